This design comes from an exercise in tuning for a short achievable clock period and few clock cycles on the open sky130 flow, not from production work.
At most, simulation tests tie the RTL to the original design; equivalence was not proved.
The runs stand in the order in which they began. Some may have run side by side, so a run need not build on the results above it, and the first need not be the original design.
The series may have gaps, and a smaller design here may also do less where the tests do not look.
Only the layout flow was run in runs 1, 2, 4 to 6, 8 and 9; the RTL was not checked for function there.

**design/flow/design.v**
```verilog
package soc_pkg;
  localparam int ADDR_W = 16;
  localparam int DATA_W = 32;
  localparam int MEM_WORDS = 64;
  localparam int MEM_AW    = 6;
  localparam logic [ADDR_W-1:0] MEM_BASE  = 16'h0000;
  localparam logic [ADDR_W-1:0] MMIO_BASE = 16'h8000;
  localparam logic [ADDR_W-1:0] TXDATA_OFS = 16'h0000;
  localparam logic [ADDR_W-1:0] RXDATA_OFS = 16'h0004;
  localparam logic [ADDR_W-1:0] STATUS_OFS = 16'h0008;
  localparam int CLKS_PER_BIT = 8;
  localparam int CLKS_W       = 4;
  typedef enum logic [1:0] {
    ST_IDLE,
    ST_WAIT_TX,
    ST_ACCESS,
    ST_RESP
  } bus_state_e;
  typedef enum logic [1:0] {
    REG_TXDATA,
    REG_RXDATA,
    REG_STATUS
  } mmio_reg_e;
endpackage
`timescale 1ns/1ps
import soc_pkg::*;
module uart_tx (
  input  logic       clock,
  input  logic       rst_n,
  input  logic       tx_start,
  input  logic [7:0] tx_byte,
  output logic       tx_busy,
  output logic       tx
);
  logic [CLKS_W-1:0] clk_cnt;
  logic [3:0]        bit_cnt;
  logic [8:0]        shift_q;
  logic              bit_tick;
  logic              load;
  assign load     = tx_start && !tx_busy;
  assign bit_tick = tx_busy && (clk_cnt == CLKS_W'(CLKS_PER_BIT - 1));
  always_ff @(posedge clock or negedge rst_n) begin
    if (!rst_n) begin
      tx_busy <= 1'b0;
      tx      <= 1'b1;
      clk_cnt <= '0;
      bit_cnt <= '0;
    end else if (load) begin
      tx_busy <= 1'b1;
      tx      <= 1'b0;
      clk_cnt <= '0;
      bit_cnt <= '0;
    end else if (tx_busy) begin
      if (bit_tick) begin
        clk_cnt <= '0;
        if (bit_cnt == 4'd9) begin
          tx_busy <= 1'b0;
          tx      <= 1'b1;
        end else begin
          tx      <= shift_q[0];
          bit_cnt <= bit_cnt + 4'd1;
        end
      end else begin
        clk_cnt <= clk_cnt + 1'b1;
      end
    end
  end
  always_ff @(posedge clock) begin
    if (load) begin
      shift_q <= {1'b1, tx_byte};
    end else if (bit_tick) begin
      shift_q <= {1'b1, shift_q[8:1]};
    end
  end
endmodule
`timescale 1ns/1ps
import soc_pkg::*;
module uart_rx (
  input  logic       clock,
  input  logic       rst_n,
  input  logic       rx,
  output logic       rx_done,
  output logic [7:0] rx_byte
);
  logic              rx_meta;
  logic              rx_sync;
  logic              active;
  logic [CLKS_W-1:0] clk_cnt;
  logic [3:0]        bit_cnt;
  logic              sample;
  assign sample = active && (clk_cnt == CLKS_W'(CLKS_PER_BIT - 1));
  always_ff @(posedge clock or negedge rst_n) begin
    if (!rst_n) begin
      rx_meta <= 1'b1;
      rx_sync <= 1'b1;
      active  <= 1'b0;
      clk_cnt <= '0;
      bit_cnt <= '0;
      rx_done <= 1'b0;
    end else begin
      rx_meta <= rx;
      rx_sync <= rx_meta;
      rx_done <= 1'b0;
      if (!active) begin
        if (!rx_sync) begin
          active  <= 1'b1;
          clk_cnt <= CLKS_W'(CLKS_PER_BIT / 2);
          bit_cnt <= '0;
        end
      end else if (sample) begin
        clk_cnt <= '0;
        bit_cnt <= bit_cnt + 4'd1;
        if (bit_cnt == 4'd0 && rx_sync) begin
          active <= 1'b0;
        end else if (bit_cnt == 4'd9) begin
          active  <= 1'b0;
          rx_done <= rx_sync;
        end
      end else begin
        clk_cnt <= clk_cnt + 1'b1;
      end
    end
  end
  always_ff @(posedge clock) begin
    if (sample && bit_cnt >= 4'd1 && bit_cnt <= 4'd8) begin
      rx_byte <= {rx_sync, rx_byte[7:1]};
    end
  end
endmodule
`timescale 1ns/1ps
import soc_pkg::*;
module uart_mmio (
  input  logic              clock,
  input  logic              rst_n,
  input  logic              reg_wr,
  input  logic              reg_rd,
  input  logic [1:0]        reg_sel,
  input  logic [DATA_W-1:0] reg_wdata,
  output logic [DATA_W-1:0] reg_rdata,
  output logic              tx_busy,
  output logic              irq,
  output logic              tx,
  input  logic              rx
);
  logic       tx_start;
  logic [7:0] tx_byte;
  logic       eng_busy;
  logic       rx_done;
  logic [7:0] rx_byte;
  logic       rx_valid;
  logic [7:0] rx_hold;
  always_ff @(posedge clock or negedge rst_n) begin
    if (!rst_n) begin
      tx_start <= 1'b0;
      rx_valid <= 1'b0;
    end else begin
      tx_start <= reg_wr && (reg_sel == REG_TXDATA);
      if (rx_done) begin
        rx_valid <= 1'b1;
      end else if (reg_rd && reg_sel == REG_RXDATA) begin
        rx_valid <= 1'b0;
      end
    end
  end
  always_ff @(posedge clock) begin
    if (reg_wr && reg_sel == REG_TXDATA) begin
      tx_byte <= reg_wdata[7:0];
    end
    if (rx_done) begin
      rx_hold <= rx_byte;
    end
    if (reg_rd) begin
      case (reg_sel)
        REG_RXDATA: reg_rdata <= {{(DATA_W-8){1'b0}}, rx_hold};
        REG_STATUS: reg_rdata <= {{(DATA_W-2){1'b0}}, rx_valid, tx_busy};
        default:    reg_rdata <= '0;
      endcase
    end
  end
  assign tx_busy = eng_busy | tx_start;
  assign irq     = rx_valid;
  uart_tx tx_i (
    .clock    (clock),
    .rst_n    (rst_n),
    .tx_start (tx_start),
    .tx_byte  (tx_byte),
    .tx_busy  (eng_busy),
    .tx       (tx)
  );
  uart_rx rx_i (
    .clock   (clock),
    .rst_n   (rst_n),
    .rx      (rx),
    .rx_done (rx_done),
    .rx_byte (rx_byte)
  );
endmodule
`timescale 1ns/1ps
import soc_pkg::*;
module scratch_mem (
  input  logic              clock,
  input  logic              mem_en,
  input  logic              mem_we,
  input  logic [MEM_AW-1:0] mem_addr,
  input  logic [DATA_W-1:0] mem_wdata,
  output logic [DATA_W-1:0] mem_rdata
);
  logic [DATA_W-1:0] mem [MEM_WORDS];
  always_ff @(posedge clock) begin
    if (mem_en) begin
      if (mem_we) begin
        mem[mem_addr] <= mem_wdata;
      end else begin
        mem_rdata <= mem[mem_addr];
      end
    end
  end
endmodule
`timescale 1ns/1ps
import soc_pkg::*;
module bus_ctrl (
  input  logic              clock,
  input  logic              rst_n,
  input  logic              wb_cyc,
  input  logic              wb_stb,
  input  logic              wb_we,
  input  logic [ADDR_W-1:0] wb_adr,
  input  logic [DATA_W-1:0] wb_wdata,
  output logic [DATA_W-1:0] wb_rdata,
  output logic              wb_ack,
  output logic              wb_err,
  output logic              mem_en,
  output logic              mem_we,
  output logic [MEM_AW-1:0] mem_addr,
  output logic [DATA_W-1:0] mem_wdata,
  input  logic [DATA_W-1:0] mem_rdata,
  output logic              reg_wr,
  output logic              reg_rd,
  output logic [1:0]        reg_sel,
  output logic [DATA_W-1:0] reg_wdata,
  input  logic [DATA_W-1:0] reg_rdata,
  input  logic              tx_busy
);
  logic [1:0]        state;
  logic [ADDR_W-1:0] mem_ofs;
  logic [ADDR_W-1:0] mmio_ofs;
  logic              dec_mem;
  logic              dec_reg;
  logic [1:0]         dec_sel;
  logic              hit_mem_q;
  logic              hit_reg_q;
  logic              we_q;
  logic [MEM_AW-1:0] mem_addr_q;
  logic [1:0]         sel_q;
  logic [DATA_W-1:0] wdata_q;
  always_comb begin
    mem_ofs  = wb_adr - MEM_BASE;
    mmio_ofs = wb_adr - MMIO_BASE;
    dec_mem  = mem_ofs < ADDR_W'(MEM_WORDS * 4);
    dec_reg  = 1'b1;
    dec_sel  = REG_TXDATA;
    case (mmio_ofs)
      TXDATA_OFS: dec_sel = REG_TXDATA;
      RXDATA_OFS: dec_sel = REG_RXDATA;
      STATUS_OFS: dec_sel = REG_STATUS;
      default:    dec_reg = 1'b0;
    endcase
  end
  always_ff @(posedge clock or negedge rst_n) begin
    if (!rst_n) begin
      state     <= ST_IDLE;
      hit_mem_q <= 1'b0;
      hit_reg_q <= 1'b0;
      we_q      <= 1'b0;
      wb_ack    <= 1'b0;
      wb_err    <= 1'b0;
    end else begin
      wb_ack <= 1'b0;
      wb_err <= 1'b0;
      case (state)
        ST_IDLE: begin
          if (wb_cyc && wb_stb && !wb_ack && !wb_err) begin
            hit_mem_q <= dec_mem;
            hit_reg_q <= dec_reg;
            we_q      <= wb_we;
            if (dec_reg && dec_sel == REG_TXDATA && wb_we && tx_busy) begin
              state <= ST_WAIT_TX;
            end else begin
              state <= ST_ACCESS;
            end
          end
        end
        ST_WAIT_TX: begin
          if (!tx_busy) begin
            state <= ST_ACCESS;
          end
        end
        ST_ACCESS: state <= ST_RESP;
        ST_RESP: begin
          wb_ack <= hit_mem_q | hit_reg_q;
          wb_err <= ~(hit_mem_q | hit_reg_q);
          state  <= ST_IDLE;
        end
        default: state <= ST_IDLE;
      endcase
    end
  end
  always_ff @(posedge clock) begin
    if (state == ST_IDLE) begin
      mem_addr_q <= mem_ofs[MEM_AW+1:2];
      sel_q      <= dec_sel;
      wdata_q    <= wb_wdata;
    end
    if (state == ST_RESP) begin
      if (hit_mem_q) begin
        wb_rdata <= mem_rdata;
      end else if (hit_reg_q) begin
        wb_rdata <= reg_rdata;
      end else begin
        wb_rdata <= '0;
      end
    end
  end
  assign mem_en    = (state == ST_ACCESS) && hit_mem_q;
  assign mem_we    = mem_en && we_q;
  assign mem_addr  = mem_addr_q;
  assign mem_wdata = wdata_q;
  assign reg_wr    = (state == ST_ACCESS) && hit_reg_q && we_q;
  assign reg_rd    = (state == ST_ACCESS) && hit_reg_q && !we_q;
  assign reg_sel   = sel_q;
  assign reg_wdata = wdata_q;
endmodule
`timescale 1ns/1ps
import soc_pkg::*;
module soc_top (
  input  logic              clock,
  input  logic              rst_n,
  input  logic              wb_cyc,
  input  logic              wb_stb,
  input  logic              wb_we,
  input  logic [ADDR_W-1:0] wb_adr,
  input  logic [DATA_W-1:0] wb_wdata,
  output logic [DATA_W-1:0] wb_rdata,
  output logic              wb_ack,
  output logic              wb_err,
  output logic              tx,
  input  logic              rx,
  output logic              irq
);
  logic              mem_en;
  logic              mem_we;
  logic [MEM_AW-1:0] mem_addr;
  logic [DATA_W-1:0] mem_wdata;
  logic [DATA_W-1:0] mem_rdata;
  logic              reg_wr;
  logic              reg_rd;
  logic [1:0]         reg_sel;
  logic [DATA_W-1:0] reg_wdata;
  logic [DATA_W-1:0] reg_rdata;
  logic              tx_busy;
  bus_ctrl ctrl_i (
    .clock     (clock),
    .rst_n     (rst_n),
    .wb_cyc    (wb_cyc),
    .wb_stb    (wb_stb),
    .wb_we     (wb_we),
    .wb_adr    (wb_adr),
    .wb_wdata  (wb_wdata),
    .wb_rdata  (wb_rdata),
    .wb_ack    (wb_ack),
    .wb_err    (wb_err),
    .mem_en    (mem_en),
    .mem_we    (mem_we),
    .mem_addr  (mem_addr),
    .mem_wdata (mem_wdata),
    .mem_rdata (mem_rdata),
    .reg_wr    (reg_wr),
    .reg_rd    (reg_rd),
    .reg_sel   (reg_sel),
    .reg_wdata (reg_wdata),
    .reg_rdata (reg_rdata),
    .tx_busy   (tx_busy)
  );
  scratch_mem mem_i (
    .clock     (clock),
    .mem_en    (mem_en),
    .mem_we    (mem_we),
    .mem_addr  (mem_addr),
    .mem_wdata (mem_wdata),
    .mem_rdata (mem_rdata)
  );
  uart_mmio uart_i (
    .clock     (clock),
    .rst_n     (rst_n),
    .reg_wr    (reg_wr),
    .reg_rd    (reg_rd),
    .reg_sel   (reg_sel),
    .reg_wdata (reg_wdata),
    .reg_rdata (reg_rdata),
    .tx_busy   (tx_busy),
    .irq       (irq),
    .tx        (tx),
    .rx        (rx)
  );
endmodule
```
**design/flow/run.sh**
```bash
#!/bin/bash
# synth_recipe.tcl (not shown) runs the flow's synth.tcl, then flattens the netlist and writes it again
# the make line also repeats each setting of config.mk as NAME=value (left out here)
make -C /OpenROAD-flow-scripts/flow DESIGN_CONFIG=/design/flow/config.mk WORK_HOME=/design/flow/orfs CLKGATE_MAP_FILE= SYNTH_SCRIPT=/design/flow/synth_recipe.tcl finish
```
**design/flow/config.mk**
```make
export PLATFORM = sky130hd
export DESIGN_NAME = soc_top
export DESIGN_NICKNAME = soc_top
export VERILOG_FILES = /design/flow/design.v
export SDC_FILE = /design/flow/constraint.sdc
export NUM_CORES = 4
export LEC_CHECK = 0
export CAP_MARGIN = 20
export CELL_PAD_IN_SITES_DETAIL_PLACEMENT = 2
export CELL_PAD_IN_SITES_GLOBAL_PLACEMENT = 2
export CORE_MARGIN = 2
export CORE_UTILIZATION = 30
export PLACE_DENSITY = 0.4
export SLEW_MARGIN = 20
export SYNTH_MEMORY_MAX_BITS = 16384
```
**design/flow/constraint.sdc**
```tcl
create_clock -name core_clock -period 5.0 [get_ports {clock}]
set_input_delay 1.0000 -clock core_clock [delete_from_list [all_inputs] [get_ports {clock}]]
set_output_delay 1.0000 -clock core_clock [all_outputs]
set_load 0.01 [all_outputs]
```
==> results of run 1 <==
layout by cell type, fill, tap and decap left out, drive strengths merged, types with 11 or more instances in the layout:
cell / n
ha: 14
a21oi: 103
a22oi: 282
mux4: 46
inv: 16
buf: 337
a221o: 38
o22ai: 93
nand2: 113
and2: 37
diode: 12
clkdlybuf4s50: 88
clkinv: 89
dfrtp: 28
or3: 13
a311oi: 13
a41o: 20
nand3: 17
mux2i: 128
edfxtp: 2192
nor2b: 12
a31oi: 15
o21ai: 164
nand4: 23
nor3: 23
mux2: 136
a211o: 11
or3b: 12
nor2: 248
a22o: 39
clkbuf: 378
a221oi: 362
worst max-delay path, stage by stage, from the launching register on:
cell	delay, ps
edfxtp_1	630
buf_4	530
buf_4	450
mux2i_1	280
o22ai_1	110
o21ai_0	820
o2111ai_1	810
or3_1	600
metal layers:
layer	wire, microns	share of wire	up-vias	GRT usage
li1	-	-	20140	-
met1	153900	0.46	26670	0.3218
met2	162700	0.49	868	0.3896
met3	9629	0.029	344	0.02415
met4	6856	0.021	0	0.04816
met5	0	0	-	0
cell type report:
type | instances | share of cell area
Antenna cell | 12 | 0.0003004
Timing Repair Buffer | 426 | 0.04008
Tap cell | 3724 | 0.04662
Clock buffer | 378 | 0.07662
Clock inverter | 101 | 0.006309
Sequential cell | 2223 | 0.6664
Inverter | 12 | 0.0005383
Multi-Input combinational cell | 2083 | 0.1632
state kept, by name (all words and copies together) (netlist names), 6 cells and up:
signal,count
uart_i.tx_byte,8
uart_i.rx_hold,8
mem_i.mem_rdata,32
uart_i.reg_rdata,8
ctrl_i.wb_rdata,32
uart_i.rx_i.rx_byte,8
uart_i.tx_i.shift_q,8
mem_i.mem,2048
ctrl_i.mem_addr_q,6
ctrl_i.wdata_q,32
per-stage QoR:
stage	instances	setup slack, ps	hold slack [ps]
floorplan	4648	857.8	345.2
global placement	8466	48.51	347.0
detailed placement	8468	164.2	349.0
CTS	8947	147.8	174.8
global route	8953	293.6	237.4
finish	8959	412.3	225.2
cells by family (layout without fill, tap and decap cells):
kind of cell,Yosys count,after routing,share of synthesized area
DFF,2223,2223,0.7938
AOI/OAI and AO/OA,1214,1214,0.1081
and+or+nand+nor,539,539,0.02969
buffers and inverters,342,917,0.01983
muxes,310,310,0.04587
adders and majority gates,14,14,0.002088
xor gates and xnor gates,6,6,0.0006263
other,0,12,0
worst paths after layout:
kind | endpoint | depth (start not counted) | slack [ps] | from
worst min-delay path | uart_i.rx_i.bit_cnt[1]$_DFFE_PN0P_ | 1 | 230 | rst_n
worst max register to register | mem_i.mem_rdata[16]$_DFFE_PP_ | 7 | 410 | ctrl_i.mem_addr_q[2]$_DFFE_PP_
worst max-delay path | mem_i.mem_rdata[16]$_DFFE_PP_ | 7 | 410 | ctrl_i.mem_addr_q[2]$_DFFE_PP_
worst min register to register | uart_i.rx_i.rx_sync$_DFF_PN1_ | 0 | 360 | uart_i.rx_i.rx_meta$_DFF_PN1_
min in group core_clock | uart_i.rx_i.rx_sync$_DFF_PN1_ | 0 | 360 | uart_i.rx_i.rx_meta$_DFF_PN1_
max in group asynchronous | ctrl_i.hit_mem_q$_DFFE_PN0P_ | 1 | 4230 | rst_n
==> results.txt, run 1 <==
Startpoint Class register; most frequent cell after synthesis edfxtp_1; clock insertion delay at the later pin of the skew report around 880 ps; PortBufs a little under 90; Max Clock Freq ~0.22 GHz; cell taking the most area after synthesis edfxtp_1; Top FF cell, synth edfxtp_1; first-iteration detailed-routing DRC count between 3000 and 4000; final setup fails 0; top post-synthesis cells by count edfxtp_1 (2192), a221oi_1 (362), a22oi_1 (282); antenna-violating nets left 0; die extent in x approximately 530 microns; DIE HEIGHT between 500 and 600 microns; detailed placer's ending HPWL 203500 microns; post-synth cell types 71; outcome complete, no violations; via/cell ratio roughly 5.4; critical path class register to register; Hold Path Class input port to asynchronous set/reset pin; Post-CTS Setup Repair Bufs 0; synth top area cells edfxtp_1 (78%), a221oi_1 (3.8%), a22oi_1 (2.5%); Reg area 66600 sq um; via count of the routed design between 40000 and 50000; max cap viols 0; core area about 280000 sq um; CTS tree done; Relative slew margins 0.2419; Max Slew Vio Count 0; Cell Area, Placed between 90000 and 100000 sq um; WL/cell between 30 and 40 microns; Area Growth Syn to Fin 19.12%; Clock Sinks approximately 2200; all-layer global routing usage 0.2310; Mapped Area around 84000 sq um; flop and latch count out of synthesis about 2200; WP data required ~5600 ps; # resized after CTS 0; largest net degree at the start of global routing between 60 and 70; initial antenna violation count 15; H-tree lvl count 5; CTS Buffer Depth 4; gr ovfl total 0; Fin. Hold Viols 0; Seq/Total Area, Yosys 0.7938; Post-Syn Instances 4648; multi-input logic area ~16000 sq um; Synth top area share 0.7845; I/O pin cnt 90; die area roughly 280000 sq um; first-pass GRT wire length 454700 microns; crit path DAT 5190 ps; yosys warns 5; crit path time final around 4600 ps; fill count 27170; post-route design area approximately 100000 sq um; setup TNS 0 ps; RSZ-0062 raised after global routing no; CTS root buffer clkbuf_16; Final nets slightly above 5000; Starting Density 0.3008; number of global-route vias before repair just over 50000; CTS buffer count 276; drt drc 0; Post-synth ARST share 0.01395; gpl congestion 0.7478; Core Util, Final 0.3584; transition time of the tightest slew-check pin between 1000 and 1500 ps; # rows between 150 and 200; crit share post-route 0.9175; Worst-path clk slew ~60 ps; CP max FO 22; number of hold buffers added after cts 0; fraction of layout cells with a size suffix above 1 0.1853; Post-synth EDFFs 2192; Initial DRT Pass Iterations 5; Syn Area/Cell approximately 18 sq um; Post-Route WL 333100 microns; Worst setup EP type register; Worst Clk Skew between 20 and 30 ps
Power of run 1 is not shown: the default activity estimate is doubtful for this run.
==> run 2: changes to the inputs <==
==> design/flow/design.v (replaced) <==
package soc_pkg;
  localparam int ADDR_W = 16;
  localparam int DATA_W = 32;
  localparam int MEM_WORDS = 64;
  localparam int MEM_AW    = 6;
  localparam logic [ADDR_W-1:0] MEM_BASE  = 16'h0000;
  localparam logic [ADDR_W-1:0] MMIO_BASE = 16'h8000;
  localparam logic [ADDR_W-1:0] TXDATA_OFS = 16'h0000;
  localparam logic [ADDR_W-1:0] RXDATA_OFS = 16'h0004;
  localparam logic [ADDR_W-1:0] STATUS_OFS = 16'h0008;
  localparam int CLKS_PER_BIT = 8;
  localparam int CLKS_W       = 4;
  typedef enum logic [1:0] {
    ST_IDLE,
    ST_WAIT_TX,
    ST_ACCESS,
    ST_RESP
  } bus_state_e;
  typedef enum logic [1:0] {
    REG_TXDATA,
    REG_RXDATA,
    REG_STATUS
  } mmio_reg_e;
endpackage
`timescale 1ns/1ps
import soc_pkg::*;
module uart_tx (
  input  logic       clock,
  input  logic       rst_n,
  input  logic       tx_start,
  input  logic [7:0] tx_byte,
  output logic       tx_busy,
  output logic       tx
);
  logic [CLKS_W-1:0] clk_cnt;
  logic [3:0]        bit_cnt;
  logic [8:0]        shift_q;
  logic              bit_tick;
  logic              load;
  assign load     = tx_start && !tx_busy;
  assign bit_tick = tx_busy && (clk_cnt == CLKS_W'(CLKS_PER_BIT - 1));
  always_ff @(posedge clock or negedge rst_n) begin
    if (!rst_n) begin
      tx_busy <= 1'b0;
      tx      <= 1'b1;
      clk_cnt <= '0;
      bit_cnt <= '0;
    end else if (load) begin
      tx_busy <= 1'b1;
      tx      <= 1'b0;
      clk_cnt <= '0;
      bit_cnt <= '0;
    end else if (tx_busy) begin
      if (bit_tick) begin
        clk_cnt <= '0;
        if (bit_cnt == 4'd9) begin
          tx_busy <= 1'b0;
          tx      <= 1'b1;
        end else begin
          tx      <= shift_q[0];
          bit_cnt <= bit_cnt + 4'd1;
        end
      end else begin
        clk_cnt <= clk_cnt + 1'b1;
      end
    end
  end
  always_ff @(posedge clock) begin
    if (load) begin
      shift_q <= {1'b1, tx_byte};
    end else if (bit_tick) begin
      shift_q <= {1'b1, shift_q[8:1]};
    end
  end
endmodule
`timescale 1ns/1ps
import soc_pkg::*;
module uart_rx (
  input  logic       clock,
  input  logic       rst_n,
  input  logic       rx,
  output logic       rx_done,
  output logic [7:0] rx_byte
);
  logic              rx_meta;
  logic              rx_sync;
  logic              active;
  logic [CLKS_W-1:0] clk_cnt;
  logic [3:0]        bit_cnt;
  logic              sample;
  assign sample = active && (clk_cnt == CLKS_W'(CLKS_PER_BIT - 1));
  always_ff @(posedge clock or negedge rst_n) begin
    if (!rst_n) begin
      rx_meta <= 1'b1;
      rx_sync <= 1'b1;
      active  <= 1'b0;
      clk_cnt <= '0;
      bit_cnt <= '0;
      rx_done <= 1'b0;
    end else begin
      rx_meta <= rx;
      rx_sync <= rx_meta;
      rx_done <= 1'b0;
      if (!active) begin
        if (!rx_sync) begin
          active  <= 1'b1;
          clk_cnt <= CLKS_W'(CLKS_PER_BIT / 2);
          bit_cnt <= '0;
        end
      end else if (sample) begin
        clk_cnt <= '0;
        bit_cnt <= bit_cnt + 4'd1;
        if (bit_cnt == 4'd0 && rx_sync) begin
          active <= 1'b0;
        end else if (bit_cnt == 4'd9) begin
          active  <= 1'b0;
          rx_done <= rx_sync;
        end
      end else begin
        clk_cnt <= clk_cnt + 1'b1;
      end
    end
  end
  always_ff @(posedge clock) begin
    if (sample && bit_cnt >= 4'd1 && bit_cnt <= 4'd8) begin
      rx_byte <= {rx_sync, rx_byte[7:1]};
    end
  end
endmodule
`timescale 1ns/1ps
import soc_pkg::*;
module uart_mmio (
  input  logic              clock,
  input  logic              rst_n,
  input  logic              reg_wr,
  input  logic              reg_rd,
  input  logic [1:0]        reg_sel,
  input  logic [DATA_W-1:0] reg_wdata,
  output logic [7:0]        reg_rdata,
  output logic              tx_busy,
  output logic              irq,
  output logic              tx,
  input  logic              rx
);
  logic       tx_start;
  logic       rx_done;
  logic [7:0] rx_byte;
  logic       rx_valid;
  logic [7:0] rx_hold;
  assign tx_start = reg_wr && (reg_sel == REG_TXDATA);
  always_ff @(posedge clock or negedge rst_n) begin
    if (!rst_n) begin
      rx_valid <= 1'b0;
    end else begin
      if (rx_done) begin
        rx_valid <= 1'b1;
      end else if (reg_rd && reg_sel == REG_RXDATA) begin
        rx_valid <= 1'b0;
      end
    end
  end
  always_ff @(posedge clock) begin
    if (rx_done) begin
      rx_hold <= rx_byte;
    end
  end
  always_comb begin
    case (reg_sel)
      REG_RXDATA: reg_rdata = rx_hold;
      REG_STATUS: reg_rdata = {6'b0, rx_valid, tx_busy};
      default:    reg_rdata = '0;
    endcase
  end
  assign irq = rx_valid;
  uart_tx tx_i (
    .clock    (clock),
    .rst_n    (rst_n),
    .tx_start (tx_start),
    .tx_byte  (reg_wdata[7:0]),
    .tx_busy  (tx_busy),
    .tx       (tx)
  );
  uart_rx rx_i (
    .clock   (clock),
    .rst_n   (rst_n),
    .rx      (rx),
    .rx_done (rx_done),
    .rx_byte (rx_byte)
  );
endmodule
`timescale 1ns/1ps
import soc_pkg::*;
module scratch_mem (
  input  logic              clock,
  input  logic              mem_we,
  input  logic [MEM_AW-1:0] mem_addr,
  input  logic [DATA_W-1:0] mem_wdata,
  output logic [DATA_W-1:0] mem_rdata
);
  logic [DATA_W-1:0]    mem [MEM_WORDS];
  logic [MEM_WORDS-1:0] sel;
  always_ff @(posedge clock) begin
    if (mem_we) begin
      mem[mem_addr] <= mem_wdata;
    end
  end
  always_comb begin
    for (int w = 0; w < MEM_WORDS; w++) begin
      sel[w] = mem_addr == MEM_AW'(w);
    end
    mem_rdata = '0;
    for (int w = 0; w < MEM_WORDS; w++) begin
      mem_rdata = mem_rdata | (mem[w] & {DATA_W{sel[w]}});
    end
  end
endmodule
`timescale 1ns/1ps
import soc_pkg::*;
module bus_ctrl (
  input  logic              rst_n,
  input  logic              wb_cyc,
  input  logic              wb_stb,
  input  logic              wb_we,
  input  logic [ADDR_W-1:0] wb_adr,
  output logic [DATA_W-1:0] wb_rdata,
  output logic              wb_ack,
  output logic              wb_err,
  output logic              mem_we,
  input  logic [DATA_W-1:0] mem_rdata,
  output logic              reg_wr,
  output logic              reg_rd,
  output logic [1:0]        reg_sel,
  input  logic [7:0]        reg_rdata,
  input  logic              tx_busy
);
  logic req;
  logic dec_mem;
  logic dec_reg;
  logic stall;
  always_comb begin
    req     = wb_cyc && wb_stb && rst_n;
    dec_mem = wb_adr < ADDR_W'(MEM_WORDS * 4);
    dec_reg = 1'b1;
    reg_sel = REG_TXDATA;
    case (wb_adr)
      MMIO_BASE + TXDATA_OFS: reg_sel = REG_TXDATA;
      MMIO_BASE + RXDATA_OFS: reg_sel = REG_RXDATA;
      MMIO_BASE + STATUS_OFS: reg_sel = REG_STATUS;
      default:                dec_reg = 1'b0;
    endcase
    stall  = dec_reg && reg_sel == REG_TXDATA && wb_we && tx_busy;
    wb_ack = req && (dec_mem || dec_reg) && !stall;
    wb_err = req && !(dec_mem || dec_reg);
    mem_we = req && dec_mem && wb_we;
    reg_wr = req && dec_reg && wb_we && !stall;
    reg_rd = req && dec_reg && !wb_we;
  end
  assign wb_rdata[DATA_W-1:8] = wb_adr[15] ? '0 : mem_rdata[DATA_W-1:8];
  assign wb_rdata[7:0]        = wb_adr[15] ? reg_rdata : mem_rdata[7:0];
endmodule
`timescale 1ns/1ps
import soc_pkg::*;
module soc_top (
  input  logic              clock,
  input  logic              rst_n,
  input  logic              wb_cyc,
  input  logic              wb_stb,
  input  logic              wb_we,
  input  logic [ADDR_W-1:0] wb_adr,
  input  logic [DATA_W-1:0] wb_wdata,
  output logic [DATA_W-1:0] wb_rdata,
  output logic              wb_ack,
  output logic              wb_err,
  output logic              tx,
  input  logic              rx,
  output logic              irq
);
  logic              mem_we;
  logic [DATA_W-1:0] mem_rdata;
  logic              reg_wr;
  logic              reg_rd;
  logic [1:0]        reg_sel;
  logic [7:0]        reg_rdata;
  logic              tx_busy;
  bus_ctrl ctrl_i (
    .rst_n     (rst_n),
    .wb_cyc    (wb_cyc),
    .wb_stb    (wb_stb),
    .wb_we     (wb_we),
    .wb_adr    (wb_adr),
    .wb_rdata  (wb_rdata),
    .wb_ack    (wb_ack),
    .wb_err    (wb_err),
    .mem_we    (mem_we),
    .mem_rdata (mem_rdata),
    .reg_wr    (reg_wr),
    .reg_rd    (reg_rd),
    .reg_sel   (reg_sel),
    .reg_rdata (reg_rdata),
    .tx_busy   (tx_busy)
  );
  scratch_mem mem_i (
    .clock     (clock),
    .mem_we    (mem_we),
    .mem_addr  (wb_adr[MEM_AW+1:2]),
    .mem_wdata (wb_wdata),
    .mem_rdata (mem_rdata)
  );
  uart_mmio uart_i (
    .clock     (clock),
    .rst_n     (rst_n),
    .reg_wr    (reg_wr),
    .reg_rd    (reg_rd),
    .reg_sel   (reg_sel),
    .reg_wdata (wb_wdata),
    .reg_rdata (reg_rdata),
    .tx_busy   (tx_busy),
    .irq       (irq),
    .tx        (tx),
    .rx        (rx)
  );
endmodule
--- a/design/flow/config.mk
+++ b/design/flow/config.mk
@@ -5,11 +5,13 @@
 export SDC_FILE = /design/flow/constraint.sdc
 export NUM_CORES = 4
 export LEC_CHECK = 0
+export ABC_CLOCK_PERIOD_IN_PS = 500
 export CAP_MARGIN = 20
 export CELL_PAD_IN_SITES_DETAIL_PLACEMENT = 2
 export CELL_PAD_IN_SITES_GLOBAL_PLACEMENT = 2
 export CORE_MARGIN = 2
 export CORE_UTILIZATION = 30
 export PLACE_DENSITY = 0.4
+export SETUP_SLACK_MARGIN = 2.0
 export SLEW_MARGIN = 20
 export SYNTH_MEMORY_MAX_BITS = 16384
==> run 2 against run 1 <==
Synthesized area fell by 7.5%. Register-to-register slack improved by 2400 ps. Global-route usage grew 12 points.
==> results.txt, run 2 <==
CTS tree done; most frequent cell after synthesis edfxtp_1; flop and latch count out of synthesis between 2000 and 2500; die area between 200000 and 300000 sq um; Top FF cell, synth edfxtp_1; Hold Slack 355.6 ps; top post-synthesis cells by count edfxtp_1 (2072), a22oi_1 (783), nand2_1 (169); Final nets between 5000 and 6000; critical path depth 12; via count of the routed design roughly 56000; post-synth cell types 80; Largest register FFs approximately 2000; Relative slew margins 0.2028; gpl congestion ~0.86; antenna-violating nets left 0; commonest non-fill, non-tap cell in the layout edfxtp_1; H-tree lvl count 4; RSZ-0062 raised after global routing yes; Post-synth ARST share 0.01098; Reg2Reg Depth 6; Worst-path clk slew approximately 60 ps; I/O pin cnt 90; final setup fails 0; Initial DRT Pass Iterations 6; compound-gate portion of the synthesized area 0.1044; Worst Clk Skew between 10 and 15 ps; # rows between 150 and 200; synth top area cells edfxtp_1 (80%), a22oi_1 (7.6%), nand4_1 (1.1%); worst slack at placement -858.5 ps; gr ovfl total 0; PortBufs just under 90; most frequent cells in the layout edfxtp_1 (2072), buf_4 (831), a22oi_1 (672), buf_12 (286), clkbuf_16 (248); clock insertion delay at the later pin of the skew report 870 ps; post-synthesis adder-cell area fraction 0.001611; yosys warns 5; core area between 200000 and 300000 sq um; setup TNS 0 ps; Biggest register mem_i.mem; largest net degree at the start of global routing 66; Max Slew Vio Count 0; initial antenna violation count 60; Synth top area share 0.8013; crit path time final roughly 4600 ps; Post-synth EDFFs between 2000 and 2500; Hold Path Class register to register; number of global-route vias before repair 53740; Mapped Area just under 80000 sq um; crit path DAT approximately 3600 ps; DIE HEIGHT 512.7 microns; cell taking the most area after synthesis edfxtp_1; main combinational cell family by area after synthesis compound AO/OA/AOI/OAI gates; CP bufs+invs 6; Fin. Hold Viols 0; most used cell, CP buf_4; number of hold buffers added after cts 0; Post-Route WL approximately 470000 microns; CTS buffer count ~240; all-layer global routing usage 0.3502; first-iteration detailed-routing DRC count 8891; xor and xnor fraction of the mapped netlist area 0.0005640; CTS Buffer Depth 3; Clock Sinks 2095; Hold Path Depth 0; WL/cell a little over 50 microns; delay-heaviest family, CP simple AND/OR/NAND/NOR gates; CP max FO 6; transition time of the tightest slew-check pin approximately 1200 ps; Starting Density 0.3019; Max stage delay on crit path about 500 ps; max cap viols 0; fraction of layout cells with a size suffix above 1 0.3688; detailed placer's ending HPWL roughly 300000 microns; post-route design area about 110000 sq um; drt drc 0; outcome complete, no violations; critical path cell sequence bufbuf_16 -> buf_8 -> or2_4 -> buf_4 -> nor2_1 -> a32oi_1 -> buf_4 -> nand4_1 -> nor4_4 -> a41oi_4 -> buf_6 -> buf_2; Post-Syn Instances ~4300; crit share post-route 0.9103; CTS root buffer clkbuf_16; mux share of post-synthesis cell area 0.007880; simple-gate share of the synthesized area 0.05901; Seq/Total Area, Yosys 0.8088; Startpoint Class input port; via/cell ratio between 6 and 7; die extent in x roughly 510 microns; Critical-path top delay cell nor2_1; Max Clock Freq 0.2197 GHz; Cell Area, Placed just over 90000 sq um; critical path class input port to output port; PnR worst setup slack ~450 ps; Syn Area/Cell ~18 sq um; Area Growth Syn to Fin 37.15%; WP data required 4000 ps; Worst setup EP type output port; first-pass GRT wire length approximately 590000 microns
[run 2: final timing paths]
| kind | endpoint | slack (ps) | from |
|---|---|---|---|
| max | wb_rdata[12] | 450 | wb_adr[6] |
| min | uart_i.rx_i.rx_sync$_DFF_PN1_ | 360 | uart_i.rx_i.rx_meta$_DFF_PN1_ |
| max reg2reg | uart_i.rx_i.rx_byte[6]$_DFFE_PP_ | 2820 | uart_i.rx_i.clk_cnt[0]$_DFFE_PN0P_ |
| min reg2reg | uart_i.rx_i.rx_sync$_DFF_PN1_ | 360 | uart_i.rx_i.rx_meta$_DFF_PN1_ |
| max in group asynchronous | uart_i.tx_i.tx$_DFFE_PN1P_ | 4310 | rst_n |
| min in group asynchronous | uart_i.rx_i.bit_cnt[0]$_DFFE_PN0P_ | 390 | rst_n |
[run 2: layout make-up]
type / count / area, sq um
Inverter: 13 / 51.30
Tap cell: 3384 / 4234
Timing Repair Buffer: 1365 / 15130
Clock buffer: 326 / 6392
Fill cell: 24150 / 150700
Antenna cell: 12 / 30.03
Multi-Input combinational cell: 1954 / 17140
Sequential cell: 2095 / 62800
Clock inverter: 104 / 716.9
[run 2: repair_timing]
action	4_1_cts	5_1_grt
cloned	10	5
resized for setup	641	214
setup endpoints to repair	1658	1834
pin swaps	181	160
setup buffers	203	95
[run 2: per-stage QoR]
step,util,cells
finish,0.4141,9253
global route,0.4141,9247
CTS,0.4062,9139
detailed placement,0.3591,8496
global placement,0.3591,8496
floorplan,-,4324
[run 2: cells by family after synthesis]
| logic type | count (synthesis) |
|---|---|
| AND/OR/NAND/NOR | 819 |
| multiplexers | 58 |
| AO/OA/AOI/OAI | 1062 |
| adder cells (fa/ha/maj) | 10 |
| XOR/XNOR | 5 |
| buffers and inverters | 275 |
| flip-flops | 2095 |
[run 2: per-layer routing]
layer,track usage,share of wire,wire length [microns],vias to the layer above
li1,-,-,-,20870
met1,0.4985,0.43,203300,31240
met2,0.5552,0.46,215800,2939
met3,0.05077,0.074,34650,607
met4,0.1006,0.035,16230,12
met5,0,0.00016,77,-
Power of run 2 is not shown: the default activity estimate is doubtful for this run.
==> run 3: changes to the inputs <==
--- a/design/flow/design.v
+++ b/design/flow/design.v
@@ -197,22 +197,13 @@
   input  logic [DATA_W-1:0] mem_wdata,
   output logic [DATA_W-1:0] mem_rdata
 );
-  logic [DATA_W-1:0]    mem [MEM_WORDS];
-  logic [MEM_WORDS-1:0] sel;
+  logic [DATA_W-1:0] mem [MEM_WORDS];
   always_ff @(posedge clock) begin
     if (mem_we) begin
       mem[mem_addr] <= mem_wdata;
     end
   end
-  always_comb begin
-    for (int w = 0; w < MEM_WORDS; w++) begin
-      sel[w] = mem_addr == MEM_AW'(w);
-    end
-    mem_rdata = '0;
-    for (int w = 0; w < MEM_WORDS; w++) begin
-      mem_rdata = mem_rdata | (mem[w] & {DATA_W{sel[w]}});
-    end
-  end
+  assign mem_rdata = mem[mem_addr];
 endmodule
 `timescale 1ns/1ps
 import soc_pkg::*;
--- a/design/flow/config.mk
+++ b/design/flow/config.mk
@@ -5,7 +5,6 @@
 export SDC_FILE = /design/flow/constraint.sdc
 export NUM_CORES = 4
 export LEC_CHECK = 0
-export ABC_CLOCK_PERIOD_IN_PS = 500
 export CAP_MARGIN = 20
 export CELL_PAD_IN_SITES_DETAIL_PLACEMENT = 2
 export CELL_PAD_IN_SITES_GLOBAL_PLACEMENT = 2
==> run 3 against run 2 <==
Clock skew is 6.9 ps higher. Via count is 29% lower. Maximum frequency is 2.4% higher. Synthesized cell count is 21% lower.
==> results.txt, run 3 <==
Relative slew margins 0.3086; Hold Path Class register to register; Clock Sinks between 2000 and 2500; CTS buffer count around 240; fill count ~25000; Endpoint, Worst Hold uart_i.rx_i.rx_sync$_DFF_PN1_; most frequent cells in the layout edfxtp_1 (2072), mux4_2 (571), buf_4 (301), clkbuf_16 (239), buf_12 (104); Largest register FFs a little over 2000; Fin. Hold Viols 0; max cap viols 0; PortBufs 89; antenna-violating nets left 0; reg2reg setup slack roughly 2700 ps; Worst Clk Skew between 15 and 20 ps; gpl congestion between 0.7 and 0.8; Reg2Reg Launch Point uart_i.tx_i.tx_busy$_DFF_PN0_; Post-synth EDFFs between 2000 and 2500; number of global-route vias before repair 43630; Area Growth Syn to Fin 24.76%; crit path time final roughly 4400 ps; Seq/Total Area, Yosys 0.7830; Syn Area/Cell 23.44 sq um; detailed placer's ending HPWL 163600 microns; DIE HEIGHT ~520 microns; via count of the routed design ~40000; Reg area 62800 sq um; Reg2Reg Depth 4; outcome complete, no violations; gr ovfl total 0; Post-Route WL ~280000 microns; I/O pin cnt 90; yosys warns 5; synth top area cells edfxtp_1 (78%), mux4_2 (16%), mux2i_1 (0.90%); Startpoint Class input port; Max Slew Vio Count 0; Mapped Area approximately 80000 sq um; # rows about 190; Initial DRT Pass Iterations 5; CTS Buffer Depth 3; drt drc 0; critical path class input port to output port; Worst setup EP type output port; Starting Density 0.3020; Hold Path Depth 0; core area between 200000 and 300000 sq um; Worst-path clk slew 50 ps; first-pass GRT wire length between 300000 and 400000 microns; H-tree lvl count 4; top post-synthesis cells by count edfxtp_1 (2072), mux4_2 (571), nor2_1 (94); CP max FO 6; setup TNS 0 ps; all-layer global routing usage 0.2047; Synth top area share 0.7758; beginning of the worst hold path uart_i.rx_i.rx_meta$_DFF_PN1_; WL/cell approximately 35 microns; Top FF cell, synth edfxtp_1; Max Clock Freq 0.2249 GHz; commonest non-fill, non-tap cell in the layout edfxtp_1; largest net degree at the start of global routing 66; Core Util, Final 0.3768; RSZ-0062 raised after global routing yes; cell taking the most area after synthesis edfxtp_1; post-synth cell types 56; clock insertion delay at the later pin of the skew report slightly below 900 ps; initial antenna violation count 15; final setup fails 0; most frequent cell after synthesis edfxtp_1; first-iteration detailed-routing DRC count between 3000 and 4000; Biggest register mem_i.mem; PnR worst setup slack ~550 ps; multi-input logic area 18320 sq um; die extent in x approximately 520 microns; number of hold buffers added after cts 0; Post-Syn Instances between 3000 and 4000; via/cell ratio 5.047; crit path DAT between 3000 and 4000 ps; die area ~270000 sq um; Post-synth ARST share 0.01098; fraction of layout cells with a size suffix above 1 0.4103; crit share post-route 0.8893; WP data required 4000 ps; flop and latch count out of synthesis 2095; worst slack at placement -377.9 ps; CTS root buffer clkbuf_16; transition time of the tightest slew-check pin between 1000 and 1500 ps; Final nets ~4200; reg-to-reg endpoint uart_i.tx_i.shift_q[3]$_DFFE_PP_; CTS tree done
## run 3: cell type report
class / instances / share of cell area
Antenna cell: 5 / 0.0001250
Clock buffer: 307 / 0.06220
Clock inverter: 122 / 0.009104
Inverter: 8 / 0.0004002
Multi-Input combinational cell: 1140 / 0.1830
Sequential cell: 2095 / 0.6276
Tap cell: 3533 / 0.04418
Timing Repair Buffer: 622 / 0.07330
## run 3: worst max-delay path by stage
stage                          from          end  slack, ps  depth (start not counted)
final                     wb_adr[2]  wb_rdata[3]        550                         10
after global routing      wb_adr[2]  wb_rdata[3]        530                         10
after CTS                 wb_adr[2]  wb_rdata[3]        540                         12
after detailed placement  wb_adr[2]  wb_rdata[9]       -380                         11
after global placement    wb_adr[2]  wb_rdata[9]       -420                         11
after floorplan           wb_adr[2]  wb_rdata[3]       1340                          7
## run 3: stage by stage
stage | std cells | area, sq um | hold WS (ps)
after floorplan | 3422 | 81390 | 345.2
after global placement | 7223 | 88740 | 355.8
after detailed placement | 7223 | 88740 | 349.6
after CTS | 7784 | 99070 | 357.6
after global routing | 7829 | 100000 | 360.9
final | 7832 | 100100 | 357.5
## run 3: timing repair
item,in CTS,in global routing
pin swaps,70,68
setup endpoints to repair,1113,530
gates resized for setup,491,124
gates cloned,22,2
setup buffers,110,40
## run 3: metal layers
metal,up-vias,GRT usage,part of all wire
met4,8,0.05405,0.027
li1,16120,-,-
met5,-,0,0.00015
met3,334,0.03173,0.037
met1,22290,0.2778,0.44
met2,777,0.3429,0.49
## run 3: logic make-up after synthesis
kind of cell             after synthesis  synth area share
flip-flops                          2095            0.7830
multiplexers                         650            0.1703
AND/OR/NAND/NOR                      283           0.01652
AO/OA/AOI/OAI                        190           0.01635
buffers and inverters                187           0.01144
adder cells (fa/ha/maj)               10          0.001560
XOR/XNOR                               7         0.0007645
## run 3: critical path: stages
cell and delay (ps):
buf_16 140, buf_16 190, buf_12 140, mux4_2 520, mux4_2 570, a22oi_2 260
buf_6 200, nand3_2 110, buf_6 160, buf_6 110
Testbench counts for the RTL of run 3, summed over its fixed seeds: cycles 4,800.
Power of run 3 is not shown: the default activity estimate is doubtful for this run.
==> run 4: changes to the inputs <==
--- a/design/flow/design.v
+++ b/design/flow/design.v
@@ -208,6 +208,7 @@
 `timescale 1ns/1ps
 import soc_pkg::*;
 module bus_ctrl (
+  input  logic              clock,
   input  logic              rst_n,
   input  logic              wb_cyc,
   input  logic              wb_stb,
@@ -224,30 +225,37 @@
   input  logic [7:0]        reg_rdata,
   input  logic              tx_busy
 );
-  logic req;
-  logic dec_mem;
-  logic dec_reg;
-  logic stall;
+  logic              req;
+  logic              dec_mem;
+  logic              dec_reg;
+  logic              stall;
+  logic              rd_pend;
+  logic [DATA_W-1:0] rdata_q;
   always_comb begin
     req     = wb_cyc && wb_stb && rst_n;
     dec_mem = wb_adr < ADDR_W'(MEM_WORDS * 4);
-    dec_reg = 1'b1;
-    reg_sel = REG_TXDATA;
-    case (wb_adr)
-      MMIO_BASE + TXDATA_OFS: reg_sel = REG_TXDATA;
-      MMIO_BASE + RXDATA_OFS: reg_sel = REG_RXDATA;
-      MMIO_BASE + STATUS_OFS: reg_sel = REG_STATUS;
-      default:                dec_reg = 1'b0;
-    endcase
+    dec_reg = wb_adr == MMIO_BASE + TXDATA_OFS || wb_adr == MMIO_BASE + RXDATA_OFS ||
+              wb_adr == MMIO_BASE + STATUS_OFS;
+    reg_sel = wb_adr[3:2];
     stall  = dec_reg && reg_sel == REG_TXDATA && wb_we && tx_busy;
-    wb_ack = req && (dec_mem || dec_reg) && !stall;
+    wb_ack = req && ((dec_mem && (wb_we || rd_pend)) || (dec_reg && !stall));
     wb_err = req && !(dec_mem || dec_reg);
     mem_we = req && dec_mem && wb_we;
     reg_wr = req && dec_reg && wb_we && !stall;
     reg_rd = req && dec_reg && !wb_we;
   end
-  assign wb_rdata[DATA_W-1:8] = wb_adr[15] ? '0 : mem_rdata[DATA_W-1:8];
-  assign wb_rdata[7:0]        = wb_adr[15] ? reg_rdata : mem_rdata[7:0];
+  always_ff @(posedge clock or negedge rst_n) begin
+    if (!rst_n) begin
+      rd_pend <= 1'b0;
+    end else begin
+      rd_pend <= req && dec_mem && !wb_we && !rd_pend;
+    end
+  end
+  always_ff @(posedge clock) begin
+    rdata_q <= mem_rdata;
+  end
+  assign wb_rdata[DATA_W-1:8] = rd_pend ? rdata_q[DATA_W-1:8] : '0;
+  assign wb_rdata[7:0]        = rd_pend ? rdata_q[7:0] : reg_rdata;
 endmodule
 `timescale 1ns/1ps
 import soc_pkg::*;
@@ -274,6 +282,7 @@
   logic [7:0]        reg_rdata;
   logic              tx_busy;
   bus_ctrl ctrl_i (
+    .clock     (clock),
     .rst_n     (rst_n),
     .wb_cyc    (wb_cyc),
     .wb_stb    (wb_stb),
==> run 4 against run 3 <==
Still clean. Utilization fell by 0.38 points. Register-to-register slack got worse by 210 ps. Worst hold slack worse by 7.9 ps. Synthesized cell count rose by 29%. First-iteration DRC count increased by 78%. Maximum frequency up 21%. Die area up 1.3%. Non-clock buffer count shrank 29. Critical path depth decreased by 1. Synthesized area up 1.3%. Clock skew is 7.3 ps higher.
==> results.txt, run 4 <==
H-tree lvl count 5; critical path class input port to output port; Starting Density 0.3010; Worst-path clk slew roughly 50 ps; detailed placer's ending HPWL approximately 230000 microns; Clock Sinks approximately 2100; Max Clock Freq roughly 0.27 GHz; I/O pin cnt 90; first-pass GRT wire length around 510000 microns; PortBufs around 90; Final Non-Filler Cells 8765; critical path cell sequence buf_8 -> nor3_4 -> buf_6 -> o311ai_4 -> or3_4 -> a31oi_1 -> nor2_1 -> a21oi_2 -> buf_2; gpl congestion around 0.8; outcome complete, no violations; via count of the routed design ~50000; WP data required about 4000 ps; critical path depth 9; setup TNS 0 ps; die extent in x 524.5 microns; Relative slew margins 0.3316; flop and latch count out of synthesis 2128; Max Slew Vio Count 0; CTS tree done; Synth top area share 0.7656; crit path to wb_ack; clock insertion delay at the later pin of the skew report 880 ps; Core Util, Final 0.3730; final setup fails 0; delay-heaviest family, CP simple AND/OR/NAND/NOR gates; CTS buffer count 266; placed insts around 8200; Mapped Area about 80000 sq um; Critical-path top delay cell or3_4; die area 275100 sq um; Syn Area/Cell approximately 18 sq um; DIE HEIGHT around 520 microns; Reg2Reg Launch Point uart_i.rx_i.clk_cnt[0]$_DFFE_PN0P_; drt drc 0; yosys warns 5; Hold Slack 349.5 ps; transition time of the tightest slew-check pin around 1000 ps; crit path time final roughly 3700 ps; top post-synthesis cells by count edfxtp_1 (2072), mux2i_1 (299), a221oi_1 (190); cell taking the most area after synthesis edfxtp_1; RSZ-0062 raised after global routing yes; gr ovfl total 0; Post-Syn Instances 4415; number of global-route vias before repair a little over 50000; core area between 200000 and 300000 sq um; CP bufs+invs 3; Fin. Hold Viols 0; Area Growth Syn to Fin 23.92%; Post-synth EDFFs 2072; crit share post-route 0.7338; Largest regs mem_i.mem (2048), ctrl_i.rdata_q (32); reg2reg setup slack approximately 2500 ps; commonest non-fill, non-tap cell in the layout edfxtp_1; most frequent cell after synthesis edfxtp_1; post-synth cell types between 60 and 70; via/cell ratio about 5.6; Final nets 5053; CTS Buffer Depth 4; CP max FO 2; Top FF cell, synth edfxtp_1; Initial DRT Pass Iterations 5; Post-Route WL between 300000 and 400000 microns; max cap viols 0; Reg2Reg Depth 6; WL/cell about 44 microns; # rows between 150 and 200; CTS root buffer clkbuf_16; largest net degree at the start of global routing 65; reg-to-reg endpoint uart_i.rx_i.rx_byte[0]$_DFFE_PP_; fraction of layout cells with a size suffix above 1 0.2684; fill count about 26000; Largest register FFs about 2000; antenna-violating nets left 0; Worst Clk Skew approximately 26 ps; synth top area cells edfxtp_1 (77%), mux2i_1 (3.7%), mux4_2 (3.4%); most frequent cells in the layout edfxtp_1 (2072), buf_4 (307), mux2i_1 (291), clkbuf_16 (282), a221oi_1 (177); crit path DAT approximately 2700 ps; initial antenna violation count between 40 and 50; Worst setup EP type output port; first-iteration detailed-routing DRC count 5543; Startpoint Class input port; Worst Setup SP wb_adr[6]; Biggest register mem_i.mem; Hold Path Class input port to asynchronous set/reset pin; Post-synth ARST share 0.01128; Seq/Total Area, Yosys 0.7809; Max stage delay on crit path 390 ps; all-layer global routing usage 0.2764
==> run 4: cell types whose count changed after synthesis, moves of 58 or more <==
cell      before  now
mux4_2       571  123
mux2i_1       72  299
a221oi_1       4  190
mux2_2         7  132
o22ai_1        6  117
o21ai_0       15  122
a21oi_1       35  140
a22oi_1       83  172
nor2_1        94  180
nand2_1       70  144
clkbuf_1      61  119
==> run 4: what timing repair did <==
item,in CTS,in global routing
hold buffers,0,0
setup buffers,45,45
gates cloned,14,6
resized for setup,292,142
setup endpoints to repair,1879,257
pin swaps,21,34
==> run 4: per-layer routing <==
| metal | global-route usage | vias to the layer above | part of all wire |
|---|---|---|---|
| met1 | 0.3908 | 27830 | 0.45 |
| met4 | 0.06663 | 6 | 0.028 |
| met2 | 0.4551 | 1491 | 0.48 |
| li1 | - | 19420 | - |
| met3 | 0.02952 | 448 | 0.044 |
| met5 | 0 | - | 0.00011 |
==> run 4: how the worst min path moves through the flow <==
stage,start,depth (start not counted),endpoint
after floorplan,uart_i.rx_i.rx_meta$_DFF_PN1_,0,uart_i.rx_i.rx_sync$_DFF_PN1_
after global placement,uart_i.rx_i.rx_meta$_DFF_PN1_,0,uart_i.rx_i.rx_sync$_DFF_PN1_
after detailed placement,uart_i.rx_i.rx_meta$_DFF_PN1_,0,uart_i.rx_i.rx_sync$_DFF_PN1_
after CTS,rst_n,2,uart_i.rx_i.bit_cnt[2]$_DFFE_PN0P_
after global routing,uart_i.rx_i.rx_meta$_DFF_PN1_,0,uart_i.rx_i.rx_sync$_DFF_PN1_
final,rst_n,2,uart_i.rx_i.bit_cnt[2]$_DFFE_PN0P_
==> run 4: logic make-up after synthesis <==
kind of cell | Yosys count | synth area share
buf+inv | 295 | 0.01855
simple gates | 492 | 0.02791
compound gates | 928 | 0.08104
flops | 2128 | 0.7809
mux | 554 | 0.08920
xor+xnor | 8 | 0.0008622
fa+ha+maj | 10 | 0.001540
==> run 4: final cells by class <==
type                       count  area, sq um  share of cell area
timing repair buffer         593         6965             0.06916
clock inverter                93        658.1            0.006535
clock buffer                 376         7442             0.07389
sequential                  2128        63470              0.6302
inverter                       6        46.29           0.0004597
multi-input combinational   1994        17650              0.1752
antenna                        5        12.51           0.0001242
tap                         3570         4467             0.04435
==> run 4: through the flow <==
| stage | instance area [sq um] | worst slack (ps) |
|---|---|---|
| after detailed placement | 90230 | 300.6 |
| after global placement | 90210 | 236.6 |
| after CTS | 99590 | 1266 |
| final | 100700 | 1331 |
| after floorplan | 82130 | 1090 |
| after global routing | 100700 | 1277 |
Power of run 4 is not shown: the default activity estimate is doubtful for this run.
==> run 5: changes to the inputs <==
--- a/design/flow/design.v
+++ b/design/flow/design.v
@@ -195,20 +195,108 @@
   input  logic              mem_we,
   input  logic [MEM_AW-1:0] mem_addr,
   input  logic [DATA_W-1:0] mem_wdata,
+  input  logic              rd_off,
   output logic [DATA_W-1:0] mem_rdata
 );
-  logic [DATA_W-1:0] mem [MEM_WORDS];
+  logic [DATA_W-1:0]    mem [MEM_WORDS];
+  logic [MEM_WORDS-1:0] sel;
   always_ff @(posedge clock) begin
     if (mem_we) begin
       mem[mem_addr] <= mem_wdata;
     end
   end
-  assign mem_rdata = mem[mem_addr];
+  rd_dec dec_i (
+    .addr (mem_addr),
+    .off  (rd_off),
+    .sel  (sel)
+  );
+  for (genvar b = 0; b < DATA_W; b++) begin : g_bit
+    logic [MEM_WORDS-1:0] col;
+    for (genvar w = 0; w < MEM_WORDS; w++) begin : g_col
+      assign col[w] = mem[w][b];
+    end
+    rd_tree tree_i (
+      .d   (col),
+      .sel (sel),
+      .y   (mem_rdata[b])
+    );
+  end
+endmodule
+module rd_dec (
+  input  logic [MEM_AW-1:0]    addr,
+  input  logic                 off,
+  output logic [MEM_WORDS-1:0] sel
+);
+  logic [3:0] p0, p1, p2;
+  rd_pre2 pre0_i (.a(addr[1:0]), .en(1'b1), .y(p0));
+  rd_pre2 pre1_i (.a(addr[3:2]), .en(1'b1), .y(p1));
+  rd_pre2 pre2_i (.a(addr[5:4]), .en(!off), .y(p2));
+  for (genvar w = 0; w < MEM_WORDS; w++) begin : g_w
+    rd_and3 u (.a(p0[w % 4]), .b(p1[(w / 4) % 4]), .c(p2[w / 16]), .y(sel[w]));
+  end
+endmodule
+module rd_pre2 (
+  input  logic [1:0] a,
+  input  logic       en,
+  output logic [3:0] y
+);
+  always_comb begin
+    for (int i = 0; i < 4; i++) begin
+      y[i] = en && a == 2'(i);
+    end
+  end
+endmodule
+module rd_and3 (
+  input  logic a,
+  input  logic b,
+  input  logic c,
+  output logic y
+);
+  assign y = a && b && c;
+endmodule
+module rd_tree (
+  input  logic [MEM_WORDS-1:0] d,
+  input  logic [MEM_WORDS-1:0] sel,
+  output logic                 y
+);
+  logic [31:0] l1;
+  logic [7:0]  l2;
+  logic [3:0]  l3;
+  for (genvar i = 0; i < 32; i++) begin : g_l1
+    rd_aoi22 u (.a(d[2*i]), .sa(sel[2*i]), .b(d[2*i+1]), .sb(sel[2*i+1]), .y(l1[i]));
+  end
+  for (genvar i = 0; i < 8; i++) begin : g_l2
+    rd_nand4 u (.a(l1[4*i+3:4*i]), .y(l2[i]));
+  end
+  for (genvar i = 0; i < 4; i++) begin : g_l3
+    rd_nor2 u (.a(l2[2*i+1:2*i]), .y(l3[i]));
+  end
+  rd_nand4 u4 (.a(l3), .y(y));
+endmodule
+module rd_aoi22 (
+  input  logic a,
+  input  logic sa,
+  input  logic b,
+  input  logic sb,
+  output logic y
+);
+  assign y = !((a && sa) || (b && sb));
+endmodule
+module rd_nand4 (
+  input  logic [3:0] a,
+  output logic       y
+);
+  assign y = !(&a);
+endmodule
+module rd_nor2 (
+  input  logic [1:0] a,
+  output logic       y
+);
+  assign y = !(|a);
 endmodule
 `timescale 1ns/1ps
 import soc_pkg::*;
 module bus_ctrl (
-  input  logic              clock,
   input  logic              rst_n,
   input  logic              wb_cyc,
   input  logic              wb_stb,
@@ -225,12 +313,10 @@
   input  logic [7:0]        reg_rdata,
   input  logic              tx_busy
 );
-  logic              req;
-  logic              dec_mem;
-  logic              dec_reg;
-  logic              stall;
-  logic              rd_pend;
-  logic [DATA_W-1:0] rdata_q;
+  logic req;
+  logic dec_mem;
+  logic dec_reg;
+  logic stall;
   always_comb begin
     req     = wb_cyc && wb_stb && rst_n;
     dec_mem = wb_adr < ADDR_W'(MEM_WORDS * 4);
@@ -238,24 +324,14 @@
               wb_adr == MMIO_BASE + STATUS_OFS;
     reg_sel = wb_adr[3:2];
     stall  = dec_reg && reg_sel == REG_TXDATA && wb_we && tx_busy;
-    wb_ack = req && ((dec_mem && (wb_we || rd_pend)) || (dec_reg && !stall));
+    wb_ack = req && (dec_mem || dec_reg) && !stall;
     wb_err = req && !(dec_mem || dec_reg);
     mem_we = req && dec_mem && wb_we;
     reg_wr = req && dec_reg && wb_we && !stall;
     reg_rd = req && dec_reg && !wb_we;
   end
-  always_ff @(posedge clock or negedge rst_n) begin
-    if (!rst_n) begin
-      rd_pend <= 1'b0;
-    end else begin
-      rd_pend <= req && dec_mem && !wb_we && !rd_pend;
-    end
-  end
-  always_ff @(posedge clock) begin
-    rdata_q <= mem_rdata;
-  end
-  assign wb_rdata[DATA_W-1:8] = rd_pend ? rdata_q[DATA_W-1:8] : '0;
-  assign wb_rdata[7:0]        = rd_pend ? rdata_q[7:0] : reg_rdata;
+  assign wb_rdata[DATA_W-1:8] = mem_rdata[DATA_W-1:8];
+  assign wb_rdata[7:0]        = mem_rdata[7:0] | (wb_adr[15] ? reg_rdata : 8'h0);
 endmodule
 `timescale 1ns/1ps
 import soc_pkg::*;
@@ -282,7 +358,6 @@
   logic [7:0]        reg_rdata;
   logic              tx_busy;
   bus_ctrl ctrl_i (
-    .clock     (clock),
     .rst_n     (rst_n),
     .wb_cyc    (wb_cyc),
     .wb_stb    (wb_stb),
@@ -304,6 +379,7 @@
     .mem_we    (mem_we),
     .mem_addr  (wb_adr[MEM_AW+1:2]),
     .mem_wdata (wb_wdata),
+    .rd_off    (wb_adr[15]),
     .mem_rdata (mem_rdata)
   );
   uart_mmio uart_i (
--- a/design/flow/config.mk
+++ b/design/flow/config.mk
@@ -13,4 +13,5 @@
 export PLACE_DENSITY = 0.4
 export SETUP_SLACK_MARGIN = 2.0
 export SLEW_MARGIN = 20
+export SYNTH_HIERARCHICAL = 1
 export SYNTH_MEMORY_MAX_BITS = 16384
==> run 5 against run 4 <==
Critical path type unchanged. Global-route usage down 5.2 points. Clock-buffer cell count decreased by 77. Synthesized cell count fell by 12%. Critical endpoint is now wb_rdata[26].
==> results.txt, run 5 <==
gpl congestion approximately 0.76; Initial DRT Pass Iterations 5; M2 GR Usage 0.3828; Reg2Reg Launch Point uart_i.rx_i.clk_cnt[0]$_DFFE_PN0P_; reg2reg setup slack slightly below 3000 ps; top post-synthesis cells by count edfxtp_1 (2072), a22oi_2 (1024), nand4_1 (290); fraction of layout cells with a size suffix above 1 0.4875; WL/cell roughly 35 microns; multi-input logic area 18510 sq um; initial antenna violation count 30; CTS buffer count 240; Relative slew margins 0.2355; Mapped Area between 80000 and 90000 sq um; Reg area roughly 63000 sq um; Startpoint Class input port; Synth top area share 0.7757; Worst-path clk slew approximately 60 ps; Max stage delay on crit path a little over 300 ps; busiest layer in global routing met2; clock insertion delay at the later pin of the skew report about 880 ps; antenna-violating nets left 0; CP max FO 6; synth top area cells edfxtp_1 (78%), a22oi_2 (16%), nand4_1 (2.3%); met3 Use GR 0.02412; Top FF cell, synth edfxtp_1; most frequent cells in the layout edfxtp_1 (2072), a22oi_2 (1024), buf_4 (514), nand4_1 (290), clkbuf_16 (249); Largest register FFs around 2000; core area around 270000 sq um; Starting Density 0.3020; # rows about 190; crit path DAT between 3000 and 4000 ps; CP bufs+invs 7; detailed placer's ending HPWL between 150000 and 200000 microns; critical path cell sequence buf_6 -> buf_12 -> and3b_2 -> buf_12 -> buf_4 -> and3_4 -> buf_4 -> a22oi_2 -> nand4_1 -> nor2_4 -> nand4_1 -> clkbuf_16 -> buf_6; Critical-path top delay cell nor2_4; die extent in x approximately 520 microns; fill count ~25000; CTS root buffer clkbuf_16; Post-synth EDFFs 2072; gr ovfl total 0; critical path class input port to output port; Biggest register mem_i.mem; Seq/Total Area, Yosys 0.7829; drt drc 0; Post-Route WL 307300 microns; GR Util met1 0.3085; first-pass GRT wire length between 400000 and 500000 microns; flop and latch count out of synthesis roughly 2100; RSZ-0062 raised after global routing yes; crit share post-route 0.9205; yosys warns 12; reg-to-reg endpoint uart_i.rx_i.rx_byte[1]$_DFFE_PP_; Post-synth ARST share 0.01098; Max Clock Freq between 0.2 and 0.25 GHz; Worst setup EP type output port; most frequent cell after synthesis edfxtp_1; largest net degree at the start of global routing 49; Worst Clk Skew roughly 16 ps; Final Non-Filler Cells 8837; delay-heaviest family, CP simple AND/OR/NAND/NOR gates; all-layer global routing usage 0.2246; via/cell ratio between 5 and 6; placed insts between 8000 and 9000; H-tree lvl count 4; Max Slew Vio Count 0; I/O pin cnt 90; DIE HEIGHT roughly 520 microns; cell taking the most area after synthesis edfxtp_1; die area ~270000 sq um; transition time of the tightest slew-check pin roughly 1100 ps; WP data required around 4000 ps; Syn Area/Cell slightly above 20 sq um; crit path time final about 4600 ps; Area Growth Syn to Fin 30.17%; Reg2Reg Depth 3; Hold Path Class input port to asynchronous set/reset pin; Clock Sinks approximately 2100; Final nets 5137; commonest non-fill, non-tap cell in the layout edfxtp_1; CTS Buffer Depth 3; first-iteration detailed-routing DRC count around 3200; post-synth cell types 60; max cap viols 0; Fin. Hold Viols 0; via count of the routed design around 45000; CTS tree done; final setup fails 0; Post-Syn Instances around 3900; outcome complete, no violations; PortBufs 89; number of global-route vias before repair approximately 49000
[run 5: cell count changes after synthesis, moves of 58 or more]
| cell | delta |
|---|---|
| o21ai_0 | -112 |
| a22oi_2 | +1024 |
| buf_2 | -73 |
| and3_1 | +58 |
| a221oi_1 | -190 |
| clkbuf_1 | -116 |
| mux2i_1 | -298 |
| o22ai_1 | -117 |
| mux4_2 | -123 |
| a22oi_1 | -169 |
| a21oi_1 | -132 |
| nand4_1 | +275 |
| mux2_2 | -132 |
| nand2_1 | -113 |
[run 5: final cells by class]
type | count | share of cell area
antenna | 20 | 0.0004793
clock buffer | 299 | 0.06043
clock inverter | 154 | 0.01194
inverter | 11 | 0.0005153
multi-input combinational | 1750 | 0.1773
sequential | 2095 | 0.6015
tap | 3533 | 0.04234
timing repair buffer | 975 | 0.1056
[run 5: kinds of logic after synthesis]
group | after synthesis | share of synthesized area
and+or+nand+nor | 658 | 0.04664
xor gates and xnor gates | 2 | 0.0002184
muxes | 2 | 0.0002652
DFF | 2095 | 0.7829
adders and majority gates | 10 | 0.001560
AOI/OAI and AO/OA | 1069 | 0.1639
other | 1 | 0.00004675
buffers and inverters | 55 | 0.004415
[run 5: metrics by stage]
| step | hold slack (ps) | setup TNS [ps] | setup slack [ps] | utilization | area [sq um] |
|---|---|---|---|---|---|
| global route | 237.6 | 0 | 282.2 | 0.3930 | 104400 |
| floorplan | 345.2 | 0 | 1532 | - | 81160 |
| CTS | 356.8 | 0 | 331.9 | 0.3892 | 103400 |
| global placement | 352.0 | -16910 | -978.2 | 0.3519 | 93460 |
| detailed placement | 348.1 | -16320 | -889.8 | 0.3520 | 93480 |
| finish | 271.8 | 0 | 397.3 | 0.3932 | 104400 |
[run 5: modules after synthesis (local to each module, per instance), excerpt]
module,times used,flops+latches,cells
uart_tx,1,18,82
uart_mmio,1,9,27
rd_pre2,3,0,4
rd_aoi22,1024,0,1
rd_dec,1,0,2
rd_nand4,288,0,1
rd_and3,64,0,1
rd_nor2,128,0,1
[run 5: worst register-to-register path: stages, from the launching register on]
cell,delay [ps]
dfrtp_1,400
ha_1,260
nand4b_2,370
a211oi_2,700
[run 5: how the worst max path moves through the flow]
stage / depth (start not counted) / from / endpoint
global route: 15 / wb_adr[3] / wb_rdata[2]
floorplan: 8 / wb_adr[15] / wb_rdata[0]
CTS: 15 / wb_adr[3] / wb_rdata[2]
finish: 13 / wb_adr[4] / wb_rdata[26]
detailed placement: 12 / wb_adr[3] / wb_rdata[26]
global placement: 12 / wb_adr[3] / wb_rdata[26]
[run 5: what timing repair did]
action                                  4_1_cts  5_1_grt
endpoints found under the setup margin     2105     2008
pin swaps                                   168      124
hold buffers                                  0        0
endpoints found under the hold margin         0        0
setup buffers                               143       52
cloned                                        7        7
gates resized for setup                     408       94
[run 5: per-layer routing]
layer	part of all wire	up-vias	wire (microns)
met5	0	-	0
li1	-	19300	-
met4	0.021	0	6360
met2	0.50	841	152400
met3	0.034	271	10590
met1	0.45	24900	138000
Power of run 5 is not shown: the default activity estimate is doubtful for this run.
==> run 6: changes to the inputs <==
==> design/flow/config.mk (replaced) <==
export PLATFORM = sky130hd
export DESIGN_NAME = soc_top
export DESIGN_NICKNAME = soc_top
export VERILOG_FILES = /design/flow/design.v
export SDC_FILE = /design/flow/constraint.sdc
export NUM_CORES = 4
export LEC_CHECK = 0
export CAP_MARGIN = 20
export CELL_PAD_IN_SITES_DETAIL_PLACEMENT = 1
export CELL_PAD_IN_SITES_GLOBAL_PLACEMENT = 1
export CORE_MARGIN = 2
export CORE_UTILIZATION = 55
export PLACE_DENSITY = 0.65
export SETUP_SLACK_MARGIN = 1.2
export SLEW_MARGIN = 20
export SYNTH_HIERARCHICAL = 1
export SYNTH_MEMORY_MAX_BITS = 16384
==> run 6 against run 5 <==
Still clean. Setup slack worse by 150 ps. Utilization increased by 29 points. Via count up 0.34%. Final cell count is 22% lower.
==> results.txt, run 6 <==
crit path time final 4755 ps; crit path DAT roughly 3800 ps; all-layer global routing usage 0.3431; Syn Area/Cell approximately 21 sq um; most frequent cell after synthesis edfxtp_1; xor and xnor fraction of the mapped netlist area 0.0002184; Post-synth EDFFs ~2100; top post-synthesis cells by count edfxtp_1 (2072), a22oi_2 (1024), nand4_1 (290); gr ovfl total 0; PortBufs 89; Largest register FFs just over 2000; Fin. Hold Viols 0; Post-Route WL approximately 250000 microns; Worst Clk Skew 13.32 ps; RSZ-0062 raised after global routing yes; detailed placer's ending HPWL 157600 microns; Hold Path Depth 0; # rows 140; yosys warns 12; transition time of the tightest slew-check pin just under 1000 ps; Final nets between 4000 and 5000; WL/cell between 30 and 40 microns; Max Slew Vio Count 0; Reg2Reg Depth 5; Max stage delay on crit path approximately 350 ps; post-synth cell types 60; Hold Path Class register to register; Synth top area share 0.7757; CTS tree done; simple-gate share of the synthesized area 0.04664; Post-synth ARST share 0.01098; clock insertion delay at the later pin of the skew report 830 ps; first-pass GRT wire length ~360000 microns; diodes inserted 0; flop and latch count out of synthesis 2095; die extent in x ~390 microns; final setup fails 0; CTS buffer count around 210; main combinational cell family by area after synthesis compound AO/OA/AOI/OAI gates; crit share post-route 0.9510; Final Non-Filler Cells 6920; reg2reg setup slack ~2900 ps; Worst-path clk slew 60 ps; die area 148900 sq um; compound-gate portion of the synthesized area 0.1639; Startpoint Class input port; via/cell ratio around 6.6; number of global-route vias before repair ~47000; placed insts about 6400; I/O pin cnt 90; mux share of post-synthesis cell area 0.0002652; Max Clock Freq 0.2103 GHz; most used cell, CP buf_6; max cap viols 0; critical path class input port to output port; Hold Slack between 300 and 400 ps; via count of the routed design around 45000; drt drc 0; Endpoint, Worst Hold uart_i.rx_i.rx_sync$_DFF_PN1_; commonest non-fill, non-tap cell in the layout edfxtp_1; Top FF cell, synth edfxtp_1; Critical-path top delay cell nand4_1; H-tree lvl count 4; most frequent cells in the layout edfxtp_1 (2072), a22oi_2 (1024), buf_4 (440), nand4_1 (290), clkbuf_16 (212); Reg2Reg Launch Point uart_i.tx_i.tx_busy$_DFF_PN0_; outcome complete, no violations; beginning of the worst hold path uart_i.rx_i.rx_meta$_DFF_PN1_; Post-Syn Instances about 3900; Mapped Area approximately 80000 sq um; fraction of layout cells with a size suffix above 1 0.4605; critical path cell sequence buf_6 -> buf_8 -> buf_6 -> and3b_2 -> buf_12 -> buf_16 -> and3_4 -> buf_12 -> buf_6 -> a22oi_2 -> nand4_1 -> nor2_4 -> nand4_1 -> buf_12 -> buf_6; CTS Buffer Depth 3; post-synthesis adder-cell area fraction 0.001560; synth top area cells edfxtp_1 (78%), a22oi_2 (16%), nand4_1 (2.3%); Starting Density 0.5523; cell taking the most area after synthesis edfxtp_1; Area Growth Syn to Fin 22.84%; Clock Sinks about 2100; CTS root buffer clkbuf_16; largest net degree at the start of global routing 66; Seq/Total Area, Yosys 0.7829; first-iteration detailed-routing DRC count roughly 5000; core area roughly 150000 sq um; setup TNS 0 ps; DIE HEIGHT 385.9 microns; CP max FO 8; gpl congestion approximately 0.87; Initial DRT Pass Iterations 5; WP data required ~4000 ps; reg-to-reg endpoint uart_i.tx_i.shift_q[7]$_SDFFCE_PN1P_; antenna-violating nets left 0; Worst setup EP type output port; initial antenna violation count 11; Relative slew margins 0.3381; Biggest register mem_i.mem
run 6: cell counts after synthesis:
No cell type changed its count.
run 6: worst max-delay path by stage:
stage	startpoint	endpoint	slack (ps)
6_report	wb_adr[5]	wb_rdata[17]	240
5_1_grt	wb_adr[6]	wb_rdata[5]	240
3_3_place_gp	wb_adr[3]	wb_rdata[17]	-800
2_1_floorplan	wb_adr[10]	mem_i.mem[45][0]$_DFFE_PP_	940
4_1_cts	wb_adr[5]	wb_rdata[17]	350
3_5_place_dp	wb_adr[3]	wb_rdata[11]	-820
run 6: final cells by class:
class                           instances  area [sq um]
Sequential cell                      2095         62800
Fill cell                           11660         46680
Multi-Input combinational cell       1752         18380
Timing Repair Buffer                  771          8378
Clock buffer                          258          5478
Tap cell                             1917          2399
Clock inverter                        116          1051
Inverter                               11         46.29
run 6: timing repair:
item	CTS	global route
pin swaps	195	80
endpoints found under the setup margin	34	33
hold buffers	0	0
cloned	17	0
resized for setup	442	41
setup buffers	87	21
run 6: worst max-delay path, delay by kind of cell:
kind	cells	cell delay (ps)
AO/OA/AOI/OAI	1	130
buffers and inverters	9	1220
AND/OR/NAND/NOR	5	1380
run 6: routing by layer:
metal,part of all wire,track usage,wire (microns),vias to the layer above
met2,0.49,0.5570,122900,1945
met3,0.077,0.06332,19530,400
li1,-,-,-,18740
met5,0.000028,0,7,-
met4,0.036,0.1174,9188,2
met1,0.40,0.4697,100900,24380
run 6: stage by stage:
stage	util	cell area, sq um	worst slack (ps)
CTS	0.6764	98220	350.1
finish	0.6785	98530	244.8
global route	0.6785	98530	241.0
global placement	0.6171	89610	-803.0
floorplan	-	80460	937.3
detailed placement	0.6171	89610	-822.9
run 6: cell families (layout without fill, tap and decap cells):
family | after synthesis | in the layout
xor gates and xnor gates | 2 | 2
muxes | 2 | 2
DFF | 2095 | 2095
other | 1 | 8
and+or+nand+nor | 658 | 661
AOI/OAI and AO/OA | 1069 | 1069
adders and majority gates | 10 | 10
buffers and inverters | 55 | 1156
run 6: per-module statistics from Yosys (local to each module, per instance), a selection:
module | area [sq um] | flip-flops and latches
uart_mmio | 400.4 | 9
uart_tx | 860.8 | 18
rd_nor2 | 3.754 | 0
uart_rx | 869.6 | 20
rd_dec | 7.507 | 0
rd_and3 | 6.256 | 0
bus_ctrl | 425.4 | 0
rd_nand4 | 6.256 | 0
rd_pre2 | 37.54 | 0
Power of run 6 is not shown: the default activity estimate is doubtful for this run.
==> run 7: changes to the inputs <==
==> design/flow/design.v: back to that of run 3 <==
--- a/design/flow/config.mk
+++ b/design/flow/config.mk
@@ -13,5 +13,4 @@
 export PLACE_DENSITY = 0.65
 export SETUP_SLACK_MARGIN = 1.2
 export SLEW_MARGIN = 20
-export SYNTH_HIERARCHICAL = 1
 export SYNTH_MEMORY_MAX_BITS = 16384
==> run 7 against run 6 <==
Still clean. Critical path depth decreased by 1. Global-route usage shrank 2.7 points. Sequential share of layout area increased by 0.98 points. Setup slack improved by 410 ps. Clock-buffer cell count unchanged. Largest cell class unchanged.
==> results.txt, run 7 <==
outcome complete, no violations; CTS tree done; critical path cell sequence buf_16 -> buf_4 -> buf_12 -> buf_12 -> buf_4 -> mux4_2 -> a22oi_2 -> a21oi_1 -> buf_4 -> nor3_4 -> buf_4 -> a21oi_2 -> buf_4 -> buf_6; Synth top area share 0.7758; Post-Route WL between 200000 and 250000 microns; synth top area cells edfxtp_1 (78%), mux4_2 (16%), mux2i_1 (0.90%); Seq/Total Area, Yosys 0.7830; Largest register FFs around 2000; CP max FO 5; Hold Path Depth 0; xor and xnor fraction of the mapped netlist area 0.0007645; gpl congestion 0.8040; Worst setup EP type output port; Starting Density 0.5523; RSZ-0062 raised after global routing yes; crit path time final 4342 ps; Post-Syn Instances between 3000 and 4000; fraction of layout cells with a size suffix above 1 0.3961; I/O pin cnt 90; most frequent cells in the layout edfxtp_1 (2072), mux4_2 (571), buf_4 (319), clkbuf_16 (216), buf_12 (100); cell taking the most area after synthesis edfxtp_1; most used cell, CP buf_4; commonest non-fill, non-tap cell in the layout edfxtp_1; # rows between 100 and 150; detailed placer's ending HPWL 128900 microns; Top FF cell, synth edfxtp_1; Critical-path top delay cell mux4_2; Post-synth ARST share 0.01098; die area 148900 sq um; delay-heaviest family, CP buffers and inverters; antenna-violating nets left 0; post-synthesis adder-cell area fraction 0.001560; simple-gate share of the synthesized area 0.01652; die extent in x between 300 and 400 microns; DIE HEIGHT around 390 microns; yosys warns 5; Fin. Hold Viols 0; largest net degree at the start of global routing 66; Final nets roughly 4100; Max stage delay on crit path between 500 and 600 ps; mux share of post-synthesis cell area 0.1703; H-tree lvl count 4; CTS buffer count between 200 and 250; Max Slew Vio Count 0; critical path depth 14; Post-synth EDFFs 2072; WL/cell between 30 and 40 microns; post-synth cell types between 50 and 60; WP data required ~4000 ps; Worst Clk Skew around 26 ps; final setup fails 0; Syn Area/Cell about 23 sq um; CTS Buffer Depth 3; CP bufs+invs 9; Relative slew margins 0.2548; Initial DRT Pass Iterations 5; most frequent cell after synthesis edfxtp_1; Area Growth Syn to Fin 20.99%; clock insertion delay at the later pin of the skew report about 840 ps; all-layer global routing usage 0.3158; top post-synthesis cells by count edfxtp_1 (2072), mux4_2 (571), nor2_1 (94); Hold Slack roughly 360 ps; via/cell ratio around 6.6; Startpoint Class input port; crit share post-route 0.8684; PortBufs a little under 90; critical path class input port to output port; Worst-path clk slew ~60 ps; first-iteration detailed-routing DRC count 4561; number of hold buffers added after cts 0; transition time of the tightest slew-check pin around 1100 ps; max cap viols 0; first-pass GRT wire length 323300 microns; drt drc 0; via count of the routed design ~40000; number of global-route vias before repair 42340; core area between 100000 and 150000 sq um; gr ovfl total 0; Reg2Reg Depth 4; Clock Sinks around 2100; initial antenna violation count 6; Mapped Area around 80000 sq um; flop and latch count out of synthesis approximately 2100; crit path DAT 3340 ps; Max Clock Freq approximately 0.23 GHz; Hold Path Class register to register; compound-gate portion of the synthesized area 0.01635; CTS root buffer clkbuf_16; main combinational cell family by area after synthesis multiplexers; Biggest register mem_i.mem
-- run 7: cell types whose count changed after synthesis, moves of 15 or more --
cell / previous run / this run
a21oi_1: 8 / 35
a22oi_1: 3 / 83
a22oi_2: 1024 / 0
and3_1: 65 / 2
buf_2: 10 / 73
clkbuf_1: 3 / 61
mux2i_1: 1 / 72
mux4_2: 0 / 571
nand2_1: 31 / 70
nand3_1: 6 / 39
nand4_1: 290 / 6
nor2_1: 192 / 94
nor2b_1: 2 / 17
-- run 7: per-stage QoR --
step           std cells  instance area (sq um)  worst slack [ps]  TNS, ps    util
2_1_floorplan       3422                  80330             769.2        0       -
3_3_place_gp        5553                  86150            -228.6   -829.6  0.5932
3_5_place_dp        5553                  86150            -273.0   -731.6  0.5932
4_1_cts             6082                  96040             727.4        0  0.6613
5_1_grt             6138                  97030             610.8        0  0.6682
6_report            6139                  97030             658.2        0  0.6682
-- run 7: cell families after synthesis --
kind of cell | Yosys count
compound gates | 190
xor+xnor | 7
fa+ha+maj | 10
buf+inv | 187
flops | 2095
mux | 650
simple gates | 283
-- run 7: worst paths after layout --
| check | from | endpoint | slack [ps] |
|---|---|---|---|
| hold / removal | uart_i.rx_i.rx_meta$_DFF_PN1_ | uart_i.rx_i.rx_sync$_DFF_PN1_ | 360 |
| setup reg to reg | uart_i.tx_i.tx_busy$_DFF_PN0_ | uart_i.tx_i.shift_q[4]$_DFFE_PP_ | 2580 |
| max in group asynchronous | rst_n | uart_i.tx_i.tx$_DFFE_PN1P_ | 4170 |
| hold reg to reg | uart_i.rx_i.rx_meta$_DFF_PN1_ | uart_i.rx_i.rx_sync$_DFF_PN1_ | 360 |
| setup / recovery | wb_adr[2] | wb_rdata[11] | 660 |
| min in group asynchronous | rst_n | uart_i.tx_i.clk_cnt[0]$_DFFE_PN0P_ | 540 |
-- run 7: layout make-up --
cell class              instances  area (sq um)
diodes                          1         2.502
clock buffers                 258          5559
clock inverters               131          1365
fillers                     11080         48180
inverters                       8         42.54
multi-input cells            1140         17820
flip-flops and latches       2095         62800
well taps                    1917          2399
repair buffers                589          7046
-- run 7: what timing repair did --
action,4_1_cts,5_1_grt
endpoints found under the setup margin,34,33
setup buffers,114,51
pin swaps,61,46
gates resized for setup,404,91
cloned,26,3
-- run 7: layer usage --
metal  GRT usage  part of all wire  vias up
met3     0.05138             0.074      344
met1      0.4400              0.39    22270
met4      0.1025             0.033        8
li1            -                 -    15960
met5           0           0.00027        -
met2      0.5174              0.50     1865
Testbench counts for the RTL of run 7, summed over its fixed seeds: cycles 4,800.
Power of run 7 is not shown: the default activity estimate is doubtful for this run.
==> run 8: changes to the inputs <==
--- a/design/flow/design.v
+++ b/design/flow/design.v
@@ -195,19 +195,109 @@
   input  logic              mem_we,
   input  logic [MEM_AW-1:0] mem_addr,
   input  logic [DATA_W-1:0] mem_wdata,
+  input  logic              rd_off,
   output logic [DATA_W-1:0] mem_rdata
 );
-  logic [DATA_W-1:0] mem [MEM_WORDS];
+  logic [DATA_W-1:0]    mem [MEM_WORDS];
+  logic [MEM_WORDS-1:0] sel;
   always_ff @(posedge clock) begin
     if (mem_we) begin
       mem[mem_addr] <= mem_wdata;
     end
   end
-  assign mem_rdata = mem[mem_addr];
+  rd_dec dec_i (
+    .addr (mem_addr),
+    .off  (rd_off),
+    .sel  (sel)
+  );
+  for (genvar b = 0; b < DATA_W; b++) begin : g_bit
+    logic [MEM_WORDS-1:0] col;
+    for (genvar w = 0; w < MEM_WORDS; w++) begin : g_col
+      assign col[w] = mem[w][b];
+    end
+    rd_tree tree_i (
+      .d   (col),
+      .sel (sel),
+      .y   (mem_rdata[b])
+    );
+  end
+endmodule
+module rd_dec (
+  input  logic [MEM_AW-1:0]    addr,
+  input  logic                 off,
+  output logic [MEM_WORDS-1:0] sel
+);
+  logic [3:0] p0, p1, p2;
+  rd_pre2 pre0_i (.a(addr[1:0]), .en(1'b1), .y(p0));
+  rd_pre2 pre1_i (.a(addr[3:2]), .en(1'b1), .y(p1));
+  rd_pre2 pre2_i (.a(addr[5:4]), .en(!off), .y(p2));
+  for (genvar w = 0; w < MEM_WORDS; w++) begin : g_w
+    rd_and3 u (.a(p0[w % 4]), .b(p1[(w / 4) % 4]), .c(p2[w / 16]), .y(sel[w]));
+  end
+endmodule
+module rd_pre2 (
+  input  logic [1:0] a,
+  input  logic       en,
+  output logic [3:0] y
+);
+  always_comb begin
+    for (int i = 0; i < 4; i++) begin
+      y[i] = en && a == 2'(i);
+    end
+  end
+endmodule
+module rd_and3 (
+  input  logic a,
+  input  logic b,
+  input  logic c,
+  output logic y
+);
+  assign y = a && b && c;
+endmodule
+module rd_tree (
+  input  logic [MEM_WORDS-1:0] d,
+  input  logic [MEM_WORDS-1:0] sel,
+  output logic                 y
+);
+  logic [31:0] l1;
+  logic [7:0]  l2;
+  logic [3:0]  l3;
+  for (genvar i = 0; i < 32; i++) begin : g_l1
+    rd_aoi22 u (.a(d[2*i]), .sa(sel[2*i]), .b(d[2*i+1]), .sb(sel[2*i+1]), .y(l1[i]));
+  end
+  for (genvar i = 0; i < 8; i++) begin : g_l2
+    rd_nand4 u (.a(l1[4*i+3:4*i]), .y(l2[i]));
+  end
+  for (genvar i = 0; i < 4; i++) begin : g_l3
+    rd_nor2 u (.a(l2[2*i+1:2*i]), .y(l3[i]));
+  end
+  rd_nand4 u4 (.a(l3), .y(y));
+endmodule
+module rd_aoi22 (
+  input  logic a,
+  input  logic sa,
+  input  logic b,
+  input  logic sb,
+  output logic y
+);
+  assign y = !((a && sa) || (b && sb));
+endmodule
+module rd_nand4 (
+  input  logic [3:0] a,
+  output logic       y
+);
+  assign y = !(&a);
+endmodule
+module rd_nor2 (
+  input  logic [1:0] a,
+  output logic       y
+);
+  assign y = !(|a);
 endmodule
 `timescale 1ns/1ps
 import soc_pkg::*;
 module bus_ctrl (
+  input  logic              clock,
   input  logic              rst_n,
   input  logic              wb_cyc,
   input  logic              wb_stb,
@@ -217,6 +307,7 @@
   output logic              wb_ack,
   output logic              wb_err,
   output logic              mem_we,
+  output logic              mem_rd,
   input  logic [DATA_W-1:0] mem_rdata,
   output logic              reg_wr,
   output logic              reg_rd,
@@ -224,30 +315,93 @@
   input  logic [7:0]        reg_rdata,
   input  logic              tx_busy
 );
-  logic req;
-  logic dec_mem;
-  logic dec_reg;
-  logic stall;
+  logic              rd_pend;
+  logic [DATA_W-1:0] rdata_q;
+  ack_dec ack_i (
+    .rst_n   (rst_n),
+    .wb_cyc  (wb_cyc),
+    .wb_stb  (wb_stb),
+    .wb_we   (wb_we),
+    .wb_adr  (wb_adr),
+    .rd_pend (rd_pend),
+    .tx_busy (tx_busy),
+    .wb_ack  (wb_ack),
+    .wb_err  (wb_err)
+  );
+  side_dec side_i (
+    .rst_n   (rst_n),
+    .wb_cyc  (wb_cyc),
+    .wb_stb  (wb_stb),
+    .wb_we   (wb_we),
+    .wb_adr  (wb_adr),
+    .rd_pend (rd_pend),
+    .tx_busy (tx_busy),
+    .mem_we  (mem_we),
+    .mem_rd  (mem_rd),
+    .reg_wr  (reg_wr),
+    .reg_rd  (reg_rd)
+  );
+  assign reg_sel = wb_adr[3:2];
+  always_ff @(posedge clock or negedge rst_n) begin
+    if (!rst_n) begin
+      rd_pend <= 1'b0;
+    end else begin
+      rd_pend <= mem_rd;
+    end
+  end
+  always_ff @(posedge clock) begin
+    rdata_q <= mem_rdata;
+  end
+  assign wb_rdata[DATA_W-1:8] = rdata_q[DATA_W-1:8];
+  assign wb_rdata[7:0]        = rdata_q[7:0] | (wb_adr[15] ? reg_rdata : 8'h0);
+endmodule
+module ack_dec (
+  input  logic              rst_n,
+  input  logic              wb_cyc,
+  input  logic              wb_stb,
+  input  logic              wb_we,
+  input  logic [ADDR_W-1:0] wb_adr,
+  input  logic              rd_pend,
+  input  logic              tx_busy,
+  output logic              wb_ack,
+  output logic              wb_err
+);
+  logic req, dec_mem, dec_reg, stall;
+  always_comb begin
+    req     = wb_cyc && wb_stb && rst_n;
+    dec_mem = wb_adr < ADDR_W'(MEM_WORDS * 4);
+    dec_reg = wb_adr == MMIO_BASE + TXDATA_OFS || wb_adr == MMIO_BASE + RXDATA_OFS ||
+              wb_adr == MMIO_BASE + STATUS_OFS;
+    stall   = wb_adr[3:2] == 2'b00 && wb_we && tx_busy;
+    wb_ack  = req && ((dec_mem && (wb_we || rd_pend)) || (dec_reg && !stall));
+    wb_err  = req && !(dec_mem || dec_reg);
+  end
+endmodule
+module side_dec (
+  input  logic              rst_n,
+  input  logic              wb_cyc,
+  input  logic              wb_stb,
+  input  logic              wb_we,
+  input  logic [ADDR_W-1:0] wb_adr,
+  input  logic              rd_pend,
+  input  logic              tx_busy,
+  output logic              mem_we,
+  output logic              mem_rd,
+  output logic              reg_wr,
+  output logic              reg_rd
+);
+  logic req, dec_mem, dec_reg, stall;
   always_comb begin
     req     = wb_cyc && wb_stb && rst_n;
     dec_mem = wb_adr < ADDR_W'(MEM_WORDS * 4);
-    dec_reg = 1'b1;
-    reg_sel = REG_TXDATA;
-    case (wb_adr)
-      MMIO_BASE + TXDATA_OFS: reg_sel = REG_TXDATA;
-      MMIO_BASE + RXDATA_OFS: reg_sel = REG_RXDATA;
-      MMIO_BASE + STATUS_OFS: reg_sel = REG_STATUS;
-      default:                dec_reg = 1'b0;
-    endcase
-    stall  = dec_reg && reg_sel == REG_TXDATA && wb_we && tx_busy;
-    wb_ack = req && (dec_mem || dec_reg) && !stall;
-    wb_err = req && !(dec_mem || dec_reg);
-    mem_we = req && dec_mem && wb_we;
-    reg_wr = req && dec_reg && wb_we && !stall;
-    reg_rd = req && dec_reg && !wb_we;
+    dec_reg = wb_adr == MMIO_BASE + TXDATA_OFS || wb_adr == MMIO_BASE + RXDATA_OFS ||
+              wb_adr == MMIO_BASE + STATUS_OFS;
+    stall   = wb_adr[3:2] == 2'b00 && wb_we && tx_busy;
+    mem_we  = req && dec_mem && wb_we;
+    mem_rd  = req && dec_mem && !wb_we && !rd_pend;
+    reg_wr  = req && dec_reg && wb_we && !stall;
+    reg_rd  = req && dec_reg && !wb_we;
   end
-  assign wb_rdata[DATA_W-1:8] = wb_adr[15] ? '0 : mem_rdata[DATA_W-1:8];
-  assign wb_rdata[7:0]        = wb_adr[15] ? reg_rdata : mem_rdata[7:0];
 endmodule
 `timescale 1ns/1ps
 import soc_pkg::*;
@@ -267,6 +421,7 @@
   output logic              irq
 );
   logic              mem_we;
+  logic              mem_rd;
   logic [DATA_W-1:0] mem_rdata;
   logic              reg_wr;
   logic              reg_rd;
@@ -274,6 +429,7 @@
   logic [7:0]        reg_rdata;
   logic              tx_busy;
   bus_ctrl ctrl_i (
+    .clock     (clock),
     .rst_n     (rst_n),
     .wb_cyc    (wb_cyc),
     .wb_stb    (wb_stb),
@@ -283,6 +439,7 @@
     .wb_ack    (wb_ack),
     .wb_err    (wb_err),
     .mem_we    (mem_we),
+    .mem_rd    (mem_rd),
     .mem_rdata (mem_rdata),
     .reg_wr    (reg_wr),
     .reg_rd    (reg_rd),
@@ -295,6 +452,7 @@
     .mem_we    (mem_we),
     .mem_addr  (wb_adr[MEM_AW+1:2]),
     .mem_wdata (wb_wdata),
+    .rd_off    (!mem_rd),
     .mem_rdata (mem_rdata)
   );
   uart_mmio uart_i (
==> design/flow/config.mk (replaced) <==
export PLATFORM = sky130hd
export DESIGN_NAME = soc_top
export DESIGN_NICKNAME = soc_top
export VERILOG_FILES = /design/flow/design.v
export SDC_FILE = /design/flow/constraint.sdc
export NUM_CORES = 4
export LEC_CHECK = 0
export CAP_MARGIN = 20
export CELL_PAD_IN_SITES_DETAIL_PLACEMENT = 2
export CELL_PAD_IN_SITES_GLOBAL_PLACEMENT = 2
export CORE_MARGIN = 2
export CORE_UTILIZATION = 30
export PLACE_DENSITY = 0.4
export SETUP_SLACK_MARGIN = 2.5
export SLEW_MARGIN = 20
export SYNTH_HIERARCHICAL = 1
export SYNTH_MEMORY_MAX_BITS = 16384
==> run 8 against run 7 <==
Non-clock buffer count is 533 higher. Synthesized area is 0.92% higher. Critical path depth is 1 lower. Final cell count is 48% higher. Die area is 84% higher. Clock skew is 9.0 ps higher. Setup slack better by 1000 ps. Via count is 17% higher.
==> results.txt, run 8 <==
critical path class input port to register; Reg2Reg Depth 15; Reg area about 64000 sq um; crit path time final 3337 ps; drt drc 0; RSZ-0062 raised after global routing yes; met2 wire len approximately 170000 microns; Post-synth EDFFs between 2000 and 2500; post-route design area ~110000 sq um; most used cell, CP buf_4; Top FF cell, synth edfxtp_1; Post-synth ARST share 0.01128; via count of the routed design approximately 48000; transition time of the tightest slew-check pin roughly 1100 ps; Post-Route WL between 300000 and 400000 microns; fraction of layout cells with a size suffix above 1 0.5014; Worst-path clk slew about 60 ps; DIE HEIGHT about 520 microns; WL met3 around 12000 microns; top post-synthesis cells by count edfxtp_1 (2072), a22oi_2 (1024), nand4_1 (291); multi-input logic area between 15000 and 20000 sq um; CTS tree done; number of hold buffers added after cts 0; PnR worst setup slack between 1500 and 2000 ps; CP max FO 12; Critical-path top delay cell nand4_1; Max stage delay on crit path 510 ps; Largest regs mem_i.mem (2048), ctrl_i.rdata_q (32); Worst setup EP type register; Starting Density 0.3018; worst slack at placement -366.5 ps; gpl congestion between 0.7 and 0.8; PortBufs 89; CTS root buffer clkbuf_16; Clock Sinks approximately 2100; outcome complete, no violations; die area roughly 270000 sq um; first-pass GRT wire length ~450000 microns; crit path DAT 4030 ps; Seq/Total Area, Yosys 0.7841; Core Util, Final 0.4141; Hold Path Class input port to asynchronous set/reset pin; Syn Area/Cell a little over 20 sq um; Area Growth Syn to Fin 37.20%; initial antenna violation count 32; critical path cell sequence buf_6 -> buf_12 -> buf_4 -> buf_4 -> and3b_2 -> buf_4 -> and3_4 -> buf_12 -> a22oi_2 -> nand4_1 -> nor2_1 -> buf_4 -> nand4_1; # rows between 150 and 200; via/cell ratio approximately 5.2; Biggest register mem_i.mem; final setup fails 0; Worst Clk Skew approximately 35 ps; cell taking the most area after synthesis edfxtp_1; M1 WL 156100 microns; Startpoint Class input port; gr ovfl total 0; max cap viols 0; crit share post-route 0.6674; number of global-route vias before repair approximately 49000; flop and latch count out of synthesis 2128; Relative slew margins 0.2434; WL/cell 38.40 microns; largest net degree at the start of global routing 65; clock insertion delay at the later pin of the skew report roughly 860 ps; first-iteration detailed-routing DRC count between 4000 and 5000; WP data required ~5700 ps; DR top layer met4; synth top area cells edfxtp_1 (77%), a22oi_2 (16%), nand4_1 (2.2%); most frequent cell after synthesis edfxtp_1; Cell Area, Placed 91010 sq um; Fin. Hold Viols 0; all-layer global routing usage 0.2393; Initial DRT Pass Iterations 5; detailed placer's ending HPWL 189100 microns; Post-Syn Instances approximately 4000; yosys warns 14; Final nets 5366; I/O pin cnt 90; H-tree lvl count 5; core area 268200 sq um; CTS Buffer Depth 4; most frequent cells in the layout edfxtp_1 (2072), a22oi_2 (1026), buf_4 (375), clkbuf_16 (338), nand4_1 (291); die extent in x approximately 520 microns; Max Slew Vio Count 0; commonest non-fill, non-tap cell in the layout edfxtp_1; CTS buffer count between 200 and 300; fill count 24900; Largest register FFs between 2000 and 2500; Mapped Area 80940 sq um; post-synth cell types 59; Max Clock Freq ~0.30 GHz; Synth top area share 0.7688; antenna-violating nets left 0
## run 8: cell type report
| cell class | count | area share |
|---|---|---|
| repair buffers | 1122 | 0.1476 |
| well taps | 3552 | 0.04002 |
| diodes | 22 | 0.0004958 |
| clock buffers | 366 | 0.06584 |
| inverters | 12 | 0.0005296 |
| clock inverters | 100 | 0.006163 |
| flip-flops and latches | 2128 | 0.5719 |
| multi-input cells | 1771 | 0.1675 |
## run 8: per-stage QoR
step / cells / hold WS (ps) / setup TNS, ps
final: 9073 / 159.9 / 0
after global routing: 9053 / 152.6 / 0
after CTS: 8862 / 97.73 / 0
after detailed placement: 7914 / 352.2 / -1133
after global placement: 7911 / 348.0 / -2436
after floorplan: 3944 / 345.2 / 0
## run 8: cells by family after synthesis
group / count (synthesis) / share of synthesized area
AO/OA/AOI/OAI: 1068 / 0.1621
XOR/XNOR: 2 / 0.0002165
adder cells (fa/ha/maj): 10 / 0.001546
buffers and inverters: 56 / 0.004514
flip-flops: 2128 / 0.7841
multiplexers: 2 / 0.0002628
other: 1 / 0.00004633
AND/OR/NAND/NOR: 670 / 0.04721
## run 8: per-module statistics from Yosys (local to each module, per instance), a selection
module | times used | area [sq um] | cells
rd_nand4 | 288 | 6.256 | 1
soc_top | 1 | 3.754 | 1
uart_rx | 1 | 869.6 | 63
bus_ctrl | 1 | 932.1 | 68
rd_aoi22 | 1024 | 12.51 | 1
uart_tx | 1 | 860.8 | 82
rd_pre2 | 3 | 37.54 | 4
rd_dec | 1 | 7.507 | 2
scratch_mem | 1 | 62040 | 2149
rd_nor2 | 128 | 3.754 | 1
## run 8: worst paths after layout
kind | slack, ps | to | from
worst max-delay path | 1660 | ctrl_i.rdata_q[18]$_DFF_P_ | wb_adr[3]
worst min-delay path | 160 | uart_i.rx_valid$_DFFE_PN0P_ | rst_n
worst max register to register | 1830 | ctrl_i.rdata_q[25]$_DFF_P_ | ctrl_i.rd_pend$_DFF_PN0_
worst min register to register | 370 | uart_i.rx_i.rx_sync$_DFF_PN1_ | uart_i.rx_i.rx_meta$_DFF_PN1_
max in group asynchronous | 4520 | uart_i.rx_i.rx_sync$_DFF_PN1_ | rst_n
min in group core_clock | 370 | uart_i.rx_i.rx_sync$_DFF_PN1_ | uart_i.rx_i.rx_meta$_DFF_PN1_
## run 8: what timing repair did
item | 4_1_cts | 5_1_grt
gates resized for setup | 650 | 191
gates cloned | 115 | 89
setup buffers | 367 | 100
endpoints found under the hold margin | 0 | 0
endpoints found under the setup margin | 2142 | 2037
pin swaps | 174 | 123
## run 8: critical path, delay by kind of cell
kind / cells / cell delay (ps)
AOI/OAI and AO/OA: 1 / 130
and+or+nand+nor: 5 / 1590
buffers and inverters: 7 / 1250
## run 8: metal layers
layer	vias up	track usage
met5	-	0
met4	0	0.05229
met3	363	0.02493
met2	955	0.3983
met1	26230	0.3373
li1	19950	-
Power of run 8 is not shown: the default activity estimate is doubtful for this run.
==> run 9: changes to the inputs <==
--- a/design/flow/design.v
+++ b/design/flow/design.v
@@ -136,7 +136,8 @@
   input  logic              reg_rd,
   input  logic [1:0]        reg_sel,
   input  logic [DATA_W-1:0] reg_wdata,
-  output logic [7:0]        reg_rdata,
+  output logic [7:0]        reg_rxdata,
+  output logic [7:0]        reg_status,
   output logic              tx_busy,
   output logic              irq,
   output logic              tx,
@@ -164,13 +165,8 @@
       rx_hold <= rx_byte;
     end
   end
-  always_comb begin
-    case (reg_sel)
-      REG_RXDATA: reg_rdata = rx_hold;
-      REG_STATUS: reg_rdata = {6'b0, rx_valid, tx_busy};
-      default:    reg_rdata = '0;
-    endcase
-  end
+  assign reg_rxdata = rx_hold;
+  assign reg_status = {6'b0, rx_valid, tx_busy};
   assign irq = rx_valid;
   uart_tx tx_i (
     .clock    (clock),
@@ -195,7 +191,6 @@
   input  logic              mem_we,
   input  logic [MEM_AW-1:0] mem_addr,
   input  logic [DATA_W-1:0] mem_wdata,
-  input  logic              rd_off,
   output logic [DATA_W-1:0] mem_rdata
 );
   logic [DATA_W-1:0]    mem [MEM_WORDS];
@@ -207,7 +202,6 @@
   end
   rd_dec dec_i (
     .addr (mem_addr),
-    .off  (rd_off),
     .sel  (sel)
   );
   for (genvar b = 0; b < DATA_W; b++) begin : g_bit
@@ -224,25 +218,23 @@
 endmodule
 module rd_dec (
   input  logic [MEM_AW-1:0]    addr,
-  input  logic                 off,
   output logic [MEM_WORDS-1:0] sel
 );
   logic [3:0] p0, p1, p2;
-  rd_pre2 pre0_i (.a(addr[1:0]), .en(1'b1), .y(p0));
-  rd_pre2 pre1_i (.a(addr[3:2]), .en(1'b1), .y(p1));
-  rd_pre2 pre2_i (.a(addr[5:4]), .en(!off), .y(p2));
+  rd_pre2 pre0_i (.a(addr[1:0]), .y(p0));
+  rd_pre2 pre1_i (.a(addr[3:2]), .y(p1));
+  rd_pre2 pre2_i (.a(addr[5:4]), .y(p2));
   for (genvar w = 0; w < MEM_WORDS; w++) begin : g_w
     rd_and3 u (.a(p0[w % 4]), .b(p1[(w / 4) % 4]), .c(p2[w / 16]), .y(sel[w]));
   end
 endmodule
 module rd_pre2 (
   input  logic [1:0] a,
-  input  logic       en,
   output logic [3:0] y
 );
   always_comb begin
     for (int i = 0; i < 4; i++) begin
-      y[i] = en && a == 2'(i);
+      y[i] = a == 2'(i);
     end
   end
 endmodule
@@ -312,7 +304,8 @@
   output logic              reg_wr,
   output logic              reg_rd,
   output logic [1:0]        reg_sel,
-  input  logic [7:0]        reg_rdata,
+  input  logic [7:0]        reg_rxdata,
+  input  logic [7:0]        reg_status,
   input  logic              tx_busy
 );
   logic              rd_pend;
@@ -350,10 +343,15 @@
     end
   end
   always_ff @(posedge clock) begin
-    rdata_q <= mem_rdata;
+    rdata_q <= mem_rd ? mem_rdata : '0;
   end
+  logic [7:0] rx_g;
+  logic [7:0] st_g;
+  assign rx_g = reg_rxdata & {8{!rd_pend}};
+  assign st_g = reg_status & {8{!rd_pend}};
   assign wb_rdata[DATA_W-1:8] = rdata_q[DATA_W-1:8];
-  assign wb_rdata[7:0]        = rdata_q[7:0] | (wb_adr[15] ? reg_rdata : 8'h0);
+  assign wb_rdata[7:0]        = rdata_q[7:0] | (rx_g & {8{wb_adr[2] && !wb_adr[3]}}) |
+                                (st_g & {8{wb_adr[3]}});
 endmodule
 module ack_dec (
   input  logic              rst_n,
@@ -426,7 +424,8 @@
   logic              reg_wr;
   logic              reg_rd;
   logic [1:0]        reg_sel;
-  logic [7:0]        reg_rdata;
+  logic [7:0]        reg_rxdata;
+  logic [7:0]        reg_status;
   logic              tx_busy;
   bus_ctrl ctrl_i (
     .clock     (clock),
@@ -444,7 +443,8 @@
     .reg_wr    (reg_wr),
     .reg_rd    (reg_rd),
     .reg_sel   (reg_sel),
-    .reg_rdata (reg_rdata),
+    .reg_rxdata(reg_rxdata),
+    .reg_status(reg_status),
     .tx_busy   (tx_busy)
   );
   scratch_mem mem_i (
@@ -452,7 +452,6 @@
     .mem_we    (mem_we),
     .mem_addr  (wb_adr[MEM_AW+1:2]),
     .mem_wdata (wb_wdata),
-    .rd_off    (!mem_rd),
     .mem_rdata (mem_rdata)
   );
   uart_mmio uart_i (
@@ -462,7 +461,8 @@
     .reg_rd    (reg_rd),
     .reg_sel   (reg_sel),
     .reg_wdata (wb_wdata),
-    .reg_rdata (reg_rdata),
+    .reg_rxdata(reg_rxdata),
+    .reg_status(reg_status),
     .tx_busy   (tx_busy),
     .irq       (irq),
     .tx        (tx),
==> design/flow/config.mk (replaced) <==
export PLATFORM = sky130hd
export DESIGN_NAME = soc_top
export DESIGN_NICKNAME = soc_top
export VERILOG_FILES = /design/flow/design.v
export SDC_FILE = /design/flow/constraint.sdc
export NUM_CORES = 4
export LEC_CHECK = 0
export CAP_MARGIN = 20
export CELL_PAD_IN_SITES_DETAIL_PLACEMENT = 1
export CELL_PAD_IN_SITES_GLOBAL_PLACEMENT = 1
export CORE_MARGIN = 2
export CORE_UTILIZATION = 55
export PLACE_DENSITY = 0.65
export SETUP_SLACK_MARGIN = 2.4
export SLEW_MARGIN = 20
export SYNTH_HIERARCHICAL = 1
export SYNTH_MEMORY_MAX_BITS = 16384
==> run 9 against run 8 <==
Still clean. Synthesized area up 0.26%. Final cell count down 24%. Via count fell by 2.2%. Utilization up 26 points. Clock-buffer cell count is 82 lower. Synthesized cell count grew 0.97%. Wire length is 24% lower. Non-clock buffer count down 493. Global-route usage grew 9.3 points. Critical path depth shrank 6. Register-to-register slack improved by 1200 ps. Sequential cell count stayed put. Critical endpoint is now wb_ack.
==> results.txt, run 9 <==
die area between 150000 and 200000 sq um; core area roughly 150000 sq um; crit path DAT around 2200 ps; Worst setup EP type output port; first-iteration detailed-routing DRC count ~5700; Post-synth ARST share 0.01128; Top FF cell, synth edfxtp_1; top post-synthesis cells by count edfxtp_1 (2072), a22oi_2 (1024), nand4_1 (291); Startpoint Class input port; via/cell ratio about 6.7; gr ovfl total 0; Post-synth EDFFs between 2000 and 2500; all-layer global routing usage 0.3322; CTS root buffer clkbuf_16; Largest regs mem_i.mem (2048), ctrl_i.rdata_q (32); Reg2Reg Depth 5; Post-Route WL 263800 microns; main combinational cell family by area after synthesis compound AO/OA/AOI/OAI gates; compound-gate portion of the synthesized area 0.1617; Largest register FFs 2048; Worst-path clk slew 60 ps; Initial DRT Pass Iterations 5; synth top area cells edfxtp_1 (77%), a22oi_2 (16%), nand4_1 (2.2%); Biggest register mem_i.mem; crit path time final 3184 ps; post-synth cell types about 60; Clock Sinks between 2000 and 2500; initial antenna violation count 17; CTS tree done; most frequent cells in the layout edfxtp_1 (2072), a22oi_2 (1024), buf_4 (375), nand4_1 (291), clkbuf_16 (225); largest net degree at the start of global routing between 60 and 70; die extent in x a little under 400 microns; number of global-route vias before repair between 40000 and 50000; Synth top area share 0.7668; PortBufs 89; post-synthesis adder-cell area fraction 0.001079; antenna-violating nets left 0; max cap viols 0; M1 WL 105000 microns; mux share of post-synthesis cell area 0.0002621; final setup fails 0; setup TNS 0 ps; WL met3 23250 microns; number of hold buffers added after cts 0; Mapped Area 81140 sq um; RSZ-0062 raised after global routing yes; DR top layer met5; most frequent cell after synthesis edfxtp_1; CTS buffer count between 200 and 250; Fin. Hold Viols 0; clock insertion delay at the later pin of the skew report 850 ps; Post-Syn Instances just under 4000; met2 wire len about 130000 microns; DIE HEIGHT 388.1 microns; CTS Buffer Depth 3; Max Clock Freq around 0.31 GHz; flop and latch count out of synthesis 2128; PnR worst setup slack between 1500 and 2000 ps; outcome complete, no violations; via count of the routed design ~46000; H-tree lvl count 4; I/O pin cnt 90; worst slack at placement ~190 ps; Max Slew Vio Count 0; Syn Area/Cell 20.41 sq um; Area Growth Syn to Fin 20.51%; crit share post-route 0.6369; detailed placer's ending HPWL roughly 150000 microns; Hold Path Class input port to asynchronous set/reset pin; Final nets between 4000 and 5000; transition time of the tightest slew-check pin between 1000 and 1500 ps; xor and xnor fraction of the mapped netlist area 0.0002159; first-pass GRT wire length ~350000 microns; yosys warns 14; cell taking the most area after synthesis edfxtp_1; Starting Density 0.5554; WP data required ~4000 ps; WL/cell roughly 38 microns; Hold Slack 329.5 ps; Relative slew margins 0.3026; Worst Clk Skew around 30 ps; gpl congestion between 0.8 and 0.9; commonest non-fill, non-tap cell in the layout edfxtp_1; Seq/Total Area, Yosys 0.7821; CP max FO 10; fraction of layout cells with a size suffix above 1 0.4418; simple-gate share of the synthesized area 0.04931; Core Util, Final 0.6693; drt drc 0; # rows 140; critical path class input port to output port
[run 9: cell count changes in the layout (fill, tap and decap cells not counted), moves of 15 or more]
cell / change
nor2_4: +15
buf_8: -15
buf_6: -105
dlygate4sd2_1: +28
buf_2: -20
diode_2: -21
buf_16: -118
clkbuf_16: -113
and2_1: +35
buf_12: -212
clkbuf_1: -25
[run 9: area by class of cell]
class	instances	area [sq um]
diodes	1	2.502
clock buffers	284	5791
clock inverters	107	874.6
fillers	11880	48310
inverters	9	33.78
multi-input cells	1825	18930
flip-flops and latches	2128	63480
well taps	1917	2399
repair buffers	629	6274
[run 9: kinds of logic (layout without fill, tap and decap cells)]
family | Yosys count | count (layout)
simple gates | 705 | 742
fa+ha+maj | 7 | 7
mux | 2 | 2
other cells | 1 | 7
flops | 2128 | 2128
buf+inv | 64 | 1029
compound gates | 1066 | 1066
xor+xnor | 2 | 2
[run 9: repair_timing]
action                                  in CTS  in global routing
setup buffers                               92                163
gates resized for setup                    391                143
endpoints found under the setup margin    2124               1785
pin swaps                                   64                 95
cloned                                      18                 33
[run 9: per-stage QoR]
stage               instance area [sq um]  instances
finish                              97780       6900
global route                        97780       6900
CTS                                 95430       6703
floorplan                           81770       3980
detailed placement                  86790       6202
global placement                    86770       6201
[run 9: final timing paths]
check / from / end / slack (ps)
worst min register to register: uart_i.rx_i.rx_meta$_DFF_PN1_ / uart_i.rx_i.rx_sync$_DFF_PN1_ / 360
worst min-delay path: rst_n / uart_i.rx_i.clk_cnt[2]$_DFFE_PN0P_ / 330
max in group asynchronous: rst_n / uart_i.tx_i.bit_cnt[0]$_DFFE_PN0P_ / 4410
worst max-delay path: wb_adr[7] / wb_ack / 1820
worst max register to register: mem_i.mem[32][28]$_DFFE_PP_ / ctrl_i.rdata_q[28]$_SDFF_PN0_ / 3030
min in group core_clock: uart_i.rx_i.rx_meta$_DFF_PN1_ / uart_i.rx_i.rx_sync$_DFF_PN1_ / 360
[run 9: Yosys stat by module (local to each module, per instance), excerpt]
module       cells  area (sq um)  flops+latches  times used
scratch_mem   2149         62040           2048           1
uart_tx         82         860.8             18           1
side_dec        15         108.9              0           1
ack_dec         14         107.6              0           1
rd_pre2          4         26.28              0           3
rd_aoi22         1         12.51              0        1024
[run 9: routing by layer]
layer	global-route usage	vias up
met5	0	-
met4	0.09897	10
met3	0.05334	388
met2	0.5359	2421
met1	0.4706	24790
li1	-	18850
[run 9: worst max-delay path: stages]
cell	delay, ps
buf_12	130
buf_8	130
nor4b_4	290
buf_4	170
nand4_1	100
a211oi_2	200
buf_2	160
Power of run 9 is not shown: the default activity estimate is doubtful for this run.
==> run 10: changes to the inputs <==
==> design/flow/design.v: back to that of run 3 <==
==> design/flow/config.mk (replaced) <==
export PLATFORM = sky130hd
export DESIGN_NAME = soc_top
export DESIGN_NICKNAME = soc_top
export VERILOG_FILES = /design/flow/design.v
export SDC_FILE = /design/flow/constraint.sdc
export NUM_CORES = 4
export LEC_CHECK = 0
export CAP_MARGIN = 20
export CELL_PAD_IN_SITES_DETAIL_PLACEMENT = 0
export CELL_PAD_IN_SITES_GLOBAL_PLACEMENT = 0
export CORE_MARGIN = 2
export CORE_UTILIZATION = 70
export PLACE_DENSITY = 0.8
export SETUP_SLACK_MARGIN = 1.2
export SLEW_MARGIN = 20
export SYNTH_MEMORY_MAX_BITS = 16384
==> run 10 against run 9 <==
First-iteration DRC count increased by 74%. Global-route usage up 12 points. Final cell count decreased by 18%. Utilization is 17 points higher. Synthesized cell count shrank 14%. Setup slack got worse by 1300 ps. Maximum frequency is 30% lower. Clock skew fell by 14 ps. Clock-buffer cell count down 30. Still clean.
==> results.txt, run 10 <==
initial antenna violation count 8; reg2reg setup slack around 2500 ps; Worst Clk Skew around 16 ps; CTS tree done; RSZ-0062 raised after global routing yes; Max Clock Freq 0.2214 GHz; Fin. Hold Viols 0; cell taking the most area after synthesis edfxtp_1; H-tree lvl count 4; Max stage delay on crit path 640 ps; Reg area around 63000 sq um; Critical-path top delay cell mux4_2; crit path time final roughly 4500 ps; first-iteration detailed-routing DRC count ~10000; transition time of the tightest slew-check pin ~1200 ps; crit share post-route 0.9035; drt drc 0; WP data required 4000 ps; CP bufs+invs 8; number of global-route vias before repair 45250; Top FF cell, synth edfxtp_1; Mapped Area roughly 80000 sq um; Seq/Total Area, Yosys 0.7830; fill count roughly 4200; die area approximately 120000 sq um; Syn Area/Cell 23.44 sq um; Worst setup EP type output port; yosys warns 5; max cap viols 0; Worst-path clk slew ~60 ps; all-layer global routing usage 0.4550; multi-input logic area ~18000 sq um; Area Growth Syn to Fin 19.41%; most frequent cells in the layout edfxtp_1 (2072), mux4_2 (571), buf_4 (264), clkbuf_16 (206), buf_12 (86); outcome complete, no violations; gr ovfl total 0; number of hold buffers added after cts 0; Post-synth ARST share 0.01098; setup TNS 0 ps; crit path DAT ~3500 ps; most frequent cell after synthesis edfxtp_1; PortBufs a little under 90; first-pass GRT wire length between 300000 and 400000 microns; final setup fails 0; flop and latch count out of synthesis 2095; Final nets ~4000; antenna-violating nets left 0; Synth top area share 0.7758; Starting Density 0.7033; Post-Route WL roughly 280000 microns; WL/cell 49.43 microns; clock insertion delay at the later pin of the skew report just over 800 ps; fraction of layout cells with a size suffix above 1 0.3898; Hold Path Class register to register; Max Slew Vio Count 0; Biggest register mem_i.mem; die extent in x 342.5 microns; Initial DRT Pass Iterations 8; Relative slew margins 0.2016; via/cell ratio 8.157; DIE HEIGHT roughly 340 microns; Post-synth EDFFs roughly 2100; Clock Sinks ~2100; post-synth cell types 56; Post-Syn Instances ~3400; largest net degree at the start of global routing between 80 and 90; I/O pin cnt 90; commonest non-fill, non-tap cell in the layout edfxtp_1; critical path cell sequence buf_16 -> buf_16 -> buf_16 -> buf_16 -> buf_12 -> buf_12 -> mux4_2 -> mux2i_4 -> o21ai_1 -> nand2_2 -> nor3_2 -> buf_4 -> buf_6; # rows 124; top post-synthesis cells by count edfxtp_1 (2072), mux4_2 (571), nor2_1 (94); Startpoint Class input port; CTS buffer count slightly below 200; synth top area cells edfxtp_1 (78%), mux4_2 (16%), mux2i_1 (0.90%); critical path class input port to output port; via count of the routed design roughly 46000; CP max FO 8; most used cell, CP buf_16; gpl congestion 0.8463; detailed placer's ending HPWL roughly 120000 microns; CTS Buffer Depth 3; Largest register FFs 2048; delay-heaviest family, CP buffers and inverters; CTS root buffer clkbuf_16; core area about 110000 sq um
==> run 10: metal layers <==
layer / share of wire / track usage
met5: 0.00033 / 0
met4: 0.097 / 0.2938
met3: 0.16 / 0.1208
met2: 0.46 / 0.7039
met1: 0.28 / 0.5837
==> run 10: path summary, 6_finish.rpt <==
| kind | start | end | cells past startpoint |
|---|---|---|---|
| setup / recovery | wb_adr[2] | wb_rdata[21] | 13 |
| min in group asynchronous | rst_n | uart_i.tx_i.clk_cnt[2]$_DFFE_PN0P_ | 2 |
| setup reg to reg | uart_i.rx_i.clk_cnt[0]$_DFFE_PN0P_ | uart_i.rx_i.rx_byte[5]$_DFFE_PP_ | 5 |
| max in group asynchronous | rst_n | uart_i.tx_i.tx$_DFFE_PN1P_ | 2 |
| hold / removal | uart_i.rx_i.rx_meta$_DFF_PN1_ | uart_i.rx_i.rx_sync$_DFF_PN1_ | 0 |
| hold reg to reg | uart_i.rx_i.rx_meta$_DFF_PN1_ | uart_i.rx_i.rx_sync$_DFF_PN1_ | 0 |
==> run 10: worst register-to-register path: stages (launching register included) <==
cell	delay, ps
dfrtp_1	490
ha_1	250
nand2_1	90
nor2_1	340
nand2_1	310
a211oi_2	680
==> run 10: logic make-up after synthesis <==
family | synth area share
muxes | 0.1703
xor gates and xnor gates | 0.0007645
adders and majority gates | 0.001560
DFF | 0.7830
and+or+nand+nor | 0.01652
AOI/OAI and AO/OA | 0.01635
buffers and inverters | 0.01144
==> run 10: area by class of cell <==
class,count,share of cell area
Sequential cell,2095,0.6557
Multi-Input combinational cell,1140,0.1880
Timing Repair Buffer,540,0.07183
Clock buffer,254,0.05470
Tap cell,1512,0.01975
Clock inverter,101,0.009433
Inverter,8,0.0003658
Antenna cell,6,0.0001568
==> run 10: what timing repair did <==
action | in CTS | in global routing
endpoints found under the setup margin | 34 | 34
gates resized for setup | 437 | 119
setup buffers | 94 | 66
pin swaps | 79 | 54
cloned | 36 | 5
==> run 10: through the flow <==
step | cells | cell area (sq um) | setup slack, ps | hold WS [ps] | util
6_report | 5656 | 95770 | 482.6 | 362.1 | 0.8398
3_3_place_gp | 5092 | 85180 | 75.14 | 347.7 | 0.7470
3_5_place_dp | 5092 | 85190 | -18.08 | 352.8 | 0.7470
5_1_grt | 5650 | 95750 | 536.0 | 368.5 | 0.8397
2_1_floorplan | 3422 | 80330 | 769.2 | 345.2 | -
4_1_cts | 5577 | 94450 | 666.7 | 364.4 | 0.8283
Testbench counts for the RTL of run 10, summed over its fixed seeds: cycles 4,800.
Power of run 10 is not shown: the default activity estimate is doubtful for this run.
==> run 11: changes to the inputs <==
--- a/design/flow/design.v
+++ b/design/flow/design.v
@@ -195,15 +195,151 @@
   input  logic              mem_we,
   input  logic [MEM_AW-1:0] mem_addr,
   input  logic [DATA_W-1:0] mem_wdata,
+  input  logic              rd_off,
+  input  logic [7:0]        rd_or,
   output logic [DATA_W-1:0] mem_rdata
 );
-  logic [DATA_W-1:0] mem [MEM_WORDS];
+  logic [DATA_W-1:0]    mem [MEM_WORDS];
+  logic [MEM_WORDS-1:0] sel;
   always_ff @(posedge clock) begin
     if (mem_we) begin
       mem[mem_addr] <= mem_wdata;
     end
   end
-  assign mem_rdata = mem[mem_addr];
+  rd_dec dec_i (
+    .addr (mem_addr),
+    .off  (rd_off),
+    .sel  (sel)
+  );
+  for (genvar b = 0; b < DATA_W; b++) begin : g_bit
+    logic [MEM_WORDS-1:0] col;
+    for (genvar w = 0; w < MEM_WORDS; w++) begin : g_col
+      assign col[w] = mem[w][b];
+    end
+    if (b < 8) begin : g_x
+      rd_tree_x tree_i (
+        .d   (col),
+        .sel (sel),
+        .x   (rd_or[b]),
+        .y   (mem_rdata[b])
+      );
+    end else begin : g_n
+      rd_tree tree_i (
+        .d   (col),
+        .sel (sel),
+        .y   (mem_rdata[b])
+      );
+    end
+  end
+endmodule
+module rd_dec (
+  input  logic [MEM_AW-1:0]    addr,
+  input  logic                 off,
+  output logic [MEM_WORDS-1:0] sel
+);
+  logic [3:0] p0, p1, p2;
+  rd_pre2  pre0_i (.a(addr[1:0]), .y(p0));
+  rd_pre2  pre1_i (.a(addr[3:2]), .y(p1));
+  rd_pre2e pre2_i (.a(addr[5:4]), .off(off), .y(p2));
+  for (genvar w = 0; w < MEM_WORDS; w++) begin : g_w
+    rd_and3 u (.a(p0[w % 4]), .b(p1[(w / 4) % 4]), .c(p2[w / 16]), .y(sel[w]));
+  end
+endmodule
+module rd_pre2 (
+  input  logic [1:0] a,
+  output logic [3:0] y
+);
+  always_comb begin
+    for (int i = 0; i < 4; i++) begin
+      y[i] = a == 2'(i);
+    end
+  end
+endmodule
+module rd_pre2e (
+  input  logic [1:0] a,
+  input  logic       off,
+  output logic [3:0] y
+);
+  always_comb begin
+    for (int i = 0; i < 4; i++) begin
+      y[i] = !off && a == 2'(i);
+    end
+  end
+endmodule
+module rd_and3 (
+  input  logic a,
+  input  logic b,
+  input  logic c,
+  output logic y
+);
+  assign y = a && b && c;
+endmodule
+module rd_tree (
+  input  logic [MEM_WORDS-1:0] d,
+  input  logic [MEM_WORDS-1:0] sel,
+  output logic                 y
+);
+  logic [31:0] l1;
+  logic [7:0]  l2;
+  logic [3:0]  l3;
+  for (genvar i = 0; i < 32; i++) begin : g_l1
+    rd_aoi22 u (.a(d[2*i]), .sa(sel[2*i]), .b(d[2*i+1]), .sb(sel[2*i+1]), .y(l1[i]));
+  end
+  for (genvar i = 0; i < 8; i++) begin : g_l2
+    rd_nand4 u (.a(l1[4*i+3:4*i]), .y(l2[i]));
+  end
+  for (genvar i = 0; i < 4; i++) begin : g_l3
+    rd_nor2 u (.a(l2[2*i+1:2*i]), .y(l3[i]));
+  end
+  rd_nand4 u4 (.a(l3), .y(y));
+endmodule
+module rd_tree_x (
+  input  logic [MEM_WORDS-1:0] d,
+  input  logic [MEM_WORDS-1:0] sel,
+  input  logic                 x,
+  output logic                 y
+);
+  logic [31:0] l1;
+  logic [7:0]  l2;
+  logic [3:0]  l3;
+  for (genvar i = 0; i < 32; i++) begin : g_l1
+    rd_aoi22 u (.a(d[2*i]), .sa(sel[2*i]), .b(d[2*i+1]), .sb(sel[2*i+1]), .y(l1[i]));
+  end
+  for (genvar i = 0; i < 8; i++) begin : g_l2
+    rd_nand4 u (.a(l1[4*i+3:4*i]), .y(l2[i]));
+  end
+  for (genvar i = 0; i < 3; i++) begin : g_l3
+    rd_nor2 u (.a(l2[2*i+1:2*i]), .y(l3[i]));
+  end
+  rd_nor3 u3 (.a({x, l2[7:6]}), .y(l3[3]));
+  rd_nand4 u4 (.a(l3), .y(y));
+endmodule
+module rd_aoi22 (
+  input  logic a,
+  input  logic sa,
+  input  logic b,
+  input  logic sb,
+  output logic y
+);
+  assign y = !((a && sa) || (b && sb));
+endmodule
+module rd_nand4 (
+  input  logic [3:0] a,
+  output logic       y
+);
+  assign y = !(&a);
+endmodule
+module rd_nor2 (
+  input  logic [1:0] a,
+  output logic       y
+);
+  assign y = !(|a);
+endmodule
+module rd_nor3 (
+  input  logic [2:0] a,
+  output logic       y
+);
+  assign y = !(|a);
 endmodule
 `timescale 1ns/1ps
 import soc_pkg::*;
@@ -218,6 +354,7 @@
   output logic              wb_err,
   output logic              mem_we,
   input  logic [DATA_W-1:0] mem_rdata,
+  output logic [7:0]        rd_or,
   output logic              reg_wr,
   output logic              reg_rd,
   output logic [1:0]        reg_sel,
@@ -231,14 +368,9 @@
   always_comb begin
     req     = wb_cyc && wb_stb && rst_n;
     dec_mem = wb_adr < ADDR_W'(MEM_WORDS * 4);
-    dec_reg = 1'b1;
-    reg_sel = REG_TXDATA;
-    case (wb_adr)
-      MMIO_BASE + TXDATA_OFS: reg_sel = REG_TXDATA;
-      MMIO_BASE + RXDATA_OFS: reg_sel = REG_RXDATA;
-      MMIO_BASE + STATUS_OFS: reg_sel = REG_STATUS;
-      default:                dec_reg = 1'b0;
-    endcase
+    dec_reg = wb_adr == MMIO_BASE + TXDATA_OFS || wb_adr == MMIO_BASE + RXDATA_OFS ||
+              wb_adr == MMIO_BASE + STATUS_OFS;
+    reg_sel = wb_adr[3:2];
     stall  = dec_reg && reg_sel == REG_TXDATA && wb_we && tx_busy;
     wb_ack = req && (dec_mem || dec_reg) && !stall;
     wb_err = req && !(dec_mem || dec_reg);
@@ -246,8 +378,8 @@
     reg_wr = req && dec_reg && wb_we && !stall;
     reg_rd = req && dec_reg && !wb_we;
   end
-  assign wb_rdata[DATA_W-1:8] = wb_adr[15] ? '0 : mem_rdata[DATA_W-1:8];
-  assign wb_rdata[7:0]        = wb_adr[15] ? reg_rdata : mem_rdata[7:0];
+  assign rd_or    = wb_adr[15] ? reg_rdata : 8'h0;
+  assign wb_rdata = mem_rdata;
 endmodule
 `timescale 1ns/1ps
 import soc_pkg::*;
@@ -268,6 +400,7 @@
 );
   logic              mem_we;
   logic [DATA_W-1:0] mem_rdata;
+  logic [7:0]        rd_or;
   logic              reg_wr;
   logic              reg_rd;
   logic [1:0]        reg_sel;
@@ -284,6 +417,7 @@
     .wb_err    (wb_err),
     .mem_we    (mem_we),
     .mem_rdata (mem_rdata),
+    .rd_or     (rd_or),
     .reg_wr    (reg_wr),
     .reg_rd    (reg_rd),
     .reg_sel   (reg_sel),
@@ -295,6 +429,8 @@
     .mem_we    (mem_we),
     .mem_addr  (wb_adr[MEM_AW+1:2]),
     .mem_wdata (wb_wdata),
+    .rd_off    (wb_adr[15]),
+    .rd_or     (rd_or),
     .mem_rdata (mem_rdata)
   );
   uart_mmio uart_i (
==> design/flow/flow/run.sh (new file) <==
#!/bin/bash
# Standard layout, except that after the floorplan the scratch memory's
# flip-flops are placed in bit-slice blocks (flow/array.tcl) and fixed there,
# so that each bit's read multiplexer stays local. Each step's output goes to
# a log file of its own in this folder.
set -euo pipefail
bash standard.sh synth floorplan > 1_synth_floorplan.log 2>&1
ODB_FILE="orfs/results/${FLOW_PLATFORM}/soc_top/base/2_floorplan.odb" \
  openroad -no_init -exit flow/array.tcl > 2_array_place.log 2>&1
bash standard.sh > 3_place_to_finish.log 2>&1
==> design/flow/flow/array.tcl (new file) <==
# Places the scratch memory's flip-flops in bit-slice blocks and fixes them:
# block b holds bit b of all 64 words, so that the read multiplexer of each
# bit stays local. Reads and writes the floorplan database given in ODB_FILE.
# Blocks sit on a BX x BY grid; each holds ROWS_PER_BLOCK rows of SEGS_PER_BLOCK
# tap-to-tap segments with FLOPS_PER_SEG flip-flops each.
read_db $::env(ODB_FILE)
set block [ord::get_db_block]
set dbu [$block getDefUnits]

set BX 4
set BY 8
set ROWS_PER_BLOCK 16
set SEGS_PER_BLOCK 2
set FLOPS_PER_SEG 2
set GAP_ROWS [expr {[info exists ::env(GAP_ROWS)] ? $::env(GAP_ROWS) : 2}]
set GAP_SEGS [expr {[info exists ::env(GAP_SEGS)] ? $::env(GAP_SEGS) : 1}]

# rows bottom to top
set rows {}
foreach row [$block getRows] {
  lappend rows [list [lindex [$row getOrigin] 1] $row]
}
set rows [lsort -integer -index 0 $rows]
set nrows [llength $rows]

# tap cells per row y
array set taps {}
foreach inst [$block getInsts] {
  if {[string match "*tapvpwrvgnd*" [[$inst getMaster] getName]]} {
    set bb [$inst getBBox]
    lappend taps([$bb yMin]) [list [$bb xMin] [$bb xMax]]
  }
}

set flop_w 0
set flops {}
foreach inst [$block getInsts] {
  set n [$inst getName]
  if {[regexp {^mem_i\.mem\\?\[(\d+)\\?\]\\?\[(\d+)\\?\]} $n -> w b]} {
    lappend flops [list $w $b $inst]
    set flop_w [[$inst getMaster] getWidth]
  }
}
puts "array: [llength $flops] memory flip-flops, width $flop_w, $nrows rows"

# free segments of a row: the gaps between taps (and the row ends) at least
# FLOPS_PER_SEG flip-flops wide
proc segments {row y} {
  global taps flop_w FLOPS_PER_SEG
  set x0 [lindex [$row getOrigin] 0]
  set x1 [expr {$x0 + [$row getSiteCount] * [$row getSpacing]}]
  set ts [lsort -integer -index 0 $taps($y)]
  set segs {}
  set cur $x0
  foreach t $ts {
    if {[lindex $t 0] - $cur >= $FLOPS_PER_SEG * ($flop_w + 920)} { lappend segs [list $cur [lindex $t 0]] }
    set cur [lindex $t 1]
  }
  if {$x1 - $cur >= $FLOPS_PER_SEG * ($flop_w + 920)} { lappend segs [list $cur $x1] }
  return $segs
}

set need_rows [expr {$BY * $ROWS_PER_BLOCK + ($BY - 1) * $GAP_ROWS}]
set row0 [expr {($nrows - $need_rows) / 2}]
if {$row0 < 0} { error "array: $need_rows rows needed, $nrows available" }

foreach f $flops {
  lassign $f w b inst
  set bx [expr {$b % $BX}]
  set by [expr {$b / $BX}]
  set lr [expr {$w / ($SEGS_PER_BLOCK * $FLOPS_PER_SEG)}]
  set ls [expr {($w / $FLOPS_PER_SEG) % $SEGS_PER_BLOCK}]
  set slot [expr {$w % $FLOPS_PER_SEG}]
  set ri [expr {$row0 + $by * ($ROWS_PER_BLOCK + $GAP_ROWS) + $lr}]
  lassign [lindex $rows $ri] y row
  set segs [segments $row $y]
  set need_segs [expr {$BX * $SEGS_PER_BLOCK + ($BX - 1) * $GAP_SEGS}]
  set seg0 [expr {([llength $segs] - $need_segs) / 2}]
  if {$seg0 < 0} { error "array: $need_segs segments needed in row $ri, [llength $segs] available" }
  set si [expr {$seg0 + $bx * ($SEGS_PER_BLOCK + $GAP_SEGS) + $ls}]
  set seg [lindex $segs $si]
  # flip-flops two sites apart, centred in their segment, on the site grid
  set site [$row getSpacing]
  set pitch [expr {$flop_w + 2 * $site}]
  set free [expr {[lindex $seg 1] - [lindex $seg 0] - $FLOPS_PER_SEG * $pitch + 2 * $site}]
  if {$free < 0} { error "array: segment too narrow" }
  set x [expr {[lindex $seg 0] + ($free / 2 / $site) * $site + $slot * $pitch}]
  $inst setOrient [$row getOrient]
  $inst setLocation $x $y
  $inst setPlacementStatus FIRM
}
write_db $::env(ODB_FILE)
puts "array: placed"
==> design/flow/standard.sh (new file) <==
#!/bin/bash
# synth_recipe.tcl (not shown) runs the flow's synth.tcl, then flattens the netlist and writes it again
# the make line also repeats each setting of config.mk as NAME=value (left out here)
make -C /OpenROAD-flow-scripts/flow DESIGN_CONFIG=/design/flow/config.mk WORK_HOME=/design/flow/orfs CLKGATE_MAP_FILE= SYNTH_SCRIPT=/design/flow/synth_recipe.tcl "${@:-finish}"
==> design/flow/config.mk (replaced) <==
export PLATFORM = sky130hd
export DESIGN_NAME = soc_top
export DESIGN_NICKNAME = soc_top
export VERILOG_FILES = /design/flow/design.v
export SDC_FILE = /design/flow/constraint.sdc
export NUM_CORES = 4
export LEC_CHECK = 0
export CAP_MARGIN = 20
export CELL_PAD_IN_SITES_DETAIL_PLACEMENT = 0
export CELL_PAD_IN_SITES_GLOBAL_PLACEMENT = 1
export CORE_AREA = 5 5 385 405
export DIE_AREA = 0 0 390 410
export PLACE_DENSITY = 0.65
export SETUP_SLACK_MARGIN = 1.2
export SLEW_MARGIN = 20
export SYNTH_HIERARCHICAL = 1
export SYNTH_MEMORY_MAX_BITS = 16384
removed: design/flow/run.sh
==> run 11 against run 10 <==
Clock-buffer cell count down 23. Clock skew rose by 8.5 ps. Sequential share of layout area decreased by 1.6 points. Utilization is 19 points lower. Worst hold slack got worse by 6.2 ps. Synthesized cell count is 14% higher. Non-clock buffer count rose by 175. Wire length rose by 37%. Global-route usage increased by 1.3 points. Register-to-register slack worse by 200 ps. Die area rose by 36%. Maximum frequency grew 4.4%. Largest cell class unchanged.
==> results.txt, run 11 <==
Max Slew Vio Count 0; PortBufs between 80 and 90; Hold Path Class register to register; commonest non-fill, non-tap cell in the layout edfxtp_1; GR Util met1 0.4455; Post-synth EDFFs about 2100; M2 GR Usage 0.6598; met3 Use GR 0.2800; gpl congestion roughly 1; Startpoint Class input port; yosys warns 13; critical path class input port to output port; Mapped Area between 80000 and 90000 sq um; clock insertion delay at the later pin of the skew report between 800 and 900 ps; Relative slew margins 0.3084; Reg2Reg Launch Point uart_i.tx_i.tx_busy$_DFF_PN0_; crit path DAT approximately 3300 ps; post-synthesis adder-cell area fraction 0.001559; beginning of the worst hold path uart_i.rx_i.rx_meta$_DFF_PN1_; Starting Density 0.5326; outcome complete, no violations; die extent in x 390 microns; Area Growth Syn to Fin 22.22%; Reg2Reg Depth 5; flop and latch count out of synthesis roughly 2100; main combinational cell family by area after synthesis compound AO/OA/AOI/OAI gates; I/O pin cnt 90; Synth top area share 0.7751; WL/cell between 50 and 60 microns; simple-gate share of the synthesized area 0.04748; Syn Area/Cell 20.59 sq um; Post-synth ARST share 0.01098; number of global-route vias before repair 50440; cell taking the most area after synthesis edfxtp_1; initial antenna violation count 28; Fin. Hold Viols 0; Largest register FFs approximately 2000; top post-synthesis cells by count edfxtp_1 (2072), a22oi_2 (1024), nand4_1 (290); fill count between 9000 and 10000; most frequent cell after synthesis edfxtp_1; Endpoint, Worst Hold uart_i.rx_i.rx_sync$_DFF_PN1_; xor and xnor fraction of the mapped netlist area 0.0002182; detailed placer's ending HPWL 219000 microns; CTS tree done; gr ovfl total 0; fraction of layout cells with a size suffix above 1 0.4451; Post-Route WL roughly 380000 microns; Worst Clk Skew approximately 25 ps; final setup fails 0; CTS root buffer clkbuf_16; post-synth cell types 59; CP max FO 8; number of hold buffers added after cts 0; reg2reg setup slack around 2300 ps; Initial DRT Pass Iterations 11; Hold Path Depth 0; reg-to-reg endpoint uart_i.tx_i.shift_q[4]$_DFFE_PP_; Final nets around 4800; Worst-path clk slew 60 ps; crit path time final roughly 4300 ps; all-layer global routing usage 0.4678; compound-gate portion of the synthesized area 0.1630; Worst setup EP type output port; largest net degree at the start of global routing 66; Biggest register mem_i.mem; setup TNS 0 ps; via count of the routed design between 50000 and 60000; Top FF cell, synth edfxtp_1; RSZ-0062 raised after global routing yes; antenna-violating nets left 0; WP data required about 4000 ps; via/cell ratio 8.130; Max Clock Freq around 0.23 GHz; most frequent cells in the layout edfxtp_1 (2072), a22oi_2 (1024), buf_4 (337), nand4_1 (290), buf_12 (249); Seq/Total Area, Yosys 0.7823; Worst Setup SP wb_adr[4]; first-pass GRT wire length 475800 microns; crit share post-route 0.8656; Post-Syn Instances 3898; transition time of the tightest slew-check pin just over 1000 ps; first-iteration detailed-routing DRC count around 15000; mux share of post-synthesis cell area 0.0002650; DIE HEIGHT ~410 microns; max cap viols 0; synth top area cells edfxtp_1 (78%), a22oi_2 (16%), nand4_1 (2.3%); CTS buffer count around 180; core area 150700 sq um; # rows between 100 and 150; Clock Sinks between 2000 and 2500; busiest layer in global routing met2; die area approximately 160000 sq um; drt drc 0; CTS Buffer Depth 3; H-tree lvl count 4
run 11: kinds of logic after synthesis:
logic type	Yosys count
multiplexers	2
XOR/XNOR	2
AO/OA/AOI/OAI	1061
adder cells (fa/ha/maj)	10
AND/OR/NAND/NOR	666
flip-flops	2095
buffers and inverters	62
run 11: timing repair:
item / CTS / global route
gates cloned: 7 / 0
setup endpoints to repair: 34 / 36
setup buffers: 59 / 65
pin swaps: 120 / 108
resized for setup: 244 / 42
run 11: how the worst max path moves through the flow:
stage                                             to  slack, ps  depth (start not counted)
final                                    wb_rdata[8]        670                         11
after global routing                     wb_rdata[8]        740                         10
after CTS                               wb_rdata[17]       1000                         10
after detailed placement                 wb_rdata[5]          6                          9
after global placement                  wb_rdata[13]         10                          9
after floorplan           mem_i.mem[45][0]$_DFFE_PP_        940                          6
run 11: modules after synthesis (local to each module, per instance), a selection:
module / flip-flops and latches / copies in the design
bus_ctrl: 0 / 1
rd_aoi22: 0 / 1024
rd_nand4: 0 / 288
rd_nor3: 0 / 8
rd_pre2e: 0 / 1
scratch_mem: 2048 / 1
uart_mmio: 9 / 1
uart_rx: 20 / 1
run 11: stage by stage:
step                      setup slack (ps)  hold slack, ps  area, sq um    util  instances
after floorplan                      937.4           345.2        80600       -       3898
final                                672.0           355.9        98110  0.6510       6946
after global placement               13.01           352.6        90570  0.6009       6431
after detailed placement             6.080           356.3        90570  0.6009       6431
after CTS                             1002           356.3        97270  0.6455       6833
after global routing                 737.5           350.9        98000  0.6503       6904
run 11: area by class of cell:
cell class                      instances  area [sq um]  area share
Antenna cell                           48         120.1    0.001224
Clock buffer                          231          4801     0.04893
Clock inverter                        105          1032     0.01052
Inverter                               10         37.54   0.0003826
Multi-Input combinational cell       1744         18070      0.1842
Sequential cell                      2095         62800      0.6401
Tap cell                             1998          2500     0.02548
Timing Repair Buffer                  715          8751     0.08920
run 11: worst max-delay path: stages:
cell and delay (ps):
buf_6 130, nor2b_4 150, buf_6 160, and3_4 230
buf_12 150, buf_12 150, a22oi_2 210, nand4_1 120
nor2_1 140, nand4_1 500, buf_2 340
run 11: routing by layer:
layer	wire (microns)	up-vias
li1	-	18570
met1	92340	25520
met2	158700	8685
met3	69890	3665
met4	61500	31
met5	953	-
Testbench counts for the RTL of run 11, summed over its fixed seeds: cycles 4,800.
Power of run 11 is not shown: the default activity estimate is doubtful for this run.
==> run 12: changes to the inputs <==
--- a/design/flow/design.v
+++ b/design/flow/design.v
@@ -199,39 +199,56 @@
   input  logic [7:0]        rd_or,
   output logic [DATA_W-1:0] mem_rdata
 );
-  logic [DATA_W-1:0]    mem [MEM_WORDS];
-  logic [MEM_WORDS-1:0] sel;
+  logic [DATA_W-1:0] mem [MEM_WORDS];
   always_ff @(posedge clock) begin
     if (mem_we) begin
       mem[mem_addr] <= mem_wdata;
     end
   end
-  rd_dec dec_i (
-    .addr (mem_addr),
-    .off  (rd_off),
-    .sel  (sel)
-  );
   for (genvar b = 0; b < DATA_W; b++) begin : g_bit
     logic [MEM_WORDS-1:0] col;
     for (genvar w = 0; w < MEM_WORDS; w++) begin : g_col
       assign col[w] = mem[w][b];
     end
     if (b < 8) begin : g_x
-      rd_tree_x tree_i (
-        .d   (col),
-        .sel (sel),
-        .x   (rd_or[b]),
-        .y   (mem_rdata[b])
+      rd_slice_x slice_i (
+        .d    (col),
+        .addr (mem_addr),
+        .off  (rd_off),
+        .x    (rd_or[b]),
+        .y    (mem_rdata[b])
       );
     end else begin : g_n
-      rd_tree tree_i (
-        .d   (col),
-        .sel (sel),
-        .y   (mem_rdata[b])
+      rd_slice slice_i (
+        .d    (col),
+        .addr (mem_addr),
+        .off  (rd_off),
+        .y    (mem_rdata[b])
       );
     end
   end
 endmodule
+module rd_slice (
+  input  logic [MEM_WORDS-1:0] d,
+  input  logic [MEM_AW-1:0]    addr,
+  input  logic                 off,
+  output logic                 y
+);
+  logic [MEM_WORDS-1:0] sel;
+  rd_dec  dec_i  (.addr(addr), .off(off), .sel(sel));
+  rd_tree tree_i (.d(d), .sel(sel), .y(y));
+endmodule
+module rd_slice_x (
+  input  logic [MEM_WORDS-1:0] d,
+  input  logic [MEM_AW-1:0]    addr,
+  input  logic                 off,
+  input  logic                 x,
+  output logic                 y
+);
+  logic [MEM_WORDS-1:0] sel;
+  rd_dec    dec_i  (.addr(addr), .off(off), .sel(sel));
+  rd_tree_x tree_i (.d(d), .sel(sel), .x(x), .y(y));
+endmodule
 module rd_dec (
   input  logic [MEM_AW-1:0]    addr,
   input  logic                 off,
--- a/design/flow/flow/array.tcl
+++ b/design/flow/flow/array.tcl
@@ -7,13 +7,21 @@
 set block [ord::get_db_block]
 set dbu [$block getDefUnits]
 
-set BX 4
-set BY 8
-set ROWS_PER_BLOCK 16
-set SEGS_PER_BLOCK 2
+proc knob {name default} {
+  if {[info exists ::env(ARRAY_$name)]} { return $::env(ARRAY_$name) }
+  return $default
+}
+set BX [knob BX 4]
+set BY [knob BY 8]
+set ROWS_PER_BLOCK [knob ROWS 16]
+set SEGS_PER_BLOCK [knob SEGS 2]
 set FLOPS_PER_SEG 2
-set GAP_ROWS [expr {[info exists ::env(GAP_ROWS)] ? $::env(GAP_ROWS) : 2}]
-set GAP_SEGS [expr {[info exists ::env(GAP_SEGS)] ? $::env(GAP_SEGS) : 1}]
+set GAP_ROWS [knob GAP_ROWS 2]
+set GAP_SEGS [knob GAP_SEGS 1]
+# inside a block, ROW_GROUP rows of flip-flops are followed by ROW_SKIP free rows
+set ROW_GROUP [knob ROW_GROUP 2]
+set ROW_SKIP [knob ROW_SKIP 0]
+set BLOCK_ROWS [expr {$ROWS_PER_BLOCK + (($ROWS_PER_BLOCK - 1) / $ROW_GROUP) * $ROW_SKIP}]
 
 # rows bottom to top
 set rows {}
@@ -60,7 +68,7 @@
   return $segs
 }
 
-set need_rows [expr {$BY * $ROWS_PER_BLOCK + ($BY - 1) * $GAP_ROWS}]
+set need_rows [expr {$BY * $BLOCK_ROWS + ($BY - 1) * $GAP_ROWS}]
 set row0 [expr {($nrows - $need_rows) / 2}]
 if {$row0 < 0} { error "array: $need_rows rows needed, $nrows available" }
 
@@ -71,7 +79,7 @@
   set lr [expr {$w / ($SEGS_PER_BLOCK * $FLOPS_PER_SEG)}]
   set ls [expr {($w / $FLOPS_PER_SEG) % $SEGS_PER_BLOCK}]
   set slot [expr {$w % $FLOPS_PER_SEG}]
-  set ri [expr {$row0 + $by * ($ROWS_PER_BLOCK + $GAP_ROWS) + $lr}]
+  set ri [expr {$row0 + $by * ($BLOCK_ROWS + $GAP_ROWS) + $lr + ($lr / $ROW_GROUP) * $ROW_SKIP}]
   lassign [lindex $rows $ri] y row
   set segs [segments $row $y]
   set need_segs [expr {$BX * $SEGS_PER_BLOCK + ($BX - 1) * $GAP_SEGS}]
--- a/design/flow/config.mk
+++ b/design/flow/config.mk
@@ -8,8 +8,8 @@
 export CAP_MARGIN = 20
 export CELL_PAD_IN_SITES_DETAIL_PLACEMENT = 0
 export CELL_PAD_IN_SITES_GLOBAL_PLACEMENT = 1
-export CORE_AREA = 5 5 385 405
-export DIE_AREA = 0 0 390 410
+export CORE_AREA = 5 5 405 425
+export DIE_AREA = 0 0 410 430
 export PLACE_DENSITY = 0.65
 export SETUP_SLACK_MARGIN = 1.2
 export SLEW_MARGIN = 20
==> run 12 against run 11 <==
Register-to-register slack better by 330 ps. Highest routed layer unchanged. Largest cell class unchanged. Sequential cell count stayed put. Synthesized cell count is 60% higher. Still clean on timing, DRC and antenna. Clock skew is 19 ps lower.
==> results.txt, run 12 <==
number of global-route vias before repair 64120; Top FF cell, synth edfxtp_1; Relative slew margins 0.2338; CP max FO 16; outcome complete, no violations; number of hold buffers added after cts 0; Initial DRT Pass Iterations 10; first-iteration detailed-routing DRC count 15950; critical path cell sequence buf_16 -> buf_4 -> nor2_1 -> buf_4 -> and3_1 -> a22oi_2 -> nand4_1 -> nor2_2 -> nand4_1 -> buf_6; setup TNS 0 ps; RSZ-0062 raised after global routing yes; clock insertion delay at the later pin of the skew report 830 ps; largest net degree at the start of global routing 66; Post-Syn Instances 6254; Critical-path top delay cell nand4_1; Syn Area/Cell 15.23 sq um; most frequent cell after synthesis edfxtp_1; CTS buffer count about 190; commonest non-fill, non-tap cell in the layout edfxtp_1; first-pass GRT wire length roughly 500000 microns; CTS tree done; WP data required approximately 4000 ps; # rows ~150; Area Growth Syn to Fin 18.37%; Mapped Area approximately 95000 sq um; Startpoint Class input port; detailed placer's ending HPWL between 150000 and 200000 microns; crit path DAT 3090 ps; Hold Path Class register to register; crit share post-route 0.8189; post-synth cell types 59; Starting Density 0.5688; via/cell ratio about 7.6; antenna-violating nets left 0; synth top area cells edfxtp_1 (65%), and3_1 (13%), a22oi_2 (13%); CP bufs+invs 4; WL/cell between 30 and 40 microns; Fin. Hold Viols 0; core area around 170000 sq um; Worst setup EP type output port; CTS Buffer Depth 3; yosys warns 13; most frequent cells in the layout edfxtp_1 (2072), and3_1 (2009), a22oi_2 (1024), buf_4 (333), nand4_1 (290); Synth top area share 0.6533; worst slack at placement roughly 65 ps; CTS root buffer clkbuf_16; H-tree lvl count 4; Largest register FFs between 2000 and 2500; PnR worst setup slack 905.7 ps; all-layer global routing usage 0.3977; PortBufs 89; Clock Sinks between 2000 and 2500; Max stage delay on crit path 380 ps; drt drc 0; Biggest register mem_i.mem; Max Slew Vio Count 0; final setup fails 0; delay-heaviest family, CP simple AND/OR/NAND/NOR gates; Seq/Total Area, Yosys 0.6594; transition time of the tightest slew-check pin ~1100 ps; via count of the routed design just over 70000; die extent in x between 400 and 500 microns; Max Clock Freq about 0.24 GHz; Post-synth EDFFs about 2100; top post-synthesis cells by count edfxtp_1 (2072), and3_1 (2049), a22oi_2 (1024); fraction of layout cells with a size suffix above 1 0.3269; Post-synth ARST share 0.01098; crit path time final ~4100 ps; Worst-path clk slew ~70 ps; flop and latch count out of synthesis about 2100; Final nets around 7000; gpl congestion 0.9030; die area 176300 sq um; max cap viols 0; Post-Route WL between 300000 and 400000 microns; critical path class input port to output port; gr ovfl total 0; DIE HEIGHT between 400 and 500 microns; Worst Clk Skew 5.816 ps; initial antenna violation count 27; I/O pin cnt 90; cell taking the most area after synthesis edfxtp_1
[run 12: changes by cell type after synthesis]
cell | before | now
and3_1 | 65 | 2049
and3b_2 | 1 | 32
nor3b_1 | 3 | 65
and2_2 | 8 | 70
and2b_2 | 3 | 65
nor3_1 | 11 | 42
nor2b_1 | 4 | 66
nor2_1 | 186 | 248
[run 12: final cells by class]
class	count	area, sq um
sequential	2095	62800
fill	10440	54700
multi-input combinational	4125	33940
timing repair buffer	629	7043
clock buffer	231	5079
tap	2184	2733
clock inverter	107	1022
antenna	35	87.58
inverter	10	37.54
[run 12: timing repair]
item | in CTS | in global routing
setup buffers | 64 | 95
gates cloned | 57 | 30
gates resized for setup | 382 | 257
pin swaps | 93 | 203
hold endpoints to repair | 0 | 0
endpoints found under the setup margin | 34 | 34
[run 12: metal layers]
metal | up-vias | global-route usage | part of all wire | routed length, microns
met1 | 33150 | 0.4594 | 0.28 | 104500
met4 | 8 | 0.3179 | 0.12 | 43340
met5 | - | 0 | 0.00040 | 147
met3 | 2370 | 0.1739 | 0.18 | 67670
met2 | 8545 | 0.5775 | 0.42 | 155300
li1 | 27700 | - | - | -
[run 12: cell families (layout without fill, tap and decap cells)]
logic type | after synthesis | count (layout) | share of synthesized area
compound gates | 1061 | 1061 | 0.1374
xor+xnor | 2 | 2 | 0.0001840
fa+ha+maj | 10 | 10 | 0.001314
buf+inv | 62 | 977 | 0.004309
flops | 2095 | 2095 | 0.6594
mux | 2 | 2 | 0.0002233
other cells | 0 | 35 | 0
simple gates | 3022 | 3050 | 0.1972
[run 12: modules after synthesis, one instance, submodules excluded, excerpt]
module	flip-flops and latches	cells inside	times used	cell area [sq um]
uart_tx	18	82	1	860.8
scratch_mem	2048	2149	1	62040
rd_pre2e	0	4	32	30.03
bus_ctrl	0	61	1	475.5
rd_pre2	0	4	64	26.28
uart_rx	20	63	1	869.6
rd_nor3	0	1	8	10.01
rd_aoi22	0	1	1024	12.51
rd_nor2	0	1	120	3.754
rd_nand4	0	1	288	6.256
[run 12: through the flow]
stage	std cells	hold slack [ps]	cell area [sq um]	utilization
after floorplan	6254	345.2	95390	-
after global placement	8794	347.6	101700	0.6071
after detailed placement	8797	348.5	101700	0.6074
after CTS	9256	358.0	110600	0.6603
after global routing	9387	358.8	112700	0.6729
final	9416	358.0	112700	0.6733
[run 12: worst paths after layout]
kind                                               start                                  to  slack [ps]  cells past startpoint
max in group asynchronous                          rst_n       uart_i.rx_i.rx_meta$_DFF_PN1_        3960                      2
min in group asynchronous                          rst_n  uart_i.tx_i.bit_cnt[0]$_DFFE_PN0P_         720                      2
min reg2reg                uart_i.rx_i.rx_meta$_DFF_PN1_       uart_i.rx_i.rx_sync$_DFF_PN1_         360                      0
max reg2reg                uart_i.tx_i.tx_busy$_DFF_PN0_    uart_i.tx_i.shift_q[2]$_DFFE_PP_        2580                      4
max                                            wb_adr[5]                        wb_rdata[13]         910                     10
min                        uart_i.rx_i.rx_meta$_DFF_PN1_       uart_i.rx_i.rx_sync$_DFF_PN1_         360                      0
Testbench counts for the RTL of run 12, summed over its fixed seeds: cycles 4,800.
Power of run 12 is not shown: the default activity estimate is doubtful for this run.
==> run 13: changes to the inputs <==
==> design/flow/run.sh (new file) <==
#!/bin/bash
# synth_recipe.tcl (not shown) runs the flow's synth.tcl, then flattens the netlist and writes it again
# the make line also repeats each setting of config.mk as NAME=value (left out here)
make -C /OpenROAD-flow-scripts/flow DESIGN_CONFIG=/design/flow/config.mk WORK_HOME=/design/flow/orfs CLKGATE_MAP_FILE= SYNTH_SCRIPT=/design/flow/synth_recipe.tcl finish
--- a/design/flow/config.mk
+++ b/design/flow/config.mk
@@ -6,10 +6,10 @@
 export NUM_CORES = 4
 export LEC_CHECK = 0
 export CAP_MARGIN = 20
-export CELL_PAD_IN_SITES_DETAIL_PLACEMENT = 0
+export CELL_PAD_IN_SITES_DETAIL_PLACEMENT = 1
 export CELL_PAD_IN_SITES_GLOBAL_PLACEMENT = 1
-export CORE_AREA = 5 5 405 425
-export DIE_AREA = 0 0 410 430
+export CORE_MARGIN = 2
+export CORE_UTILIZATION = 55
 export PLACE_DENSITY = 0.65
 export SETUP_SLACK_MARGIN = 1.2
 export SLEW_MARGIN = 20
removed: design/flow/flow/run.sh
removed: design/flow/flow/array.tcl
removed: design/flow/standard.sh
==> run 13 against run 12 <==
Still clean. Final cell count increased by 1.8%. Sequential cell count unchanged. Wire length decreased by 0.51%. Worst hold slack got worse by 0.56 ps. Via count decreased by 3.9%. Clock-buffer cell count increased by 42. Register-to-register slack improved by 170 ps. Non-clock buffer count increased by 18. Setup slack got worse by 66 ps. Synthesized cell count unchanged. Die area increased by 0.12%. First-iteration DRC count decreased by 41%. Critical endpoint is now wb_rdata[3]. Largest cell class unchanged. Highest routed layer unchanged.
==> results.txt, run 13 <==
outcome complete, no violations; main combinational cell family by area after synthesis simple AND/OR/NAND/NOR gates; WL/cell just under 40 microns; Worst setup EP type output port; mux share of post-synthesis cell area 0.0002233; CTS Buffer Depth 3; crit share post-route 0.8322; most frequent cells in the layout edfxtp_1 (2072), and3_1 (2007), a22oi_2 (1025), buf_4 (361), nand4_1 (290); Worst Setup SP wb_adr[6]; Seq/Total Area, Yosys 0.6594; cell taking the most area after synthesis edfxtp_1; Relative slew margins 0.2230; first-iteration detailed-routing DRC count between 9000 and 10000; xor and xnor fraction of the mapped netlist area 0.0001839; antenna-violating nets left 0; CTS tree done; Syn Area/Cell ~15 sq um; Clock Sinks 2095; final setup fails 0; critical path cell sequence clkbuf_16 -> buf_12 -> buf_12 -> and3b_2 -> and3_1 -> a22oi_2 -> nand4_1 -> nor3_2 -> nand4_1 -> buf_2; Hold Path Class register to register; # rows approximately 150; top post-synthesis cells by count edfxtp_1 (2072), and3_1 (2049), a22oi_2 (1024); gr ovfl total 0; Reg2Reg Launch Point uart_i.tx_i.tx_busy$_DFF_PN0_; commonest non-fill, non-tap cell in the layout edfxtp_1; fraction of layout cells with a size suffix above 1 0.3330; drt drc 0; CTS buffer count 214; beginning of the worst hold path uart_i.rx_i.rx_meta$_DFF_PN1_; Mapped Area approximately 95000 sq um; worst slack at placement -114.0 ps; CP bufs+invs 4; post-synthesis adder-cell area fraction 0.001314; WP data required ~4000 ps; Startpoint Class input port; PnR worst setup slack 839.2 ps; critical path class input port to output port; Post-synth ARST share 0.01098; crit path time final 4161 ps; post-synth cell types just under 60; clock insertion delay at the later pin of the skew report ~870 ps; Critical-path top delay cell and3b_2; initial antenna violation count 19; H-tree lvl count 4; compound-gate portion of the synthesized area 0.1374; Core Util, Final 0.6646; DIE HEIGHT 420.1 microns; gpl congestion 0.8446; CP max FO 15; PortBufs between 80 and 90; Area Growth Syn to Fin 19.84%; Synth top area share 0.6533; Largest register FFs about 2000; crit path DAT between 3000 and 4000 ps; synth top area cells edfxtp_1 (65%), and3_1 (13%), a22oi_2 (13%); Final nets around 7000; largest net degree at the start of global routing 66; Initial DRT Pass Iterations 6; Post-Route WL around 370000 microns; core area between 150000 and 200000 sq um; simple-gate share of the synthesized area 0.1972; Top FF cell, synth edfxtp_1; Reg area roughly 63000 sq um; fill count approximately 15000; Max stage delay on crit path between 200 and 300 ps; transition time of the tightest slew-check pin about 1200 ps; Biggest register mem_i.mem; Starting Density 0.5546; Post-synth EDFFs 2072; detailed placer's ending HPWL 192700 microns; CTS root buffer clkbuf_16; yosys warns 13; RSZ-0062 raised after global routing yes; first-pass GRT wire length roughly 510000 microns; Worst-path clk slew about 60 ps; Max Clock Freq between 0.2 and 0.25 GHz; die area 176500 sq um; most frequent cell after synthesis edfxtp_1; Post-Syn Instances roughly 6300; via/cell ratio 7.197; flop and latch count out of synthesis roughly 2100; die extent in x 420.1 microns; Max Slew Vio Count 0; max cap viols 0; Fin. Hold Viols 0; multi-input logic area 34360 sq um; via count of the routed design 68960; number of global-route vias before repair between 60000 and 70000; Worst Clk Skew roughly 15 ps; all-layer global routing usage 0.4115; I/O pin cnt 90; delay-heaviest family, CP simple AND/OR/NAND/NOR gates
==> run 13: cell counts after synthesis <==
No cell type changed its count.
==> run 13: Yosys stat by module (local to each module, per instance), excerpt <==
module,flops+latches,times used,cells,cell area (sq um)
scratch_mem,2048,1,2149,62040
bus_ctrl,0,1,61,475.5
rd_pre2,0,64,4,26.28
rd_aoi22,0,1024,1,12.51
uart_tx,18,1,82,860.8
rd_and3,0,2048,1,6.256
uart_rx,20,1,63,869.6
rd_nand4,0,288,1,6.256
rd_nor2,0,120,1,3.754
rd_nor3,0,8,1,10.01
uart_mmio,9,1,27,400.4
rd_pre2e,0,32,4,30.03
==> run 13: layer usage <==
layer / routed length, microns / part of all wire / vias up / GRT usage
met2: 169900 / 0.46 / 4134 / 0.6407
met1: 135400 / 0.37 / 35860 / 0.5415
li1: - / - / 27860 / -
met4: 23450 / 0.064 / 6 / 0.2268
met5: 39 / 0.00011 / - / 0
met3: 40290 / 0.11 / 1102 / 0.08667
==> run 13: cell families after synthesis <==
| family | count (synthesis) |
|---|---|
| compound gates | 1061 |
| buf+inv | 62 |
| xor+xnor | 2 |
| mux | 2 |
| fa+ha+maj | 10 |
| simple gates | 3022 |
| flops | 2095 |
==> run 13: per-stage QoR <==
stage	instances	area (sq um)	hold WS, ps	TNS, ps
5_1_grt	9576	114100	363.3	0
4_1_cts	9501	112700	358.6	0
3_5_place_dp	8961	102500	350.8	-459.5
6_report	9581	114100	357.4	0
3_3_place_gp	8959	102400	345.8	-122.8
2_1_floorplan	6254	95390	345.2	0
==> run 13: final timing paths <==
check | endpoint | slack, ps | cells after the start
setup / recovery | wb_rdata[3] | 840 | 10
hold / removal | uart_i.rx_i.rx_sync$_DFF_PN1_ | 360 | 0
setup reg to reg | uart_i.tx_i.shift_q[6]$_DFFE_PP_ | 2750 | 4
hold reg to reg | uart_i.rx_i.rx_sync$_DFF_PN1_ | 360 | 0
max in group asynchronous | uart_i.rx_i.rx_sync$_DFF_PN1_ | 4160 | 2
min in group asynchronous | uart_i.rx_valid$_DFFE_PN0P_ | 520 | 2
==> run 13: layout make-up <==
| cell class | count | area share |
|---|---|---|
| Inverter | 10 | 0.0003289 |
| Clock inverter | 109 | 0.007904 |
| Multi-Input combinational cell | 4130 | 0.3010 |
| Tap cell | 2310 | 0.02532 |
| Timing Repair Buffer | 647 | 0.06493 |
| Clock buffer | 273 | 0.05015 |
| Sequential cell | 2095 | 0.5502 |
| Antenna cell | 7 | 0.0001535 |
==> run 13: what timing repair did <==
item,CTS,global route
setup endpoints to repair,34,34
setup buffers,94,53
pin swaps,110,140
resized for setup,499,191
hold buffers,0,0
cloned,64,19
Power of run 13 is not shown: the default activity estimate is doubtful for this run.
==> run 14: changes to the inputs <==
==> design/flow/flow/run.sh (new file) <==
#!/bin/bash
# Standard layout, except that after the floorplan the scratch memory's
# flip-flops are placed in bit-slice blocks (flow/array.tcl) and fixed there,
# so that each bit's read multiplexer stays local. Each step's output goes to
# a log file of its own in this folder.
set -euo pipefail
bash standard.sh synth floorplan > 1_synth_floorplan.log 2>&1
ODB_FILE="orfs/results/${FLOW_PLATFORM}/soc_top/base/2_floorplan.odb" \
  openroad -no_init -exit flow/array.tcl > 2_array_place.log 2>&1
bash standard.sh > 3_place_to_finish.log 2>&1
==> design/flow/flow/array.tcl (new file) <==
# Places the scratch memory's flip-flops in bit-slice blocks and fixes them:
# block b holds bit b of all 64 words, so that the read multiplexer of each
# bit stays local. Reads and writes the floorplan database given in ODB_FILE.
# Blocks sit on a BX x BY grid; each holds ROWS_PER_BLOCK rows of SEGS_PER_BLOCK
# tap-to-tap segments with FLOPS_PER_SEG flip-flops each.
read_db $::env(ODB_FILE)
set block [ord::get_db_block]
set dbu [$block getDefUnits]

proc knob {name default} {
  if {[info exists ::env(ARRAY_$name)]} { return $::env(ARRAY_$name) }
  return $default
}
set BX [knob BX 4]
set MODE [knob MODE ring]
set BY [knob BY 8]
set ROWS_PER_BLOCK [knob ROWS 16]
set SEGS_PER_BLOCK [knob SEGS 2]
set FLOPS_PER_SEG 2
set GAP_ROWS [knob GAP_ROWS 2]
set GAP_SEGS [knob GAP_SEGS 1]
# inside a block, ROW_GROUP rows of flip-flops are followed by ROW_SKIP free rows
set ROW_GROUP [knob ROW_GROUP 2]
set ROW_SKIP [knob ROW_SKIP 0]
set BLOCK_ROWS [expr {$ROWS_PER_BLOCK + (($ROWS_PER_BLOCK - 1) / $ROW_GROUP) * $ROW_SKIP}]

# rows bottom to top
set rows {}
foreach row [$block getRows] {
  lappend rows [list [lindex [$row getOrigin] 1] $row]
}
set rows [lsort -integer -index 0 $rows]
set nrows [llength $rows]

# tap cells per row y
array set taps {}
foreach inst [$block getInsts] {
  if {[string match "*tapvpwrvgnd*" [[$inst getMaster] getName]]} {
    set bb [$inst getBBox]
    lappend taps([$bb yMin]) [list [$bb xMin] [$bb xMax]]
  }
}

set flop_w 0
set flops {}
foreach inst [$block getInsts] {
  set n [$inst getName]
  if {[regexp {^mem_i\.mem\\?\[(\d+)\\?\]\\?\[(\d+)\\?\]} $n -> w b]} {
    lappend flops [list $w $b $inst]
    set flop_w [[$inst getMaster] getWidth]
  }
}
puts "array: [llength $flops] memory flip-flops, width $flop_w, $nrows rows"

# free segments of a row: the gaps between taps (and the row ends) at least
# FLOPS_PER_SEG flip-flops wide
proc segments {row y} {
  global taps flop_w FLOPS_PER_SEG
  set x0 [lindex [$row getOrigin] 0]
  set x1 [expr {$x0 + [$row getSiteCount] * [$row getSpacing]}]
  set ts [lsort -integer -index 0 $taps($y)]
  set segs {}
  set cur $x0
  foreach t $ts {
    if {[lindex $t 0] - $cur >= $FLOPS_PER_SEG * ($flop_w + 920)} { lappend segs [list $cur [lindex $t 0]] }
    set cur [lindex $t 1]
  }
  if {$x1 - $cur >= $FLOPS_PER_SEG * ($flop_w + 920)} { lappend segs [list $cur $x1] }
  return $segs
}

# slots: {first row, first segment (from the left, or from the right when
# from_right is 1)} of each block
set slots {}
if {$MODE eq "ring"} {
  # blocks along the die's edges, so that each bit's read tree ends next to
  # the edge where its output pin goes: full rows of blocks at the bottom
  # and top, columns of blocks at the left and right in between
  set nseg 1000000
  for {set i 1} {$i < $nrows - 1} {incr i} {
    set n [llength [segments [lindex $rows $i 1] [lindex $rows $i 0]]]
    if {$n < $nseg} { set nseg $n }
  }
  set per_row [expr {$nseg / $SEGS_PER_BLOCK}]
  set bot 1
  set top [expr {$nrows - 1 - $ROWS_PER_BLOCK}]
  for {set i 0} {$i < $per_row} {incr i} {
    lappend slots [list $bot [expr {$i * $SEGS_PER_BLOCK}] 0]
    lappend slots [list $top [expr {$i * $SEGS_PER_BLOCK}] 0]
  }
  set r [expr {$bot + $ROWS_PER_BLOCK + $GAP_ROWS}]
  while {$r + $ROWS_PER_BLOCK + $GAP_ROWS <= $top} {
    lappend slots [list $r 0 0]
    lappend slots [list $r 0 1]
    incr r [expr {$ROWS_PER_BLOCK + $GAP_ROWS}]
  }
} else {
  set need_rows [expr {$BY * $BLOCK_ROWS + ($BY - 1) * $GAP_ROWS}]
  set row0 [expr {($nrows - $need_rows) / 2}]
  if {$row0 < 0} { error "array: $need_rows rows needed, $nrows available" }
  set need_segs [expr {$BX * $SEGS_PER_BLOCK + ($BX - 1) * $GAP_SEGS}]
  for {set b 0} {$b < $BX * $BY} {incr b} {
    set bx [expr {$b % $BX}]
    set by [expr {$b / $BX}]
    lappend slots [list [expr {$row0 + $by * ($BLOCK_ROWS + $GAP_ROWS)}] \
      [expr {$bx * ($SEGS_PER_BLOCK + $GAP_SEGS)}] 0 $need_segs]
  }
}
puts "array: [llength $slots] block slots"
if {[llength $slots] < 32} { error "array: only [llength $slots] block slots" }

foreach f $flops {
  lassign $f w b inst
  lassign [lindex $slots $b] r0 s0 from_right need_segs
  set lr [expr {$w / ($SEGS_PER_BLOCK * $FLOPS_PER_SEG)}]
  set ls [expr {($w / $FLOPS_PER_SEG) % $SEGS_PER_BLOCK}]
  set slot [expr {$w % $FLOPS_PER_SEG}]
  set ri [expr {$r0 + $lr + ($lr / $ROW_GROUP) * $ROW_SKIP}]
  lassign [lindex $rows $ri] y row
  set segs [segments $row $y]
  if {$need_segs eq ""} {
    set seg0 0
  } else {
    set seg0 [expr {([llength $segs] - $need_segs) / 2}]
    if {$seg0 < 0} { error "array: $need_segs segments needed in row $ri, [llength $segs] available" }
  }
  if {$from_right} {
    set si [expr {[llength $segs] - $SEGS_PER_BLOCK - $s0 + $ls}]
  } else {
    set si [expr {$seg0 + $s0 + $ls}]
  }
  set seg [lindex $segs $si]
  # flip-flops two sites apart, centred in their segment, on the site grid
  set site [$row getSpacing]
  set pitch [expr {$flop_w + 2 * $site}]
  set free [expr {[lindex $seg 1] - [lindex $seg 0] - $FLOPS_PER_SEG * $pitch + 2 * $site}]
  if {$free < 0} { error "array: segment too narrow" }
  set x [expr {[lindex $seg 0] + ($free / 2 / $site) * $site + $slot * $pitch}]
  $inst setOrient [$row getOrient]
  $inst setLocation $x $y
  $inst setPlacementStatus FIRM
}
write_db $::env(ODB_FILE)
puts "array: placed"
==> design/flow/standard.sh (new file) <==
#!/bin/bash
# synth_recipe.tcl (not shown) runs the flow's synth.tcl, then flattens the netlist and writes it again
# the make line also repeats each setting of config.mk as NAME=value (left out here)
make -C /OpenROAD-flow-scripts/flow DESIGN_CONFIG=/design/flow/config.mk WORK_HOME=/design/flow/orfs CLKGATE_MAP_FILE= SYNTH_SCRIPT=/design/flow/synth_recipe.tcl "${@:-finish}"
--- a/design/flow/config.mk
+++ b/design/flow/config.mk
@@ -6,10 +6,10 @@
 export NUM_CORES = 4
 export LEC_CHECK = 0
 export CAP_MARGIN = 20
-export CELL_PAD_IN_SITES_DETAIL_PLACEMENT = 1
+export CELL_PAD_IN_SITES_DETAIL_PLACEMENT = 0
 export CELL_PAD_IN_SITES_GLOBAL_PLACEMENT = 1
-export CORE_MARGIN = 2
-export CORE_UTILIZATION = 55
+export CORE_AREA = 5 5 495 515
+export DIE_AREA = 0 0 500 520
 export PLACE_DENSITY = 0.65
 export SETUP_SLACK_MARGIN = 1.2
 export SLEW_MARGIN = 20
removed: design/flow/run.sh
==> run 14 against run 13 <==
Setup slack gained 36 ps. Design area shrank 0.65%. Non-clock buffer count shrank 90. Synthesized cell count is the same. Maximum frequency grew 0.87%. Clock skew grew 48 ps. Critical endpoint unchanged.
==> results.txt, run 14 <==
outcome complete, no violations; first-pass GRT wire length 541100 microns; clock insertion delay at the later pin of the skew report between 800 and 900 ps; die extent in x about 500 microns; Clock Sinks about 2100; setup TNS 0 ps; met2 wire len approximately 160000 microns; Max stage delay on crit path roughly 320 ps; Post-Route WL approximately 410000 microns; initial antenna violation count 14; Mapped Area ~95000 sq um; top post-synthesis cells by count edfxtp_1 (2072), and3_1 (2049), a22oi_2 (1024); Biggest register mem_i.mem; H-tree lvl count 4; max cap viols 0; Fin. Hold Viols 0; antenna-violating nets left 0; via/cell ratio 6.787; post-synth cell types 59; Hold Path Class register to register; number of global-route vias before repair around 64000; die area about 260000 sq um; final setup fails 0; Top FF cell, synth edfxtp_1; core area about 250000 sq um; CTS buffer count about 190; gr ovfl total 0; Hold Path Depth 0; Worst setup EP type output port; detailed placer's ending HPWL around 240000 microns; drt drc 0; beginning of the worst hold path uart_i.rx_i.rx_meta$_DFF_PN1_; Worst-path clk slew 70 ps; flop and latch count out of synthesis 2095; number of hold buffers added after cts 0; reg2reg setup slack approximately 2800 ps; Final nets roughly 7000; Post-Syn Instances around 6300; Reg2Reg Launch Point uart_i.tx_i.tx_busy$_DFF_PN0_; Reg2Reg Depth 4; fraction of layout cells with a size suffix above 1 0.3191; all-layer global routing usage 0.3052; WP data required ~4000 ps; # rows 187; Endpoint, Worst Hold uart_i.rx_i.rx_sync$_DFF_PN1_; M1 WL approximately 120000 microns; reg-to-reg endpoint uart_i.tx_i.shift_q[2]$_DFFE_PP_; WL/cell between 30 and 40 microns; Starting Density 0.3822; crit share post-route 0.8249; critical path class input port to output port; Max Clock Freq about 0.24 GHz; DR top layer met5; Area Growth Syn to Fin 19.05%; Synth top area share 0.6533; crit path time final 4125 ps; I/O pin cnt 90; Syn Area/Cell around 15 sq um; CTS tree done; Largest register FFs a little over 2000; gpl congestion 0.9420; CTS Buffer Depth 3; Worst Clk Skew about 62 ps; Worst Setup SP wb_adr[15]; CP max FO 8; most frequent cell after synthesis edfxtp_1; delay-heaviest family, CP simple AND/OR/NAND/NOR gates; via count of the routed design 70820; Post-synth EDFFs 2072; crit path DAT around 3100 ps; Relative slew margins 0.2320; PortBufs between 80 and 90; transition time of the tightest slew-check pin ~1200 ps; DIE HEIGHT between 500 and 600 microns; first-iteration detailed-routing DRC count between 15000 and 20000; Startpoint Class input port; Critical-path top delay cell and3b_2; largest net degree at the start of global routing 66; commonest non-fill, non-tap cell in the layout edfxtp_1; Max Slew Vio Count 0; yosys warns 13; CP bufs+invs 4; Initial DRT Pass Iterations 10; CTS root buffer clkbuf_16; cell taking the most area after synthesis edfxtp_1; most frequent cells in the layout edfxtp_1 (2072), and3_1 (1998), a22oi_2 (1024), buf_4 (294), nand4_1 (290); Seq/Total Area, Yosys 0.6594; Post-synth ARST share 0.01098; WL met3 84430 microns; critical path cell sequence buf_16 -> buf_12 -> buf_16 -> and3b_2 -> and3_1 -> a22oi_2 -> nand4_1 -> nor3_2 -> nand4_1 -> buf_2; synth top area cells edfxtp_1 (65%), and3_1 (13%), a22oi_2 (13%); RSZ-0062 raised after global routing yes
-- run 14: per-module statistics from Yosys, one instance, submodules excluded, a selection --
module / times used / cell area, sq um
scratch_mem: 1 / 62040
uart_rx: 1 / 869.6
uart_tx: 1 / 860.8
bus_ctrl: 1 / 475.5
uart_mmio: 1 / 400.4
rd_pre2e: 32 / 30.03
rd_pre2: 64 / 26.28
rd_aoi22: 1024 / 12.51
rd_nor3: 8 / 10.01
rd_and3: 2048 / 6.256
rd_nand4: 288 / 6.256
rd_nor2: 120 / 3.754
-- run 14: cell type report --
class                   count  area, sq um
repair buffers            557         6317
well taps                3307         4138
multi-input cells        4120        33860
flip-flops and latches   2095        62800
inverters                  10        37.54
clock buffers             210         4766
fillers                 20880       135800
clock inverters           127         1456
diodes                      8        20.02
-- run 14: per-stage QoR --
stage | setup WS, ps | std cells | hold slack [ps] | util | cell area (sq um)
2_1_floorplan | 937.4 | 6254 | 345.2 | - | 95390
3_3_place_gp | 139.8 | 9932 | 345.7 | 0.4148 | 103400
3_5_place_dp | 17.77 | 9933 | 347.8 | 0.4149 | 103400
4_1_cts | 1025 | 10390 | 357.6 | 0.4519 | 112600
5_1_grt | 953.1 | 10430 | 365.1 | 0.4550 | 113400
6_report | 875.3 | 10430 | 358.3 | 0.4551 | 113400
-- run 14: cells by family after synthesis --
family          after synthesis  synth area share
compound gates             1061            0.1374
xor+xnor                      2         0.0001840
fa+ha+maj                    10          0.001314
buf+inv                      62          0.004309
flops                      2095            0.6594
mux                           2         0.0002233
simple gates               3022            0.1972
-- run 14: layer usage --
layer	up-vias	GRT usage
met4	9	0.2434
met3	1940	0.1579
met2	8416	0.4116
met5	-	0.002927
li1	27490	-
met1	32960	0.3620
-- run 14: how the worst max path moves through the flow --
stage / slack (ps) / endpoint / cells past startpoint
2_1_floorplan: 940 / mem_i.mem[45][0]$_DFFE_PP_ / 6
5_1_grt: 950 / wb_rdata[19] / 12
6_report: 880 / wb_rdata[3] / 10
4_1_cts: 1030 / wb_rdata[29] / 12
3_5_place_dp: 20 / wb_rdata[31] / 9
3_3_place_gp: 140 / wb_rdata[0] / 10
-- run 14: what timing repair did --
action	4_1_cts	5_1_grt
setup endpoints to repair	34	58
resized for setup	465	120
pin swaps	122	130
endpoints found under the hold margin	0	0
gates cloned	55	19
setup buffers	64	18
Power of run 14 is not shown: the default activity estimate is doubtful for this run.
==> run 15: changes to the inputs <==
--- a/design/flow/design.v
+++ b/design/flow/design.v
@@ -234,9 +234,10 @@
   input  logic                 off,
   output logic                 y
 );
-  logic [MEM_WORDS-1:0] sel;
-  rd_dec  dec_i  (.addr(addr), .off(off), .sel(sel));
-  rd_tree tree_i (.d(d), .sel(sel), .y(y));
+  logic [7:0] sa;
+  logic [7:0] sb_n;
+  rd_dec  dec_i  (.addr(addr), .off(off), .sa(sa), .sb_n(sb_n));
+  rd_tree tree_i (.d(d), .sa(sa), .sb_n(sb_n), .y(y));
 endmodule
 module rd_slice_x (
   input  logic [MEM_WORDS-1:0] d,
@@ -245,65 +246,55 @@
   input  logic                 x,
   output logic                 y
 );
-  logic [MEM_WORDS-1:0] sel;
-  rd_dec    dec_i  (.addr(addr), .off(off), .sel(sel));
-  rd_tree_x tree_i (.d(d), .sel(sel), .x(x), .y(y));
+  logic [7:0] sa;
+  logic [7:0] sb_n;
+  rd_dec    dec_i  (.addr(addr), .off(off), .sa(sa), .sb_n(sb_n));
+  rd_tree_x tree_i (.d(d), .sa(sa), .sb_n(sb_n), .x(x), .y(y));
 endmodule
 module rd_dec (
-  input  logic [MEM_AW-1:0]    addr,
-  input  logic                 off,
-  output logic [MEM_WORDS-1:0] sel
-);
-  logic [3:0] p0, p1, p2;
-  rd_pre2  pre0_i (.a(addr[1:0]), .y(p0));
-  rd_pre2  pre1_i (.a(addr[3:2]), .y(p1));
-  rd_pre2e pre2_i (.a(addr[5:4]), .off(off), .y(p2));
-  for (genvar w = 0; w < MEM_WORDS; w++) begin : g_w
-    rd_and3 u (.a(p0[w % 4]), .b(p1[(w / 4) % 4]), .c(p2[w / 16]), .y(sel[w]));
-  end
-endmodule
-module rd_pre2 (
-  input  logic [1:0] a,
-  output logic [3:0] y
+  input  logic [MEM_AW-1:0] addr,
+  input  logic              off,
+  output logic [7:0]        sa,
+  output logic [7:0]        sb_n
+);
+  rd_pre3  pre_lo_i (.a(addr[2:0]), .y(sa));
+  rd_pre3n pre_hi_i (.a(addr[5:3]), .off(off), .y_n(sb_n));
+endmodule
+module rd_pre3 (
+  input  logic [2:0] a,
+  output logic [7:0] y
 );
   always_comb begin
-    for (int i = 0; i < 4; i++) begin
-      y[i] = a == 2'(i);
+    for (int i = 0; i < 8; i++) begin
+      y[i] = a == 3'(i);
     end
   end
 endmodule
-module rd_pre2e (
-  input  logic [1:0] a,
+module rd_pre3n (
+  input  logic [2:0] a,
   input  logic       off,
-  output logic [3:0] y
+  output logic [7:0] y_n
 );
   always_comb begin
-    for (int i = 0; i < 4; i++) begin
-      y[i] = !off && a == 2'(i);
+    for (int i = 0; i < 8; i++) begin
+      y_n[i] = !(!off && a == 3'(i));
     end
   end
 endmodule
-module rd_and3 (
-  input  logic a,
-  input  logic b,
-  input  logic c,
-  output logic y
-);
-  assign y = a && b && c;
-endmodule
 module rd_tree (
   input  logic [MEM_WORDS-1:0] d,
-  input  logic [MEM_WORDS-1:0] sel,
+  input  logic [7:0]           sa,
+  input  logic [7:0]           sb_n,
   output logic                 y
 );
   logic [31:0] l1;
   logic [7:0]  l2;
   logic [3:0]  l3;
   for (genvar i = 0; i < 32; i++) begin : g_l1
-    rd_aoi22 u (.a(d[2*i]), .sa(sel[2*i]), .b(d[2*i+1]), .sb(sel[2*i+1]), .y(l1[i]));
+    rd_aoi22 u (.a(d[2*i]), .sa(sa[(2*i) % 8]), .b(d[2*i+1]), .sb(sa[(2*i+1) % 8]), .y(l1[i]));
   end
   for (genvar i = 0; i < 8; i++) begin : g_l2
-    rd_nand4 u (.a(l1[4*i+3:4*i]), .y(l2[i]));
+    rd_aoi41 u (.a(l1[4*i+3:4*i]), .b(sb_n[i]), .y(l2[i]));
   end
   for (genvar i = 0; i < 4; i++) begin : g_l3
     rd_nor2 u (.a(l2[2*i+1:2*i]), .y(l3[i]));
@@ -312,7 +303,8 @@
 endmodule
 module rd_tree_x (
   input  logic [MEM_WORDS-1:0] d,
-  input  logic [MEM_WORDS-1:0] sel,
+  input  logic [7:0]           sa,
+  input  logic [7:0]           sb_n,
   input  logic                 x,
   output logic                 y
 );
@@ -320,10 +312,10 @@
   logic [7:0]  l2;
   logic [3:0]  l3;
   for (genvar i = 0; i < 32; i++) begin : g_l1
-    rd_aoi22 u (.a(d[2*i]), .sa(sel[2*i]), .b(d[2*i+1]), .sb(sel[2*i+1]), .y(l1[i]));
+    rd_aoi22 u (.a(d[2*i]), .sa(sa[(2*i) % 8]), .b(d[2*i+1]), .sb(sa[(2*i+1) % 8]), .y(l1[i]));
   end
   for (genvar i = 0; i < 8; i++) begin : g_l2
-    rd_nand4 u (.a(l1[4*i+3:4*i]), .y(l2[i]));
+    rd_aoi41 u (.a(l1[4*i+3:4*i]), .b(sb_n[i]), .y(l2[i]));
   end
   for (genvar i = 0; i < 3; i++) begin : g_l3
     rd_nor2 u (.a(l2[2*i+1:2*i]), .y(l3[i]));
@@ -331,6 +323,13 @@
   rd_nor3 u3 (.a({x, l2[7:6]}), .y(l3[3]));
   rd_nand4 u4 (.a(l3), .y(y));
 endmodule
+module rd_aoi41 (
+  input  logic [3:0] a,
+  input  logic       b,
+  output logic       y
+);
+  assign y = !((&a) || b);
+endmodule
 module rd_aoi22 (
   input  logic a,
   input  logic sa,
==> run 15 against run 14 <==
Maximum frequency increased by 2.3%. Critical path depth increased by 1. Still clean on timing, DRC and antenna. Worst hold slack got worse by 4.4 ps. Final cell count decreased by 18%. Critical path type unchanged.
==> results.txt, run 15 <==
crit path time final 4032 ps; RSZ-0062 raised after global routing yes; post-synth cell types 62; Final nets a little over 5000; Max Slew Vio Count 0; most frequent cells in the layout edfxtp_1 (2072), a22oi_2 (1024), buf_4 (323), a41oi_2 (254), clkbuf_16 (196); Worst-path clk slew 60 ps; Syn Area/Cell ~20 sq um; Max Clock Freq roughly 0.25 GHz; compound-gate portion of the synthesized area 0.1983; max cap viols 0; all-layer global routing usage 0.2691; Max stage delay on crit path around 250 ps; crit share post-route 0.8063; Post-synth ARST share 0.01098; WL/cell between 40 and 50 microns; transition time of the tightest slew-check pin 986.3 ps; reg2reg setup slack 2710 ps; CP bufs+invs 6; I/O pin cnt 90; WP data required around 4000 ps; reg-to-reg endpoint uart_i.tx_i.shift_q[0]$_DFFE_PP_; Largest register FFs a little over 2000; Initial DRT Pass Iterations 8; Worst Clk Skew ~60 ps; PortBufs between 80 and 90; Hold Slack approximately 350 ps; Area Growth Syn to Fin 20.65%; WL met3 ~74000 microns; Synth top area share 0.7152; commonest non-fill, non-tap cell in the layout edfxtp_1; largest net degree at the start of global routing slightly below 80; most frequent cell after synthesis edfxtp_1; DIE HEIGHT between 500 and 600 microns; clock insertion delay at the later pin of the skew report 830 ps; post-route design area around 100000 sq um; die extent in x 500 microns; main combinational cell family by area after synthesis compound AO/OA/AOI/OAI gates; met2 wire len 145700 microns; crit path DAT 3030 ps; Relative slew margins 0.3424; most used cell, CP buf_16; cell taking the most area after synthesis edfxtp_1; gpl congestion 0.8354; simple-gate share of the synthesized area 0.07324; DR top layer met5; Hold Path Depth 0; Endpoint, Worst Hold uart_i.rx_i.rx_sync$_DFF_PN1_; Reg area 62800 sq um; Post-Route WL between 300000 and 400000 microns; M1 WL 114400 microns; detailed placer's ending HPWL 199900 microns; top post-synthesis cells by count edfxtp_1 (2072), a22oi_2 (1024), a41oi_2 (256); fraction of layout cells with a size suffix above 1 0.4647; outcome complete, no violations; post-synthesis adder-cell area fraction 0.001438; Startpoint Class input port; Fin. Hold Viols 0; CTS root buffer clkbuf_16; Starting Density 0.3491; Seq/Total Area, Yosys 0.7219; Mapped Area about 87000 sq um; Reg2Reg Launch Point uart_i.tx_i.tx_busy$_DFF_PN0_; fill count 21590; CTS buffer count 187; CTS Buffer Depth 3; CTS tree done; first-pass GRT wire length 465800 microns; yosys warns 13; critical path class input port to output port; number of global-route vias before repair 50150; final setup fails 0; Post-Syn Instances approximately 4300; first-iteration detailed-routing DRC count about 14000; gr ovfl total 0; number of hold buffers added after cts 0; Core Util, Final 0.4212; H-tree lvl count 4; Top FF cell, synth edfxtp_1; flop and latch count out of synthesis around 2100; Worst setup EP type output port; via count of the routed design ~57000; setup TNS 0 ps; Hold Path Class register to register; Cell Area, Placed 94930 sq um; Post-synth EDFFs just over 2000; Clock Sinks roughly 2100; antenna-violating nets left 0; Critical-path top delay cell a22oi_2; xor and xnor fraction of the mapped netlist area 0.0002014; multi-input logic area between 20000 and 25000 sq um; CP max FO 8; critical path cell sequence buf_16 -> buf_16 -> buf_16 -> buf_12 -> and3b_2 -> buf_12 -> a22oi_2 -> a41oi_2 -> nor2_1 -> nand4_1 -> buf_2; # rows between 150 and 200; Reg2Reg Depth 5; mux share of post-synthesis cell area 0.0002445; drt drc 0; die area between 200000 and 300000 sq um; core area between 200000 and 250000 sq um; synth top area cells edfxtp_1 (72%), a22oi_2 (15%), a41oi_2 (4.8%); delay-heaviest family, CP buffers and inverters; initial antenna violation count 14; via/cell ratio between 6 and 7; beginning of the worst hold path uart_i.rx_i.rx_meta$_DFF_PN1_; Biggest register mem_i.mem
==> run 15: changes by cell type after synthesis, moves of 96 or more <==
cell | previous run | this run
nand4_1 | 290 | 34
or4b_1 | 1 | 97
and3_1 | 2049 | 1
nand4bb_1 | 4 | 100
a41oi_2 | 0 | 256
==> run 15: worst reg2reg max path, cell delays in order (launching register included) <==
cell	delay, ps
dfrtp_1	580
a2111oi_4	390
and2_1	210
and2b_1	460
nand2_1	330
nand2_1	170
==> run 15: final cells by class <==
class / instances / share of cell area
clock buffer: 213 / 0.04592
timing repair buffer: 590 / 0.06592
tap: 3307 / 0.03942
sequential: 2095 / 0.5983
multi-input combinational: 2177 / 0.2353
inverter: 10 / 0.0003576
clock inverter: 125 / 0.01453
antenna: 11 / 0.0002623
==> run 15: how the worst max path moves through the flow <==
stage	start	end	slack, ps	cells after the start
final	wb_adr[2]	wb_rdata[15]	970	11
after global routing	wb_adr[2]	wb_rdata[15]	980	11
after CTS	wb_adr[4]	wb_rdata[2]	980	9
after detailed placement	wb_adr[4]	wb_rdata[13]	330	9
after global placement	wb_adr[4]	wb_rdata[19]	450	9
after floorplan	wb_adr[10]	mem_i.mem[45][0]$_DFFE_PP_	940	6
==> run 15: cell families (layout without fill, tap and decap cells) <==
group | Yosys count | after routing
AOI/OAI and AO/OA | 1317 | 1317
xor gates and xnor gates | 2 | 2
adders and majority gates | 10 | 10
buffers and inverters | 62 | 938
DFF | 2095 | 2095
muxes | 2 | 2
other | 0 | 11
and+or+nand+nor | 846 | 846
==> run 15: routing by layer <==
layer / vias up / track usage
li1: 20580 / -
met1: 27290 / 0.3259
met2: 7189 / 0.3660
met3: 1505 / 0.1460
met4: 16 / 0.1794
met5: - / 0.01079
==> run 15: repair_timing <==
action | 4_1_cts | 5_1_grt
cloned | 50 | 5
pin swaps | 134 | 126
resized for setup | 281 | 81
setup buffers | 84 | 63
setup endpoints to repair | 34 | 30
==> run 15: modules after synthesis (local to each module, per instance), excerpt <==
module	cell area [sq um]	flip-flops and latches	cells	times used
scratch_mem	62040	2048	2149	1
uart_tx	860.8	18	82	1
bus_ctrl	475.5	0	61	1
rd_pre3n	80.08	0	8	32
rd_pre3	65.06	0	8	32
rd_aoi41	16.27	0	1	256
rd_aoi22	12.51	0	1	1024
rd_nand4	6.256	0	1	32
==> run 15: stage by stage <==
| stage | setup slack [ps] | cells |
|---|---|---|
| 6_report | 968.5 | 8528 |
| 4_1_cts | 984.2 | 8449 |
| 2_1_floorplan | 937.4 | 4334 |
| 3_3_place_gp | 447.6 | 7977 |
| 3_5_place_dp | 329.4 | 7977 |
| 5_1_grt | 981.0 | 8518 |
Testbench counts for the RTL of run 15, summed over its fixed seeds: cycles 4,800.
Power of run 15 is not shown: the default activity estimate is doubtful for this run.
==> run 16: changes to the inputs <==
--- a/design/flow/design.v
+++ b/design/flow/design.v
@@ -299,7 +299,10 @@
   for (genvar i = 0; i < 4; i++) begin : g_l3
     rd_nor2 u (.a(l2[2*i+1:2*i]), .y(l3[i]));
   end
-  rd_nand4 u4 (.a(l3), .y(y));
+  logic y4, y5;
+  rd_nand4 u4 (.a(l3), .y(y4));
+  rd_inv   u5 (.a(y4), .y(y5));
+  rd_inv   u6 (.a(y5), .y(y));
 endmodule
 module rd_tree_x (
   input  logic [MEM_WORDS-1:0] d,
@@ -321,7 +324,10 @@
     rd_nor2 u (.a(l2[2*i+1:2*i]), .y(l3[i]));
   end
   rd_nor3 u3 (.a({x, l2[7:6]}), .y(l3[3]));
-  rd_nand4 u4 (.a(l3), .y(y));
+  logic y4, y5;
+  rd_nand4 u4 (.a(l3), .y(y4));
+  rd_inv   u5 (.a(y4), .y(y5));
+  rd_inv   u6 (.a(y5), .y(y));
 endmodule
 module rd_aoi41 (
   input  logic [3:0] a,
@@ -357,6 +363,12 @@
 );
   assign y = !(|a);
 endmodule
+module rd_inv (
+  input  logic a,
+  output logic y
+);
+  assign y = !a;
+endmodule
 `timescale 1ns/1ps
 import soc_pkg::*;
 module bus_ctrl (
==> design/flow/flow/run.sh (replaced) <==
#!/bin/bash
# Standard layout, except that after the floorplan the scratch memory's
# flip-flops are placed in bit-slice blocks (flow/array.tcl) and fixed there,
# so that each bit's read multiplexer stays local, and the port buffers start
# as buf_4 (resized later as usual). Each step's output goes to a log file
# of its own in this folder.
set -euo pipefail
bash standard.sh synth floorplan > 1_synth_floorplan.log 2>&1
ODB_FILE="orfs/results/${FLOW_PLATFORM}/soc_top/base/2_floorplan.odb" \
  openroad -no_init -exit flow/array.tcl > 2_array_place.log 2>&1
BUFFER_PORTS_ARGS="-buffer_cell sky130_fd_sc_hd__buf_4" bash standard.sh > 3_place_to_finish.log 2>&1
--- a/design/flow/flow/array.tcl
+++ b/design/flow/flow/array.tcl
@@ -1,7 +1,9 @@
 # Places the scratch memory's flip-flops in bit-slice blocks and fixes them:
 # block b holds bit b of all 64 words, so that the read multiplexer of each
 # bit stays local. Reads and writes the floorplan database given in ODB_FILE.
-# Blocks sit on a BX x BY grid; each holds ROWS_PER_BLOCK rows of SEGS_PER_BLOCK
+# With MODE ring (the default) the blocks sit along the die's edges, so that
+# each bit's read tree ends near its output pin; with MODE grid they sit on a
+# BX x BY grid. Each block holds ROWS_PER_BLOCK rows of SEGS_PER_BLOCK
 # tap-to-tap segments with FLOPS_PER_SEG flip-flops each.
 read_db $::env(ODB_FILE)
 set block [ord::get_db_block]
==> run 16 against run 15 <==
Clock-buffer cell count shrank 2. Critical endpoint is now wb_rdata[2]. Critical path depth grew 1. Clock skew shrank 17 ps. Highest routed layer unchanged. Non-clock buffer count shrank 40. Wire length shrank 2.0%. Global-route usage shrank 0.70 points. Synthesized area grew 0.28%. Maximum frequency shrank 4.7%. First-iteration DRC count shrank 0.51%. Still clean. Synthesized cell count grew 1.5%. Utilization shrank 0.15 points. Setup slack lost 200 ps.
==> results.txt, run 16 <==
Mapped Area around 87000 sq um; Worst Clk Skew ~42 ps; drt drc 0; number of global-route vias before repair approximately 50000; yosys warns 13; CTS buffer count between 150 and 200; die area approximately 260000 sq um; Worst setup EP type output port; WL/cell 41.88 microns; largest net degree at the start of global routing 66; outcome complete, no violations; die extent in x roughly 500 microns; Cell Area, Placed 95070 sq um; top post-synthesis cells by count edfxtp_1 (2072), a22oi_2 (1024), a41oi_2 (256); crit share post-route 0.8462; Core Util, Final 0.4197; final setup fails 0; critical path cell sequence buf_16 -> buf_12 -> buf_16 -> nor3b_1 -> buf_4 -> a22oi_2 -> a41oi_4 -> nor2_2 -> nand4_1 -> inv_1 -> inv_1 -> buf_4; Startpoint Class input port; antenna-violating nets left 0; CTS tree done; detailed placer's ending HPWL approximately 210000 microns; Syn Area/Cell between 15 and 20 sq um; WP data required about 4000 ps; Largest register FFs 2048; crit path time final between 4000 and 5000 ps; Clock Sinks about 2100; Initial DRT Pass Iterations 7; first-iteration detailed-routing DRC count between 10000 and 15000; Max Clock Freq ~0.24 GHz; Post-synth EDFFs approximately 2100; placed insts around 8100; Biggest register mem_i.mem; Relative slew margins 0.1175; flop and latch count out of synthesis between 2000 and 2500; all-layer global routing usage 0.2622; CTS root buffer clkbuf_16; PortBufs a little under 90; Area Growth Syn to Fin 19.90%; Seq/Total Area, Yosys 0.7199; most frequent cell after synthesis edfxtp_1; core area 249200 sq um; critical path class input port to output port; CP max FO 8; Hold Path Class input port to asynchronous set/reset pin; gr ovfl total 0; Fin. Hold Viols 0; Post-Route WL 358400 microns; gpl congestion approximately 0.84; most frequent cells in the layout edfxtp_1 (2072), a22oi_2 (1024), buf_4 (371), a41oi_2 (250), clkbuf_16 (194); RSZ-0062 raised after global routing yes; clock insertion delay at the later pin of the skew report just over 800 ps; crit path DAT about 3200 ps; synth top area cells edfxtp_1 (71%), a22oi_2 (15%), a41oi_2 (4.8%); post-synth cell types 62; # rows 187; Top FF cell, synth edfxtp_1; Post-synth ARST share 0.01098; DIE HEIGHT approximately 520 microns; max cap viols 0; transition time of the tightest slew-check pin about 1300 ps; I/O pin cnt 90; Reg area ~63000 sq um; Starting Density 0.3501; setup TNS 0 ps; fraction of layout cells with a size suffix above 1 0.4618; post-route design area 104600 sq um; Worst-path clk slew about 60 ps; fill count roughly 22000; Max stage delay on crit path 530 ps; Max Slew Vio Count 0; Synth top area share 0.7132; commonest non-fill, non-tap cell in the layout edfxtp_1; multi-input logic area 24750 sq um; first-pass GRT wire length approximately 450000 microns; Final Non-Filler Cells between 8000 and 9000; Post-Syn Instances 4398; Critical-path top delay cell a22oi_2; H-tree lvl count 4; initial antenna violation count 11; via/cell ratio 6.586; Final nets just over 5000; via count of the routed design approximately 56000; CTS Buffer Depth 3; cell taking the most area after synthesis edfxtp_1
## run 16: cell types whose count changed in the layout (fill, tap and decap cells not counted), moves of 12 or more
cell / previous run / this run
buf_2: 59 / 1
buf_4: 323 / 371
inv_1: 10 / 56
buf_6: 31 / 57
buf_12: 72 / 49
inv_2: 0 / 18
clkdlybuf4s50_1: 17 / 0
buf_16: 52 / 40
## run 16: worst paths after layout
path	start	endpoint	slack (ps)	depth (start not counted)
worst max-delay path	wb_adr[3]	wb_rdata[2]	770	12
max in group asynchronous	rst_n	uart_i.rx_i.rx_sync$_DFF_PN1_	4540	1
worst min-delay path	rst_n	uart_i.rx_valid$_DFFE_PN0P_	100	1
worst min register to register	uart_i.rx_i.rx_meta$_DFF_PN1_	uart_i.rx_i.rx_sync$_DFF_PN1_	410	0
min in group core_clock	rx	uart_i.rx_i.rx_meta$_DFF_PN1_	310	1
worst max register to register	uart_i.tx_i.tx_busy$_DFF_PN0_	uart_i.tx_i.shift_q[7]$_SDFFCE_PN1P_	2850	5
## run 16: metrics by stage
stage | setup WS (ps) | hold WS, ps
final | 769.2 | 99.07
after floorplan | 937.4 | 345.2
after CTS | 1068 | 5.813
after detailed placement | 576.6 | 358.7
after global placement | 572.7 | 351.8
after global routing | 820.6 | 52.35
## run 16: repair_timing
action | in CTS | in global routing
cloned | 39 | 6
setup buffers | 63 | 41
hold buffers | 0 | 0
pin swaps | 104 | 117
resized for setup | 159 | 105
endpoints found under the setup margin | 32 | 32
## run 16: worst max-delay path: cells and delay by family
family / cells / cell delay (ps)
compound gates: 2 / 780
buf+inv: 7 / 980
simple gates: 3 / 440
## run 16: per-layer routing
layer / up-vias / GRT usage / part of all wire
met2: 7050 / 0.3484 / 0.39
met3: 1479 / 0.1410 / 0.21
met4: 18 / 0.1865 / 0.090
met1: 27170 / 0.3214 / 0.31
met5: - / 0 / 0.00091
li1: 20630 / - / -
## run 16: per-module statistics from Yosys (local to each module, per instance), excerpt
module | copies in the design | flops+latches
uart_tx | 1 | 18
rd_nor3 | 8 | 0
uart_mmio | 1 | 9
rd_inv | 64 | 0
rd_nor2 | 120 | 0
rd_pre3n | 32 | 0
uart_rx | 1 | 20
bus_ctrl | 1 | 0
rd_aoi22 | 1024 | 0
rd_aoi41 | 256 | 0
rd_pre3 | 32 | 0
rd_nand4 | 32 | 0
## run 16: cell type report
| class | instances | share of cell area |
|---|---|---|
| timing repair buffer | 550 | 0.05961 |
| tap | 3307 | 0.03956 |
| inverter | 74 | 0.002656 |
| clock inverter | 129 | 0.01481 |
| sequential | 2095 | 0.6004 |
| multi-input combinational | 2177 | 0.2366 |
| antenna | 13 | 0.0003110 |
| clock buffer | 211 | 0.04601 |
## run 16: cell families after synthesis
logic type | Yosys count | synth area share
compound gates | 1317 | 0.1977
xor+xnor | 2 | 0.0002008
fa+ha+maj | 10 | 0.001434
buf+inv | 126 | 0.007458
flops | 2095 | 0.7199
mux | 2 | 0.0002438
simple gates | 846 | 0.07303
Testbench counts for the RTL of run 16, summed over its fixed seeds: cycles 4,800.
Power of run 16 is not shown: the default activity estimate is doubtful for this run.
==> run 17: changes to the inputs <==
==> design/flow/flow/array.tcl: back to that of run 12 <==
--- a/design/flow/config.mk
+++ b/design/flow/config.mk
@@ -8,8 +8,8 @@
 export CAP_MARGIN = 20
 export CELL_PAD_IN_SITES_DETAIL_PLACEMENT = 0
 export CELL_PAD_IN_SITES_GLOBAL_PLACEMENT = 1
-export CORE_AREA = 5 5 495 515
-export DIE_AREA = 0 0 500 520
+export CORE_AREA = 5 5 405 425
+export DIE_AREA = 0 0 410 430
 export PLACE_DENSITY = 0.65
 export SETUP_SLACK_MARGIN = 1.2
 export SLEW_MARGIN = 20
==> run 17 against run 16 <==
Still clean on timing, DRC and antenna. Sequential share of layout area rose by 1.2 points. First-iteration DRC count decreased by 4.3%. Clock skew decreased by 20 ps. Final cell count fell by 13%. Highest routed layer unchanged.
==> results.txt, run 17 <==
die extent in x 410 microns; number of global-route vias before repair between 50000 and 60000; Mapped Area 87230 sq um; most frequent cell after synthesis edfxtp_1; Worst-path clk slew around 70 ps; H-tree lvl count 4; Syn Area/Cell roughly 20 sq um; CTS root buffer clkbuf_16; flop and latch count out of synthesis 2095; critical path cell sequence buf_16 -> buf_4 -> or4b_1 -> a41oi_2 -> nor2_1 -> nand4_1 -> inv_1 -> inv_1 -> buf_4; CP max FO slightly above 40; DIE HEIGHT approximately 430 microns; all-layer global routing usage 0.3408; Startpoint Class input port; Post-Syn Instances roughly 4400; final setup fails 0; # rows 154; outcome complete, no violations; via count of the routed design about 55000; Post-Route WL roughly 320000 microns; I/O pin cnt 90; setup TNS 0 ps; most frequent cells in the layout edfxtp_1 (2072), a22oi_2 (1025), buf_4 (385), a41oi_2 (256), clkbuf_16 (202); CP bufs+invs 5; commonest non-fill, non-tap cell in the layout edfxtp_1; Top FF cell, synth edfxtp_1; die area around 180000 sq um; yosys warns 13; Critical-path top delay cell or4b_1; largest net degree at the start of global routing 88; Max Clock Freq between 0.2 and 0.25 GHz; CTS tree done; antenna-violating nets left 0; WP data required roughly 4000 ps; cell taking the most area after synthesis edfxtp_1; crit path time final around 4000 ps; drt drc 0; Seq/Total Area, Yosys 0.7199; Initial DRT Pass Iterations 6; reg-to-reg endpoint uart_i.tx_i.shift_q[0]$_DFFE_PP_; Worst Clk Skew 21.66 ps; detailed placer's ending HPWL 173600 microns; Post-synth EDFFs ~2100; first-pass GRT wire length ~410000 microns; Reg2Reg Launch Point uart_i.tx_i.tx_busy$_DFF_PN0_; core area around 170000 sq um; Synth top area share 0.7132; clock insertion delay at the later pin of the skew report about 800 ps; max cap viols 0; crit share post-route 0.8020; Reg2Reg Depth 6; Relative slew margins 0.3847; Biggest register mem_i.mem; CTS buffer count 181; CTS Buffer Depth 3; Max stage delay on crit path between 500 and 600 ps; Worst setup EP type output port; Max Slew Vio Count 0; top post-synthesis cells by count edfxtp_1 (2072), a22oi_2 (1024), a41oi_2 (256); PortBufs between 80 and 90; Fin. Hold Viols 0; number of hold buffers added after cts 0; RSZ-0062 raised after global routing yes; Final nets just over 5000; transition time of the tightest slew-check pin approximately 900 ps; post-synth cell types 62; Starting Density 0.5210; via/cell ratio approximately 7.4; delay-heaviest family, CP buffers and inverters; crit path DAT about 3000 ps; Hold Path Class input port to asynchronous set/reset pin; reg2reg setup slack 2860 ps; initial antenna violation count 25; gr ovfl total 0; synth top area cells edfxtp_1 (71%), a22oi_2 (15%), a41oi_2 (4.8%); Largest register FFs 2048; Post-synth ARST share 0.01098; critical path class input port to output port; fraction of layout cells with a size suffix above 1 0.4545; Area Growth Syn to Fin 17.61%; first-iteration detailed-routing DRC count roughly 13000; WL/cell approximately 43 microns; Clock Sinks between 2000 and 2500; gpl congestion ~0.86
[run 17: cell counts after synthesis]
No cell type changed its count.
[run 17: layout make-up]
class	instances	area, sq um
Tap cell	2184	2733
Clock inverter	116	1279
Timing Repair Buffer	542	6173
Fill cell	11460	64840
Clock buffer	217	4728
Inverter	74	277.8
Multi-Input combinational cell	2177	24560
Sequential cell	2095	62800
Antenna cell	21	52.55
[run 17: per-stage QoR]
stage	area (sq um)	hold WS (ps)	setup slack, ps	instances	utilization
floorplan	87390	345.2	937.4	4398	-
global placement	93470	346.4	600.0	6932	0.5582
detailed placement	93480	356.5	526.2	6932	0.5583
CTS	101400	279.7	1111	7340	0.6054
global route	102600	296.5	1032	7410	0.6125
finish	102600	286.6	989.8	7426	0.6128
[run 17: how the worst max path moves through the flow]
| stage | start | endpoint | slack (ps) | cells after the start |
|---|---|---|---|---|
| 4_1_cts | wb_adr[3] | wb_rdata[9] | 1110 | 11 |
| 5_1_grt | wb_adr[6] | wb_rdata[21] | 1030 | 9 |
| 2_1_floorplan | wb_adr[10] | mem_i.mem[45][0]$_DFFE_PP_ | 940 | 6 |
| 6_report | wb_adr[6] | wb_rdata[21] | 990 | 9 |
| 3_5_place_dp | wb_adr[4] | wb_rdata[18] | 530 | 10 |
| 3_3_place_gp | wb_adr[4] | wb_rdata[18] | 600 | 9 |
[run 17: timing repair]
item / 4_1_cts / 5_1_grt
setup buffers: 47 / 46
cloned: 28 / 19
pin swaps: 69 / 104
gates resized for setup: 151 / 81
setup endpoints to repair: 32 / 32
[run 17: kinds of logic after synthesis]
family | Yosys count | synth area share
mux | 2 | 0.0002438
flops | 2095 | 0.7199
simple gates | 846 | 0.07303
fa+ha+maj | 10 | 0.001434
buf+inv | 126 | 0.007458
xor+xnor | 2 | 0.0002008
compound gates | 1317 | 0.1977
[run 17: Yosys stat by module (local to each module, per instance), a selection]
module,cells inside,times used
uart_tx,82,1
rd_aoi41,1,256
rd_inv,1,64
uart_rx,63,1
rd_nor3,1,8
rd_aoi22,1,1024
rd_pre3,8,32
bus_ctrl,61,1
scratch_mem,2149,1
rd_nor2,1,120
rd_nand4,1,32
uart_mmio,27,1
rd_pre3n,8,32
[run 17: layer usage]
| metal | routed length, microns | global-route usage | up-vias | part of all wire |
|---|---|---|---|---|
| met4 | 37090 | 0.2868 | 18 | 0.12 |
| li1 | - | - | 20600 | - |
| met2 | 136700 | 0.5093 | 6493 | 0.43 |
| met1 | 91890 | 0.3951 | 25910 | 0.29 |
| met5 | 189 | 0.003284 | - | 0.00059 |
| met3 | 51780 | 0.1184 | 1922 | 0.16 |
Power of run 17 is not shown: the default activity estimate is doubtful for this run.
==> run 18: changes to the inputs <==
--- a/design/flow/design.v
+++ b/design/flow/design.v
@@ -275,12 +275,38 @@
   input  logic       off,
   output logic [7:0] y_n
 );
+  logic [3:0] h;
+  logic [1:0] t;
+  rd_pre2e hi_i (.a(a[2:1]), .off(off), .y(h));
+  rd_pre1  lo_i (.a(a[0]), .y(t));
+  for (genvar i = 0; i < 8; i++) begin : g_y
+    rd_nand2 u (.a(h[i / 2]), .b(t[i % 2]), .y(y_n[i]));
+  end
+endmodule
+module rd_pre2e (
+  input  logic [1:0] a,
+  input  logic       off,
+  output logic [3:0] y
+);
   always_comb begin
-    for (int i = 0; i < 8; i++) begin
-      y_n[i] = !(!off && a == 3'(i));
+    for (int i = 0; i < 4; i++) begin
+      y[i] = !off && a == 2'(i);
     end
   end
 endmodule
+module rd_pre1 (
+  input  logic       a,
+  output logic [1:0] y
+);
+  assign y = {a, !a};
+endmodule
+module rd_nand2 (
+  input  logic a,
+  input  logic b,
+  output logic y
+);
+  assign y = !(a && b);
+endmodule
 module rd_tree (
   input  logic [MEM_WORDS-1:0] d,
   input  logic [7:0]           sa,
==> run 18 against run 17 <==
Sequential cell count unchanged. Utilization down 0.71 points. Maximum frequency up 1.4%. Clock-buffer cell count up 2. Design area down 1.2%. Register-to-register slack worse by 330 ps. Worst hold slack better by 15 ps. Critical endpoint is now wb_rdata[7]. Largest cell class unchanged.
==> results.txt, run 18 <==
crit path time final about 4000 ps; fraction of layout cells with a size suffix above 1 0.4490; die extent in x between 400 and 500 microns; antenna-violating nets left 0; RSZ-0062 raised after global routing yes; Area Growth Syn to Fin 16.63%; drt drc 0; number of global-route vias before repair 49900; CTS buffer count between 150 and 200; Worst setup EP type output port; WL/cell 40.64 microns; M2 GR Usage 0.5157; Startpoint Class input port; outcome complete, no violations; multi-input logic area between 20000 and 25000 sq um; CTS tree done; CTS root buffer clkbuf_16; via/cell ratio ~7; Post-synth ARST share 0.01098; final setup fails 0; Hold Path Class input port to register; Post-Syn Instances approximately 4600; # rows about 150; H-tree lvl count 4; I/O pin cnt 90; PortBufs between 80 and 90; max cap viols 0; most frequent cell after synthesis edfxtp_1; crit share post-route 0.7911; die area 176300 sq um; initial antenna violation count 23; clock insertion delay at the later pin of the skew report ~800 ps; Max Clock Freq between 0.2 and 0.3 GHz; Post-Route WL 307900 microns; Syn Area/Cell approximately 19 sq um; all-layer global routing usage 0.3372; setup TNS 0 ps; Biggest register mem_i.mem; detailed placer's ending HPWL ~170000 microns; Max Slew Vio Count 0; Seq/Total Area, Yosys 0.7222; Worst Clk Skew between 10 and 15 ps; Top FF cell, synth edfxtp_1; Clock Sinks around 2100; post-synth cell types a little over 60; GR Util met1 0.3876; Initial DRT Pass Iterations 6; busiest layer in global routing met2; first-pass GRT wire length about 400000 microns; Largest register FFs 2048; Mapped Area roughly 87000 sq um; CTS Buffer Depth 3; Synth top area share 0.7155; commonest non-fill, non-tap cell in the layout edfxtp_1; via count of the routed design around 54000; WP data required about 4000 ps; Fin. Hold Viols 0; met3 Use GR 0.1147; DIE HEIGHT about 430 microns; largest net degree at the start of global routing 94; synth top area cells edfxtp_1 (72%), a22oi_2 (15%), a41oi_2 (4.8%); Worst-path clk slew ~60 ps; critical path class input port to output port; Starting Density 0.5193; fill count about 12000; cell taking the most area after synthesis edfxtp_1; CP max FO 8; flop and latch count out of synthesis ~2100; gr ovfl total 0; Reg area around 63000 sq um; Relative slew margins 0.3505; most frequent cells in the layout edfxtp_1 (2072), a22oi_2 (1024), buf_4 (387), nand2_1 (287), a41oi_2 (256); yosys warns 13; core area 167400 sq um; first-iteration detailed-routing DRC count ~12000; Final nets ~5300; crit path DAT 2960 ps; top post-synthesis cells by count edfxtp_1 (2072), a22oi_2 (1024), nand2_1 (287); transition time of the tightest slew-check pin slightly below 1000 ps; Post-synth EDFFs between 2000 and 2500; gpl congestion between 0.8 and 0.9
-- run 18: cell types whose count changed after synthesis, sizes merged, moves of 64 or more --
cell / change
nand4bb: -96
nand2: +256
nor3b: +64
or4b: -96
-- run 18: worst max-delay path: stages --
cell	delay [ps]
buf_16	140
buf_16	180
buf_8	140
nor3b_4	140
buf_6	150
a22oi_2	300
a41oi_2	200
nor2_2	200
nand4_1	190
inv_1	110
inv_2	40
buf_6	110
-- run 18: layout make-up --
class | instances | share of cell area
timing repair buffer | 528 | 0.05468
multi-input combinational | 2305 | 0.2365
clock buffer | 219 | 0.04649
clock inverter | 112 | 0.01151
antenna | 28 | 0.0006909
sequential | 2095 | 0.6192
inverter | 106 | 0.003923
tap | 2184 | 0.02694
-- run 18: routing by layer --
layer / up-vias / share of wire
li1: 20640 / -
met1: 25590 / 0.29
met2: 6328 / 0.44
met3: 1840 / 0.16
met4: 8 / 0.11
met5: - / 0.00041
-- run 18: per-module statistics from Yosys (local to each module, per instance), a selection --
module	area, sq um	flip-flops and latches	cells	times used
rd_nand2	3.754	0	1	256
uart_mmio	400.4	9	27	1
rd_aoi41	16.27	0	1	256
rd_pre2e	30.03	0	4	32
rd_nand4	6.256	0	1	32
rd_inv	3.754	0	1	64
rd_nor3	10.01	0	1	8
bus_ctrl	475.5	0	61	1
scratch_mem	62040	2048	2149	1
uart_rx	869.6	20	63	1
uart_tx	860.8	18	82	1
rd_pre1	11.26	0	2	32
rd_aoi22	12.51	0	1	1024
-- run 18: final timing paths --
path                                          startpoint                               end  slack (ps)  cells past startpoint
min in group asynchronous                          rst_n       uart_i.rx_valid$_DFFE_PN0P_         320                      2
setup / recovery                               wb_adr[4]                       wb_rdata[7]        1040                     12
setup reg to reg           uart_i.tx_i.tx_busy$_DFF_PN0_  uart_i.tx_i.shift_q[6]$_DFFE_PP_        2530                      4
max in group asynchronous                          rst_n     uart_i.rx_i.rx_sync$_DFF_PN1_        4390                      2
hold / removal                                        rx     uart_i.rx_i.rx_meta$_DFF_PN1_         300                      1
hold reg to reg            uart_i.rx_i.rx_meta$_DFF_PN1_     uart_i.rx_i.rx_sync$_DFF_PN1_         370                      0
-- run 18: cells by family (layout without fill, tap and decap cells) --
group,after synthesis,count (layout),synth area share
compound gates,1317,1317,0.1984
xor+xnor,2,2,0.0002015
fa+ha+maj,10,10,0.001439
buf+inv,190,965,0.01163
flops,2095,2095,0.7222
mux,2,2,0.0002446
other cells,0,28,0
simple gates,974,974,0.06590
-- run 18: per-stage QoR --
step	instance area, sq um	hold slack, ps	util	setup slack, ps	std cells
floorplan	87100	345.2	-	937.4	4590
global placement	92980	352.4	0.5553	715.8	7105
detailed placement	92980	354.1	0.5553	613.6	7105
CTS	100500	274.4	0.6002	1112	7509
global route	101400	287.1	0.6053	1040	7554
finish	101400	301.8	0.6057	1044	7577
-- run 18: repair_timing --
item,4_1_cts,5_1_grt
setup buffers,47,31
gates resized for setup,138,103
hold buffers,0,0
endpoints found under the setup margin,33,32
gates cloned,26,9
pin swaps,131,137
Testbench counts for the RTL of run 18, summed over its fixed seeds: cycles 4,800.
Power of run 18 is not shown: the default activity estimate is doubtful for this run.
==> run 19: changes to the inputs <==
==> design/flow/flow/array.tcl: back to that of run 16 <==
--- a/design/flow/config.mk
+++ b/design/flow/config.mk
@@ -8,8 +8,8 @@
 export CAP_MARGIN = 20
 export CELL_PAD_IN_SITES_DETAIL_PLACEMENT = 0
 export CELL_PAD_IN_SITES_GLOBAL_PLACEMENT = 1
-export CORE_AREA = 5 5 405 425
-export DIE_AREA = 0 0 410 430
+export CORE_AREA = 5 5 495 515
+export DIE_AREA = 0 0 500 520
 export PLACE_DENSITY = 0.65
 export SETUP_SLACK_MARGIN = 1.2
 export SLEW_MARGIN = 20
==> run 19 against run 18 <==
Still clean on timing, DRC and antenna. Clock-buffer cell count down 8. Die area up 47%. Critical path depth unchanged. First-iteration DRC count up 16%. Critical endpoint is now wb_rdata[11]. Highest routed layer unchanged.
==> results.txt, run 19 <==
CTS root buffer clkbuf_16; post-synth cell types just over 60; Max Slew Vio Count 0; Starting Density 0.3490; die area approximately 260000 sq um; Worst Clk Skew roughly 43 ps; cell taking the most area after synthesis edfxtp_1; Startpoint Class input port; gpl congestion about 0.85; Final nets 5305; Largest register FFs a little over 2000; final setup fails 0; Clock Sinks between 2000 and 2500; Biggest register mem_i.mem; Syn Area/Cell about 19 sq um; crit path DAT 3110 ps; outcome complete, no violations; detailed placer's ending HPWL a little under 200000 microns; xor and xnor fraction of the mapped netlist area 0.0002014; CTS tree done; Post-synth ARST share 0.01098; Post-Route WL 349700 microns; via/cell ratio around 6.4; initial antenna violation count 13; PortBufs between 80 and 90; critical path class input port to output port; first-pass GRT wire length roughly 440000 microns; Worst-path clk slew 60 ps; synth top area cells edfxtp_1 (72%), a22oi_2 (15%), a41oi_2 (4.8%); fraction of layout cells with a size suffix above 1 0.4498; top post-synthesis cells by count edfxtp_1 (2072), a22oi_2 (1024), nand2_1 (287); Post-synth EDFFs around 2100; Top FF cell, synth edfxtp_1; number of global-route vias before repair 48730; most frequent cells in the layout edfxtp_1 (2072), a22oi_2 (1024), buf_4 (353), nand2_1 (287), a41oi_2 (253); drt drc 0; RSZ-0062 raised after global routing yes; Max Clock Freq approximately 0.24 GHz; core area 249200 sq um; Mapped Area about 87000 sq um; Seq/Total Area, Yosys 0.7222; Initial DRT Pass Iterations 7; I/O pin cnt 90; yosys warns 13; flop and latch count out of synthesis 2095; via count of the routed design roughly 56000; Relative slew margins 0.4422; crit share post-route 0.8222; Worst setup EP type output port; # rows 187; CTS buffer count roughly 190; setup TNS 0 ps; CP max FO 8; CTS Buffer Depth 3; crit path time final approximately 4100 ps; transition time of the tightest slew-check pin around 840 ps; mux share of post-synthesis cell area 0.0002446; first-iteration detailed-routing DRC count 13990; Post-Syn Instances around 4600; Hold Path Class input port to asynchronous set/reset pin; H-tree lvl count 4; antenna-violating nets left 0; gr ovfl total 0; most frequent cell after synthesis edfxtp_1; simple-gate share of the synthesized area 0.06590; largest net degree at the start of global routing a little under 70; all-layer global routing usage 0.2518; post-synthesis adder-cell area fraction 0.001439; Fin. Hold Viols 0; DIE HEIGHT 520 microns; die extent in x about 500 microns; WL/cell 40.18 microns; reg2reg setup slack 2900 ps; commonest non-fill, non-tap cell in the layout edfxtp_1; main combinational cell family by area after synthesis compound AO/OA/AOI/OAI gates; Area Growth Syn to Fin 19.60%; max cap viols 0; compound-gate portion of the synthesized area 0.1984; Synth top area share 0.7155; WP data required roughly 4000 ps; clock insertion delay at the later pin of the skew report 840 ps
## run 19: cell counts after synthesis
Identical to the previous run, type by type.
## run 19: cells by family (layout without fill, tap and decap cells)
family | after synthesis | count (layout)
fa+ha+maj | 10 | 10
xor+xnor | 2 | 2
flops | 2095 | 2095
compound gates | 1317 | 1317
buf+inv | 190 | 989
other cells | 0 | 9
mux | 2 | 2
simple gates | 974 | 974
## run 19: path summary, 6_finish.rpt
path                                                from                            endpoint  cells after the start
max in group asynchronous                          rst_n  uart_i.rx_i.clk_cnt[1]$_DFFE_PN0P_                      2
setup reg to reg           uart_i.tx_i.tx_busy$_DFF_PN0_    uart_i.tx_i.shift_q[0]$_DFFE_PP_                      6
min in group core_clock                               rx       uart_i.rx_i.rx_meta$_DFF_PN1_                      1
hold / removal                                     rst_n  uart_i.tx_i.clk_cnt[1]$_DFFE_PN0P_                      1
hold reg to reg            uart_i.rx_i.rx_meta$_DFF_PN1_       uart_i.rx_i.rx_sync$_DFF_PN1_                      0
setup / recovery                               wb_adr[2]                        wb_rdata[11]                     12
## run 19: worst max-delay path, stage by stage
cell     delay, ps
buf_16         140
buf_16         180
buf_6          130
buf_8          120
and3_4         240
a22oi_2        440
a41oi_4        250
nor2_2         180
nand4_1        130
inv_1           90
inv_2           60
buf_6          120
## run 19: area by class of cell
type / instances / area (sq um)
clock inverters: 127 / 1493
clock buffers: 211 / 4812
repair buffers: 545 / 6357
diodes: 9 / 22.52
flip-flops and latches: 2095 / 62800
fillers: 21680 / 145200
inverters: 106 / 397.9
multi-input cells: 2305 / 23980
well taps: 3307 / 4138
## run 19: layer usage
layer	wire [microns]	up-vias	global-route usage
met5	123	-	0.002012
met1	109300	26810	0.3088
met3	71180	1518	0.1289
met2	137300	7083	0.3413
met4	31840	6	0.1751
li1	-	20630	-
## run 19: through the flow
step | util | setup slack, ps | instance area (sq um) | instances | hold WS [ps]
3_5_place_dp | 0.3789 | 699.5 | 94410 | 8170 | 357.2
2_1_floorplan | - | 937.4 | 87100 | 4590 | 345.2
3_3_place_gp | 0.3789 | 757.1 | 94410 | 8170 | 359.7
6_report | 0.4174 | 889.2 | 104000 | 8705 | 117.8
4_1_cts | 0.4109 | 1038 | 102400 | 8597 | 13.46
5_1_grt | 0.4173 | 914.2 | 104000 | 8699 | 54.90
## run 19: modules after synthesis (local to each module, per instance), a selection
module	copies in the design	cells inside	flops+latches	cell area (sq um)
bus_ctrl	1	61	0	475.5
rd_aoi22	1024	1	0	12.51
rd_inv	64	1	0	3.754
rd_nand2	256	1	0	3.754
rd_nor3	8	1	0	10.01
rd_pre1	32	2	0	11.26
rd_pre2e	32	4	0	30.03
rd_pre3	32	8	0	65.06
scratch_mem	1	2149	2048	62040
uart_mmio	1	27	9	400.4
uart_rx	1	63	20	869.6
uart_tx	1	82	18	860.8
## run 19: repair_timing
item	4_1_cts	5_1_grt
setup endpoints to repair	32	32
setup buffers	64	80
resized for setup	119	113
endpoints found under the hold margin	1	0
hold buffers	1	0
gates cloned	24	19
pin swaps	97	140
Power of run 19 is not shown: the default activity estimate is doubtful for this run.

## separate check: timing with driven ports
In the flow no input, the clock included, has a driving cell. The finished layouts below were timed again as built, in two steps.
Step 1, drivers: a clkbuf_16 drives clock and a buf_2 each remaining input, both assumed.
Step 2 times the ports against the registers' clock, not the clock port: input delays grow and output delays shrink by t, the midpoint of the rising clock arrivals with the driver on.
Three values: ideal ports, drivers, drivers and shift; two values: the first two.
run | shift t [ns] | setup slack, ns | worst hold slack (ns) | slew at the worst register clock pin (ns) | worst data-port slew with drivers (ns)
run 1 | 0.968 | 0.412 / 0.412 / 0.412 | 0.225 / 0.153 / 0.355 | 0.06 / 0.06 | 0.05
run 2 | 0.945 | 0.448 / 0.178 / 0.178 | 0.356 / 0.318 / 0.356 | 0.07 / 0.07 | 0.35
run 3 | 0.957 | 0.553 / 0.223 / 0.223 | 0.357 / 0.357 / 0.357 | 0.06 / 0.06 | 0.37
run 4 | 0.978 | 1.331 / 1.288 / 0.867 | 0.350 / 0.261 / 0.355 | 0.06 / 0.06 | 0.28
run 5 | 0.959 | 0.397 / 0.358 / 0.358 | 0.272 / 0.266 / 0.357 | 0.06 / 0.06 | 0.10
run 6 | 0.901 | 0.245 / 0.211 / 0.211 | 0.357 / 0.357 / 0.357 | 0.07 / 0.07 | 0.05
run 7 | 0.905 | 0.658 / 0.339 / 0.339 | 0.357 / 0.357 / 0.357 | 0.07 / 0.07 | 0.35
run 8 | 0.931 | 1.663 / 1.653 / 0.721 | 0.160 / 0.326 / 0.366 | 0.07 / 0.07 | 0.26
run 9 | 0.919 | 1.816 / 1.767 / 1.250 | 0.329 / 0.264 / 0.356 | 0.07 / 0.07 | 0.07
run 10 | 0.910 | 0.483 / 0.296 / 0.272 | 0.362 / 0.362 / 0.362 | 0.08 / 0.08 | 0.22
run 11 | 0.910 | 0.672 / 0.593 / 0.224 | 0.356 / 0.356 / 0.356 | 0.07 / 0.07 | 0.18
run 12 | 0.900 | 0.906 / 0.489 / 0.376 | 0.358 / 0.358 / 0.358 | 0.07 / 0.07 | 0.55
run 13 | 0.965 | 0.839 / 0.444 / 0.444 | 0.357 / 0.357 / 0.357 | 0.07 / 0.07 | 0.45
run 14 | 0.905 | 0.875 / 0.450 / 0.450 | 0.358 / 0.358 / 0.358 | 0.07 / 0.07 | 0.78
run 15 | 0.898 | 0.968 / 0.331 / 0.331 | 0.354 / 0.354 / 0.354 | 0.09 / 0.09 | 0.92
run 16 | 0.897 | 0.769 / 0.232 / 0.232 | 0.099 / 0.035 / 0.408 | 0.09 / 0.09 | 0.74
run 17 | 0.874 | 0.990 / 0.644 / 0.644 | 0.287 / 0.251 / 0.362 | 0.07 / 0.07 | 0.47
run 18 | 0.871 | 1.044 / 0.570 / 0.570 | 0.302 / 0.252 / 0.367 | 0.07 / 0.07 | 0.59
run 19 | 0.887 | 0.889 / 0.517 / 0.517 | 0.118 / 0.058 / 0.364 | 0.08 / 0.08 | 0.74
After both steps setup and hold are still met in every run listed. The setup slack of run 8, which loses most, moves by -0.010 ns with the drivers and by -0.942 ns with both steps.
